This is an optimization exercise on Yosys and OpenROAD, whose aim is small area, a short achievable clock period and few clock cycles per item, not a production implementation.
Where RTL was checked, it was by simulation tests only, not by an equivalence proof against the original.
Runs are listed by start time; runs that overlapped did not see each other's results, and the first one shown may already differ from the original design.
The series may have gaps, and a smaller design here may also do less where the tests do not look.
No functional check of the RTL was part of run 6.

==> flow/design.v <==
`timescale 1ns / 1ps
package tcpqs_pkg;
    localparam int NUM_CLASSES = 3;
    localparam int ID_W        = 37;
    localparam int TOTAL_W     = 16;
    localparam int UPR_W       = 4;
    localparam logic [0:0] REQ_ENQUEUE = 1'b0;
    localparam logic [0:0] REQ_SERVE   = 1'b1;
    localparam logic [1:0] CLASS_EMERGENCY = 2'd0;
    localparam logic [1:0] CLASS_URGENT    = 2'd1;
    localparam logic [1:0] CLASS_REGULAR   = 2'd2;
    localparam logic [1:0] CLASS_INVALID   = 2'd3;
    localparam logic [2:0] STATUS_ENQUEUED = 3'd0;
    localparam logic [2:0] STATUS_SERVED   = 3'd1;
    localparam logic [2:0] STATUS_EMPTY    = 3'd2;
    localparam logic [2:0] STATUS_FULL     = 3'd3;
    localparam logic [2:0] STATUS_INVALID  = 3'd4;
    localparam logic [TOTAL_W-1:0] COUNT_MAX = 16'hFFFF;
    localparam logic [UPR_W-1:0]   UPR_RESET = 4'd3;
    typedef struct packed {
        logic [0:0]      req_type;
        logic [1:0]      client_class;
        logic [ID_W-1:0] client_id;
    } in_item_t;
    typedef struct packed {
        logic [2:0]         status;
        logic [1:0]         served_class;
        logic [ID_W-1:0]    served_id;
        logic [TOTAL_W-1:0] served_emergency;
        logic [TOTAL_W-1:0] served_urgent;
        logic [TOTAL_W-1:0] served_regular;
    } out_item_t;
    typedef enum logic [1:0] {
        ST_IDLE,
        ST_EXEC,
        ST_DONE
    } state_t;
    typedef struct packed {
        logic capture;
        logic execute;
        logic load;
    } cmd_t;
endpackage
`timescale 1ns / 1ps
module tcpqs_ctrl
(
    input  logic               clk,
    input  logic               rst_n,
    input  logic               in_valid,
    output logic               in_ready,
    output logic               out_valid,
    input  logic               out_ready,
    output tcpqs_pkg::cmd_t    cmd
);
    tcpqs_pkg::state_t state_reg;
    tcpqs_pkg::state_t state_next;
    logic              out_valid_reg;
    logic              out_valid_next;
    logic              out_free;
    assign out_free  = !out_valid_reg || out_ready;
    assign out_valid = out_valid_reg;
    always_comb
    begin
        state_next = state_reg;
        unique case (state_reg)
            tcpqs_pkg::ST_IDLE:
            begin
                if (in_valid)
                begin
                    state_next = tcpqs_pkg::ST_EXEC;
                end
            end
            tcpqs_pkg::ST_EXEC:
            begin
                state_next = tcpqs_pkg::ST_DONE;
            end
            tcpqs_pkg::ST_DONE:
            begin
                if (out_free)
                begin
                    state_next = in_valid ? tcpqs_pkg::ST_EXEC : tcpqs_pkg::ST_IDLE;
                end
            end
            default:
            begin
                state_next = tcpqs_pkg::ST_IDLE;
            end
        endcase
    end
    always_comb
    begin
        in_ready    = (state_reg == tcpqs_pkg::ST_IDLE)
                   || ((state_reg == tcpqs_pkg::ST_DONE) && out_free);
        cmd.capture = in_valid && in_ready;
        cmd.execute = (state_reg == tcpqs_pkg::ST_EXEC);
        cmd.load    = (state_reg == tcpqs_pkg::ST_DONE) && out_free;
        if (cmd.load)
        begin
            out_valid_next = 1'b1;
        end
        else if (out_ready)
        begin
            out_valid_next = 1'b0;
        end
        else
        begin
            out_valid_next = out_valid_reg;
        end
    end
    always_ff @(posedge clk or negedge rst_n)
    begin
        if (!rst_n)
        begin
            state_reg     <= tcpqs_pkg::ST_IDLE;
            out_valid_reg <= 1'b0;
        end
        else
        begin
            state_reg     <= state_next;
            out_valid_reg <= out_valid_next;
        end
    end
endmodule
`timescale 1ns / 1ps
module tcpqs_dp #(
    parameter int QUEUE_DEPTH = 16
)
(
    input  logic                            clk,
    input  logic                            rst_n,
    input  tcpqs_pkg::cmd_t                 cmd,
    input  tcpqs_pkg::in_item_t             in_item,
    input  logic                            cfg_wr_en,
    input  logic [tcpqs_pkg::UPR_W-1:0]     cfg_wr_data,
    output tcpqs_pkg::out_item_t            out_item
);
    localparam int PTR_W   = $clog2(QUEUE_DEPTH);
    localparam int CNT_W   = $clog2(QUEUE_DEPTH + 1);
    localparam int MEM_D   = tcpqs_pkg::NUM_CLASSES * QUEUE_DEPTH;
    localparam int ADDR_W  = $clog2(MEM_D);
    localparam int NC      = tcpqs_pkg::NUM_CLASSES;
    localparam int TW      = tcpqs_pkg::TOTAL_W;
    logic [tcpqs_pkg::ID_W-1:0] mem [MEM_D];
    tcpqs_pkg::in_item_t        in_reg;
    tcpqs_pkg::out_item_t       out_item_reg;
    logic [NC-1:0][PTR_W-1:0]    rd_ptr_reg;
    logic [NC-1:0][PTR_W-1:0]    rd_ptr_next;
    logic [NC-1:0][PTR_W-1:0]    wr_ptr_reg;
    logic [NC-1:0][PTR_W-1:0]    wr_ptr_next;
    logic [NC-1:0][CNT_W-1:0]    count_reg;
    logic [NC-1:0][CNT_W-1:0]    count_next;
    logic [NC-1:0][TW-1:0]       total_reg;
    logic [NC-1:0][TW-1:0]       total_next;
    logic [tcpqs_pkg::UPR_W-1:0] streak_reg;
    logic [tcpqs_pkg::UPR_W-1:0] streak_next;
    logic [tcpqs_pkg::UPR_W-1:0] upr_reg;
    logic [2:0]                 res_status_reg;
    logic [2:0]                 res_status_next;
    logic [1:0]                 res_class_reg;
    logic [1:0]                 res_class_next;
    logic                       res_served_reg;
    logic                       res_served_next;
    logic [tcpqs_pkg::ID_W-1:0] rd_data_reg;
    logic                       wr_en;
    logic                       rd_en;
    logic [ADDR_W-1:0]          wr_addr;
    logic [ADDR_W-1:0]          rd_addr;
    logic [1:0]                 cls;
    logic [1:0]                 pick;
    logic                       all_empty;
    function automatic logic [PTR_W-1:0] ptr_inc(input logic [PTR_W-1:0] p);
        ptr_inc = (p == PTR_W'(QUEUE_DEPTH - 1)) ? '0 : p + PTR_W'(1);
    endfunction
    function automatic logic [ADDR_W-1:0] mem_addr(input logic [1:0] c,
                                                   input logic [PTR_W-1:0] p);
        mem_addr = ADDR_W'(c) * ADDR_W'(QUEUE_DEPTH) + ADDR_W'(p);
    endfunction
    assign cls       = in_reg.client_class;
    assign all_empty = (count_reg[tcpqs_pkg::CLASS_EMERGENCY] == '0)
                    && (count_reg[tcpqs_pkg::CLASS_URGENT] == '0)
                    && (count_reg[tcpqs_pkg::CLASS_REGULAR] == '0);
    assign out_item  = out_item_reg;
    always_comb
    begin
        rd_ptr_next     = rd_ptr_reg;
        wr_ptr_next     = wr_ptr_reg;
        count_next      = count_reg;
        total_next      = total_reg;
        streak_next     = streak_reg;
        res_status_next = res_status_reg;
        res_class_next  = res_class_reg;
        res_served_next = res_served_reg;
        wr_en           = 1'b0;
        rd_en           = 1'b0;
        wr_addr         = '0;
        rd_addr         = '0;
        pick            = tcpqs_pkg::CLASS_EMERGENCY;
        if (cmd.execute)
        begin
            res_class_next  = tcpqs_pkg::CLASS_EMERGENCY;
            res_served_next = 1'b0;
            if (in_reg.req_type == tcpqs_pkg::REQ_ENQUEUE)
            begin
                priority if (cls == tcpqs_pkg::CLASS_INVALID)
                begin
                    res_status_next = tcpqs_pkg::STATUS_INVALID;
                end
                else if (count_reg[cls] == CNT_W'(QUEUE_DEPTH))
                begin
                    res_status_next = tcpqs_pkg::STATUS_FULL;
                end
                else
                begin
                    wr_en            = 1'b1;
                    wr_addr          = mem_addr(cls, wr_ptr_reg[cls]);
                    wr_ptr_next[cls] = ptr_inc(wr_ptr_reg[cls]);
                    count_next[cls]  = count_reg[cls] + CNT_W'(1);
                    res_status_next  = tcpqs_pkg::STATUS_ENQUEUED;
                end
            end
            else if (all_empty)
            begin
                res_status_next = tcpqs_pkg::STATUS_EMPTY;
            end
            else
            begin
                priority if (count_reg[tcpqs_pkg::CLASS_EMERGENCY] != '0)
                begin
                    pick = tcpqs_pkg::CLASS_EMERGENCY;
                end
                else if (count_reg[tcpqs_pkg::CLASS_URGENT] != '0)
                begin
                    priority if (streak_reg < upr_reg)
                    begin
                        pick        = tcpqs_pkg::CLASS_URGENT;
                        streak_next = streak_reg + 4'd1;
                    end
                    else if (count_reg[tcpqs_pkg::CLASS_REGULAR] != '0)
                    begin
                        pick        = tcpqs_pkg::CLASS_REGULAR;
                        streak_next = '0;
                    end
                    else
                    begin
                        pick = tcpqs_pkg::CLASS_URGENT;
                    end
                end
                else
                begin
                    pick        = tcpqs_pkg::CLASS_REGULAR;
                    streak_next = '0;
                end
                res_status_next   = tcpqs_pkg::STATUS_SERVED;
                res_class_next    = pick;
                res_served_next   = 1'b1;
                rd_en             = 1'b1;
                rd_addr           = mem_addr(pick, rd_ptr_reg[pick]);
                rd_ptr_next[pick] = ptr_inc(rd_ptr_reg[pick]);
                count_next[pick]  = count_reg[pick] - CNT_W'(1);
                if (total_reg[pick] != tcpqs_pkg::COUNT_MAX)
                begin
                    total_next[pick] = total_reg[pick] + TW'(1);
                end
            end
        end
    end
    always_ff @(posedge clk)
    begin
        if (wr_en)
        begin
            mem[wr_addr] <= in_reg.client_id;
        end
        if (rd_en)
        begin
            rd_data_reg <= mem[rd_addr];
        end
    end
    always_ff @(posedge clk)
    begin
        if (cmd.capture)
        begin
            in_reg <= in_item;
        end
    end
    always_ff @(posedge clk or negedge rst_n)
    begin
        if (!rst_n)
        begin
            for (int i = 0; i < NC; i++)
            begin
                rd_ptr_reg[i] <= '0;
                wr_ptr_reg[i] <= '0;
                count_reg[i]  <= '0;
                total_reg[i]  <= '0;
            end
            streak_reg     <= '0;
            upr_reg        <= tcpqs_pkg::UPR_RESET;
            res_status_reg <= tcpqs_pkg::STATUS_ENQUEUED;
            res_class_reg  <= tcpqs_pkg::CLASS_EMERGENCY;
            res_served_reg <= 1'b0;
            out_item_reg   <= '0;
        end
        else
        begin
            rd_ptr_reg     <= rd_ptr_next;
            wr_ptr_reg     <= wr_ptr_next;
            count_reg      <= count_next;
            total_reg      <= total_next;
            streak_reg     <= streak_next;
            res_status_reg <= res_status_next;
            res_class_reg  <= res_class_next;
            res_served_reg <= res_served_next;
            if (cfg_wr_en)
            begin
                upr_reg <= cfg_wr_data;
            end
            if (cmd.load)
            begin
                out_item_reg.status           <= res_status_reg;
                out_item_reg.served_class     <= res_class_reg;
                out_item_reg.served_id        <= res_served_reg ? rd_data_reg : '0;
                out_item_reg.served_emergency <= total_reg[tcpqs_pkg::CLASS_EMERGENCY];
                out_item_reg.served_urgent    <= total_reg[tcpqs_pkg::CLASS_URGENT];
                out_item_reg.served_regular   <= total_reg[tcpqs_pkg::CLASS_REGULAR];
            end
        end
    end
endmodule
`timescale 1ns / 1ps
module three_class_priority_queue_scheduler #(
    parameter int QUEUE_DEPTH = 16
)
(
    input  logic                          clk,
    input  logic                          rst_n,
    input  logic                          in_valid,
    output logic                          in_ready,
    input  logic [39:0]                   in_item,
    output logic                          out_valid,
    input  logic                          out_ready,
    output logic [89:0]                   out_item,
    input  logic                          cfg_wr_en,
    input  logic [tcpqs_pkg::UPR_W-1:0]   cfg_wr_data
);
    tcpqs_pkg::cmd_t      cmd;
    tcpqs_pkg::in_item_t  in_item_s;
    tcpqs_pkg::out_item_t out_item_s;
    assign in_item_s = tcpqs_pkg::in_item_t'(in_item);
    assign out_item  = out_item_s;
    tcpqs_ctrl u_ctrl
    (
        .clk       (clk),
        .rst_n     (rst_n),
        .in_valid  (in_valid),
        .in_ready  (in_ready),
        .out_valid (out_valid),
        .out_ready (out_ready),
        .cmd       (cmd)
    );
    tcpqs_dp #(
        .QUEUE_DEPTH (QUEUE_DEPTH)
    ) u_dp
    (
        .clk         (clk),
        .rst_n       (rst_n),
        .cmd         (cmd),
        .in_item     (in_item_s),
        .cfg_wr_en   (cfg_wr_en),
        .cfg_wr_data (cfg_wr_data),
        .out_item    (out_item_s)
    );
endmodule
==> flow/run.sh <==
#!/bin/bash
# synth_recipe.tcl (not shown) runs the flow's synth.tcl, then flattens the netlist and writes it again
# the make line also repeats each setting of config.mk as NAME=value (left out here)
make -C /OpenROAD-flow-scripts/flow DESIGN_CONFIG=/design/flow/config.mk WORK_HOME=/design/flow/orfs CLKGATE_MAP_FILE= SYNTH_SCRIPT=/design/flow/synth_recipe.tcl finish
==> flow/config.mk <==
export PLATFORM = sky130hd
export DESIGN_NAME = three_class_priority_queue_scheduler
export DESIGN_NICKNAME = three_class_priority_queue_scheduler
export VERILOG_FILES = /design/flow/design.v
export SDC_FILE = /design/flow/constraint.sdc
export NUM_CORES = 4
export LEC_CHECK = 0
export CAP_MARGIN = 20
export CORE_MARGIN = 2
export CORE_UTILIZATION = 40
export PLACE_DENSITY = 0.6
export SLEW_MARGIN = 20
==> flow/constraint.sdc <==
create_clock -name core_clock -period 6.5 [get_ports {clk}]
set_input_delay 1.3000 -clock core_clock [delete_from_list [all_inputs] [get_ports {clk}]]
set_output_delay 1.3000 -clock core_clock [all_outputs]
set_load 0.01 [all_outputs]
==> results of run 1 <==
## logic make-up (layout without fill, tap and decap cells)
logic type      count (synthesis)  count (layout)
flops                        2047            2047
fa+ha+maj                      17              17
other cells                     0               3
simple gates                 1254            1254
compound gates               1372            1372
buf+inv                       363             745
mux                           190             190
xor+xnor                       23              23
## Yosys cell counts (35+ instances only)
library cell	n
mux2i_1	113
nand3_1	176
a22oi_1	92
buf_2	67
o21a_1	76
edfxtp_1	1853
nand2_1	777
o221ai_1	142
nor2_1	181
mux2_2	77
o21ai_0	94
o2bb2ai_1	37
a221o_1	36
dfrtp_1	192
nor4_1	35
a31oi_1	63
a21oi_1	393
a22o_1	68
a221oi_1	122
a211oi_1	53
clkbuf_1	222
## cell type report
| cell class | count | area (sq um) |
|---|---|---|
| Sequential cell | 2047 | 60500 |
| Tap cell | 2640 | 3300 |
| Inverter | 22 | 100 |
| Fill cell | 17200 | 106000 |
| Timing Repair Buffer | 359 | 3440 |
| Clock inverter | 94 | 693 |
| Clock buffer | 270 | 5410 |
| Multi-Input combinational cell | 2856 | 18100 |
| Antenna cell | 3 | 7.51 |
## per-layer routing
metal / GRT usage / part of all wire / up-vias / wire, um
met5: 0 / 0.00048 / - / 118
met4: 0.0743 / 0.032 / 18 / 7910
met3: 0.0503 / 0.10 / 470 / 24800
met2: 0.369 / 0.46 / 2773 / 113000
met1: 0.331 / 0.41 / 25800 / 99700
li1: - / - / 21200 / -
## worst max-delay path, stage by stage (launching register included)
cell and delay [ns]:
dfstp_2 0.52, inv_1 0.05, ha_1 0.28, a2111o_1 0.47, and3_1 0.30, o211a_1 0.32
a21boi_4 0.82, nand2_4 0.69, buf_4 0.48, o221ai_1 0.22, a21oi_1 0.06, nor4_1 0.89
buf_4 0.24, a211oi_1 0.05
## path summary, 6_finish.rpt
path / end / slack, ns / cells past startpoint
worst max-delay path: u_dp.rd_data_reg[7]$_DFFE_PP_ / 0.81 / 13
worst min-delay path: u_dp.out_item_reg[54]$_DFFE_PN0P_ / 0.48 / 2
worst max register to register: u_dp.rd_data_reg[7]$_DFFE_PP_ / 0.81 / 13
worst min register to register: u_dp.out_item_reg[54]$_DFFE_PN0P_ / 0.48 / 2
max in group asynchronous: u_dp.out_item_reg[65]$_DFFE_PN0P_ / 4.77 / 2
min in group asynchronous: u_dp.total_reg[0]$_DFFE_PN0P_ / 0.49 / 1
## through the flow
stage | cell area, sq um | cells | utilization
3_3_place_gp | 85400 | 7922 | 0.432
6_report | 91500 | 8291 | 0.464
5_1_grt | 91500 | 8290 | 0.464
4_1_cts | 91500 | 8287 | 0.463
3_5_place_dp | 85400 | 7923 | 0.433
2_1_floorplan | 79600 | 5266 | -
==> summary.md, run 1 <==
| Metric | Value |
|---|---|
| Num CTS Buffers | `199` |
| Startpoint type of the worst setup path | `flop` |
| Mux cell area share after synthesis | `0.0251` |
| Iteration-0 DRC Markers | `6763` |
| XOR/XNOR Fraction of Synth Area | `0.00253` |
| # DRC | `0` |
| Main combinational cell family by area after synthesis | `compound AO/OA/AOI/OAI gates` |
| Crit Path Class | `flop to flop` |
| Maximum number of pins on one net before global-route repair | `131` |
| Ports | `141` |
| Yosys warnings | `2` |
| Post-DR wirelength/cell | `29.6 um` |
| Cell count after synthesis | `5266` |
| Mapped Area | `0.0796 sq mm` |
| Clk Latency, worst-skew pair | `0.84 ns` |
| H-tree lvl count | `4` |
| Slew margin rel. | `0.274` |
| Status | `no timing/DRC/antenna violations` |
| Final Hold Viols | `0` |
| Hold_sp | `u_dp.out_item_reg[54]$_DFFE_PN0P_` |
| Synth area leader | `edfxtp_1` |
| Final setup margin | `0.813 ns` |
| Layout net count | `5551` |
| Setup Fix Bufs, Post-CTS | `0` |
| Commonest non-fill, non-tap cells in the layout | `edfxtp_1, nand2_1, a21oi_1, clkbuf_16, dfrtp_1` |
| Primary FF master, synth | `edfxtp_1` |
| Routed Antenna Nets | `0` |
| Initial Util | `0.403` |
| Max reg flops | `1776` |
| GP Congestion | `0.861` |
| FF+latch count, synth | `2047` |
| Max_cap viols | `0` |
| Seq/Total Area, Yosys | `0.760` |
| Initial DRT Pass Iterations | `7` |
| Ys async rst share | `0.0948` |
| Dpl ws | `0.821 ns` |
| Clk buf depth | `3` |
| Total global-route track usage | `0.236` |
| Hold Crit Class | `flop to flop` |
| CP Capture Type | `flop` |
| Post-synth EDFFs | `1853` |
| Via-per-instance ratio | `6.05` |
| Most common cell after layout, fill and taps aside | `edfxtp_1` |
| Setup TNS | `0 ns` |
| Clock root buffer | `clkbuf_16` |
| Chip width | `450 um` |
| Core area | `0.197 sq mm` |
| Synthesized Nets | `5332` |
| Crit path required time | `7.07 ns` |
| Fmax | `176 MHz` |
| Crit path time final | `5.69 ns` |
| Die height | `450 um` |
| Initial antenna violation count | `15` |
| Cell Rows | `163` |
| Least-Margin Pin Slew | `1.08 ns` |
| Clock Skew | `0.0208 ns` |
| RSZ-0062 raised after global routing | `no` |
| Top-area cell type share of the netlist area | `0.699` |
| CP startpoint | `u_dp.upr_reg[1]$_DFFE_PN1P_` |
| Detail Placement HPWL | `141 mm` |
| GR Overflow Total | `0` |
| Post-synthesis adder-cell area fraction | `0.00267` |
| Slew Viols, Final | `0` |
| TritonCTS clock tree | `done` |
| Compound-Gate Fraction of Synth Area | `0.124` |
| Worst Hold Slack | `0.480 ns` |
| Worst EP arrival | `6.26 ns` |
| Final setup viols | `0` |
| Die area | `0.203 sq mm` |
| CTS Hold Buffers Added | `0` |
| CTS clk-pin slew, worst paths | `0.06 ns` |
| FF-to-FF Start | `u_dp.upr_reg[1]$_DFFE_PN1P_` |
| Port Buf Inserts | `140` |
| Fin crit share | `0.875` |
| WL final | `245 mm` |
| Post_cts resized | `0` |
| Sinks on Clock Net | `2047` |
| Via count | `50200` |
| Layout area overhead | `15.0%` |
| Vias in the first global route | `47900` |
| Global-route wire length before repair | `349 mm` |
| Syn_area_per_cell | `15.1 sq um` |
| Share of post-route cells with drive strength above 1 | `0.121` |
| Post-synth cell types | `74` |
| Area contributors post-synth | `edfxtp_1, dfrtp_1, nand2_1` |
| Maximum fanout along the worst path | `43` |
| Post-synthesis simple-gate area fraction | `0.0660` |
Testbench counts, summed over its fixed seeds: cycles 32,016, items 16,000.
Power of run 1 is not shown: the default activity estimate is doubtful for this run.
==> run 2, diff against run 1 <==
==> flow/design.v (replaced) <==
`timescale 1ns / 1ps
package tcpqs_pkg;
    localparam int NUM_CLASSES = 3;
    localparam int ID_W        = 37;
    localparam int TOTAL_W     = 16;
    localparam int UPR_W       = 4;
    localparam int ITEM_W      = 40;
    localparam logic [0:0] REQ_ENQUEUE = 1'b0;
    localparam logic [0:0] REQ_SERVE   = 1'b1;
    localparam logic [1:0] CLASS_EMERGENCY = 2'd0;
    localparam logic [1:0] CLASS_URGENT    = 2'd1;
    localparam logic [1:0] CLASS_REGULAR   = 2'd2;
    localparam logic [1:0] CLASS_INVALID   = 2'd3;
    localparam logic [2:0] STATUS_ENQUEUED = 3'd0;
    localparam logic [2:0] STATUS_SERVED   = 3'd1;
    localparam logic [2:0] STATUS_EMPTY    = 3'd2;
    localparam logic [2:0] STATUS_FULL     = 3'd3;
    localparam logic [2:0] STATUS_INVALID  = 3'd4;
    localparam logic [TOTAL_W-1:0] COUNT_MAX = 16'hFFFF;
    localparam logic [UPR_W-1:0]   UPR_RESET = 4'd3;
endpackage
`timescale 1ns / 1ps
module tcpqs_ctrl
(
    input  logic                          clk,
    input  logic                          rst_n,
    input  logic                          in_valid,
    output logic                          in_ready,
    input  logic [tcpqs_pkg::ITEM_W-1:0]  in_item,
    input  logic                          fire,
    output logic                          stg_valid,
    output logic [tcpqs_pkg::ITEM_W-1:0]  stg_item
);
    logic                          skid_valid;
    logic [tcpqs_pkg::ITEM_W-1:0]  skid_item;
    logic                          accept;
    logic                          stg_open;
    assign in_ready = !skid_valid;
    assign accept   = in_valid && !skid_valid;
    assign stg_open = fire || !stg_valid;
    always_ff @(posedge clk)
    begin
        if (stg_open)
        begin
            stg_item <= skid_valid ? skid_item : in_item;
        end
        if (!stg_open && !skid_valid)
        begin
            skid_item <= in_item;
        end
    end
    always_ff @(posedge clk or negedge rst_n)
    begin
        if (!rst_n)
        begin
            stg_valid  <= 1'b0;
            skid_valid <= 1'b0;
        end
        else
        begin
            if (stg_open)
            begin
                stg_valid  <= skid_valid || accept;
                skid_valid <= 1'b0;
            end
            else if (accept)
            begin
                skid_valid <= 1'b1;
            end
        end
    end
endmodule
`timescale 1ns / 1ps
module tcpqs_dp #(
    parameter int QUEUE_DEPTH = 16
)
(
    input  logic                            clk,
    input  logic                            rst_n,
    input  logic                            exec,
    input  logic [tcpqs_pkg::ITEM_W-1:0]    stg_item,
    input  logic                            cfg_wr_en,
    input  logic [tcpqs_pkg::UPR_W-1:0]     cfg_wr_data,
    output logic [89:0]                     out_item
);
    localparam int PTR_W = (QUEUE_DEPTH > 1) ? $clog2(QUEUE_DEPTH) : 1;
    localparam int NC    = tcpqs_pkg::NUM_CLASSES;
    localparam int TW    = tcpqs_pkg::TOTAL_W;
    localparam int IW    = tcpqs_pkg::ID_W;
    localparam int UW    = tcpqs_pkg::UPR_W;
    logic [IW-1:0]          mem [NC][QUEUE_DEPTH];
    logic [NC-1:0][PTR_W-1:0] rd_ptr;
    logic [NC-1:0][PTR_W-1:0] wr_ptr;
    logic [NC-1:0]          empty;
    logic [NC-1:0]          full;
    logic [NC-1:0][TW-1:0]  total;
    logic [UW-1:0]          streak;
    logic [UW-1:0]          ratio;
    logic [2:0]             res_status;
    logic [1:0]             res_class;
    logic [IW-1:0]          res_id;
    logic                   req_serve;
    logic [1:0]             cls;
    logic [IW-1:0]          id;
    logic [NC-1:0]          enq;       
    logic [NC-1:0]          deq;       
    logic [NC-1:0][IW-1:0]  head;
    logic                   any;
    logic                   urgent_turn;
    logic [2:0]             status_n;
    logic [1:0]             class_n;
    logic [IW-1:0]          id_n;
    function automatic logic [PTR_W-1:0] ptr_inc(input logic [PTR_W-1:0] p);
        ptr_inc = (p == PTR_W'(QUEUE_DEPTH - 1)) ? '0 : p + PTR_W'(1);
    endfunction
    assign req_serve = stg_item[39];
    assign cls       = stg_item[38:37];
    assign id        = stg_item[IW-1:0];
    assign any         = !(&empty);
    assign urgent_turn = (streak < ratio) || empty[2];
    always_comb
    begin
        for (int c = 0; c < NC; c++)
        begin
            enq[c]  = !req_serve && (cls == 2'(c)) && !full[c];
            head[c] = mem[c][rd_ptr[c]];
        end
        deq[0] = req_serve && !empty[0];
        deq[1] = req_serve && empty[0] && !empty[1] && urgent_turn;
        deq[2] = req_serve && empty[0] && !empty[2] && (empty[1] || !urgent_turn);
    end
    always_comb
    begin
        if (req_serve)
        begin
            status_n = any ? tcpqs_pkg::STATUS_SERVED : tcpqs_pkg::STATUS_EMPTY;
        end
        else if (cls == tcpqs_pkg::CLASS_INVALID)
        begin
            status_n = tcpqs_pkg::STATUS_INVALID;
        end
        else if (full[cls])
        begin
            status_n = tcpqs_pkg::STATUS_FULL;
        end
        else
        begin
            status_n = tcpqs_pkg::STATUS_ENQUEUED;
        end
        class_n = {deq[2], deq[1]};
        id_n    = ({IW{deq[0]}} & head[0]) | ({IW{deq[1]}} & head[1])
                | ({IW{deq[2]}} & head[2]);
    end
    always_ff @(posedge clk)
    begin
        for (int c = 0; c < NC; c++)
        begin
            for (int i = 0; i < QUEUE_DEPTH; i++)
            begin
                if (enq[c] && (wr_ptr[c] == PTR_W'(i)))
                begin
                    mem[c][i] <= id;
                end
            end
        end
    end
    always_ff @(posedge clk)
    begin
        if (exec)
        begin
            res_status <= status_n;
            res_class  <= class_n;
            res_id     <= id_n;
        end
    end
    always_ff @(posedge clk or negedge rst_n)
    begin
        if (!rst_n)
        begin
            rd_ptr <= '0;
            wr_ptr <= '0;
            empty  <= '1;
            full   <= '0;
            total  <= '0;
            streak <= '0;
            ratio  <= tcpqs_pkg::UPR_RESET;
        end
        else
        begin
            if (cfg_wr_en)
            begin
                ratio <= cfg_wr_data;
            end
            if (exec)
            begin
                for (int c = 0; c < NC; c++)
                begin
                    if (enq[c])
                    begin
                        wr_ptr[c] <= ptr_inc(wr_ptr[c]);
                        empty[c]  <= 1'b0;
                        full[c]   <= (ptr_inc(wr_ptr[c]) == rd_ptr[c]);
                    end
                    if (deq[c])
                    begin
                        rd_ptr[c] <= ptr_inc(rd_ptr[c]);
                        full[c]   <= 1'b0;
                        empty[c]  <= (ptr_inc(rd_ptr[c]) == wr_ptr[c]);
                        if (total[c] != tcpqs_pkg::COUNT_MAX)
                        begin
                            total[c] <= total[c] + TW'(1);
                        end
                    end
                end
                if (deq[1])
                begin
                    if (streak < ratio)
                    begin
                        streak <= streak + UW'(1);
                    end
                end
                else if (deq[2])
                begin
                    streak <= '0;
                end
            end
        end
    end
    assign out_item = {res_status, res_class, res_id, total[0], total[1], total[2]};
endmodule
`timescale 1ns / 1ps
module three_class_priority_queue_scheduler #(
    parameter int QUEUE_DEPTH = 16
)
(
    input  logic                          clk,
    input  logic                          rst_n,
    input  logic                          in_valid,
    output logic                          in_ready,
    input  logic [39:0]                   in_item,
    output logic                          out_valid,
    input  logic                          out_ready,
    output logic [89:0]                   out_item,
    input  logic                          cfg_wr_en,
    input  logic [tcpqs_pkg::UPR_W-1:0]   cfg_wr_data
);
    logic        stg_valid;
    logic [39:0] stg_item;
    logic        fire;
    logic        out_valid_reg;
    assign fire      = stg_valid && (!out_valid_reg || out_ready);
    assign out_valid = out_valid_reg;
    always_ff @(posedge clk or negedge rst_n)
    begin
        if (!rst_n)
        begin
            out_valid_reg <= 1'b0;
        end
        else if (fire)
        begin
            out_valid_reg <= 1'b1;
        end
        else if (out_ready)
        begin
            out_valid_reg <= 1'b0;
        end
    end
    tcpqs_ctrl u_ctrl
    (
        .clk       (clk),
        .rst_n     (rst_n),
        .in_valid  (in_valid),
        .in_ready  (in_ready),
        .in_item   (in_item),
        .fire      (fire),
        .stg_valid (stg_valid),
        .stg_item  (stg_item)
    );
    tcpqs_dp #(
        .QUEUE_DEPTH (QUEUE_DEPTH)
    ) u_dp
    (
        .clk         (clk),
        .rst_n       (rst_n),
        .exec        (fire),
        .stg_item    (stg_item),
        .cfg_wr_en   (cfg_wr_en),
        .cfg_wr_data (cfg_wr_data),
        .out_item    (out_item)
    );
endmodule
==> summary.md, run 2 <==
| Metric | Value |
|---|---|
| Worst Setup EP | `u_dp.res_id[29]$_DFFE_PP_` |
| Final setup viols | `0 (unchanged)` |
| Post_cts resized | `0 (unchanged)` |
| FF+latch count, synth | `1987 (-2.9%)` |
| Fin crit share | `0.596 (-0.279)` |
| Post-synth cell types | `78 (+5.4%)` |
| Reg-to-reg endpoint | `u_dp.res_id[29]$_DFFE_PP_` |
| H-tree lvl count | `4 (unchanged)` |
| CTS clk-pin slew, worst paths | `0.06 ns (about the same)` |
| GP Congestion | `0.854 (-0.77%)` |
| Cell with the most instances after synthesis | `edfxtp_1` |
| Setup TNS | `0 ns (unchanged)` |
| GR Overflow Total | `0 (unchanged)` |
| Iteration-0 DRC Markers | `6551 (-3.1%)` |
| Layout net count | `4849 (-13%)` |
| Cell count after synthesis | `4593 (-13%)` |
| CP Capture Type | `flop` |
| WL final | `232 mm (-5.3%)` |
| Clock Skew | `0.0338 ns (+0.0131 ns)` |
| Area contributors post-synth | `edfxtp_1, dfrtp_1, a22oi_1` |
| Post-synth EDFFs | `1898 (+2.4%)` |
| Via-per-instance ratio | `6.21 (+2.7%)` |
| Most frequent cells after synthesis | `edfxtp_1, nand2_1, a22oi_1` |
| Synth area leader | `edfxtp_1` |
| Core area | `0.192 sq mm (-2.8%)` |
| Worst EP arrival | `4.40 ns (-1.86 ns)` |
| Register bank with the most flops | `u_dp.mem` |
| Via count | `46400 (-7.6%)` |
| Placement Cell Area | `0.0820 sq mm (-4.0%)` |
| Setup Fix Bufs, Post-CTS | `0 (unchanged)` |
| Max reg flops | `1776 (unchanged)` |
| Max_cap viols | `0 (unchanged)` |
| Slew Viols, Final | `0 (unchanged)` |
| Seq/Total Area, Yosys | `0.769 (+0.00868)` |
| Routed Antenna Nets | `0 (unchanged)` |
| CP startpoint | `u_dp.rd_ptr[4]$_DFFE_PN0P_` |
| Syn_area_per_cell | `16.8 sq um (+11%)` |
| Synthesized Nets | `4673 (-12%)` |
| TritonCTS clock tree | `done` |
| Primary FF master, synth | `edfxtp_1` |
| Clock root buffer | `clkbuf_16` |
| Clk Latency, worst-skew pair | `0.81 ns (-0.03 ns)` |
| Global-route wire length before repair | `330 mm (-5.5%)` |
| FF-to-FF Start | `u_dp.rd_ptr[4]$_DFFE_PN0P_` |
| Maximum fanout along the worst path | `49 (+14%)` |
| Hold Crit Class | `primary input to asynchronous set/reset pin` |
| Sinks on Clock Net | `1987 (-2.9%)` |
| Die area | `0.196 sq mm (-3.2%)` |
| Final Hold Viols | `0 (unchanged)` |
| RSZ-0062 raised after global routing | `no` |
| Vias in the first global route | `44700 (-6.6%)` |
| Ys async rst share | `0.0448 (-0.0500)` |
| Yosys warnings | `4 (+2)` |
| Initial antenna violation count | `7 (-8)` |
| Initial DRT Pass Iterations | `7 (unchanged)` |
| Fmax | `258 MHz (+47%)` |
| Worst reg-to-reg setup slack | `2.63 ns (+1.81 ns)` |
| Placed insts | `7092 (-10%)` |
| Num CTS Buffers | `201 (+1.0%)` |
| R2R depth | `8 (-5)` |
| Crit path required time | `7.03 ns (-0.04 ns)` |
| Final instance area | `0.0883 sq mm (-3.5%)` |
| Post-DR wirelength/cell | `31.1 um (+5.2%)` |
| Commonest non-fill, non-tap cells in the layout | `edfxtp_1, nand2_1, clkbuf_16, a22oi_1, a21oi_1` |
| # DRC | `0 (unchanged)` |
| Initial Util | `0.401 (-0.00187)` |
| Status | `no timing/DRC/antenna violations` |
| Worst Hold Slack | `0.455 ns (-0.0250 ns)` |
| Startpoint type of the worst setup path | `flop` |
| Chip width | `443 um (-1.6%)` |
| Most common cell after layout, fill and taps aside | `edfxtp_1` |
| Slew margin rel. | `0.211 (-0.0630)` |
| Crit path time final | `3.87 ns (-1.81 ns)` |
| Die height | `443 um (-1.6%)` |
| Least-Margin Pin Slew | `1.18 ns (+0.0987 ns)` |
| Mapped Area | `0.0770 sq mm (-3.2%)` |
| Fill count | `16300 (-5.0%)` |
| Ports | `141 (unchanged)` |
| Detail Placement HPWL | `129 mm (-8.3%)` |
| Total global-route track usage | `0.231 (-0.00568)` |
| Top-area cell type share of the netlist area | `0.740 (+0.0407)` |
| Clk buf depth | `3 (unchanged)` |
| Layout Cells excl Fill | `7462 (-10%)` |
| Crit Path Class | `flop to flop` |
| Layout area overhead | `14.7%` |
| Maximum number of pins on one net before global-route repair | `133 (+1.5%)` |
| Cell Rows | `161 (-1.2%)` |
| CTS Hold Buffers Added | `0 (unchanged)` |
| Share of post-route cells with drive strength above 1 | `0.134 (+0.0139)` |
| Port Buf Inserts | `140 (unchanged)` |
## run 2: cell count changes after synthesis, sizes merged, moves of 74 or more
cell	change
a22oi	+107
o221ai	-89
buf	+78
a21oi	-219
clkbuf	-84
a222oi	+108
nand2	-560
dfrtp	-108
o21a	-74
## run 2: per-stage QoR
stage	worst slack (ns)	util
3_3_place_gp	2.22	0.427
2_1_floorplan	1.82	-
5_1_grt	2.44	0.460
4_1_cts	2.69	0.460
3_5_place_dp	2.20	0.427
6_report	2.63	0.460
## run 2: logic make-up after synthesis
group | synth area share
and+or+nand+nor | 0.0401
xor gates and xnor gates | 0.00830
DFF | 0.769
buffers and inverters | 0.0210
muxes | 0.0339
adders and majority gates | 0.00504
AOI/OAI and AO/OA | 0.123
## run 2: worst min-delay path by stage
stage / end / slack, ns / depth (start not counted) / start
5_1_grt: u_dp.total[8]$_DFFE_PN0P_ / 0.46 / 1 / rst_n
2_1_floorplan: out_valid_reg$_DFFE_PN0P_ / 0.47 / 2 / u_ctrl.stg_valid$_DFFE_PN0N_
6_report: u_dp.total[8]$_DFFE_PN0P_ / 0.45 / 1 / rst_n
3_3_place_gp: u_dp.total[8]$_DFFE_PN0P_ / 0.48 / 1 / u_dp.total[8]$_DFFE_PN0P_
4_1_cts: u_dp.total[8]$_DFFE_PN0P_ / 0.42 / 1 / rst_n
3_5_place_dp: u_dp.total[30]$_DFFE_PN0P_ / 0.49 / 1 / u_dp.total[30]$_DFFE_PN0P_
## run 2: cell type report
class	instances	area (sq um)	area share
flip-flops and latches	1987	59300	0.671
multi-input cells	2233	16700	0.189
inverters	38	143	0.00161
well taps	2526	3160	0.0358
repair buffers	308	2720	0.0308
clock buffers	254	5390	0.0610
clock inverters	111	915	0.0104
diodes	5	12.5	0.000142
## run 2: metal layers
metal	vias to the layer above	wire length, um	track usage
li1	19300	-	-
met1	24100	92800	0.318
met2	2540	110000	0.371
met3	438	21700	0.0390
met4	2	8000	0.0793
met5	-	8	0
## run 2: worst max-delay path, stage by stage, from the launching register on
cell and delay [ns]:
dfrtp_1 0.46, inv_1 0.23, ha_4 0.66, buf_4 0.63, a22oi_1 0.18, a311oi_1 0.48
a2111oi_0 0.14, buf_4 0.23, o311ai_0 0.53
Testbench counts for the RTL of run 2, summed over its fixed seeds: cycles 16,016, items 16,000.
Power of run 2 is not shown: the default activity estimate is doubtful for this run.
==> run 3, diff against run 2 <==
--- a/flow/design.v
+++ b/flow/design.v
@@ -37,4 +37,5 @@
     logic                          stg_open;
-    assign in_ready = !skid_valid;
-    assign accept   = in_valid && !skid_valid;
+    logic                          in_ready_reg;
+    assign in_ready = in_ready_reg;
+    assign accept   = in_valid && in_ready_reg;
     assign stg_open = fire || !stg_valid;
@@ -55,4 +56,5 @@
         begin
-            stg_valid  <= 1'b0;
-            skid_valid <= 1'b0;
+            stg_valid    <= 1'b0;
+            skid_valid   <= 1'b0;
+            in_ready_reg <= 1'b0;
         end
@@ -69,2 +71,3 @@
             end
+            in_ready_reg <= stg_open || !(skid_valid || accept);
         end
@@ -90,26 +93,45 @@
     localparam int UW    = tcpqs_pkg::UPR_W;
-    logic [IW-1:0]          mem [NC][QUEUE_DEPTH];
-    logic [NC-1:0][PTR_W-1:0] rd_ptr;
+    localparam int QD    = QUEUE_DEPTH;
+    logic [IW-1:0]            slot [NC][QD];
+    logic [NC-1:0][QD-1:0]    rd_sel;      
     logic [NC-1:0][PTR_W-1:0] wr_ptr;
-    logic [NC-1:0]          empty;
-    logic [NC-1:0]          full;
-    logic [NC-1:0][TW-1:0]  total;
-    logic [UW-1:0]          streak;
-    logic [UW-1:0]          ratio;
-    logic [2:0]             res_status;
-    logic [1:0]             res_class;
-    logic [IW-1:0]          res_id;
-    logic                   req_serve;
-    logic [1:0]             cls;
-    logic [IW-1:0]          id;
-    logic [NC-1:0]          enq;       
-    logic [NC-1:0]          deq;       
-    logic [NC-1:0][IW-1:0]  head;
-    logic                   any;
-    logic                   urgent_turn;
-    logic [2:0]             status_n;
-    logic [1:0]             class_n;
-    logic [IW-1:0]          id_n;
+    logic [NC-1:0]            empty;
+    logic [NC-1:0]            full;
+    logic [NC-1:0][TW-1:0]    total;
+    logic [UW-1:0]            streak;
+    logic [UW-1:0]            ratio;
+    logic                     streak_low;  
+    logic [NC-1:0]            serve_pick;  
+    logic [2:0]               res_status;
+    logic [1:0]               res_class;
+    logic [IW-1:0]            res_id;
+    logic [NC-1:0][QD-1:0]    rd_sel_n;
+    logic [NC-1:0][PTR_W-1:0] wr_ptr_n;
+    logic [NC-1:0]            empty_n;
+    logic [NC-1:0]            full_n;
+    logic [NC-1:0][TW-1:0]    total_n;
+    logic [UW-1:0]            streak_n;
+    logic [UW-1:0]            ratio_n;
+    logic                     streak_low_n;
+    logic [NC-1:0]            serve_pick_n;
+    logic                     upd_low;
+    logic                     hold_low;
+    logic [NC-1:0]            upd_pick;
+    logic [NC-1:0]            hold_pick;
+    logic                     req_serve;
+    logic [1:0]               cls;
+    logic [IW-1:0]            id;
+    logic [NC-1:0]            enq;       
+    logic [NC-1:0]            deq;       
+    logic [NC-1:0][IW-1:0]    head;
+    logic [NC-1:0]            last_one;  
+    logic [NC-1:0]            one_free;  
+    logic [2:0]               status_n;
+    logic [1:0]               class_n;
+    logic [IW-1:0]            id_n;
     function automatic logic [PTR_W-1:0] ptr_inc(input logic [PTR_W-1:0] p);
-        ptr_inc = (p == PTR_W'(QUEUE_DEPTH - 1)) ? '0 : p + PTR_W'(1);
+        ptr_inc = (p == PTR_W'(QD - 1)) ? '0 : p + PTR_W'(1);
+    endfunction
+    function automatic logic [PTR_W-1:0] ptr_dec(input logic [PTR_W-1:0] p);
+        ptr_dec = (p == '0) ? PTR_W'(QD - 1) : p - PTR_W'(1);
     endfunction
@@ -118,4 +140,2 @@
     assign id        = stg_item[IW-1:0];
-    assign any         = !(&empty);
-    assign urgent_turn = (streak < ratio) || empty[2];
     always_comb
@@ -125,7 +145,11 @@
             enq[c]  = !req_serve && (cls == 2'(c)) && !full[c];
-            head[c] = mem[c][rd_ptr[c]];
+            deq[c]  = req_serve && serve_pick[c];
+            head[c] = '0;
+            for (int i = 0; i < QD; i++)
+            begin
+                head[c] = head[c] | ({IW{rd_sel[c][i]}} & slot[c][i]);
+            end
+            last_one[c] = rd_sel[c][ptr_dec(wr_ptr[c])];
+            one_free[c] = rd_sel[c][ptr_inc(wr_ptr[c])];
         end
-        deq[0] = req_serve && !empty[0];
-        deq[1] = req_serve && empty[0] && !empty[1] && urgent_turn;
-        deq[2] = req_serve && empty[0] && !empty[2] && (empty[1] || !urgent_turn);
     end
@@ -135,3 +159,3 @@
         begin
-            status_n = any ? tcpqs_pkg::STATUS_SERVED : tcpqs_pkg::STATUS_EMPTY;
+            status_n = (|serve_pick) ? tcpqs_pkg::STATUS_SERVED : tcpqs_pkg::STATUS_EMPTY;
         end
@@ -153,2 +177,52 @@
     end
+    always_comb
+    begin
+        rd_sel_n = rd_sel;
+        wr_ptr_n = wr_ptr;
+        empty_n  = empty;
+        full_n   = full;
+        total_n  = total;
+        streak_n = streak;
+        for (int c = 0; c < NC; c++)
+        begin
+            if (enq[c])
+            begin
+                wr_ptr_n[c] = ptr_inc(wr_ptr[c]);
+                empty_n[c]  = 1'b0;
+                full_n[c]   = one_free[c];
+            end
+            if (deq[c])
+            begin
+                rd_sel_n[c] = {rd_sel[c][QD-2:0], rd_sel[c][QD-1]};
+                full_n[c]   = 1'b0;
+                empty_n[c]  = last_one[c];
+                if (total[c] != tcpqs_pkg::COUNT_MAX)
+                begin
+                    total_n[c] = total[c] + TW'(1);
+                end
+            end
+        end
+        if (deq[1])
+        begin
+            if (streak_low)
+            begin
+                streak_n = streak + UW'(1);
+            end
+        end
+        else if (deq[2])
+        begin
+            streak_n = '0;
+        end
+        ratio_n = cfg_wr_en ? cfg_wr_data : ratio;
+        upd_low     = streak_n < ratio_n;
+        upd_pick[0] = !empty_n[0];
+        upd_pick[1] = empty_n[0] && !empty_n[1] && (upd_low || empty_n[2]);
+        upd_pick[2] = empty_n[0] && !empty_n[2] && (empty_n[1] || !upd_low);
+        hold_low     = streak < ratio_n;
+        hold_pick[0] = !empty[0];
+        hold_pick[1] = empty[0] && !empty[1] && (hold_low || empty[2]);
+        hold_pick[2] = empty[0] && !empty[2] && (empty[1] || !hold_low);
+        streak_low_n = exec ? upd_low : hold_low;
+        serve_pick_n = exec ? upd_pick : hold_pick;
+    end
     always_ff @(posedge clk)
@@ -157,3 +231,3 @@
         begin
-            for (int i = 0; i < QUEUE_DEPTH; i++)
+            for (int i = 0; i < QD; i++)
             begin
@@ -161,3 +235,3 @@
                 begin
-                    mem[c][i] <= id;
+                    slot[c][i] <= id;
                 end
@@ -166,5 +240,11 @@
     end
-    always_ff @(posedge clk)
+    always_ff @(posedge clk or negedge rst_n)
     begin
-        if (exec)
+        if (!rst_n)
+        begin
+            res_status <= tcpqs_pkg::STATUS_ENQUEUED;
+            res_class  <= tcpqs_pkg::CLASS_EMERGENCY;
+            res_id     <= '0;
+        end
+        else if (exec)
         begin
@@ -179,9 +259,14 @@
         begin
-            rd_ptr <= '0;
-            wr_ptr <= '0;
-            empty  <= '1;
-            full   <= '0;
-            total  <= '0;
-            streak <= '0;
-            ratio  <= tcpqs_pkg::UPR_RESET;
+            for (int c = 0; c < NC; c++)
+            begin
+                rd_sel[c] <= QD'(1);
+            end
+            wr_ptr     <= '0;
+            empty      <= '1;
+            full       <= '0;
+            total      <= '0;
+            streak     <= '0;
+            ratio      <= tcpqs_pkg::UPR_RESET;
+            streak_low <= 1'b1;
+            serve_pick <= '0;
         end
@@ -189,39 +274,14 @@
         begin
-            if (cfg_wr_en)
-            begin
-                ratio <= cfg_wr_data;
-            end
             if (exec)
             begin
-                for (int c = 0; c < NC; c++)
-                begin
-                    if (enq[c])
-                    begin
-                        wr_ptr[c] <= ptr_inc(wr_ptr[c]);
-                        empty[c]  <= 1'b0;
-                        full[c]   <= (ptr_inc(wr_ptr[c]) == rd_ptr[c]);
-                    end
-                    if (deq[c])
-                    begin
-                        rd_ptr[c] <= ptr_inc(rd_ptr[c]);
-                        full[c]   <= 1'b0;
-                        empty[c]  <= (ptr_inc(rd_ptr[c]) == wr_ptr[c]);
-                        if (total[c] != tcpqs_pkg::COUNT_MAX)
-                        begin
-                            total[c] <= total[c] + TW'(1);
-                        end
-                    end
-                end
-                if (deq[1])
-                begin
-                    if (streak < ratio)
-                    begin
-                        streak <= streak + UW'(1);
-                    end
-                end
-                else if (deq[2])
-                begin
-                    streak <= '0;
-                end
+                rd_sel <= rd_sel_n;
+                wr_ptr <= wr_ptr_n;
+                empty  <= empty_n;
+                full   <= full_n;
+                total  <= total_n;
+                streak <= streak_n;
             end
+            ratio      <= ratio_n;
+            streak_low <= streak_low_n;
+            serve_pick <= serve_pick_n;
         end
@@ -249,4 +309,5 @@
     logic        fire;
-    logic        out_valid_reg;
-    assign fire      = stg_valid && (!out_valid_reg || out_ready);
+    logic        out_valid_reg;     
+    logic        out_empty;         
+    assign fire      = stg_valid && (out_empty || out_ready);
     assign out_valid = out_valid_reg;
@@ -257,2 +318,3 @@
             out_valid_reg <= 1'b0;
+            out_empty     <= 1'b1;
         end
@@ -261,2 +323,3 @@
             out_valid_reg <= 1'b1;
+            out_empty     <= 1'b0;
         end
@@ -265,2 +328,3 @@
             out_valid_reg <= 1'b0;
+            out_empty     <= 1'b1;
         end
--- a/flow/config.mk
+++ b/flow/config.mk
@@ -9,4 +9,8 @@
 export CORE_MARGIN = 2
-export CORE_UTILIZATION = 40
-export PLACE_DENSITY = 0.6
+export CORE_UTILIZATION = 65
+export CTS_BUF_LIST = sky130_fd_sc_hd__clkbuf_16
+export CTS_CLUSTER_DIAMETER = 100
+export CTS_CLUSTER_SIZE = 20
+export PLACE_DENSITY = 0.75
+export SETUP_SLACK_MARGIN = 4.0
 export SLEW_MARGIN = 20
==> summary.md, run 3 <==
| Metric | Value |
|---|---|
| Status | `no timing/DRC/antenna violations` |
| Least-Margin Pin Slew | `1.02 ns (-0.162 ns)` |
| Yosys warnings | `4 (unchanged)` |
| Global-route wire length before repair | `303 mm (-8.3%)` |
| GP Congestion | `0.873 (+2.2%)` |
| Fin crit share | `0.415 (-0.181)` |
| Vias in the first global route | `42300 (-5.5%)` |
| CTS clk-pin slew, worst paths | `0.09 ns (+0.03 ns)` |
| Critical path's largest stage delay | `0.50 ns (-0.16 ns)` |
| Area contributors post-synth | `edfxtp_1, dfrtp_1, a22o_1` |
| Reg-to-reg endpoint | `u_dp.slot[29][6]$_DFFE_PP_` |
| Crit path max-delay family | `flip-flops` |
| Mapped Area | `0.0748 sq mm (-2.9%)` |
| Layout net count | `4507 (-7.1%)` |
| Top-area cell type share of the netlist area | `0.745 (+0.00517)` |
| Startpoint type of the worst setup path | `flop` |
| Crit Path Class | `flop to output port` |
| Post-DR wirelength/cell | `36.2 um (+16%)` |
| Synthesized Nets | `4179 (-11%)` |
| Cell count after synthesis | `4105 (-11%)` |
| TritonCTS clock tree | `done` |
| Ports | `141 (unchanged)` |
| Clock root buffer | `clkbuf_16` |
| Seq/Total Area, Yosys | `0.803 (+0.0342)` |
| Maximum number of pins on one net before global-route repair | `67 (-50%)` |
| Initial DRT Pass Iterations | `6 (-1)` |
| WL final | `219 mm (-6.0%)` |
| # DRC | `0 (unchanged)` |
| Crit path required time | `5.20 ns (-1.83 ns)` |
| Final setup viols | `0 (unchanged)` |
| CP Cell Sequence | `buf_6` |
| Initial Util | `0.655 (+0.254)` |
| Post-synth cell types | `70 (-10%)` |
| Ys async rst share | `0.0853 (+0.0405)` |
| Die height | `343 um (-22%)` |
| Port Buf Inserts | `140 (unchanged)` |
| Final Hold Viols | `0 (unchanged)` |
| Clock Skew | `0.0325 ns (-0.00134 ns)` |
| Via-per-instance ratio | `7.42 (+19%)` |
| CTS Hold Buffers Added | `0 (unchanged)` |
| Most frequent cells after synthesis | `edfxtp_1, a22o_1, a221oi_1` |
| Hold Crit Class | `flop to flop` |
| FF+latch count, synth | `2029 (+2.1%)` |
| Primary FF master, synth | `edfxtp_1` |
| Syn_area_per_cell | `18.2 sq um (+8.7%)` |
| Setup TNS | `0 ns (unchanged)` |
| Crit path buf inv count | `1 (-2)` |
| Cell count of the worst hold path | `2` |
| Slew Viols, Final | `0 (unchanged)` |
| Clk Latency, worst-skew pair | `0.75 ns (-0.06 ns)` |
| Maximum fanout along the worst path | `2 (-96%)` |
| Critical Path Stages | `1 (-7)` |
| H-tree lvl count | `3 (-1)` |
| Worst EP arrival | `1.40 ns (-3.00 ns)` |
| GR Overflow Total | `0 (unchanged)` |
| Register bank with the most flops | `u_dp.slot` |
| Num CTS Buffers | `111 (-45%)` |
| Cell Rows | `124 (-23%)` |
| Max_cap viols | `0 (unchanged)` |
| Core area | `0.114 sq mm (-41%)` |
| Initial antenna violation count | `6 (-1)` |
| Worst Setup EP | `out_item[58]` |
| Worst Hold Slack | `0.485 ns (+0.0309 ns)` |
| Iteration-0 DRC Markers | `8295 (+27%)` |
| Commonest non-fill, non-tap cells in the layout | `edfxtp_1, a22o_1, a221oi_1, nand2_1, buf_4` |
| CP startpoint | `u_dp.res_id[10]$_DFFE_PN0P_` |
| Crit path time final | `2.70 ns (-1.18 ns)` |
| R2R depth | `8 (unchanged)` |
| FF-to-FF Start | `u_ctrl.stg_item[39]$_DFFE_PN_` |
| Slowest library cell on the worst path | `dfrtp_2` |
| Sinks on Clock Net | `2029 (+2.1%)` |
| Max reg flops | `1776 (unchanged)` |
| Slew margin rel. | `0.319 (+0.108)` |
| CP Capture Type | `output port` |
| Routed Antenna Nets | `0 (unchanged)` |
| Total global-route track usage | `0.366 (+0.136)` |
| Post-synth EDFFs | `1856 (-2.2%)` |
| Worst reg-to-reg setup slack | `3.86 ns (+1.23 ns)` |
| Detail Placement HPWL | `108 mm (-16%)` |
| Fmax | `371 MHz (+44%)` |
| Fill count | `6475 (-60%)` |
| Cell with the most instances after synthesis | `edfxtp_1` |
| Share of post-route cells with drive strength above 1 | `0.175 (+0.0402)` |
| Layout area overhead | `13.1%` |
| Chip width | `343 um (-22%)` |
| Via count | `44800 (-3.4%)` |
| Clk buf depth | `3 (unchanged)` |
| Most common cell after layout, fill and taps aside | `edfxtp_1` |
| Die area | `0.118 sq mm (-40%)` |
| Synth area leader | `edfxtp_1` |
| RSZ-0062 raised after global routing | `yes` |
-- run 3: cell count changes after synthesis, moves of 108 or more --
| cell | delta |
|---|---|
| a22o_1 | +344 |
| a221oi_1 | +285 |
| a21oi_1 | -158 |
| a22oi_1 | -156 |
| buf_2 | -128 |
| o21ai_0 | -125 |
| a222oi_1 | -108 |
-- run 3: repair_timing --
item                                     CTS  global route
cloned                                    10            13
pin swaps                                 33            19
setup buffers                            108            54
endpoints found under the setup margin  1959          1161
resized for setup                        561           122
-- run 3: layout make-up --
class	instances	area, sq um	share of cell area
inverters	24	95.1	0.00112
multi-input cells	1799	14300	0.170
clock buffers	111	2780	0.0328
repair buffers	468	4850	0.0573
flip-flops and latches	2029	60200	0.712
clock inverters	91	413	0.00488
diodes	3	7.51	0.0000888
well taps	1512	1890	0.0224
-- run 3: kinds of logic after synthesis --
logic type / Yosys count / synth area share
AO/OA/AOI/OAI: 1011 / 0.116
XOR/XNOR: 50 / 0.00611
adder cells (fa/ha/maj): 25 / 0.00418
buffers and inverters: 278 / 0.0145
flip-flops: 2029 / 0.803
multiplexers: 93 / 0.0168
AND/OR/NAND/NOR: 619 / 0.0396
-- run 3: layer usage --
layer / vias to the layer above / share of wire / routed length [um] / track usage
met3: 502 / 0.16 / 34700 / 0.0833
met2: 4063 / 0.45 / 98400 / 0.549
met5: - / 0.00019 / 41 / 0
li1: 17800 / - / - / -
met1: 22500 / 0.35 / 76000 / 0.533
met4: 6 / 0.043 / 9320 / 0.145
-- run 3: worst min path at each step --
stage | slack (ns) | end | startpoint
floorplan | 0.45 | u_dp.empty[2]$_DFFE_PN1P_ | u_dp.empty[2]$_DFFE_PN1P_
global placement | 0.47 | u_dp.empty[2]$_DFFE_PN1P_ | u_dp.empty[2]$_DFFE_PN1P_
detailed placement | 0.47 | u_dp.empty[2]$_DFFE_PN1P_ | u_dp.empty[2]$_DFFE_PN1P_
CTS | 0.48 | u_dp.empty[2]$_DFFE_PN1P_ | u_dp.empty[2]$_DFFE_PN1P_
global route | 0.51 | u_dp.empty[2]$_DFFE_PN1P_ | u_dp.empty[2]$_DFFE_PN1P_
finish | 0.49 | u_dp.empty[2]$_DFFE_PN1P_ | u_dp.empty[2]$_DFFE_PN1P_
-- run 3: through the flow --
step / instance area [sq um] / cells / utilization / setup WS, ns
3_5_place_dp: 78800 / 5647 / 0.690 / 2.30
6_report: 84600 / 6037 / 0.741 / 3.80
5_1_grt: 84600 / 6034 / 0.741 / 3.79
2_1_floorplan: 75400 / 4105 / - / 3.39
4_1_cts: 83400 / 5967 / 0.730 / 3.79
3_3_place_gp: 78800 / 5647 / 0.690 / 2.33
Testbench counts for the RTL of run 3, summed over its fixed seeds: cycles 16,016, items 16,000.
Power of run 3 is not shown: the default activity estimate is doubtful for this run.
==> run 4, diff against run 3 <==
--- a/flow/config.mk
+++ b/flow/config.mk
@@ -14,3 +14,3 @@
 export PLACE_DENSITY = 0.75
-export SETUP_SLACK_MARGIN = 4.0
+export SETUP_SLACK_MARGIN = 3.7
 export SLEW_MARGIN = 20
==> summary.md, run 4 <==
| Metric | Value |
|---|---|
| Global-route wire length before repair | `296 mm (-2.2%)` |
| Setup TNS | `0 ns (unchanged)` |
| Max_cap viols | `0 (unchanged)` |
| CP Capture Type | `output port` |
| Sinks on Clock Net | `2029 (unchanged)` |
| Yosys warnings | `4 (unchanged)` |
| Area contributors post-synth | `edfxtp_1, dfrtp_1, a22o_1` |
| Primary FF master, synth | `edfxtp_1` |
| GP Congestion | `0.848 (-2.9%)` |
| Post-DR wirelength/cell | `35.5 um (-2.0%)` |
| Critical Path Stages | `1 (unchanged)` |
| Cell with the most instances after synthesis | `edfxtp_1` |
| Via count | `44000 (-1.7%)` |
| Crit path time final | `2.78 ns (+0.0851 ns)` |
| Fin crit share | `0.428 (+0.0131)` |
| Fill count | `6692 (+3.4%)` |
| Die height | `343 um (unchanged)` |
| H-tree lvl count | `3 (unchanged)` |
| Layout net count | `4386 (-2.7%)` |
| Post-synth EDFFs | `1856 (unchanged)` |
| Iteration-0 DRC Markers | `8359 (+0.77%)` |
| Layout area overhead | `10.4%` |
| Register bank with the most flops | `u_dp.slot` |
| Initial DRT Pass Iterations | `6 (unchanged)` |
| Final Hold Viols | `0 (unchanged)` |
| RSZ-0062 raised after global routing | `yes` |
| Mux cell area share after synthesis | `0.0168 (unchanged)` |
| Clk buf depth | `3 (unchanged)` |
| Vias in the first global route | `41700 (-1.2%)` |
| Final setup viols | `0 (unchanged)` |
| # DRC | `0 (unchanged)` |
| Most common cell after layout, fill and taps aside | `edfxtp_1` |
| Port Buf Inserts | `140 (unchanged)` |
| Share of post-route cells with drive strength above 1 | `0.128 (-0.0468)` |
| Initial antenna violation count | `5 (-1)` |
| Post-synth cell types | `70 (unchanged)` |
| FF+latch count, synth | `2029 (unchanged)` |
| XOR/XNOR Fraction of Synth Area | `0.00611 (unchanged)` |
| Post-synthesis simple-gate area fraction | `0.0396 (unchanged)` |
| Slew margin rel. | `0.294 (-0.0250)` |
| Post-synthesis adder-cell area fraction | `0.00418 (unchanged)` |
| Worst EP arrival | `1.48 ns (+0.08 ns)` |
| CTS Hold Buffers Added | `0 (unchanged)` |
| Num CTS Buffers | `111 (unchanged)` |
| Cell Rows | `124 (unchanged)` |
| CP Cell Sequence | `dlygate4sd2_1` |
| Chip width | `343 um (unchanged)` |
| Routed Antenna Nets | `0 (unchanged)` |
| R2R depth | `4 (-4)` |
| TritonCTS clock tree | `done` |
| Cell count of the worst hold path | `2 (unchanged)` |
| Slowest library cell on the worst path | `dfrtp_1` |
| Clock Skew | `0.0405 ns (+0.00795 ns)` |
| Total global-route track usage | `0.355 (-0.0110)` |
| Worst reg-to-reg setup slack | `3.77 ns (-0.09 ns)` |
| Slew Viols, Final | `0 (unchanged)` |
| Mapped Area | `0.0748 sq mm (unchanged)` |
| Fmax | `359 MHz (-3.1%)` |
| Hold Crit Class | `flop to flop` |
| Status | `no timing/DRC/antenna violations` |
| WL final | `209 mm (-4.1%)` |
| Seq/Total Area, Yosys | `0.803 (unchanged)` |
| Synthesized Nets | `4179 (unchanged)` |
| Synth area leader | `edfxtp_1` |
| Crit path max-delay family | `flip-flops` |
| Compound-Gate Fraction of Synth Area | `0.116 (unchanged)` |
| Commonest non-fill, non-tap cells in the layout | `edfxtp_1, a22o_1, a221oi_1, nand2_1, buf_4` |
| CTS clk-pin slew, worst paths | `0.09 ns (about the same)` |
| Core area | `0.114 sq mm (unchanged)` |
| Ports | `141 (unchanged)` |
| Main combinational cell family by area after synthesis | `compound AO/OA/AOI/OAI gates` |
| Top-area cell type share of the netlist area | `0.745 (unchanged)` |
| Syn_area_per_cell | `18.2 sq um (unchanged)` |
| Via-per-instance ratio | `7.45 (+0.43%)` |
| Ys async rst share | `0.0853 (unchanged)` |
| Maximum number of pins on one net before global-route repair | `102 (+52%)` |
| Max reg flops | `1776 (unchanged)` |
| Die area | `0.118 sq mm (unchanged)` |
| Clock root buffer | `clkbuf_16` |
| Initial Util | `0.655 (unchanged)` |
| Crit path buf inv count | `1 (unchanged)` |
| Most frequent cells after synthesis | `edfxtp_1, a22o_1, a221oi_1` |
| Detail Placement HPWL | `106 mm (-2.1%)` |
| Cell count after synthesis | `4105 (unchanged)` |
| Startpoint type of the worst setup path | `flop` |
| Crit Path Class | `flop to output port` |
| Critical path's largest stage delay | `0.44 ns (-0.06 ns)` |
| Least-Margin Pin Slew | `1.06 ns (+0.0375 ns)` |
| Crit path required time | `5.20 ns (about the same)` |
| GR Overflow Total | `0 (unchanged)` |
| Clk Latency, worst-skew pair | `0.75 ns (about the same)` |
| Maximum fanout along the worst path | `2 (unchanged)` |
==> run 4: cell counts after synthesis <==
No cell type changed its count.
==> run 4: area by class of cell <==
cell class	instances	area, sq um	share of cell area
diodes	1	2.50	0.0000303
multi-input cells	1803	14300	0.173
inverters	24	95.1	0.00115
clock buffers	114	2850	0.0345
clock inverters	81	339	0.00411
flip-flops and latches	2029	60200	0.728
repair buffers	343	2970	0.0359
well taps	1512	1890	0.0229
==> run 4: final timing paths <==
path	end	startpoint
min in group asynchronous	u_dp.total[27]$_DFFE_PN0P_	rst_n
worst max-delay path	out_item[50]	u_dp.res_id[2]$_DFFE_PN0P_
worst max register to register	u_dp.slot[27][1]$_DFFE_PP_	u_ctrl.stg_item[39]$_DFFE_PN_
worst min register to register	u_dp.rd_sel[16]$_DFFE_PN1P_	u_dp.rd_sel[16]$_DFFE_PN1P_
worst min-delay path	u_dp.rd_sel[16]$_DFFE_PN1P_	u_dp.rd_sel[16]$_DFFE_PN1P_
max in group asynchronous	u_dp.res_id[7]$_DFFE_PN0P_	rst_n
==> run 4: through the flow <==
step	utilization	worst slack, ns	area [sq um]	hold WS (ns)	instances
after detailed placement	0.690	2.12	78800	0.460	5649
after CTS	0.722	3.50	82400	0.475	5894
after floorplan	-	3.24	75100	0.453	4105
final	0.723	3.72	82600	0.478	5907
after global routing	0.723	3.68	82600	0.514	5906
after global placement	0.690	2.25	78800	0.453	5648
==> run 4: kinds of logic (layout without fill, tap and decap cells) <==
family,Yosys count,after routing
flops,2029,2029
compound gates,1011,1011
simple gates,619,624
buf+inv,278,562
mux,93,93
xor+xnor,50,50
fa+ha+maj,25,25
other cells,0,1
==> run 4: timing repair <==
item                                     CTS  global route
pin swaps                                  9             4
gates cloned                               4             1
setup buffers                             46            11
endpoints found under the setup margin  1538           845
resized for setup                        186            33
==> run 4: metal layers <==
metal | global-route usage | up-vias | routed length (um)
met2 | 0.525 | 3892 | 93700
li1 | - | 17500 | -
met3 | 0.0822 | 438 | 30800
met1 | 0.523 | 22200 | 75800
met4 | 0.140 | 6 | 9030
met5 | 0 | - | 25
==> run 4: tightest hold or removal path, delay by kind of cell, from the launching register on <==
| family | cells | cell delay (ns) |
|---|---|---|
| AND/OR/NAND/NOR | 2 | 0.09 |
| flip-flops | 1 | 0.39 |
Power of run 4 is not shown: the default activity estimate is doubtful for this run.
==> run 5, diff against run 4 <==
--- a/flow/config.mk
+++ b/flow/config.mk
@@ -9,3 +9,3 @@
 export CORE_MARGIN = 2
-export CORE_UTILIZATION = 65
+export CORE_UTILIZATION = 80
 export CTS_BUF_LIST = sky130_fd_sc_hd__clkbuf_16
@@ -13,4 +13,4 @@
 export CTS_CLUSTER_SIZE = 20
-export PLACE_DENSITY = 0.75
-export SETUP_SLACK_MARGIN = 3.7
+export PLACE_DENSITY = 0.88
+export SETUP_SLACK_MARGIN = 4.0
 export SLEW_MARGIN = 20
==> summary.md, run 5 <==
| Metric | Value |
|---|---|
| Status | `aborted with a tool error` |
| Failing step | `5_1_grt` |
| Tool error | `[ERROR GRT-0232] Routing congestion too high. Check the congestion heatmap in the GUI.` |
| Top-area cell type share of the netlist area | `0.745 (unchanged)` |
| GP Congestion | `0.877 (+3.5%)` |
| Sinks on Clock Net | `2029 (unchanged)` |
| Syn_area_per_cell | `18.2 sq um (unchanged)` |
| H-tree lvl count | `3 (unchanged)` |
| GR Overflow Total | `328` |
| GRT repair_timing worst endpoint | `u_dp.res_id[14]$_DFFE_PN0P_/D` |
| WEP type | `register data pin` |
| Seq/Total Area, Yosys | `0.803 (unchanged)` |
| Initial antenna violation count | `33` |
| Yosys warnings | `4 (unchanged)` |
| Port Buf Inserts | `140 (unchanged)` |
| Post-synth cell types | `70 (unchanged)` |
| Ys async rst share | `0.0853 (unchanged)` |
| Mapped Area | `0.0748 sq mm (unchanged)` |
| Detail Placement HPWL | `112 mm (+5.9%)` |
| Num CTS Buffers | `111 (unchanged)` |
| Post-synth EDFFs | `1856 (unchanged)` |
| Maximum number of pins on one net before global-route repair | `83` |
| Cell Rows | `112 (-9.7%)` |
| Cell count after synthesis | `4105 (unchanged)` |
| FF+latch count, synth | `2029 (unchanged)` |
| Clock root buffer | `clkbuf_16` |
| Synth area leader | `edfxtp_1` |
| Die height | `310 um (-9.7%)` |
| Chip width | `310 um (-9.7%)` |
| Total global-route track usage | `0.845` |
| Synthesized Nets | `4179 (unchanged)` |
| Area contributors post-synth | `edfxtp_1, dfrtp_1, a22o_1` |
| Initial Util | `0.804 (+0.149)` |
| Placement Cell Area | `0.0785 sq mm (-0.39%)` |
| Primary FF master, synth | `edfxtp_1` |
| Clk buf depth | `3 (unchanged)` |
| Most frequent cells after synthesis | `edfxtp_1, a22o_1, a221oi_1` |
| Cell with the most instances after synthesis | `edfxtp_1` |
| Ports | `141 (unchanged)` |
==> run 5: worst min path at each step <==
stage | startpoint | endpoint
4_1_cts | u_dp.empty[2]$_DFFE_PN1P_ | u_dp.empty[2]$_DFFE_PN1P_
3_5_place_dp | u_dp.empty[2]$_DFFE_PN1P_ | u_dp.empty[2]$_DFFE_PN1P_
3_3_place_gp | u_dp.empty[2]$_DFFE_PN1P_ | u_dp.empty[2]$_DFFE_PN1P_
2_1_floorplan | u_dp.empty[2]$_DFFE_PN1P_ | u_dp.empty[2]$_DFFE_PN1P_
==> run 5: kinds of logic after synthesis <==
group | count (synthesis) | share of synthesized area
AND/OR/NAND/NOR | 619 | 0.0396
buffers and inverters | 278 | 0.0145
multiplexers | 93 | 0.0168
flip-flops | 2029 | 0.803
AO/OA/AOI/OAI | 1011 | 0.116
XOR/XNOR | 50 | 0.00611
adder cells (fa/ha/maj) | 25 | 0.00418
==> run 5: through the flow <==
step,util,setup slack [ns],std cells
after floorplan,-,3.39,4105
after CTS,0.899,3.80,5738
after detailed placement,0.843,2.06,5390
after global placement,0.843,2.20,5390
==> run 5: repair_timing <==
item,4_1_cts
setup buffers,140
gates cloned,17
pin swaps,41
gates resized for setup,595
hold buffers,0
setup endpoints to repair,1944
==> run 5: routing by layer <==
metal / GRT usage / overflow
met1: 0.851 / 12
met2: 0.939 / 147
met3: 0.774 / 32
met4: 0.818 / 135
met5: 0.532 / 2
==> run 6, diff against run 5 <==
--- a/flow/design.v
+++ b/flow/design.v
@@ -30,4 +30,4 @@
     input  logic                          fire,
-    output logic                          stg_valid,
-    output logic [tcpqs_pkg::ITEM_W-1:0]  stg_item
+    output logic                          cur_valid,
+    output logic [tcpqs_pkg::ITEM_W-1:0]  cur_item
 );
@@ -35,15 +35,9 @@
     logic [tcpqs_pkg::ITEM_W-1:0]  skid_item;
-    logic                          accept;
-    logic                          stg_open;
     logic                          in_ready_reg;
-    assign in_ready = in_ready_reg;
-    assign accept   = in_valid && in_ready_reg;
-    assign stg_open = fire || !stg_valid;
+    assign in_ready  = in_ready_reg;
+    assign cur_valid = skid_valid || (in_valid && in_ready_reg);
+    assign cur_item  = skid_valid ? skid_item : in_item;
     always_ff @(posedge clk)
     begin
-        if (stg_open)
-        begin
-            stg_item <= skid_valid ? skid_item : in_item;
-        end
-        if (!stg_open && !skid_valid)
+        if (!skid_valid)
         begin
@@ -56,3 +50,2 @@
         begin
-            stg_valid    <= 1'b0;
             skid_valid   <= 1'b0;
@@ -62,12 +55,4 @@
         begin
-            if (stg_open)
-            begin
-                stg_valid  <= skid_valid || accept;
-                skid_valid <= 1'b0;
-            end
-            else if (accept)
-            begin
-                skid_valid <= 1'b1;
-            end
-            in_ready_reg <= stg_open || !(skid_valid || accept);
+            skid_valid   <= cur_valid && !fire;
+            in_ready_reg <= !(cur_valid && !fire);
         end
@@ -83,3 +68,3 @@
     input  logic                            exec,
-    input  logic [tcpqs_pkg::ITEM_W-1:0]    stg_item,
+    input  logic [tcpqs_pkg::ITEM_W-1:0]    cur_item,
     input  logic                            cfg_wr_en,
@@ -137,5 +122,5 @@
     endfunction
-    assign req_serve = stg_item[39];
-    assign cls       = stg_item[38:37];
-    assign id        = stg_item[IW-1:0];
+    assign req_serve = cur_item[39];
+    assign cls       = cur_item[38:37];
+    assign id        = cur_item[IW-1:0];
     always_comb
@@ -306,4 +291,4 @@
 );
-    logic        stg_valid;
-    logic [39:0] stg_item;
+    logic        cur_valid;
+    logic [39:0] cur_item;
     logic        fire;
@@ -311,3 +296,3 @@
     logic        out_empty;         
-    assign fire      = stg_valid && (out_empty || out_ready);
+    assign fire      = cur_valid && (out_empty || out_ready);
     assign out_valid = out_valid_reg;
@@ -339,4 +324,4 @@
         .fire      (fire),
-        .stg_valid (stg_valid),
-        .stg_item  (stg_item)
+        .cur_valid (cur_valid),
+        .cur_item  (cur_item)
     );
@@ -349,3 +334,3 @@
         .exec        (fire),
-        .stg_item    (stg_item),
+        .cur_item    (cur_item),
         .cfg_wr_en   (cfg_wr_en),
--- a/flow/config.mk
+++ b/flow/config.mk
@@ -9,3 +9,3 @@
 export CORE_MARGIN = 2
-export CORE_UTILIZATION = 80
+export CORE_UTILIZATION = 65
 export CTS_BUF_LIST = sky130_fd_sc_hd__clkbuf_16
@@ -13,3 +13,3 @@
 export CTS_CLUSTER_SIZE = 20
-export PLACE_DENSITY = 0.88
+export PLACE_DENSITY = 0.75
 export SETUP_SLACK_MARGIN = 4.0
==> summary.md, run 6 <==
| Metric | Value |
|---|---|
| Status | `no timing/DRC/antenna violations` |
| Via-per-instance ratio | `7.57` |
| CTS Hold Buffers Added | `0 (unchanged)` |
| Fmax | `373 MHz` |
| Final setup margin | `3.82 ns` |
| Initial antenna violation count | `7` |
| Layout Cells excl Fill | `6102` |
| Hold Crit Class | `flop to flop` |
| Most frequent cells after synthesis | `edfxtp_1, a22o_1, a221oi_1` |
| Final Hold Viols | `0` |
| Flip-flop and latch area | `0.0586 sq mm` |
| WL final | `232 mm` |
| Slew Viols, Final | `0` |
| H-tree lvl count | `3 (unchanged)` |
| Global-route wire length before repair | `314 mm` |
| Routed Antenna Nets | `0` |
| Fin crit share | `0.413` |
| Ys async rst share | `0.0865 (+0.00126)` |
| Register bank with the most flops | `u_dp.slot` |
| Ports | `141 (unchanged)` |
| Clk Latency, worst-skew pair | `0.75 ns` |
| Max reg flops | `1776` |
| Post-synth EDFFs | `1776 (-4.3%)` |
| Commonest non-fill, non-tap cells in the layout | `edfxtp_1, a22o_1, a221oi_1, nand2_1, buf_4` |
| Placement Cell Area | `0.0772 sq mm (-1.6%)` |
| Synthesized Nets | `4124 (-1.3%)` |
| Maximum number of pins on one net before global-route repair | `95` |
| Worst reg-to-reg setup slack | `3.85 ns` |
| Detail Placement HPWL | `113 mm (+0.52%)` |
| Sinks on Clock Net | `1988 (-2.0%)` |
| Post-DR wirelength/cell | `38.1 um` |
| Crit path buf inv count | `1` |
| CTS clk-pin slew, worst paths | `0.09 ns` |
| Worst EP arrival | `1.38 ns` |
| Max_cap viols | `0` |
| Maximum fanout along the worst path | `2` |
| Clk buf depth | `3 (unchanged)` |
| Dpl ws | `1.80 ns (-0.262 ns)` |
| Slowest library cell on the worst path | `dfrtp_2` |
| GP Congestion | `0.879 (+0.21%)` |
| Initial DRT Pass Iterations | `8` |
| Synth area leader | `edfxtp_1` |
| FF-to-FF Start | `u_dp.wr_ptr[8]$_DFFE_PN0P_` |
| R2R depth | `9` |
| CP Cell Sequence | `buf_6` |
| Share of post-route cells with drive strength above 1 | `0.215` |
| Startpoint type of the worst setup path | `flop` |
| Final instance area | `0.0856 sq mm` |
| Die height | `340 um (+9.6%)` |
| Cell count of the worst hold path | `1` |
| Port Buf Inserts | `140 (unchanged)` |
| Mapped Area | `0.0732 sq mm (-2.2%)` |
| Crit Path Class | `flop to output port` |
| Total global-route track usage | `0.385` |
| Placed insts | `5559 (+3.1%)` |
| GR Overflow Total | `0` |
| Post-synth cell types | `74 (+5.7%)` |
| Least-Margin Pin Slew | `1.24 ns` |
| Critical Path Stages | `1` |
| Core area | `0.112 sq mm` |
| Layout net count | `4577` |
| Yosys warnings | `4 (unchanged)` |
| TritonCTS clock tree | `done` |
| Final setup viols | `0` |
| Clock Skew | `0.0375 ns` |
| Chip width | `340 um (+9.6%)` |
| Crit path max-delay family | `flip-flops` |
| Seq/Total Area, Yosys | `0.799 (-0.00452)` |
| # DRC | `0` |
| Iteration-0 DRC Markers | `9065` |
| Reg-to-reg endpoint | `u_dp.empty[2]$_DFFE_PN1P_` |
| Cell count after synthesis | `4050 (-1.3%)` |
| Hold_sp | `u_ctrl.skid_item[21]$_DFF_P_` |
| Crit path required time | `5.20 ns` |
| Most common cell after layout, fill and taps aside | `edfxtp_1` |
| Num CTS Buffers | `109 (-1.8%)` |
| Initial Util | `0.653 (-0.151)` |
| CP Capture Type | `output port` |
| Multi-input gate area | `0.0151 sq mm` |
| Vias in the first global route | `43100` |
| Setup TNS | `0 ns` |
| Slew margin rel. | `0.174` |
| Via count | `46200` |
| RSZ-0062 raised after global routing | `yes` |
| Cell with the most instances after synthesis | `edfxtp_1` |
| Sink of the worst hold path | `u_ctrl.skid_item[21]$_DFF_P_` |
| Cell Rows | `123 (+9.8%)` |
| Die area | `0.115 sq mm` |
| Primary FF master, synth | `edfxtp_1` |
| Clock root buffer | `clkbuf_16` |
| Area contributors post-synth | `edfxtp_1, dfrtp_1, a22o_1` |
| FF+latch count, synth | `1988 (-2.0%)` |
| Syn_area_per_cell | `18.1 sq um (-0.83%)` |
| Crit path time final | `2.68 ns` |
| Layout area overhead | `17.0%` |
| Fill count | `5946` |
| Critical path's largest stage delay | `0.50 ns` |
| Top-area cell type share of the netlist area | `0.729 (-0.0164)` |
==> run 6: changes by cell type after synthesis, sizes merged, moves of 6 or more <==
| cell | delta |
|---|---|
| edfxtp | -80 |
| dfxtp | +40 |
| clkbuf | -17 |
| nand2 | -17 |
| buf | +14 |
| nor3 | +10 |
| o31ai | +7 |
| nor4 | -6 |
==> run 6: final cells by class <==
type	instances	area share
diodes	2	0.0000585
clock buffers	111	0.0324
clock inverters	97	0.00465
inverters	28	0.00134
multi-input cells	1798	0.176
flip-flops and latches	1988	0.684
well taps	1500	0.0219
repair buffers	578	0.0796
==> run 6: per-stage QoR <==
stage | utilization | hold WS (ns)
floorplan | - | 0.472
global placement | 0.689 | 0.460
detailed placement | 0.689 | 0.471
CTS | 0.743 | 0.490
global route | 0.764 | 0.512
finish | 0.764 | 0.491
==> run 6: worst max path at each step <==
stage / endpoint / slack [ns] / from
floorplan: u_dp.slot[32][0]$_DFFE_PP_ / 2.62 / in_item[37]
global placement: u_dp.slot[25][16]$_DFFE_PP_ / 1.87 / in_item[39]
detailed placement: u_dp.slot[26][1]$_DFFE_PP_ / 1.80 / in_item[39]
CTS: out_item[77] / 3.80 / u_dp.res_id[29]$_DFFE_PN0P_
global route: u_dp.serve_pick[1]$_DFF_PN0_ / 3.76 / u_dp.wr_ptr[8]$_DFFE_PN0P_
finish: out_item[76] / 3.82 / u_dp.res_id[28]$_DFFE_PN0P_
==> run 6: kinds of logic after synthesis <==
kind of cell,share of synthesized area
AOI/OAI and AO/OA,0.119
and+or+nand+nor,0.0398
xor gates and xnor gates,0.00598
muxes,0.0176
buffers and inverters,0.0149
adders and majority gates,0.00427
DFF,0.799
==> run 6: metal layers <==
metal / track usage / share of wire / vias up
met5: 0 / 0.00025 / -
met4: 0.171 / 0.053 / 10
met3: 0.127 / 0.17 / 651
met2: 0.565 / 0.44 / 4691
met1: 0.534 / 0.33 / 23000
li1: - / - / 17800
==> run 6: repair_timing <==
| action | in CTS | in global routing |
|---|---|---|
| cloned | 30 | 38 |
| pin swaps | 68 | 47 |
| setup endpoints to repair | 2857 | 1557 |
| setup buffers | 188 | 76 |
| gates resized for setup | 665 | 179 |
Power of run 6 is not shown: the default activity estimate is doubtful for this run.
==> run 7, diff against run 6 <==
--- a/flow/design.v
+++ b/flow/design.v
@@ -30,4 +30,4 @@
     input  logic                          fire,
-    output logic                          cur_valid,
-    output logic [tcpqs_pkg::ITEM_W-1:0]  cur_item
+    output logic                          stg_valid,
+    output logic [tcpqs_pkg::ITEM_W-1:0]  stg_item
 );
@@ -35,9 +35,15 @@
     logic [tcpqs_pkg::ITEM_W-1:0]  skid_item;
+    logic                          accept;
+    logic                          stg_open;
     logic                          in_ready_reg;
-    assign in_ready  = in_ready_reg;
-    assign cur_valid = skid_valid || (in_valid && in_ready_reg);
-    assign cur_item  = skid_valid ? skid_item : in_item;
+    assign in_ready = in_ready_reg;
+    assign accept   = in_valid && in_ready_reg;
+    assign stg_open = fire || !stg_valid;
     always_ff @(posedge clk)
     begin
-        if (!skid_valid)
+        if (stg_open)
+        begin
+            stg_item <= skid_valid ? skid_item : in_item;
+        end
+        if (!stg_open && !skid_valid)
         begin
@@ -50,2 +56,3 @@
         begin
+            stg_valid    <= 1'b0;
             skid_valid   <= 1'b0;
@@ -55,4 +62,12 @@
         begin
-            skid_valid   <= cur_valid && !fire;
-            in_ready_reg <= !(cur_valid && !fire);
+            if (stg_open)
+            begin
+                stg_valid  <= skid_valid || accept;
+                skid_valid <= 1'b0;
+            end
+            else if (accept)
+            begin
+                skid_valid <= 1'b1;
+            end
+            in_ready_reg <= stg_open || !(skid_valid || accept);
         end
@@ -68,3 +83,3 @@
     input  logic                            exec,
-    input  logic [tcpqs_pkg::ITEM_W-1:0]    cur_item,
+    input  logic [tcpqs_pkg::ITEM_W-1:0]    stg_item,
     input  logic                            cfg_wr_en,
@@ -73,3 +88,2 @@
 );
-    localparam int PTR_W = (QUEUE_DEPTH > 1) ? $clog2(QUEUE_DEPTH) : 1;
     localparam int NC    = tcpqs_pkg::NUM_CLASSES;
@@ -80,4 +94,3 @@
     logic [IW-1:0]            slot [NC][QD];
-    logic [NC-1:0][QD-1:0]    rd_sel;      
-    logic [NC-1:0][PTR_W-1:0] wr_ptr;
+    logic [NC-1:0][QD-1:0]    head_sel;    
     logic [NC-1:0]            empty;
@@ -92,4 +105,3 @@
     logic [IW-1:0]            res_id;
-    logic [NC-1:0][QD-1:0]    rd_sel_n;
-    logic [NC-1:0][PTR_W-1:0] wr_ptr_n;
+    logic [NC-1:0][QD-1:0]    head_sel_n;
     logic [NC-1:0]            empty_n;
@@ -109,2 +121,3 @@
     logic [NC-1:0]            enq;       
+    logic [NC-1:0]            shift;     
     logic [NC-1:0]            deq;       
@@ -116,11 +129,5 @@
     logic [IW-1:0]            id_n;
-    function automatic logic [PTR_W-1:0] ptr_inc(input logic [PTR_W-1:0] p);
-        ptr_inc = (p == PTR_W'(QD - 1)) ? '0 : p + PTR_W'(1);
-    endfunction
-    function automatic logic [PTR_W-1:0] ptr_dec(input logic [PTR_W-1:0] p);
-        ptr_dec = (p == '0) ? PTR_W'(QD - 1) : p - PTR_W'(1);
-    endfunction
-    assign req_serve = cur_item[39];
-    assign cls       = cur_item[38:37];
-    assign id        = cur_item[IW-1:0];
+    assign req_serve = stg_item[39];
+    assign cls       = stg_item[38:37];
+    assign id        = stg_item[IW-1:0];
     always_comb
@@ -131,9 +138,10 @@
             deq[c]  = req_serve && serve_pick[c];
-            head[c] = '0;
+            shift[c] = exec && enq[c];
+            head[c]  = '0;
             for (int i = 0; i < QD; i++)
             begin
-                head[c] = head[c] | ({IW{rd_sel[c][i]}} & slot[c][i]);
+                head[c] = head[c] | ({IW{head_sel[c][i]}} & slot[c][i]);
             end
-            last_one[c] = rd_sel[c][ptr_dec(wr_ptr[c])];
-            one_free[c] = rd_sel[c][ptr_inc(wr_ptr[c])];
+            last_one[c] = head_sel[c][0];
+            one_free[c] = head_sel[c][QD-2] && !empty[c];    
         end
@@ -164,4 +172,3 @@
     begin
-        rd_sel_n = rd_sel;
-        wr_ptr_n = wr_ptr;
+        head_sel_n = head_sel;
         empty_n  = empty;
@@ -174,5 +181,8 @@
             begin
-                wr_ptr_n[c] = ptr_inc(wr_ptr[c]);
-                empty_n[c]  = 1'b0;
-                full_n[c]   = one_free[c];
+                if (!empty[c])
+                begin
+                    head_sel_n[c] = head_sel[c] << 1;
+                end
+                empty_n[c] = 1'b0;
+                full_n[c]  = one_free[c];
             end
@@ -180,5 +190,8 @@
             begin
-                rd_sel_n[c] = {rd_sel[c][QD-2:0], rd_sel[c][QD-1]};
-                full_n[c]   = 1'b0;
-                empty_n[c]  = last_one[c];
+                if (!last_one[c])
+                begin
+                    head_sel_n[c] = head_sel[c] >> 1;
+                end
+                full_n[c]  = 1'b0;
+                empty_n[c] = last_one[c];
                 if (total[c] != tcpqs_pkg::COUNT_MAX)
@@ -216,7 +229,8 @@
         begin
-            for (int i = 0; i < QD; i++)
+            if (shift[c])
             begin
-                if (enq[c] && (wr_ptr[c] == PTR_W'(i)))
+                slot[c][0] <= id;
+                for (int i = 1; i < QD; i++)
                 begin
-                    slot[c][i] <= id;
+                    slot[c][i] <= slot[c][i-1];
                 end
@@ -246,5 +260,4 @@
             begin
-                rd_sel[c] <= QD'(1);
+                head_sel[c] <= QD'(1);
             end
-            wr_ptr     <= '0;
             empty      <= '1;
@@ -261,4 +274,3 @@
             begin
-                rd_sel <= rd_sel_n;
-                wr_ptr <= wr_ptr_n;
+                head_sel <= head_sel_n;
                 empty  <= empty_n;
@@ -291,4 +303,4 @@
 );
-    logic        cur_valid;
-    logic [39:0] cur_item;
+    logic        stg_valid;
+    logic [39:0] stg_item;
     logic        fire;
@@ -296,3 +308,3 @@
     logic        out_empty;         
-    assign fire      = cur_valid && (out_empty || out_ready);
+    assign fire      = stg_valid && (out_empty || out_ready);
     assign out_valid = out_valid_reg;
@@ -324,4 +336,4 @@
         .fire      (fire),
-        .cur_valid (cur_valid),
-        .cur_item  (cur_item)
+        .stg_valid (stg_valid),
+        .stg_item  (stg_item)
     );
@@ -334,3 +346,3 @@
         .exec        (fire),
-        .cur_item    (cur_item),
+        .stg_item    (stg_item),
         .cfg_wr_en   (cfg_wr_en),
--- a/flow/config.mk
+++ b/flow/config.mk
@@ -9,7 +9,7 @@
 export CORE_MARGIN = 2
-export CORE_UTILIZATION = 65
+export CORE_UTILIZATION = 70
 export CTS_BUF_LIST = sky130_fd_sc_hd__clkbuf_16
-export CTS_CLUSTER_DIAMETER = 100
-export CTS_CLUSTER_SIZE = 20
-export PLACE_DENSITY = 0.75
+export CTS_CLUSTER_DIAMETER = 110
+export CTS_CLUSTER_SIZE = 25
+export PLACE_DENSITY = 0.8
 export SETUP_SLACK_MARGIN = 4.0
==> summary.md, run 7 <==
| Metric | Value |
|---|---|
| Ys async rst share | `0.0798 (-0.00670)` |
| Top-area cell type share of the netlist area | `0.764 (+0.0354)` |
| Worst reg-to-reg setup slack | `3.87 ns (+0.02 ns)` |
| Most frequent cells after synthesis | `edfxtp_1, a22o_1, a221oi_1` |
| Vias in the first global route | `40300 (-6.6%)` |
| Crit path buf inv count | `1 (unchanged)` |
| FF-to-FF Start | `u_dp.head_sel[30]$_DFFE_PN0P_` |
| Worst Setup EP | `out_item[87]` |
| Synth area leader | `edfxtp_1` |
| Routed Antenna Nets | `0 (unchanged)` |
| GR Overflow Total | `0 (unchanged)` |
| Crit path required time | `5.20 ns (about the same)` |
| TritonCTS clock tree | `done` |
| # DRC | `0 (unchanged)` |
| Primary FF master, synth | `edfxtp_1` |
| Yosys warnings | `4 (unchanged)` |
| Final setup viols | `0 (unchanged)` |
| Reg-to-reg endpoint | `u_dp.res_id[14]$_DFFE_PN0P_` |
| Startpoint type of the worst setup path | `flop` |
| Post-synth cell types | `58 (-22%)` |
| Die area | `0.107 sq mm (-7.4%)` |
| Port Buf Inserts | `140 (unchanged)` |
| Slew margin rel. | `0.328 (+0.154)` |
| Initial Util | `0.705 (+0.0515)` |
| Least-Margin Pin Slew | `1.01 ns (-0.232 ns)` |
| Post-Route Utilization | `0.779 (+0.0145)` |
| Total global-route track usage | `0.361 (-0.0241)` |
| Worst EP arrival | `1.38 ns (about the same)` |
| Placement Cell Area | `0.0759 sq mm (-1.6%)` |
| Via count | `42700 (-7.6%)` |
| Num CTS Buffers | `90 (-17%)` |
| Post-DR wirelength/cell | `35.0 um (-8.1%)` |
| Area contributors post-synth | `edfxtp_1, dfrtp_1, a22o_1` |
| Most common cell after layout, fill and taps aside | `edfxtp_1` |
| Clock Skew | `0.0367 ns (-0.000823 ns)` |
| CP Cell Sequence | `buf_6` |
| CP startpoint | `u_dp.res_status[0]$_DFFE_PN0P_` |
| Status | `no timing/DRC/antenna violations` |
| Clk buf depth | `3 (unchanged)` |
| Final Hold Viols | `0 (unchanged)` |
| Ports | `141 (unchanged)` |
| Critical Path Stages | `1 (unchanged)` |
| R2R depth | `6 (-3)` |
| Register bank with the most flops | `u_dp.slot` |
| Layout net count | `4168 (-8.9%)` |
| Crit Path Class | `flop to output port` |
| Placed insts | `5260 (-5.4%)` |
| Post-synth EDFFs | `1856 (+4.5%)` |
| Crit path time final | `2.68 ns (-0.00180 ns)` |
| Clk Latency, worst-skew pair | `0.72 ns (-0.03 ns)` |
| Detail Placement HPWL | `108 mm (-4.6%)` |
| Maximum number of pins on one net before global-route repair | `82 (-14%)` |
| Mapped Area | `0.0729 sq mm (-0.34%)` |
| Die height | `327 um (-3.8%)` |
| Chip width | `327 um (-3.8%)` |
| Max_cap viols | `0 (unchanged)` |
| Initial DRT Pass Iterations | `8 (unchanged)` |
| GP Congestion | `0.881 (+0.19%)` |
| Slew Viols, Final | `0 (unchanged)` |
| Fmax | `373 MHz (about the same)` |
| Global-route wire length before repair | `275 mm (-12%)` |
| Iteration-0 DRC Markers | `8034 (-11%)` |
| RSZ-0062 raised after global routing | `yes` |
| CP Capture Type | `output port` |
| Synthesized Nets | `3962 (-3.9%)` |
| Worst Hold Slack | `0.437 ns (-0.0534 ns)` |
| Maximum fanout along the worst path | `2 (unchanged)` |
| Core area | `0.103 sq mm (-7.6%)` |
| Slowest library cell on the worst path | `dfrtp_2` |
| Multi-input gate area | `0.0125 sq mm (-17%)` |
| Fin crit share | `0.413 (about the same)` |
| Initial antenna violation count | `19 (+12)` |
| Syn_area_per_cell | `18.7 sq um (+3.4%)` |
| CTS Hold Buffers Added | `0 (unchanged)` |
| WL final | `195 mm (-16%)` |
| Max reg flops | `1776 (unchanged)` |
| CTS clk-pin slew, worst paths | `0.10 ns (about the same)` |
| Seq/Total Area, Yosys | `0.820 (+0.0209)` |
| FF+latch count, synth | `2017 (+1.5%)` |
| Critical path's largest stage delay | `0.51 ns (about the same)` |
| Layout Cells excl Fill | `5583 (-8.5%)` |
| Via-per-instance ratio | `7.64 (+1.0%)` |
| Share of post-route cells with drive strength above 1 | `0.140 (-0.0748)` |
| Fill count | `5146 (-13%)` |
| H-tree lvl count | `3 (unchanged)` |
| Cell with the most instances after synthesis | `edfxtp_1` |
| Cell count after synthesis | `3903 (-3.6%)` |
| Commonest non-fill, non-tap cells in the layout | `edfxtp_1, a22o_1, a221oi_1, a22oi_1, nand2_1` |
| Clock root buffer | `clkbuf_16` |
| Cell Rows | `118 (-4.1%)` |
| Crit path max-delay family | `flip-flops` |
| Flip-flop and latch area | `0.0599 sq mm (+2.3%)` |
| Final instance area | `0.0806 sq mm (-5.9%)` |
| Sinks on Clock Net | `2017 (+1.5%)` |
| Hold Crit Class | `flop to flop` |
| Layout area overhead | `10.5%` |
[run 7: layout make-up]
class | count | share of cell area
clock inverter | 75 | 0.00368
antenna | 18 | 0.000559
timing repair buffer | 345 | 0.0468
sequential | 2017 | 0.743
inverter | 16 | 0.000745
clock buffer | 93 | 0.0289
multi-input combinational | 1639 | 0.155
tap | 1380 | 0.0214
[run 7: worst min path at each step]
| stage | start | to | slack (ns) | cells past startpoint |
|---|---|---|---|---|
| floorplan | u_dp.slot[18][35]$_DFFE_PP_ | u_dp.slot[19][35]$_DFFE_PP_ | 0.43 | 0 |
| global placement | u_dp.slot[18][31]$_DFFE_PP_ | u_dp.slot[19][31]$_DFFE_PP_ | 0.43 | 0 |
| detailed placement | u_dp.slot[5][0]$_DFFE_PP_ | u_dp.slot[6][0]$_DFFE_PP_ | 0.43 | 0 |
| CTS | u_dp.slot[8][32]$_DFFE_PP_ | u_dp.slot[9][32]$_DFFE_PP_ | 0.44 | 0 |
| global route | u_dp.slot[18][30]$_DFFE_PP_ | u_dp.slot[19][30]$_DFFE_PP_ | 0.45 | 0 |
| finish | u_dp.slot[26][30]$_DFFE_PP_ | u_dp.slot[27][30]$_DFFE_PP_ | 0.44 | 0 |
[run 7: timing repair]
| action | 4_1_cts | 5_1_grt |
|---|---|---|
| setup endpoints to repair | 2027 | 770 |
| gates cloned | 23 | 6 |
| gates resized for setup | 508 | 86 |
| pin swaps | 16 | 26 |
| setup buffers | 76 | 32 |
[run 7: through the flow]
step	TNS, ns	setup slack, ns
5_1_grt	0	3.80
3_3_place_gp	0	2.42
4_1_cts	0	3.83
6_report	0	3.82
3_5_place_dp	0	2.35
2_1_floorplan	-7860.42	-4.43
[run 7: cell families after synthesis]
kind of cell    share of synthesized area
compound gates                      0.120
xor+xnor                          0.00528
fa+ha+maj                         0.00172
buf+inv                            0.0133
flops                               0.820
mux                               0.00779
simple gates                       0.0318
[run 7: routing by layer]
layer,GRT usage,routed length (um),part of all wire
met5,0.00311,143,0.00073
met3,0.110,31200,0.16
met2,0.514,85700,0.44
met4,0.198,11200,0.057
met1,0.508,67100,0.34
Testbench counts for the RTL of run 7, summed over its fixed seeds: cycles 16,016, items 16,000.
Power of run 7 is not shown: the default activity estimate is doubtful for this run.
==> run 8, diff against run 7 <==
--- a/flow/config.mk
+++ b/flow/config.mk
@@ -16 +16,2 @@
 export SLEW_MARGIN = 20
+export TNS_END_PERCENT = 5
==> summary.md, run 8 <==
| Metric | Value |
|---|---|
| Status | `no timing/DRC/antenna violations` |
| Clock Skew | `0.0342 ns (-0.00251 ns)` |
| Crit path max-delay family | `flip-flops` |
| Clock root buffer | `clkbuf_16` |
| Die area | `0.107 sq mm (unchanged)` |
| Least-Margin Pin Slew | `0.931 ns (-0.0763 ns)` |
| Clk Latency, worst-skew pair | `0.72 ns (about the same)` |
| Register bank with the most flops | `u_dp.slot` |
| Max reg flops | `1776 (unchanged)` |
| Hold_sp | `u_dp.slot[13][30]$_DFFE_PP_` |
| Routed Antenna Nets | `0 (unchanged)` |
| Synthesized Nets | `3962 (unchanged)` |
| Cell count after synthesis | `3903 (unchanged)` |
| Crit path required time | `5.20 ns (about the same)` |
| Slew Viols, Final | `0 (unchanged)` |
| Layout area overhead | `9.43%` |
| FF-to-FF Start | `u_dp.head_sel[26]$_DFFE_PN0P_` |
| FF+latch count, synth | `2017 (unchanged)` |
| Slowest library cell on the worst path | `dfrtp_2` |
| CTS clk-pin slew, worst paths | `0.10 ns (about the same)` |
| Maximum number of pins on one net before global-route repair | `105 (+28%)` |
| Post-synth cell types | `58 (unchanged)` |
| Final Hold Viols | `0 (unchanged)` |
| Crit path time final | `2.67 ns (-0.00845 ns)` |
| Ys async rst share | `0.0798 (unchanged)` |
| Ports | `141 (unchanged)` |
| Maximum fanout along the worst path | `2 (unchanged)` |
| TritonCTS clock tree | `done` |
| Post-Route Utilization | `0.771 (-0.00762)` |
| Initial antenna violation count | `16 (-3)` |
| Iteration-0 DRC Markers | `7761 (-3.4%)` |
| Most frequent cells after synthesis | `edfxtp_1, a22o_1, a221oi_1` |
| CP Cell Sequence | `buf_6` |
| Post-DR wirelength/cell | `34.9 um (-0.20%)` |
| Clk buf depth | `3 (unchanged)` |
| Sinks on Clock Net | `2017 (unchanged)` |
| Initial DRT Pass Iterations | `8 (unchanged)` |
| # DRC | `0 (unchanged)` |
| Hold Crit Class | `flop to flop` |
| GP Congestion | `0.881 (unchanged)` |
| WL final | `193 mm (-0.95%)` |
| Port Buf Inserts | `140 (unchanged)` |
| Max_cap viols | `0 (unchanged)` |
| Primary FF master, synth | `edfxtp_1` |
| Post-synth EDFFs | `1856 (unchanged)` |
| Seq/Total Area, Yosys | `0.820 (unchanged)` |
| Cell with the most instances after synthesis | `edfxtp_1` |
| Startpoint type of the worst setup path | `flop` |
| Mapped Area | `0.0729 sq mm (unchanged)` |
| Critical path's largest stage delay | `0.50 ns (about the same)` |
| GR Overflow Total | `0 (unchanged)` |
| Detail Placement HPWL | `108 mm (unchanged)` |
| Crit path buf inv count | `1 (unchanged)` |
| Final setup viols | `0 (unchanged)` |
| H-tree lvl count | `3 (unchanged)` |
| Area contributors post-synth | `edfxtp_1, dfrtp_1, a22o_1` |
| Yosys warnings | `4 (unchanged)` |
| Core area | `0.103 sq mm (unchanged)` |
| CP Capture Type | `output port` |
| Top-area cell type share of the netlist area | `0.764 (unchanged)` |
| Syn_area_per_cell | `18.7 sq um (unchanged)` |
| Layout net count | `4128 (-0.96%)` |
| Fin crit share | `0.411 (-0.00130)` |
| Via-per-instance ratio | `7.66 (+0.25%)` |
| Fmax | `374 MHz (+0.32%)` |
| Via count | `42500 (-0.51%)` |
| Fill count | `5277 (+2.5%)` |
| Initial Util | `0.705 (unchanged)` |
| CP startpoint | `u_dp.res_status[0]$_DFFE_PN0P_` |
| RSZ-0062 raised after global routing | `yes` |
| Synth area leader | `edfxtp_1` |
| Total global-route track usage | `0.355 (-0.00543)` |
| Worst EP arrival | `1.37 ns (about the same)` |
| Most common cell after layout, fill and taps aside | `edfxtp_1` |
| Num CTS Buffers | `90 (unchanged)` |
| Global-route wire length before repair | `272 mm (-1.4%)` |
| Commonest non-fill, non-tap cells in the layout | `edfxtp_1, a22o_1, a221oi_1, a22oi_1, nand2_1` |
| Share of post-route cells with drive strength above 1 | `0.123 (-0.0167)` |
| Crit Path Class | `flop to output port` |
| Chip width | `327 um (unchanged)` |
| Die height | `327 um (unchanged)` |
| Slew margin rel. | `0.380 (+0.0516)` |
| Vias in the first global route | `39800 (-1.3%)` |
| Cell Rows | `118 (unchanged)` |
run 8: cell types whose count changed in the layout (fill, tap and decap cells not counted), moves of 3 or more:
cell             delta
o21ai_0             +3
buf_2              +11
buf_16             -13
buf_4              -11
clkdlybuf4s15_2    +11
a22oi_2             -7
dfrtp_1            +10
a22oi_1             +7
buf_6              -56
clkdlybuf4s15_1    +12
dfrtp_4             -8
run 8: area by class of cell:
cell class	instances	area, sq um	area share
clock inverter	75	297	0.00372
timing repair buffer	305	3110	0.0389
tap	1380	1730	0.0216
clock buffer	93	2330	0.0292
multi-input combinational	1639	12400	0.155
antenna	16	40.0	0.000502
sequential	2017	59900	0.750
inverter	16	60.1	0.000753
run 8: path summary, 6_finish.rpt:
check | to | slack (ns) | depth (start not counted)
hold reg to reg | u_dp.slot[14][30]$_DFFE_PP_ | 0.44 | 0
setup reg to reg | u_dp.res_id[19]$_DFFE_PN0P_ | 3.86 | 6
max in group asynchronous | u_dp.head_sel[12]$_DFFE_PN0P_ | 4.65 | 2
min in group asynchronous | u_dp.total[3]$_DFFE_PN0P_ | 0.58 | 1
setup / recovery | out_item[87] | 3.83 | 1
hold / removal | u_dp.slot[14][30]$_DFFE_PP_ | 0.44 | 0
run 8: stage by stage:
stage | std cells | setup TNS, ns | hold slack, ns | setup slack [ns] | instance area [sq um]
final | 5541 | 0 | 0.437 | 3.83 | 79800
after detailed placement | 5260 | 0 | 0.432 | 2.35 | 75900
after global placement | 5260 | 0 | 0.427 | 2.42 | 75900
after CTS | 5510 | 0 | 0.443 | 3.83 | 79400
after global routing | 5528 | 0 | 0.452 | 3.81 | 79800
after floorplan | 3903 | -7860.42 | 0.426 | -4.43 | 73000
run 8: cell families after synthesis:
kind of cell | synth area share
AO/OA/AOI/OAI | 0.120
multiplexers | 0.00779
XOR/XNOR | 0.00528
AND/OR/NAND/NOR | 0.0318
flip-flops | 0.820
buffers and inverters | 0.0133
adder cells (fa/ha/maj) | 0.00172
run 8: what timing repair did:
action,4_1_cts,5_1_grt
pin swaps,9,7
hold buffers,0,0
endpoints found under the hold margin,0,0
cloned,14,8
setup buffers,68,7
endpoints found under the setup margin,2027,1711
gates resized for setup,392,44
run 8: routing by layer:
layer | GRT usage | part of all wire
met2 | 0.510 | 0.44
met5 | 0 | 0.00058
met1 | 0.501 | 0.34
met4 | 0.185 | 0.057
met3 | 0.109 | 0.16
Power of run 8 is not shown: the default activity estimate is doubtful for this run.
==> run 9, diff against run 8 <==
--- a/flow/config.mk
+++ b/flow/config.mk
@@ -14,3 +14,3 @@
 export PLACE_DENSITY = 0.8
-export SETUP_SLACK_MARGIN = 4.0
+export SETUP_SLACK_MARGIN = 4.4
 export SLEW_MARGIN = 20
==> summary.md, run 9 <==
| Metric | Value |
|---|---|
| Chip width | `327 um (unchanged)` |
| Startpoint type of the worst setup path | `flop` |
| Most common cell after layout, fill and taps aside | `edfxtp_1` |
| GP Congestion | `0.881 (unchanged)` |
| Synthesized Nets | `3962 (unchanged)` |
| Layout Cells excl Fill | `5717 (+3.2%)` |
| Clock Skew | `0.0422 ns (+0.00803 ns)` |
| TritonCTS clock tree | `done` |
| Commonest non-fill, non-tap cells in the layout | `edfxtp_1, a22o_1, a221oi_1, a22oi_1, buf_4` |
| Via count | `45200 (+6.5%)` |
| Maximum number of pins on one net before global-route repair | `105 (unchanged)` |
| Clk Latency, worst-skew pair | `0.73 ns (about the same)` |
| Fin crit share | `0.440 (+0.0289)` |
| Clk buf depth | `3 (unchanged)` |
| Maximum fanout along the worst path | `40 (+38)` |
| Crit path time final | `2.86 ns (+0.188 ns)` |
| Fmax | `349 MHz (-6.6%)` |
| Layout area overhead | `13.2%` |
| Die area | `0.107 sq mm (unchanged)` |
| Register bank with the most flops | `u_dp.slot` |
| Post-DR wirelength/cell | `37.5 um (+7.2%)` |
| CTS clk-pin slew, worst paths | `0.10 ns (about the same)` |
| Initial DRT Pass Iterations | `7 (-1)` |
| Yosys warnings | `4 (unchanged)` |
| Ys async rst share | `0.0798 (unchanged)` |
| Main combinational cell family by area after synthesis | `compound AO/OA/AOI/OAI gates` |
| Global-route wire length before repair | `283 mm (+4.0%)` |
| RSZ-0062 raised after global routing | `yes` |
| Iteration-0 DRC Markers | `9363 (+21%)` |
| Cell count after synthesis | `3903 (unchanged)` |
| Slew Viols, Final | `0 (unchanged)` |
| Synth area leader | `edfxtp_1` |
| Crit path required time | `7.07 ns (+1.87 ns)` |
| Vias in the first global route | `41100 (+3.5%)` |
| CP Capture Type | `flop` |
| Mux cell area share after synthesis | `0.00779 (unchanged)` |
| Initial antenna violation count | `24 (+8)` |
| Ports | `141 (unchanged)` |
| Post-synth cell types | `58 (unchanged)` |
| Cell Rows | `118 (unchanged)` |
| Crit Path Class | `flop to flop` |
| Total global-route track usage | `0.371 (+0.0154)` |
| WL final | `214 mm (+11%)` |
| Worst EP arrival | `3.43 ns (+2.06 ns)` |
| Post-synthesis adder-cell area fraction | `0.00172 (unchanged)` |
| Post-synthesis simple-gate area fraction | `0.0318 (unchanged)` |
| Most frequent cells after synthesis | `edfxtp_1, a22o_1, a221oi_1` |
| Initial Util | `0.705 (unchanged)` |
| Least-Margin Pin Slew | `1.02 ns (+0.0937 ns)` |
| Primary FF master, synth | `edfxtp_1` |
| Compound-Gate Fraction of Synth Area | `0.120 (unchanged)` |
| Worst Hold Slack | `0.451 ns (+0.0136 ns)` |
| FF+latch count, synth | `2017 (unchanged)` |
| Placed insts | `5260 (unchanged)` |
| Num CTS Buffers | `90 (unchanged)` |
| Core area | `0.103 sq mm (unchanged)` |
| Sinks on Clock Net | `2017 (unchanged)` |
| Die height | `327 um (unchanged)` |
| Top-area cell type share of the netlist area | `0.764 (unchanged)` |
| Via-per-instance ratio | `7.91 (+3.2%)` |
| XOR/XNOR Fraction of Synth Area | `0.00528 (unchanged)` |
| Share of post-route cells with drive strength above 1 | `0.172 (+0.0492)` |
| # DRC | `0 (unchanged)` |
| Area contributors post-synth | `edfxtp_1, dfrtp_1, a22o_1` |
| Slew margin rel. | `0.316 (-0.0632)` |
| CTS Hold Buffers Added | `0 (unchanged)` |
| Port Buf Inserts | `140 (unchanged)` |
| H-tree lvl count | `3 (unchanged)` |
| GR Overflow Total | `0 (unchanged)` |
| Routed Antenna Nets | `0 (unchanged)` |
| Seq/Total Area, Yosys | `0.820 (unchanged)` |
| Mapped Area | `0.0729 sq mm (unchanged)` |
| Cell with the most instances after synthesis | `edfxtp_1` |
| Post-synth EDFFs | `1856 (unchanged)` |
| Max_cap viols | `0 (unchanged)` |
| Hold Crit Class | `flop to flop` |
| Final Hold Viols | `0 (unchanged)` |
| Syn_area_per_cell | `18.7 sq um (unchanged)` |
| Detail Placement HPWL | `108 mm (unchanged)` |
| Clock root buffer | `clkbuf_16` |
| Status | `no timing/DRC/antenna violations` |
| Max reg flops | `1776 (unchanged)` |
| Final setup viols | `0 (unchanged)` |
| Layout net count | `4297 (+4.1%)` |
[run 9: area by class of cell]
| type | count | area, sq um |
|---|---|---|
| Tap cell | 1380 | 1730 |
| Timing Repair Buffer | 472 | 5480 |
| Clock inverter | 75 | 297 |
| Inverter | 16 | 60.1 |
| Fill cell | 4708 | 20900 |
| Multi-Input combinational cell | 1641 | 12700 |
| Antenna cell | 23 | 57.6 |
| Sequential cell | 2017 | 59900 |
| Clock buffer | 93 | 2330 |
[run 9: layer usage]
metal | vias up | routed length, um | track usage
li1 | 17100 | - | -
met1 | 22200 | 69100 | 0.512
met2 | 4931 | 92100 | 0.532
met3 | 960 | 36900 | 0.119
met4 | 24 | 15900 | 0.208
met5 | - | 191 | 0
[run 9: worst paths after layout]
check                                              start                             to  slack [ns]  cells after the start
max reg2reg                u_dp.head_sel[19]$_DFFE_PN0P_    u_dp.res_id[18]$_DFFE_PN0P_        3.64                      6
min in group asynchronous                          rst_n      u_dp.total[3]$_DFFE_PN0P_        0.59                      1
max in group asynchronous                          rst_n  u_dp.head_sel[15]$_DFFE_PN0P_        4.61                      2
min                           u_dp.slot[18][5]$_DFFE_PP_     u_dp.slot[19][5]$_DFFE_PP_        0.45                      0
max                        u_dp.head_sel[19]$_DFFE_PN0P_    u_dp.res_id[18]$_DFFE_PN0P_        3.64                      6
min reg2reg                   u_dp.slot[18][5]$_DFFE_PP_     u_dp.slot[19][5]$_DFFE_PP_        0.45                      0
[run 9: kinds of logic after synthesis]
kind of cell,Yosys count
simple gates,452
compound gates,1076
fa+ha+maj,10
flops,2017
mux,51
xor+xnor,44
buf+inv,253
[run 9: worst max-delay path, cell delays in order (launching register included)]
cell	delay, ns
dfrtp_2	0.42
buf_6	0.28
a22o_1	0.31
a221oi_1	0.36
nand4_1	0.75
a22oi_1	0.40
nand3_1	0.17
[run 9: metrics by stage]
stage	TNS, ns	utilization	setup slack [ns]	area (sq um)
final	0	0.798	3.64	82600
after global routing	0	0.797	3.69	82500
after CTS	0	0.781	3.83	80800
after detailed placement	0	0.734	2.35	75900
after global placement	0	0.734	2.42	75900
after floorplan	-7860.42	-	-4.43	73000
[run 9: what timing repair did]
action,4_1_cts,5_1_grt
endpoints found under the setup margin,2102,2029
gates resized for setup,482,205
cloned,35,13
setup buffers,129,89
pin swaps,20,32
Power of run 9 is not shown: the default activity estimate is doubtful for this run.
==> run 10, diff against run 9 <==
--- a/flow/config.mk
+++ b/flow/config.mk
@@ -14,4 +14,4 @@
 export PLACE_DENSITY = 0.8
-export SETUP_SLACK_MARGIN = 4.4
+export SETUP_SLACK_MARGIN = 4.0
 export SLEW_MARGIN = 20
-export TNS_END_PERCENT = 5
+export TNS_END_PERCENT = 0
==> summary.md, run 10 <==
| Metric | Value |
|---|---|
| Layout net count | `4121 (-4.1%)` |
| Placed insts | `5260 (unchanged)` |
| Fin crit share | `0.410 (-0.0299)` |
| Register bank with the most flops | `u_dp.slot` |
| Most frequent cells after synthesis | `edfxtp_1, a22o_1, a221oi_1` |
| Iteration-0 DRC Markers | `7699 (-18%)` |
| Post-synth EDFFs | `1856 (unchanged)` |
| Max_cap viols | `0 (unchanged)` |
| Slew margin rel. | `0.388 (+0.0713)` |
| Global-route wire length before repair | `272 mm (-3.8%)` |
| Final Hold Viols | `0 (unchanged)` |
| Crit path max-delay family | `buffers and inverters` |
| Detail Placement HPWL | `108 mm (unchanged)` |
| Final setup viols | `0 (unchanged)` |
| Post-synth cell types | `58 (unchanged)` |
| Sinks on Clock Net | `2017 (unchanged)` |
| Crit path buf inv count | `3 (+2)` |
| Post-synthesis simple-gate area fraction | `0.0318 (unchanged)` |
| Clk Latency, worst-skew pair | `0.71 ns (-0.02 ns)` |
| Cell count after synthesis | `3903 (unchanged)` |
| Slew Viols, Final | `0 (unchanged)` |
| Primary FF master, synth | `edfxtp_1` |
| RSZ-0062 raised after global routing | `yes` |
| H-tree lvl count | `3 (unchanged)` |
| Startpoint type of the worst setup path | `flop` |
| Clk buf depth | `3 (unchanged)` |
| GR Overflow Total | `0 (unchanged)` |
| Via count | `42300 (-6.5%)` |
| Post-synthesis adder-cell area fraction | `0.00172 (unchanged)` |
| Total global-route track usage | `0.355 (-0.0156)` |
| Die height | `327 um (unchanged)` |
| Commonest non-fill, non-tap cells in the layout | `edfxtp_1, a22o_1, a221oi_1, a22oi_1, nand2_1` |
| Fmax | `375 MHz (+7.3%)` |
| Syn_area_per_cell | `18.7 sq um (unchanged)` |
| WL final | `192 mm (-10%)` |
| Initial antenna violation count | `18 (-25%)` |
| Synthesized Nets | `3962 (unchanged)` |
| Ys async rst share | `0.0798 (unchanged)` |
| Worst EP arrival | `3.04 ns (-0.39 ns)` |
| XOR/XNOR Fraction of Synth Area | `0.00528 (unchanged)` |
| Worst Hold Slack | `0.438 ns (-0.0126 ns)` |
| Maximum number of pins on one net before global-route repair | `105 (unchanged)` |
| Slowest library cell on the worst path | `or4b_1` |
| Initial Util | `0.705 (unchanged)` |
| Layout Cells excl Fill | `5535 (-3.2%)` |
| Top-area cell type share of the netlist area | `0.764 (unchanged)` |
| Main combinational cell family by area after synthesis | `compound AO/OA/AOI/OAI gates` |
| Mapped Area | `0.0729 sq mm (unchanged)` |
| Crit path required time | `6.87 ns (-0.20 ns)` |
| Synth area leader | `edfxtp_1` |
| Yosys warnings | `4 (unchanged)` |
| CTS clk-pin slew, worst paths | `0.09 ns (about the same)` |
| Via-per-instance ratio | `7.64 (-3.4%)` |
| CP Capture Type | `flop` |
| Compound-Gate Fraction of Synth Area | `0.120 (unchanged)` |
| Clock Skew | `0.0331 ns (-0.00907 ns)` |
| Die area | `0.107 sq mm (unchanged)` |
| Status | `no timing/DRC/antenna violations` |
| Chip width | `327 um (unchanged)` |
| Mux cell area share after synthesis | `0.00779 (unchanged)` |
| Crit Path Class | `flop to flop` |
| Cell with the most instances after synthesis | `edfxtp_1` |
| Core area | `0.103 sq mm (unchanged)` |
| Routed Antenna Nets | `0 (unchanged)` |
| Ports | `141 (unchanged)` |
| Port Buf Inserts | `140 (unchanged)` |
| TritonCTS clock tree | `done` |
| Num CTS Buffers | `90 (unchanged)` |
| FF+latch count, synth | `2017 (unchanged)` |
| Crit path time final | `2.67 ns (-0.195 ns)` |
| Clock root buffer | `clkbuf_16` |
| Least-Margin Pin Slew | `0.918 ns (-0.106 ns)` |
| # DRC | `0 (unchanged)` |
| Maximum fanout along the worst path | `81 (+100%)` |
| Most common cell after layout, fill and taps aside | `edfxtp_1` |
| Max reg flops | `1776 (unchanged)` |
| Initial DRT Pass Iterations | `6 (-1)` |
| Share of post-route cells with drive strength above 1 | `0.121 (-0.0519)` |
| Setup TNS | `0 ns (unchanged)` |
| Critical path's largest stage delay | `0.68 ns (-0.07 ns)` |
| Area contributors post-synth | `edfxtp_1, dfrtp_1, a22o_1` |
| Vias in the first global route | `39700 (-3.5%)` |
| Post-Route Utilization | `0.769 (-0.0283)` |
| Layout area overhead | `9.19%` |
| GP Congestion | `0.881 (unchanged)` |
| Hold Crit Class | `flop to flop` |
| Cell Rows | `118 (unchanged)` |
| Seq/Total Area, Yosys | `0.820 (unchanged)` |
| CP Cell Sequence | `buf_4, or4b_1, nor2_4, buf_12, buf_16` |
| Post-DR wirelength/cell | `34.8 um (-7.2%)` |
==> run 10: cell types whose count changed in the layout (fill, tap and decap cells not counted), moves of 7 or more <==
cell	delta
dfrtp_1	+12
buf_8	-7
clkdlybuf4s15_1	+13
buf_6	-58
buf_16	-16
dfrtp_4	-16
clkbuf_2	-12
clkdlybuf4s15_2	+12
a221oi_2	-25
buf_2	+15
buf_4	-75
a221oi_1	+26
buf_12	-36
==> run 10: worst paths after layout <==
path / start / end / slack (ns) / cells past startpoint
max in group asynchronous: rst_n / u_dp.head_sel[4]$_DFFE_PN0P_ / 4.66 / 2
setup / recovery: u_ctrl.stg_item[39]$_DFFE_PN_ / u_dp.slot[30][32]$_DFFE_PP_ / 3.83 / 5
hold / removal: u_dp.slot[18][30]$_DFFE_PP_ / u_dp.slot[19][30]$_DFFE_PP_ / 0.44 / 0
hold reg to reg: u_dp.slot[18][30]$_DFFE_PP_ / u_dp.slot[19][30]$_DFFE_PP_ / 0.44 / 0
min in group asynchronous: rst_n / u_dp.total[3]$_DFFE_PN0P_ / 0.59 / 1
setup reg to reg: u_ctrl.stg_item[39]$_DFFE_PN_ / u_dp.slot[30][32]$_DFFE_PP_ / 3.83 / 5
==> run 10: final cells by class <==
class	instances	area, sq um
fillers	5323	23900
flip-flops and latches	2017	59900
multi-input cells	1639	12400
repair buffers	298	2950
well taps	1380	1730
clock buffers	93	2330
inverters	16	60.1
diodes	17	42.5
clock inverters	75	297
==> run 10: cells by family (layout without fill, tap and decap cells) <==
family / after synthesis / count (layout)
buffers and inverters: 253 / 482
XOR/XNOR: 44 / 44
other: 0 / 17
AND/OR/NAND/NOR: 452 / 457
flip-flops: 2017 / 2017
multiplexers: 51 / 51
AO/OA/AOI/OAI: 1076 / 1077
adder cells (fa/ha/maj): 10 / 10
==> run 10: metal layers <==
layer	up-vias	global-route usage	share of wire
li1	16700	-	-
met1	21100	0.500	0.34
met2	3926	0.512	0.44
met3	491	0.111	0.16
met4	28	0.179	0.056
met5	-	0	0.00099
==> run 10: what timing repair did <==
item / 4_1_cts / 5_1_grt
gates cloned: 14 / 7
endpoints found under the setup margin: 2027 / 1783
resized for setup: 388 / 23
pin swaps: 9 / 4
hold buffers: 0 / 0
setup buffers: 68 / 1
==> run 10: per-stage QoR <==
stage	instance area, sq um	worst slack [ns]
floorplan	73000	-4.43
global placement	75900	2.42
detailed placement	75900	2.35
CTS	79400	3.83
global route	79600	3.81
finish	79600	3.83
Power of run 10 is not shown: the default activity estimate is doubtful for this run.
==> run 11, diff against run 10 <==
--- a/flow/design.v
+++ b/flow/design.v
@@ -181,6 +181,3 @@
             begin
-                if (!empty[c])
-                begin
-                    head_sel_n[c] = head_sel[c] << 1;
-                end
+                head_sel_n[c] = empty[c] ? QD'(1) : head_sel[c] << 1;
                 empty_n[c] = 1'b0;
@@ -190,6 +187,3 @@
             begin
-                if (!last_one[c])
-                begin
-                    head_sel_n[c] = head_sel[c] >> 1;
-                end
+                head_sel_n[c] = head_sel[c] >> 1;
                 full_n[c]  = 1'b0;
@@ -227,2 +221,9 @@
     begin
+        if (exec)
+        begin
+            head_sel <= head_sel_n;
+        end
+    end
+    always_ff @(posedge clk)
+    begin
         for (int c = 0; c < NC; c++)
@@ -258,6 +259,2 @@
         begin
-            for (int c = 0; c < NC; c++)
-            begin
-                head_sel[c] <= QD'(1);
-            end
             empty      <= '1;
@@ -274,3 +271,2 @@
             begin
-                head_sel <= head_sel_n;
                 empty  <= empty_n;
--- a/flow/config.mk
+++ b/flow/config.mk
@@ -16,2 +16,2 @@
 export SLEW_MARGIN = 20
-export TNS_END_PERCENT = 0
+export TNS_END_PERCENT = 5
==> summary.md, run 11 <==
| Metric | Value |
|---|---|
| Initial Util | `0.706 (+0.00189)` |
| Crit path max-delay family | `flip-flops` |
| Chip width | `327 um (+0.13%)` |
| Cell Rows | `118 (unchanged)` |
| Sinks on Clock Net | `2017 (unchanged)` |
| GP Congestion | `0.868 (-1.5%)` |
| Num CTS Buffers | `90 (unchanged)` |
| Initial antenna violation count | `7 (-11)` |
| Top-area cell type share of the netlist area | `0.782 (+0.0177)` |
| Least-Margin Pin Slew | `0.904 ns (-0.0144 ns)` |
| Mux cell area share after synthesis | `0.00794 (+0.000150)` |
| Register bank with the most flops | `u_dp.slot` |
| Detail Placement HPWL | `104 mm (-3.4%)` |
| Most common cell after layout, fill and taps aside | `edfxtp_1` |
| FF+latch count, synth | `2017 (unchanged)` |
| Yosys warnings | `4 (unchanged)` |
| Primary FF master, synth | `edfxtp_1` |
| TritonCTS clock tree | `done` |
| Vias in the first global route | `39500 (-0.43%)` |
| Critical path's largest stage delay | `0.48 ns (-0.20 ns)` |
| Commonest non-fill, non-tap cells in the layout | `edfxtp_1, a22o_1, a221oi_1, nand2_1, buf_4` |
| CTS clk-pin slew, worst paths | `0.10 ns (about the same)` |
| Mapped Area | `0.0731 sq mm (+0.27%)` |
| Via count | `41300 (-2.3%)` |
| Crit Path Class | `flop to output port` |
| Clk buf depth | `3 (unchanged)` |
| WL final | `183 mm (-4.6%)` |
| Post-synth cell types | `59 (+1.7%)` |
| Core area | `0.103 sq mm (unchanged)` |
| Post-synthesis simple-gate area fraction | `0.0319 (+0.0000690)` |
| Main combinational cell family by area after synthesis | `compound AO/OA/AOI/OAI gates` |
| Die area | `0.107 sq mm (+0.27%)` |
| Ys async rst share | `0.0560 (-0.0238)` |
| Routed Antenna Nets | `0 (unchanged)` |
| Layout net count | `4058 (-1.5%)` |
| XOR/XNOR Fraction of Synth Area | `0.00491 (-0.000373)` |
| Clk Latency, worst-skew pair | `0.72 ns (about the same)` |
| Port Buf Inserts | `140 (unchanged)` |
| Area contributors post-synth | `edfxtp_1, a22o_1, a221oi_1` |
| Final setup viols | `0 (unchanged)` |
| Slowest library cell on the worst path | `dfrtp_2` |
| Worst EP arrival | `1.36 ns (-1.68 ns)` |
| Synthesized Nets | `3888 (-1.9%)` |
| Fin crit share | `0.410 (-0.000542)` |
| Multi-input gate area | `0.0123 sq mm (about the same)` |
| Maximum number of pins on one net before global-route repair | `116 (+10%)` |
| Max_cap viols | `0 (unchanged)` |
| Crit path time final | `2.66 ns (-0.00352 ns)` |
| GR Overflow Total | `0 (unchanged)` |
| Post-synthesis adder-cell area fraction | `0.00171 (-0.00000458)` |
| Clock Skew | `0.0272 ns (-0.00593 ns)` |
| Post-synth EDFFs | `1904 (+2.6%)` |
| Most frequent cells after synthesis | `edfxtp_1, a22o_1, a221oi_1` |
| Seq/Total Area, Yosys | `0.821 (+0.00105)` |
| Maximum fanout along the worst path | `2 (-98%)` |
| H-tree lvl count | `3 (unchanged)` |
| Final Hold Viols | `0 (unchanged)` |
| Post-DR wirelength/cell | `33.6 um (-3.3%)` |
| Cell count after synthesis | `3829 (-1.9%)` |
| RSZ-0062 raised after global routing | `yes` |
| Syn_area_per_cell | `19.1 sq um (+2.2%)` |
| Via-per-instance ratio | `7.57 (-0.92%)` |
| CP Cell Sequence | `buf_2` |
| Hold Crit Class | `flop to flop` |
| Clock root buffer | `clkbuf_16` |
| Flip-flop and latch area | `0.0600 sq mm (+0.30%)` |
| Share of post-route cells with drive strength above 1 | `0.115 (-0.00547)` |
| Global-route wire length before repair | `262 mm (-3.5%)` |
| Die height | `327 um (+0.13%)` |
| Iteration-0 DRC Markers | `7322 (-4.9%)` |
| Layout area overhead | `8.72%` |
| Fill count | `5327 (+0.075%)` |
| # DRC | `0 (unchanged)` |
| Ports | `141 (unchanged)` |
| Cell with the most instances after synthesis | `edfxtp_1` |
| Crit path required time | `5.20 ns (-1.67 ns)` |
| Crit path buf inv count | `1 (-2)` |
| Startpoint type of the worst setup path | `flop` |
| Status | `no timing/DRC/antenna violations` |
| Initial DRT Pass Iterations | `6 (unchanged)` |
| Compound-Gate Fraction of Synth Area | `0.120 (-0.000561)` |
| Fmax | `375 MHz (+0.13%)` |
| CP Capture Type | `output port` |
| Slew margin rel. | `0.397 (+0.00961)` |
| Max reg flops | `1776 (unchanged)` |
| Slew Viols, Final | `0 (unchanged)` |
| Synth area leader | `edfxtp_1` |
| Total global-route track usage | `0.338 (-0.0168)` |
| Post-Route Utilization | `0.768 (-0.00127)` |
-- run 11: changes by cell type after synthesis, sizes merged, moves of 12 or more --
cell	delta
nand3b	+29
a22o	+88
nand2b	+17
buf	-12
edfxtp	+48
clkbuf	+12
a221oi	+90
dfrtp	-45
nand3	-54
o21ai	-36
nand2	+15
nor2	-23
a22oi	-178
-- run 11: final timing paths --
check,slack (ns),startpoint,end,cells past startpoint
max,3.84,u_dp.res_id[10]$_DFFE_PN0P_,out_item[58],1
min,0.44,u_dp.slot[13][20]$_DFFE_PP_,u_dp.slot[14][20]$_DFFE_PP_,0
max reg2reg,3.92,u_ctrl.stg_item[39]$_DFFE_PN_,u_dp.slot[21][24]$_DFFE_PP_,5
min reg2reg,0.44,u_dp.slot[13][20]$_DFFE_PP_,u_dp.slot[14][20]$_DFFE_PP_,0
max in group asynchronous,4.57,rst_n,u_dp.res_id[9]$_DFFE_PN0P_,2
min in group asynchronous,0.55,rst_n,u_dp.ratio[3]$_DFF_PN0_,1
-- run 11: layout make-up --
type                            count  area share
Antenna cell                        6    0.000189
Clock buffer                       92      0.0290
Clock inverter                     75     0.00382
Inverter                           10    0.000472
Multi-Input combinational cell   1572       0.155
Sequential cell                  2017       0.755
Tap cell                         1380      0.0217
Timing Repair Buffer              308      0.0342
-- run 11: what timing repair did --
item                                    in CTS  in global routing
gates cloned                                11                  2
hold buffers                                 0                  0
resized for setup                          297                 78
endpoints found under the setup margin    2010               1668
pin swaps                                    6                  1
setup buffers                               70                 10
-- run 11: per-stage QoR --
stage / hold slack (ns) / instances / instance area (sq um) / TNS (ns) / setup WS (ns)
after floorplan: 0.426 / 3829 / 73200 / -7706.73 / -4.34
after global placement: 0.428 / 5194 / 76200 / 0 / 2.30
after detailed placement: 0.433 / 5194 / 76200 / 0 / 2.18
after CTS: 0.443 / 5442 / 79500 / 0 / 3.79
after global routing: 0.457 / 5458 / 79500 / 0 / 3.82
final: 0.445 / 5460 / 79500 / 0 / 3.84
-- run 11: logic make-up (layout without fill, tap and decap cells) --
group           count (synthesis)  after routing
simple gates                  435            441
other cells                     0              6
mux                            52             52
compound gates               1027           1028
xor+xnor                       41             41
fa+ha+maj                      10             10
buf+inv                       247            485
flops                        2017           2017
-- run 11: layer usage --
layer	track usage	share of wire
met1	0.488	0.36
met2	0.500	0.45
met3	0.0787	0.13
met4	0.162	0.057
met5	0	0.00015
Testbench counts for the RTL of run 11, summed over its fixed seeds: cycles 16,016, items 16,000.
Power of run 11 is not shown: the default activity estimate is doubtful for this run.
==> run 12, diff against run 11 <==
--- a/flow/config.mk
+++ b/flow/config.mk
@@ -11,4 +11,4 @@
 export CTS_BUF_LIST = sky130_fd_sc_hd__clkbuf_16
-export CTS_CLUSTER_DIAMETER = 110
-export CTS_CLUSTER_SIZE = 25
+export CTS_CLUSTER_DIAMETER = 120
+export CTS_CLUSTER_SIZE = 28
 export PLACE_DENSITY = 0.8
==> summary.md, run 12 <==
| Metric | Value |
|---|---|
| Slowest library cell on the worst path | `dfrtp_2` |
| Max_cap viols | `0 (unchanged)` |
| WL final | `183 mm (-0.19%)` |
| Core area | `0.103 sq mm (unchanged)` |
| Commonest non-fill, non-tap cells in the layout | `edfxtp_1, a22o_1, a221oi_1, nand2_1, buf_4` |
| Primary FF master, synth | `edfxtp_1` |
| Maximum number of pins on one net before global-route repair | `116 (unchanged)` |
| Cell Rows | `118 (unchanged)` |
| Placement Cell Area | `0.0762 sq mm (unchanged)` |
| GP Congestion | `0.868 (unchanged)` |
| Clk buf depth | `3 (unchanged)` |
| Mapped Area | `0.0731 sq mm (unchanged)` |
| Startpoint type of the worst setup path | `flop` |
| Iteration-0 DRC Markers | `7187 (-1.8%)` |
| Final setup viols | `0 (unchanged)` |
| Port Buf Inserts | `140 (unchanged)` |
| Detail Placement HPWL | `104 mm (unchanged)` |
| Clk Latency, worst-skew pair | `0.70 ns (-0.02 ns)` |
| Post-synth cell types | `59 (unchanged)` |
| Fin crit share | `0.409 (-0.000618)` |
| Crit path time final | `2.66 ns (-0.00402 ns)` |
| Area contributors post-synth | `edfxtp_1, a22o_1, a221oi_1` |
| CTS clk-pin slew, worst paths | `0.10 ns (about the same)` |
| Ys async rst share | `0.0560 (unchanged)` |
| Synthesized Nets | `3888 (unchanged)` |
| Most common cell after layout, fill and taps aside | `edfxtp_1` |
| Via-per-instance ratio | `7.61 (+0.49%)` |
| Final Hold Viols | `0 (unchanged)` |
| Final instance area | `0.0793 sq mm (-0.19%)` |
| Syn_area_per_cell | `19.1 sq um (unchanged)` |
| TritonCTS clock tree | `done` |
| FF+latch count, synth | `2017 (unchanged)` |
| Chip width | `327 um (unchanged)` |
| Via count | `41500 (+0.33%)` |
| Cell with the most instances after synthesis | `edfxtp_1` |
| Hold Crit Class | `flop to flop` |
| Fmax | `376 MHz (+0.15%)` |
| Clock root buffer | `clkbuf_16` |
| Max reg flops | `1776 (unchanged)` |
| Initial antenna violation count | `11 (+4)` |
| H-tree lvl count | `3 (unchanged)` |
| GR Overflow Total | `0 (unchanged)` |
| Crit path max-delay family | `flip-flops` |
| Die height | `327 um (unchanged)` |
| Most frequent cells after synthesis | `edfxtp_1, a22o_1, a221oi_1` |
| Slew Viols, Final | `0 (unchanged)` |
| Multi-input gate area | `0.0124 sq mm (about the same)` |
| CP Capture Type | `output port` |
| # DRC | `0 (unchanged)` |
| Register bank with the most flops | `u_dp.slot` |
| Status | `no timing/DRC/antenna violations` |
| Initial Util | `0.706 (unchanged)` |
| Share of post-route cells with drive strength above 1 | `0.112 (-0.00308)` |
| Post-synth EDFFs | `1904 (unchanged)` |
| RSZ-0062 raised after global routing | `yes` |
| Crit path buf inv count | `1 (unchanged)` |
| Crit Path Class | `flop to output port` |
| Layout area overhead | `8.51%` |
| Maximum fanout along the worst path | `2 (unchanged)` |
| Sinks on Clock Net | `2017 (unchanged)` |
| CP Cell Sequence | `buf_6` |
| Worst EP arrival | `1.36 ns (about the same)` |
| Global-route wire length before repair | `263 mm (+0.16%)` |
| Vias in the first global route | `39500 (-0.0025%)` |
| Top-area cell type share of the netlist area | `0.782 (unchanged)` |
| Initial DRT Pass Iterations | `7 (+1)` |
| Num CTS Buffers | `82 (-8.9%)` |
| Fill count | `5317 (-0.19%)` |
| CTS Hold Buffers Added | `0 (unchanged)` |
| Slew margin rel. | `0.370 (-0.0273)` |
| Layout net count | `4054 (-0.099%)` |
| Die area | `0.107 sq mm (unchanged)` |
| Seq/Total Area, Yosys | `0.821 (unchanged)` |
| Routed Antenna Nets | `0 (unchanged)` |
| Yosys warnings | `4 (unchanged)` |
| Critical path's largest stage delay | `0.50 ns (+0.02 ns)` |
| Clock Skew | `0.0303 ns (+0.00312 ns)` |
| Post-DR wirelength/cell | `33.6 um (about the same)` |
| Synth area leader | `edfxtp_1` |
| Total global-route track usage | `0.338 (about the same)` |
| Flip-flop and latch area | `0.0600 sq mm (unchanged)` |
| Ports | `141 (unchanged)` |
| Cell count after synthesis | `3829 (unchanged)` |
| Least-Margin Pin Slew | `0.945 ns (+0.0409 ns)` |
| Crit path required time | `5.20 ns (about the same)` |
==> run 12: cell counts after synthesis <==
Identical to the previous run, type by type.
==> run 12: cells by family after synthesis <==
family,Yosys count,share of synthesized area
simple gates,435,0.0319
mux,52,0.00794
compound gates,1027,0.120
flops,2017,0.821
xor+xnor,41,0.00491
buf+inv,247,0.0130
fa+ha+maj,10,0.00171
==> run 12: repair_timing <==
item,CTS,global route
setup buffers,73,13
setup endpoints to repair,2011,1768
gates resized for setup,271,82
pin swaps,6,3
gates cloned,11,0
==> run 12: path summary, 6_finish.rpt <==
check / from / endpoint / slack (ns) / cells past startpoint
setup / recovery: u_dp.res_id[10]$_DFFE_PN0P_ / out_item[58] / 3.84 / 1
hold / removal: u_dp.slot[7][31]$_DFFE_PP_ / u_dp.slot[8][31]$_DFFE_PP_ / 0.45 / 0
setup reg to reg: u_ctrl.stg_item[39]$_DFFE_PN_ / u_dp.slot[24][0]$_DFFE_PP_ / 3.91 / 5
hold reg to reg: u_dp.slot[7][31]$_DFFE_PP_ / u_dp.slot[8][31]$_DFFE_PP_ / 0.45 / 0
max in group asynchronous: rst_n / u_dp.res_id[11]$_DFFE_PN0P_ / 4.52 / 2
min in group asynchronous: rst_n / u_dp.ratio[2]$_DFF_PN0_ / 0.56 / 1
==> run 12: metrics by stage <==
stage,std cells,hold WS (ns),worst slack (ns),setup TNS [ns],util
after floorplan,3829,0.426,-4.34,-7706.73,-
after global placement,5194,0.428,2.30,0,0.736
after detailed placement,5194,0.433,2.18,0,0.736
after CTS,5428,0.439,3.78,0,0.767
after global routing,5445,0.440,3.81,0,0.766
final,5451,0.447,3.84,0,0.767
==> run 12: metal layers <==
metal	up-vias	GRT usage	part of all wire
met5	-	0	0.00025
met4	8	0.150	0.052
met3	461	0.0811	0.13
met2	3385	0.502	0.45
met1	21100	0.490	0.36
li1	16500	-	-
==> run 12: cell type report <==
cell class                 instances  area share
antenna                           10    0.000315
multi-input combinational       1572       0.156
timing repair buffer             312      0.0348
tap                             1380      0.0218
inverter                          10    0.000473
clock buffer                      84      0.0265
sequential                      2017       0.757
clock inverter                    66     0.00367
Power of run 12 is not shown: the default activity estimate is doubtful for this run.
==> run 13, diff against run 12 <==
--- a/flow/config.mk
+++ b/flow/config.mk
@@ -11,4 +11,5 @@
 export CTS_BUF_LIST = sky130_fd_sc_hd__clkbuf_16
-export CTS_CLUSTER_DIAMETER = 120
-export CTS_CLUSTER_SIZE = 28
+export CTS_CLUSTER_DIAMETER = 110
+export CTS_CLUSTER_SIZE = 25
+export GPL_TIMING_DRIVEN = 0
 export PLACE_DENSITY = 0.8
==> summary.md, run 13 <==
| Metric | Value |
|---|---|
| Maximum number of pins on one net before global-route repair | `63 (-46%)` |
| Mapped Area | `0.0731 sq mm (unchanged)` |
| GR Overflow Total | `0 (unchanged)` |
| # DRC | `0 (unchanged)` |
| Initial DRT Pass Iterations | `7 (unchanged)` |
| Status | `no timing/DRC/antenna violations` |
| Share of post-route cells with drive strength above 1 | `0.153 (+0.0411)` |
| Chip width | `327 um (unchanged)` |
| Die height | `327 um (unchanged)` |
| Worst reg-to-reg setup slack | `3.71 ns (-0.20 ns)` |
| Slew Viols, Final | `0 (unchanged)` |
| TritonCTS clock tree | `done` |
| H-tree lvl count | `3 (unchanged)` |
| Cell count after synthesis | `3829 (unchanged)` |
| WL final | `225 mm (+23%)` |
| Iteration-0 DRC Markers | `9616 (+34%)` |
| Via-per-instance ratio | `7.94 (+4.4%)` |
| Die area | `0.107 sq mm (unchanged)` |
| Maximum fanout along the worst path | `10 (+8)` |
| Post-DR wirelength/cell | `39.0 um (+16%)` |
| FF+latch count, synth | `2017 (unchanged)` |
| Worst Hold Slack | `0.435 ns (-0.0123 ns)` |
| Register bank with the most flops | `u_dp.slot` |
| Primary FF master, synth | `edfxtp_1` |
| Ports | `141 (unchanged)` |
| Least-Margin Pin Slew | `1.33 ns (+0.384 ns)` |
| Global-route wire length before repair | `306 mm (+17%)` |
| Worst EP arrival | `3.39 ns (+2.03 ns)` |
| Crit path required time | `7.09 ns (+1.89 ns)` |
| Most frequent cells after synthesis | `edfxtp_1, a22o_1, a221oi_1` |
| Detail Placement HPWL | `138 mm (+33%)` |
| Startpoint type of the worst setup path | `flop` |
| Final setup margin | `3.71 ns (-0.135 ns)` |
| Fmax | `358 MHz (-4.8%)` |
| Crit Path Class | `flop to flop` |
| Yosys warnings | `4 (unchanged)` |
| Crit path time final | `2.79 ns (+0.135 ns)` |
| Hold Crit Class | `flop to flop` |
| CP Capture Type | `flop` |
| RSZ-0062 raised after global routing | `yes` |
| Most common cell after layout, fill and taps aside | `edfxtp_1` |
| Initial Util | `0.706 (unchanged)` |
| Dpl ws | `1.37 ns (-0.811 ns)` |
| Routed Antenna Nets | `0 (unchanged)` |
| Max_cap viols | `0 (unchanged)` |
| Max reg flops | `1776 (unchanged)` |
| Clock Skew | `0.0379 ns (+0.00759 ns)` |
| Final setup viols | `0 (unchanged)` |
| Fin crit share | `0.430 (+0.0208)` |
| Commonest non-fill, non-tap cells in the layout | `edfxtp_1, a22o_1, a221oi_1, nand2_1, buf_4` |
| Via count | `45700 (+10%)` |
| Cell with the most instances after synthesis | `edfxtp_1` |
| CTS Hold Buffers Added | `0 (unchanged)` |
| Total global-route track usage | `0.411 (+0.0729)` |
| Slew margin rel. | `0.114 (-0.256)` |
| Top-area cell type share of the netlist area | `0.782 (unchanged)` |
| Synthesized Nets | `3888 (unchanged)` |
| Initial antenna violation count | `28 (+17)` |
| CTS clk-pin slew, worst paths | `0.10 ns (about the same)` |
| Port Buf Inserts | `140 (unchanged)` |
| Clk buf depth | `3 (unchanged)` |
| Seq/Total Area, Yosys | `0.821 (unchanged)` |
| Sinks on Clock Net | `2017 (unchanged)` |
| Clock root buffer | `clkbuf_16` |
| Area contributors post-synth | `edfxtp_1, a22o_1, a221oi_1` |
| Syn_area_per_cell | `19.1 sq um (unchanged)` |
| Num CTS Buffers | `90 (+9.8%)` |
| Post-synth EDFFs | `1904 (unchanged)` |
| Synth area leader | `edfxtp_1` |
| Layout net count | `4356 (+7.4%)` |
| Ys async rst share | `0.0560 (unchanged)` |
| Cell Rows | `118 (unchanged)` |
| GP Congestion | `0.936 (+7.9%)` |
| Final Hold Viols | `0 (unchanged)` |
| Layout area overhead | `13.9%` |
| Clk Latency, worst-skew pair | `0.74 ns (+0.04 ns)` |
| Core area | `0.103 sq mm (unchanged)` |
| Post-synth cell types | `59 (unchanged)` |
| Vias in the first global route | `42600 (+7.8%)` |
## run 13: metrics by stage
step                cell area, sq um  TNS [ns]   util  cells
floorplan                      73200  -7706.73      -   3829
global placement               76300         -  0.737   5349
detailed placement             78000         0  0.754   5423
CTS                            82500         0  0.797   5707
global route                   83200         0  0.804   5744
finish                         83300         0  0.805   5762
## run 13: cell families (layout without fill, tap and decap cells)
kind of cell | after synthesis | count (layout) | share of synthesized area
other | 0 | 21 | 0
muxes | 52 | 52 | 0.00794
buffers and inverters | 247 | 778 | 0.0130
and+or+nand+nor | 435 | 436 | 0.0319
xor gates and xnor gates | 41 | 41 | 0.00491
adders and majority gates | 10 | 10 | 0.00171
DFF | 2017 | 2017 | 0.821
AOI/OAI and AO/OA | 1027 | 1027 | 0.120
## run 13: path summary, 6_finish.rpt
check | start | to | depth (start not counted)
max in group asynchronous | rst_n | u_dp.res_id[0]$_DFFE_PN0P_ | 2
setup / recovery | u_dp.head_sel[38]$_DFFE_PP_ | u_dp.res_id[25]$_DFFE_PN0P_ | 6
hold / removal | u_dp.slot[42][25]$_DFFE_PP_ | u_dp.slot[43][25]$_DFFE_PP_ | 0
min in group asynchronous | rst_n | u_dp.total[47]$_DFFE_PN0P_ | 1
setup reg to reg | u_dp.head_sel[38]$_DFFE_PP_ | u_dp.res_id[25]$_DFFE_PN0P_ | 6
hold reg to reg | u_dp.slot[42][25]$_DFFE_PP_ | u_dp.slot[43][25]$_DFFE_PP_ | 0
## run 13: cell type report
class | count | area, sq um
inverters | 10 | 37.5
clock buffers | 91 | 2280
flip-flops and latches | 2017 | 60000
fillers | 4778 | 20200
multi-input cells | 1566 | 12400
diodes | 21 | 52.6
well taps | 1380 | 1730
repair buffers | 375 | 5210
plain buffers | 237 | 1270
clock inverters | 65 | 264
## run 13: worst max-delay path, stage by stage, from the launching register on
cell	delay, ns
edfxtp_1	0.42
clkbuf_2	0.35
clkdlybuf4s15_2	0.53
a221oi_1	0.40
nand4_1	0.50
a22oi_1	0.35
nand2_1	0.09
## run 13: routing by layer
metal  vias to the layer above  wire length, um  share of wire  GRT usage
met5                         -              430         0.0019     0.0120
met4                        32            16200          0.072      0.244
met3                       934            39800           0.18      0.159
li1                      17200                -              -          -
met1                     22300            72100           0.32      0.549
met2                      5204            96200           0.43      0.581
## run 13: timing repair
action,in CTS,in global routing
pin swaps,11,30
cloned,29,5
setup endpoints to repair,1989,753
setup buffers,99,27
endpoints found under the hold margin,0,0
gates resized for setup,387,399
Power of run 13 is not shown: the default activity estimate is doubtful for this run.
==> run 14, diff against run 13 <==
--- a/flow/config.mk
+++ b/flow/config.mk
@@ -11,7 +11,6 @@
 export CTS_BUF_LIST = sky130_fd_sc_hd__clkbuf_16
-export CTS_CLUSTER_DIAMETER = 110
-export CTS_CLUSTER_SIZE = 25
-export GPL_TIMING_DRIVEN = 0
+export CTS_CLUSTER_DIAMETER = 120
+export CTS_CLUSTER_SIZE = 28
 export PLACE_DENSITY = 0.8
-export SETUP_SLACK_MARGIN = 4.0
+export SETUP_SLACK_MARGIN = 4.1
 export SLEW_MARGIN = 20
==> summary.md, run 14 <==
| Metric | Value |
|---|---|
| Status | `no timing/DRC/antenna violations` |
| Max_cap viols | `0 (unchanged)` |
| Worst EP arrival | `1.36 ns (-2.03 ns)` |
| Initial DRT Pass Iterations | `6 (-1)` |
| Via count | `41500 (-9.2%)` |
| GP Congestion | `0.868 (-7.3%)` |
| Slew Viols, Final | `0 (unchanged)` |
| Syn_area_per_cell | `19.1 sq um (unchanged)` |
| Commonest non-fill, non-tap cells in the layout | `edfxtp_1, a22o_1, a221oi_1, nand2_1, buf_4` |
| Seq/Total Area, Yosys | `0.821 (unchanged)` |
| Crit path buf inv count | `1 (-1)` |
| Least-Margin Pin Slew | `0.930 ns (-0.399 ns)` |
| Ys async rst share | `0.0560 (unchanged)` |
| Via-per-instance ratio | `7.60 (-4.2%)` |
| Clock root buffer | `clkbuf_16` |
| TritonCTS clock tree | `done` |
| FF+latch count, synth | `2017 (unchanged)` |
| Cell Rows | `118 (unchanged)` |
| Iteration-0 DRC Markers | `7090 (-26%)` |
| Sinks on Clock Net | `2017 (unchanged)` |
| Register bank with the most flops | `u_dp.slot` |
| Total global-route track usage | `0.339 (-0.0718)` |
| Die height | `327 um (unchanged)` |
| Post-synth cell types | `59 (unchanged)` |
| Startpoint type of the worst setup path | `flop` |
| Yosys warnings | `4 (unchanged)` |
| Core area | `0.103 sq mm (unchanged)` |
| Detail Placement HPWL | `104 mm (-25%)` |
| Crit path required time | `5.20 ns (-1.89 ns)` |
| GR Overflow Total | `0 (unchanged)` |
| Crit path time final | `2.66 ns (-0.131 ns)` |
| Initial antenna violation count | `10 (-64%)` |
| WL final | `184 mm (-18%)` |
| CTS clk-pin slew, worst paths | `0.11 ns (about the same)` |
| Layout area overhead | `8.96%` |
| Die area | `0.107 sq mm (unchanged)` |
| Final Hold Viols | `0 (unchanged)` |
| Post-Route Utilization | `0.770 (-0.0349)` |
| RSZ-0062 raised after global routing | `yes` |
| Layout net count | `4070 (-6.6%)` |
| Crit Path Class | `flop to output port` |
| Routed Antenna Nets | `0 (unchanged)` |
| Maximum number of pins on one net before global-route repair | `116 (+84%)` |
| Placed insts | `5194 (-4.2%)` |
| Clock Skew | `0.0286 ns (-0.00931 ns)` |
| Crit path max-delay family | `flip-flops` |
| Ports | `141 (unchanged)` |
| Layout Cells excl Fill | `5464 (-5.2%)` |
| Chip width | `327 um (unchanged)` |
| Vias in the first global route | `39600 (-7.1%)` |
| Hold Crit Class | `flop to flop` |
| Cell with the most instances after synthesis | `edfxtp_1` |
| Most frequent cells after synthesis | `edfxtp_1, a22o_1, a221oi_1` |
| Fill count | `5273 (+10%)` |
| Top-area cell type share of the netlist area | `0.782 (unchanged)` |
| Clk buf depth | `3 (unchanged)` |
| Num CTS Buffers | `82 (-8.9%)` |
| Dpl ws | `2.18 ns (+0.811 ns)` |
| Mapped Area | `0.0731 sq mm (unchanged)` |
| Share of post-route cells with drive strength above 1 | `0.118 (-0.0352)` |
| Global-route wire length before repair | `263 mm (-14%)` |
| # DRC | `0 (unchanged)` |
| Most common cell after layout, fill and taps aside | `edfxtp_1` |
| Final setup viols | `0 (unchanged)` |
| Post-DR wirelength/cell | `33.7 um (-14%)` |
| Clk Latency, worst-skew pair | `0.70 ns (-0.04 ns)` |
| Fin crit share | `0.410 (-0.0202)` |
| CTS Hold Buffers Added | `0 (unchanged)` |
| Post-synth EDFFs | `1904 (unchanged)` |
| H-tree lvl count | `3 (unchanged)` |
| Port Buf Inserts | `140 (unchanged)` |
| Synthesized Nets | `3888 (unchanged)` |
| Initial Util | `0.706 (unchanged)` |
| Primary FF master, synth | `edfxtp_1` |
| Final setup margin | `3.84 ns (+0.131 ns)` |
| Cell count after synthesis | `3829 (unchanged)` |
| Slowest library cell on the worst path | `dfrtp_1` |
| Max reg flops | `1776 (unchanged)` |
| Slew margin rel. | `0.380 (+0.266)` |
| Critical path's largest stage delay | `0.41 ns (-0.12 ns)` |
| Synth area leader | `edfxtp_1` |
| CP Cell Sequence | `clkdlybuf4s15_1` |
| CP Capture Type | `output port` |
| Area contributors post-synth | `edfxtp_1, a22o_1, a221oi_1` |
| Maximum fanout along the worst path | `2 (-8)` |
| Fmax | `375 MHz (+4.9%)` |
==> run 14: cell families after synthesis <==
logic type / after synthesis / share of synthesized area
adder cells (fa/ha/maj): 10 / 0.00171
multiplexers: 52 / 0.00794
AO/OA/AOI/OAI: 1027 / 0.120
buffers and inverters: 247 / 0.0130
XOR/XNOR: 41 / 0.00491
flip-flops: 2017 / 0.821
AND/OR/NAND/NOR: 435 / 0.0319
==> run 14: final timing paths <==
check	from	cells after the start	slack (ns)	to
worst max-delay path	u_dp.total[31]$_DFFE_PN0P_	1	3.84	out_item[31]
worst min-delay path	u_dp.slot[20][14]$_DFFE_PP_	0	0.45	u_dp.slot[21][14]$_DFFE_PP_
worst max register to register	u_dp.head_sel[30]$_DFFE_PP_	5	3.92	u_dp.res_id[20]$_DFFE_PN0P_
worst min register to register	u_dp.slot[20][14]$_DFFE_PP_	0	0.45	u_dp.slot[21][14]$_DFFE_PP_
max in group asynchronous	rst_n	2	4.54	u_dp.res_id[2]$_DFFE_PN0P_
min in group asynchronous	rst_n	1	0.55	u_dp.ratio[3]$_DFF_PN0_
==> run 14: final cells by class <==
class	instances	area [sq um]	area share
Clock inverter	66	292	0.00366
Timing Repair Buffer	328	3070	0.0386
Sequential cell	2017	60100	0.754
Multi-Input combinational cell	1572	12400	0.155
Inverter	10	37.5	0.000471
Antenna cell	7	17.5	0.000220
Clock buffer	84	2100	0.0264
Tap cell	1380	1730	0.0217
==> run 14: routing by layer <==
layer  track usage  vias to the layer above  wire length (um)
met1         0.492                    21000             65200
met2         0.505                     3518             83900
met4         0.151                        6              9460
li1              -                    16600                 -
met3        0.0801                      446             25500
met5             0                        -                34
==> run 14: stage by stage <==
step	hold WS, ns	TNS, ns	cell area [sq um]
after floorplan	0.426	-7706.73	73200
after global placement	0.428	0	76200
after detailed placement	0.433	0	76200
after CTS	0.439	0	79400
after global routing	0.440	0	79700
final	0.448	0	79700
==> run 14: repair_timing <==
| item | CTS | global route |
|---|---|---|
| gates resized for setup | 363 | 28 |
| pin swaps | 8 | 7 |
| endpoints found under the setup margin | 2072 | 1875 |
| setup buffers | 83 | 16 |
| gates cloned | 12 | 2 |
Power of run 14 is not shown: the default activity estimate is doubtful for this run.

separate check: timing with driven ports:
Ports are ideal in the flow. The routed layouts listed here were re-timed in OpenROAD. Step 1 (the two cells are an assumption about what drives the block):
set clk [get_ports {clk}]
set_driving_cell -lib_cell sky130_fd_sc_hd__clkbuf_16 $clk
set_driving_cell -lib_cell sky130_fd_sc_hd__buf_2 [delete_from_list [all_inputs] $clk]
Step 2 adds t to the input delays and takes it off the output delays; t is the mean of the earliest and latest rising clock arrival at the registers after step 1. Input paths then give back, and output paths get back, about the clock's delay inside the block. Three values: ideal ports, drivers, drivers and shift; two values: the first two.
run | t (ns) | setup slack, ns | worst register clock-pin slew, ns
run 1 | 0.911 | 0.813 / 0.813 / 0.813 | 0.07 / 0.07
run 2 | 0.885 | 2.626 / 2.626 / 2.216 | 0.07 / 0.07
run 3 | 0.820 | 3.803 / 3.721 / 3.314 | 0.09 / 0.09
run 4 | 0.796 | 3.718 / 3.646 / 3.065 | 0.09 / 0.09
run 6 | 0.812 | 3.816 / 3.735 / 3.078 | 0.10 / 0.10
run 7 | 0.780 | 3.818 / 3.744 / 3.156 | 0.11 / 0.11
run 8 | 0.778 | 3.826 / 3.751 / 3.267 | 0.10 / 0.10
run 9 | 0.783 | 3.639 / 3.639 / 3.183 | 0.11 / 0.11
run 10 | 0.774 | 3.833 / 3.763 / 3.090 | 0.10 / 0.10
run 11 | 0.774 | 3.837 / 3.763 / 3.253 | 0.10 / 0.10
run 12 | 0.762 | 3.841 / 3.767 / 3.259 | 0.11 / 0.11
run 13 | 0.801 | 3.706 / 3.677 / 3.030 | 0.11 / 0.11
run 14 | 0.768 | 3.837 / 3.762 / 3.249 | 0.12 / 0.12
After both steps every run listed still meets setup and hold. For run 10, which loses most, drivers alone change the setup slack by -0.070 ns; drivers and shift together by -0.743 ns.
